Source: an optimization exercise on an open RTL-to-GDS flow (aim: a short achievable clock period and few clock cycles per item). Production flows keep margins and buffers that such runs may drop. The RTL was checked by simulation tests, not by an equivalence proof against the original design. The runs stand in the order in which they began. Some may have run side by side, so a run need not build on the results above it, and the first need not be the original design. The series may have gaps, and a smaller design here may also do less where the tests do not look.

## design.v

```verilog
`default_nettype none
package nx_pkg;
    localparam int NX_NODES      = 4;
    localparam int NX_NODE_W     = 2;
    localparam int NX_MSG_W      = 32;
    localparam int NX_REGS       = 8;
    localparam int NX_REG_IDX_W  = 3;
    localparam int NX_MAX_INSTRS = 16;
    localparam int NX_COUNT_W    = 5;
    localparam int NX_INSTR_W    = 11;
    localparam int NX_RUNS_W     = 8;
    localparam int NX_RESULT_W   = NX_RUNS_W + NX_REGS;
    localparam int NX_CMD_HI  = 31;
    localparam int NX_CMD_LO  = 30;
    localparam int NX_NODE_HI = 29;
    localparam int NX_NODE_LO = 28;
    localparam int NX_OP_HI    = 10;
    localparam int NX_OP_LO    = 9;
    localparam int NX_SRC_A_LO = 6;
    localparam int NX_SRC_B_LO = 3;
    localparam int NX_DST_LO   = 0;
    localparam logic [1:0] NX_CMD_LOAD    = 2'd0;
    localparam logic [1:0] NX_CMD_INPUTS  = 2'd1;
    localparam logic [1:0] NX_CMD_TRIGGER = 2'd2;
    localparam logic [1:0] NX_CMD_CLEAR   = 2'd3;
    localparam logic [1:0] NX_OP_AND  = 2'd0;
    localparam logic [1:0] NX_OP_OR   = 2'd1;
    localparam logic [1:0] NX_OP_XOR  = 2'd2;
    localparam logic [1:0] NX_OP_NAND = 2'd3;
    localparam int NX_APB_AW = 8;
    localparam logic [NX_APB_AW-1:0] NX_REG_MSG         = 8'h00;
    localparam logic [NX_APB_AW-1:0] NX_REG_STATUS      = 8'h04;
    localparam logic [NX_APB_AW-1:0] NX_REG_RESULT_BASE = 8'h10;
endpackage
`default_nettype wire
`timescale 1ns/1ps
`default_nettype none
import nx_pkg::*;
module nx_apb_host
(
      input  logic                                  clk_i
    , input  logic                                  reset_i
    , input  logic                                  psel_i
    , input  logic                                  penable_i
    , input  logic                                  pwrite_i
    , input  logic [NX_APB_AW-1:0]                  paddr_i
    , input  logic [NX_MSG_W-1:0]                   pwdata_i
    , output logic [NX_MSG_W-1:0]                   prdata_o
    , output logic                                  pready_o
    , output logic                                  pslverr_o
    , output logic [NX_MSG_W-1:0]                   msg_data_o
    , output logic                                  msg_valid_o
    , input  logic                                  msg_ready_i
    , input  logic [NX_NODES-1:0]                   busy_i
    , input  logic [NX_NODES-1:0][NX_RESULT_W-1:0]  results_i
);
logic                 setup, access;
logic                 is_msg, is_status, is_result;
logic                 msg_wr, legal;
logic [NX_APB_AW-1:0] res_off;
logic [NX_NODE_W-1:0] res_idx;
logic [NX_MSG_W-1:0]  rdata_d, prdata_q;
assign setup  = psel_i && !penable_i;
assign access = psel_i && penable_i;
assign is_msg    = (paddr_i == NX_REG_MSG);
assign is_status = (paddr_i == NX_REG_STATUS);
assign res_off   = paddr_i - NX_REG_RESULT_BASE;
assign res_idx   = res_off[NX_NODE_W+1:2];
assign is_result = (paddr_i >= NX_REG_RESULT_BASE)
                && (res_off < NX_APB_AW'(4 * NX_NODES))
                && (res_off[1:0] == 2'b00);
assign msg_wr = pwrite_i && is_msg;
assign legal  = pwrite_i ? is_msg : (is_status || is_result);
assign msg_valid_o = access && msg_wr;
assign msg_data_o  = pwdata_i;
assign pready_o  = access && (!msg_wr || msg_ready_i);
assign pslverr_o = access && !legal;
always_comb begin
    rdata_d = '0;
    if (is_status) begin
        rdata_d[NX_NODES-1:0] = busy_i;
    end else if (is_result) begin
        rdata_d[NX_RESULT_W-1:0] = results_i[res_idx];
    end
end
always_ff @(posedge clk_i) begin
    if (reset_i) begin
        prdata_q <= '0;
    end else if (setup && !pwrite_i) begin
        prdata_q <= rdata_d;
    end
end
assign prdata_o = prdata_q;
endmodule
`default_nettype wire
`timescale 1ns/1ps
`default_nettype none
import nx_pkg::*;
module nx_msg_dispatch
(
      input  logic                               clk_i
    , input  logic                               reset_i
    , input  logic [NX_MSG_W-1:0]                msg_data_i
    , input  logic                               msg_valid_i
    , output logic                               msg_ready_o
    , output logic [NX_NODES-1:0][NX_MSG_W-1:0]  node_data_o
    , output logic [NX_NODES-1:0]                node_valid_o
    , input  logic [NX_NODES-1:0]                node_ready_i
);
logic                 full_q;
logic [NX_MSG_W-1:0]  data_q;
logic [NX_NODE_W-1:0] target;
logic                 take, drain;
assign target = data_q[NX_NODE_HI:NX_NODE_LO];
always_comb begin
    node_valid_o         = '0;
    node_valid_o[target] = full_q;
end
always_comb begin
    for (int i = 0; i < NX_NODES; i++) begin
        node_data_o[i] = data_q;
    end
end
assign drain = |(node_valid_o & node_ready_i);
assign msg_ready_o = !full_q || drain;
assign take        = msg_valid_i && msg_ready_o;
always_ff @(posedge clk_i) begin
    if (reset_i) begin
        full_q <= 1'b0;
    end else if (take) begin
        full_q <= 1'b1;
    end else if (drain) begin
        full_q <= 1'b0;
    end
end
always_ff @(posedge clk_i) begin
    if (take) begin
        data_q <= msg_data_i;
    end
end
endmodule
`default_nettype wire
`timescale 1ns/1ps
`default_nettype none
import nx_pkg::*;
module nx_node
(
      input  logic                clk_i
    , input  logic                reset_i
    , input  logic [NX_MSG_W-1:0] msg_data_i
    , input  logic                msg_valid_i
    , output logic                msg_ready_o
    , output logic                busy_o
    , output logic                done_o
    , output logic [NX_REGS-1:0]  outputs_o
);
logic [NX_INSTR_W-1:0]   store_q [NX_MAX_INSTRS];
logic [NX_COUNT_W-1:0]   count_q;
logic [NX_REGS-1:0]      inputs_q;
logic [NX_REGS-1:0]      regs_q;
logic [NX_REGS-1:0]      outputs_q;
logic [NX_COUNT_W-1:0]   pc_q;
logic                    busy_q, done_q;
logic                    accept, store_full, trigger, run_end;
logic [1:0]              cmd;
logic [NX_INSTR_W-1:0]   instr;
logic [1:0]              op;
logic [NX_REG_IDX_W-1:0] src_a, src_b, dst;
logic                    opnd_a, opnd_b, result;
assign msg_ready_o = !busy_q;
assign accept      = msg_valid_i && msg_ready_o;
assign cmd         = msg_data_i[NX_CMD_HI:NX_CMD_LO];
assign trigger     = accept && (cmd == NX_CMD_TRIGGER);
assign store_full  = (count_q == NX_COUNT_W'(NX_MAX_INSTRS));
always_ff @(posedge clk_i) begin
    if (accept && (cmd == NX_CMD_LOAD) && !store_full) begin
        store_q[count_q[$clog2(NX_MAX_INSTRS)-1:0]] <= msg_data_i[NX_INSTR_W-1:0];
    end
end
always_ff @(posedge clk_i) begin
    if (reset_i) begin
        count_q  <= '0;
        inputs_q <= '0;
    end else if (accept) begin
        case (cmd)
            NX_CMD_LOAD: begin
                if (!store_full) begin
                    count_q <= count_q + 1'b1;
                end
            end
            NX_CMD_INPUTS: inputs_q <= msg_data_i[NX_REGS-1:0];
            NX_CMD_CLEAR:  count_q  <= '0;
            default: ;
        endcase
    end
end
assign instr = store_q[pc_q[$clog2(NX_MAX_INSTRS)-1:0]];
assign op    = instr[NX_OP_HI:NX_OP_LO];
assign src_a = instr[NX_SRC_A_LO +: NX_REG_IDX_W];
assign src_b = instr[NX_SRC_B_LO +: NX_REG_IDX_W];
assign dst   = instr[NX_DST_LO  +: NX_REG_IDX_W];
assign opnd_a = regs_q[src_a];
assign opnd_b = regs_q[src_b];
always_comb begin
    case (op)
        NX_OP_AND:  result = opnd_a & opnd_b;
        NX_OP_OR:   result = opnd_a | opnd_b;
        NX_OP_XOR:  result = opnd_a ^ opnd_b;
        default:    result = !(opnd_a & opnd_b);
    endcase
end
assign run_end = (pc_q == count_q);
always_ff @(posedge clk_i) begin
    if (reset_i) begin
        busy_q    <= 1'b0;
        done_q    <= 1'b0;
        pc_q      <= '0;
        outputs_q <= '0;
    end else begin
        done_q <= 1'b0;
        if (trigger) begin
            busy_q <= 1'b1;
            pc_q   <= '0;
        end else if (busy_q) begin
            if (run_end) begin
                busy_q    <= 1'b0;
                done_q    <= 1'b1;
                outputs_q <= regs_q;
            end else begin
                pc_q <= pc_q + 1'b1;
            end
        end
    end
end
always_ff @(posedge clk_i) begin
    if (trigger) begin
        regs_q <= inputs_q;
    end else if (busy_q && !run_end) begin
        regs_q[dst] <= result;
    end
end
assign busy_o    = busy_q;
assign done_o    = done_q;
assign outputs_o = outputs_q;
endmodule
`default_nettype wire
`timescale 1ns/1ps
`default_nettype none
import nx_pkg::*;
module nx_result_collect
(
      input  logic                                  clk_i
    , input  logic                                  reset_i
    , input  logic [NX_NODES-1:0][NX_REGS-1:0]      outputs_i
    , input  logic [NX_NODES-1:0]                   done_i
    , output logic [NX_NODES-1:0][NX_RESULT_W-1:0]  results_o
);
logic [NX_NODES-1:0][NX_REGS-1:0]   out_q;
logic [NX_NODES-1:0][NX_RUNS_W-1:0] runs_q;
always_ff @(posedge clk_i) begin
    if (reset_i) begin
        out_q  <= '0;
        runs_q <= '0;
    end else begin
        for (int i = 0; i < NX_NODES; i++) begin
            if (done_i[i]) begin
                out_q[i]  <= outputs_i[i];
                runs_q[i] <= runs_q[i] + 1'b1;
            end
        end
    end
end
always_comb begin
    for (int i = 0; i < NX_NODES; i++) begin
        results_o[i] = {runs_q[i], out_q[i]};
    end
end
endmodule
`default_nettype wire
`timescale 1ns/1ps
`default_nettype none
import nx_pkg::*;
module nx_grid_top
(
      input  logic                 clk_i
    , input  logic                 reset_i
    , input  logic                 psel_i
    , input  logic                 penable_i
    , input  logic                 pwrite_i
    , input  logic [NX_APB_AW-1:0] paddr_i
    , input  logic [NX_MSG_W-1:0]  pwdata_i
    , output logic [NX_MSG_W-1:0]  prdata_o
    , output logic                 pready_o
    , output logic                 pslverr_o
);
logic [NX_MSG_W-1:0] msg_data;
logic                msg_valid, msg_ready;
logic [NX_NODES-1:0][NX_MSG_W-1:0]    node_data;
logic [NX_NODES-1:0]                  node_valid, node_ready;
logic [NX_NODES-1:0]                  node_busy, node_done;
logic [NX_NODES-1:0][NX_REGS-1:0]     node_outputs;
logic [NX_NODES-1:0][NX_RESULT_W-1:0] results;
nx_apb_host u_host (
      .clk_i      (clk_i    )
    , .reset_i    (reset_i  )
    , .psel_i     (psel_i   )
    , .penable_i  (penable_i)
    , .pwrite_i   (pwrite_i )
    , .paddr_i    (paddr_i  )
    , .pwdata_i   (pwdata_i )
    , .prdata_o   (prdata_o )
    , .pready_o   (pready_o )
    , .pslverr_o  (pslverr_o)
    , .msg_data_o (msg_data )
    , .msg_valid_o(msg_valid)
    , .msg_ready_i(msg_ready)
    , .busy_i     (node_busy)
    , .results_i  (results  )
);
nx_msg_dispatch u_dispatch (
      .clk_i       (clk_i     )
    , .reset_i     (reset_i   )
    , .msg_data_i  (msg_data  )
    , .msg_valid_i (msg_valid )
    , .msg_ready_o (msg_ready )
    , .node_data_o (node_data )
    , .node_valid_o(node_valid)
    , .node_ready_i(node_ready)
);
for (genvar i = 0; i < NX_NODES; i++) begin : g_node
    nx_node u_node (
          .clk_i      (clk_i          )
        , .reset_i    (reset_i        )
        , .msg_data_i (node_data[i]   )
        , .msg_valid_i(node_valid[i]  )
        , .msg_ready_o(node_ready[i]  )
        , .busy_o     (node_busy[i]   )
        , .done_o     (node_done[i]   )
        , .outputs_o  (node_outputs[i])
    );
end
nx_result_collect u_collect (
      .clk_i    (clk_i       )
    , .reset_i  (reset_i     )
    , .outputs_i(node_outputs)
    , .done_i   (node_done   )
    , .results_o(results     )
);
endmodule
`default_nettype wire
```

## run.sh

```bash
#!/bin/bash
# synth_recipe.tcl (not shown) runs the flow's synth.tcl, then flattens the netlist and writes it again
# the make line also repeats each setting of config.mk as NAME=value (left out here)
make -C /OpenROAD-flow-scripts/flow DESIGN_CONFIG=/design/flow/config.mk WORK_HOME=/design/flow/orfs CLKGATE_MAP_FILE= SYNTH_SCRIPT=/design/flow/synth_recipe.tcl finish
```

## config.mk

```make
export PLATFORM = sky130hd
export DESIGN_NAME = nx_grid_top
export DESIGN_NICKNAME = nx_grid_top
export VERILOG_FILES = /design/flow/design.v
export SDC_FILE = /design/flow/constraint.sdc
export NUM_CORES = 4
export LEC_CHECK = 0
export CAP_MARGIN = 20
export CORE_MARGIN = 2
export CORE_UTILIZATION = 40
export SLEW_MARGIN = 20
```

## constraint.sdc

```tcl
create_clock -name core_clock -period 5.0 [get_ports {clk_i}]
set_input_delay 1.0000 -clock core_clock [delete_from_list [all_inputs] [get_ports {clk_i}]]
set_output_delay 1.0000 -clock core_clock [all_outputs]
set_load 0.01 [all_outputs]
```

==> flow_metrics.tcl, run 1 <==
set metrics [dict create \
    grt_max_degree 73 \
    gr-total-overflow 0 \
    async_flop_share 0 \
    routedWlPerCell_um 22.2 \
    grt_first_pass_wirelength_um 128000 \
    cts_resized 0 \
    start_util 0.404 \
    synth-seq-cells 960 \
    core_area_um2 96900 \
    ys_seq_area_frac 0.683 \
    status "timing/DRC/antenna clean" \
    synth_comb_area_leader "multiplexers" \
    max_freq_mhz 237 \
    io_pins 79 \
    clock_path_buffers 3 \
    hold_buffers 0 \
    route.vias.total 20500 \
    synth_edf_count 751 \
    tightest_slew_ps 1080 \
    synth-compound-area-share 0.0272 \
    yosys-top-cells-area "edfxtp_1 58%, mux4_2 12%, dfxtp_1 11%" \
    cts_root_buffer "clkbuf_16" \
    dp_hpwl_um 52700 \
    fin_crit_ps 4210 \
    finClkSkew_ps 28.1 \
    synthFlopType "edfxtp_1" \
    cap_violations 0 \
    synth_cells 2314 \
    synth_cell_types 68 \
    rsz0062_at_grt "false" \
    startpoint_type "register" \
    grt_use_total 0.169 \
    syn_area_um2 39100 \
    gp_congestion 0.822 \
    drtAntennaViolNets 0 \
    path_clk_slew_ps 60 \
    drt_wl_total_um 84400 \
    worstPathArrival_ps 4660 \
    drive_gt1_frac 0.188 \
    synth_xor_area_frac 0.0166 \
    stdcell_area_um2 44500 \
    insertion_delay_ps 660 \
    worstSetupPathType "register to register" \
    final_nets 2522 \
    final-max-slew-violation-count 0 \
    rows 114 \
    die_y_um 317 \
    synth-simple-area-share 0.0626 \
    end_kind "register" \
    clock_sinks 960 \
    synth_top_area_share 0.576 \
    hold_viol 0 \
    relSlewSlack 0.280 \
    drt_iter0_drc 1875 \
    cts_made_buffers 100 \
    vias_per_cell 5.39 \
    worstPathRequired_ps 5450 \
    layout_commonest_cell "edfxtp_1" \
    path_max_fanout 19 \
    fin_setup_tns_ps 0 \
    antenna_found_initial 0 \
    fp.dieArea_um2 100000 \
    synthToLayoutAreaGrowth_pct 13.6 \
    synth_fa_ha_area_frac 0.0144 \
    grt_pass1_vias 20800 \
    synthMuxAreaShare 0.175 \
    yosys.area.top_type "edfxtp_1" \
    hp-class "register to register" \
    dpl_cell_area_um2 41200 \
    final_core_util 0.459 \
    port_buffers 45 \
    layout_common_cells "751 x edfxtp_1, 234 x nor2_1, 205 x mux4_2, 201 x dfxtp_1, 132 x mux2i_1" \
    htreeDepth 3 \
    setup_viol 0 \
    nFillCells 8204 \
    die_w_um 317 \
    synth.avg_cell_area_um2 16.9 \
    drc 0 \
    post_cts_buffers 0 \
    firstDrtPassIters 5 \
    yosysWarnings 4 \
    fin_crit_sh 0.843 \
    cts_tree "done" \
]
==> final timing paths <==
check	cells past startpoint	slack [ps]	from	end
worst max-delay path	11	790	register	g_node[3].u_node.regs_q[1]$_DFFE_PP_
worst min-delay path	2	460	u_host.prdata_q[0]$_SDFFE_PP0P_	u_host.prdata_q[0]$_SDFFE_PP0P_
worst max register to register	11	790	register	g_node[3].u_node.regs_q[1]$_DFFE_PP_
worst min register to register	2	460	u_host.prdata_q[0]$_SDFFE_PP0P_	u_host.prdata_q[0]$_SDFFE_PP0P_
==> per-stage QoR <==
| step | setup WS, ps | hold slack (ps) | std cells |
|---|---|---|---|
| 2_1_floorplan | 1230 | 455 | 2329 |
| 3_3_place_gp | 776 | 445 | 3600 |
| 3_5_place_dp | 710 | 451 | 3602 |
| 4_1_cts | 673 | 458 | 3790 |
| 5_1_grt | 417 | 480 | 3794 |
| 6_report | 786 | 459 | 3796 |
==> Yosys cell counts, types with 42 or more instances <==
master	instances
xor2_1	50
dfxtp_1	209
nor2_1	244
mux2i_1	132
mux4_2	205
ha_1	45
inv_1	52
edfxtp_1	751
nand2_1	84
clkbuf_1	62
nor3_1	42
==> sequential cells by signal (all words and copies together) (netlist names), named ones only <==
signal	flops
u_collect.runs_q	32
g_node.u_node.inputs_q	32
u_host.prdata_q	16
u_collect.out_q	32
u_dispatch.data_q	15
g_node.u_node.count_q	20
g_node.u_node.store_q	704
u_dispatch.full_q	1
g_node.u_node.outputs_q	32
g_node.u_node.regs_q	32
g_node.u_node.busy_q	4
g_node.u_node.done_q	4
g_node.u_node.pc_q	20
==> worst max-delay path, stage by stage, from the launching register on <==
cell	delay [ps]
dfxtp_2	760
buf_4	280
mux4_2	530
mux4_2	560
mux4_2	310
mux2_2	290
ha_1	230
inv_1	110
mux2i_1	80
a211oi_1	270
nor2b_1	170
o41ai_1	410
==> layer usage <==
metal	part of all wire	routed length [um]	global-route usage	vias up
met5	0	0	0	-
met4	0.017	1460	0.0444	0
met3	0.056	4740	0.0292	109
met2	0.46	39100	0.263	502
met1	0.46	39100	0.248	10600
li1	-	-	-	9265
==> layout make-up <==
class,instances,area [um2],share of cell area
antenna,2,5.00,0.000113
clock buffer,141,2790,0.0628
clock inverter,47,380,0.00855
inverter,53,199,0.00447
multi-input combinational,1196,11700,0.262
sequential,960,26700,0.601
tap,1276,1600,0.0359
timing repair buffer,121,1090,0.0246
==> kinds of logic (layout without fill, tap and decap cells) <==
family / Yosys count / count (layout)
other: 1 / 18
multiplexers: 376 / 376
adder cells (fa/ha/maj): 45 / 45
flip-flops: 960 / 960
XOR/XNOR: 74 / 74
buffers and inverters: 173 / 362
AND/OR/NAND/NOR: 527 / 527
AO/OA/AOI/OAI: 158 / 158
Testbench counts, summed over its fixed seeds: cycles 24,922, runs 2,020.
Power of run 1 is not shown: the default activity estimate is doubtful for this run.
==> run 2: changes to the inputs <==
==> design.v (replaced) <==
`default_nettype none
package nx_pkg;
    localparam int NX_NODES      = 4;
    localparam int NX_NODE_W     = 2;
    localparam int NX_MSG_W      = 32;
    localparam int NX_REGS       = 8;
    localparam int NX_REG_IDX_W  = 3;
    localparam int NX_MAX_INSTRS = 16;
    localparam int NX_COUNT_W    = 5;
    localparam int NX_INSTR_W    = 11;
    localparam int NX_RUNS_W     = 8;
    localparam int NX_RESULT_W   = NX_RUNS_W + NX_REGS;
    localparam int NX_CMD_HI  = 31;
    localparam int NX_CMD_LO  = 30;
    localparam int NX_NODE_HI = 29;
    localparam int NX_NODE_LO = 28;
    localparam int NX_OP_HI    = 10;
    localparam int NX_OP_LO    = 9;
    localparam int NX_SRC_A_LO = 6;
    localparam int NX_SRC_B_LO = 3;
    localparam int NX_DST_LO   = 0;
    localparam logic [1:0] NX_CMD_LOAD    = 2'd0;
    localparam logic [1:0] NX_CMD_INPUTS  = 2'd1;
    localparam logic [1:0] NX_CMD_TRIGGER = 2'd2;
    localparam logic [1:0] NX_CMD_CLEAR   = 2'd3;
    localparam logic [1:0] NX_OP_AND  = 2'd0;
    localparam logic [1:0] NX_OP_OR   = 2'd1;
    localparam logic [1:0] NX_OP_XOR  = 2'd2;
    localparam logic [1:0] NX_OP_NAND = 2'd3;
    localparam int NX_APB_AW = 8;
    localparam logic [NX_APB_AW-1:0] NX_REG_MSG         = 8'h00;
    localparam logic [NX_APB_AW-1:0] NX_REG_STATUS      = 8'h04;
    localparam logic [NX_APB_AW-1:0] NX_REG_RESULT_BASE = 8'h10;
    localparam int NX_IPC = 2;
endpackage
`default_nettype wire
`timescale 1ns/1ps
`default_nettype none
import nx_pkg::*;
module nx_apb_host
(
      input  logic                                  clk_i
    , input  logic                                  reset_i
    , input  logic                                  psel_i
    , input  logic                                  penable_i
    , input  logic                                  pwrite_i
    , input  logic [NX_APB_AW-1:0]                  paddr_i
    , input  logic [NX_MSG_W-1:0]                   pwdata_i
    , output logic [NX_MSG_W-1:0]                   prdata_o
    , output logic                                  pready_o
    , output logic                                  pslverr_o
    , output logic [NX_MSG_W-1:0]                   msg_data_o
    , output logic                                  msg_valid_o
    , input  logic [NX_NODES-1:0]                   busy_i
    , input  logic [NX_NODES-1:0][NX_RESULT_W-1:0]  results_i
);
logic                 setup;
logic                 is_msg, is_status;
logic [NX_NODES-1:0]  is_result;
logic                 legal, blocked;
logic                 msg_q_v, take;
logic [NX_MSG_W-1:0]  msg_q;
logic                 ready_q, slverr_q;
logic [NX_RESULT_W-1:0] rdata_d, rdata_q;
assign setup     = psel_i && !penable_i;
assign is_msg    = (paddr_i == NX_REG_MSG);
assign is_status = (paddr_i == NX_REG_STATUS);
for (genvar i = 0; i < NX_NODES; i++) begin : g_dec
    assign is_result[i] = (paddr_i == NX_REG_RESULT_BASE + NX_APB_AW'(4 * i));
end
assign legal = pwrite_i ? is_msg : (is_status || (|is_result));
assign blocked = pwrite_i ? (is_msg && busy_i[pwdata_i[NX_NODE_HI:NX_NODE_LO]])
                          : (|(is_result & busy_i));
always_comb begin
    rdata_d = '0;
    if (is_status) begin
        rdata_d[NX_NODES-1:0] = busy_i;
    end
    for (int i = 0; i < NX_NODES; i++) begin
        if (is_result[i]) begin
            rdata_d = rdata_d | results_i[i];
        end
    end
end
always_ff @(posedge clk_i) begin
    if (reset_i) begin
        ready_q  <= 1'b0;
        slverr_q <= 1'b0;
        rdata_q  <= '0;
    end else begin
        ready_q  <= !blocked;
        slverr_q <= !legal;
        rdata_q  <= rdata_d;
    end
end
assign pready_o  = ready_q;
assign pslverr_o = slverr_q;
assign prdata_o  = {{(NX_MSG_W-NX_RESULT_W){1'b0}}, rdata_q};
assign take = msg_q_v && ready_q;
always_ff @(posedge clk_i) begin
    if (reset_i) begin
        msg_q_v <= 1'b0;
    end else begin
        msg_q_v <= (setup && pwrite_i && is_msg) || (msg_q_v && !ready_q);
    end
end
always_ff @(posedge clk_i) begin
    msg_q <= pwdata_i;
end
assign msg_valid_o = take;
assign msg_data_o  = msg_q;
endmodule
`default_nettype wire
`timescale 1ns/1ps
`default_nettype none
import nx_pkg::*;
module nx_msg_dispatch
(
      input  logic                               clk_i
    , input  logic                               reset_i
    , input  logic [NX_MSG_W-1:0]                msg_data_i
    , input  logic                               msg_valid_i
    , output logic [NX_NODES-1:0][NX_MSG_W-1:0]  node_data_o
    , output logic [NX_NODES-1:0]                node_valid_o
);
logic [NX_NODE_W-1:0] target;
assign target = msg_data_i[NX_NODE_HI:NX_NODE_LO];
always_comb begin
    node_valid_o         = '0;
    node_valid_o[target] = msg_valid_i;
    for (int i = 0; i < NX_NODES; i++) begin
        node_data_o[i] = msg_data_i;
    end
end
endmodule
`default_nettype wire
`timescale 1ns/1ps
`default_nettype none
import nx_pkg::*;
module nx_node
(
      input  logic                clk_i
    , input  logic                reset_i
    , input  logic [NX_MSG_W-1:0] msg_data_i
    , input  logic                msg_valid_i
    , output logic                busy_o         
    , output logic                done_o         
    , output logic [NX_REGS-1:0]  outputs_o      
);
localparam int K      = NX_IPC;
localparam int GROUPS = (NX_MAX_INSTRS + K - 1) / K;
localparam int SLOTS  = GROUPS * K;
localparam int GIDX_W = $clog2(GROUPS + 1);
localparam int CAND_W = NX_REGS + K;
localparam int SLOT_DW  = 4 + 2 * CAND_W;
localparam int GROUP_DW = K * SLOT_DW + NX_REGS * (K + 1);
logic [NX_INSTR_W-1:0]  store_q [SLOTS];
logic [NX_COUNT_W-1:0]  count_q;
logic [NX_REGS-1:0]     inputs_q;
logic [GROUP_DW-1:0]    grp_q, grp0_q;
logic [GIDX_W-1:0]      gidx_q;
logic [NX_REGS-1:0]     regs_q;
logic                   ready_q, restart_q, pend_q;
logic [1:0]             cmd;
logic                   do_load, do_inputs, do_trigger, do_clear;
logic                   store_full;
logic [NX_REGS-1:0]     fresh_regs, step_regs;
logic [GIDX_W-1:0]      gidx_d;
logic [GROUP_DW-1:0]    grp_d, grp0_d;
logic                   publish;
function automatic logic [GROUP_DW-1:0] decode_group(
        input logic [K*NX_INSTR_W-1:0] ins, input logic [K-1:0] en);
    logic [GROUP_DW-1:0]   g;
    logic [NX_INSTR_W-1:0] in_k, in_m;
    logic [CAND_W-1:0]     asel, bsel;
    logic [K:0]            wsel;
    logic [3:0]            tt;
    logic [2:0]            sa, sb;
    g = '0;
    for (int k = 0; k < K; k++) begin
        in_k = ins[k*NX_INSTR_W +: NX_INSTR_W];
        case (in_k[NX_OP_HI:NX_OP_LO])
            NX_OP_AND: tt = 4'b1000;
            NX_OP_OR:  tt = 4'b1110;
            NX_OP_XOR: tt = 4'b0110;
            default:   tt = 4'b0111;
        endcase
        sa   = in_k[NX_SRC_A_LO +: NX_REG_IDX_W];
        sb   = in_k[NX_SRC_B_LO +: NX_REG_IDX_W];
        asel = CAND_W'(1) << sa;
        bsel = CAND_W'(1) << sb;
        for (int m = 0; m < k; m++) begin
            in_m = ins[m*NX_INSTR_W +: NX_INSTR_W];
            if (en[m] && (in_m[NX_DST_LO +: NX_REG_IDX_W] == sa)) asel = CAND_W'(1) << (NX_REGS + m);
            if (en[m] && (in_m[NX_DST_LO +: NX_REG_IDX_W] == sb)) bsel = CAND_W'(1) << (NX_REGS + m);
        end
        g[k*SLOT_DW +: SLOT_DW] = {tt, bsel, asel};
    end
    for (int j = 0; j < NX_REGS; j++) begin
        wsel = (K+1)'(1);
        for (int k = 0; k < K; k++) begin
            in_k = ins[k*NX_INSTR_W +: NX_INSTR_W];
            if (en[k] && (in_k[NX_DST_LO +: NX_REG_IDX_W] == 3'(j))) wsel = (K+1)'(1) << (k + 1);
        end
        g[K*SLOT_DW + j*(K+1) +: (K+1)] = wsel;
    end
    decode_group = g;
endfunction
function automatic logic [NX_REGS-1:0] exec_group(
        input logic [GROUP_DW-1:0] g, input logic [NX_REGS-1:0] r);
    logic [CAND_W-1:0]   cand;
    logic [K-1:0]        y;
    logic [SLOT_DW-1:0]  s;
    logic [NX_REGS-1:0]  rn;
    logic [K:0]          wsel;
    logic                a, b;
    y = '0;
    for (int k = 0; k < K; k++) begin
        s    = g[k*SLOT_DW +: SLOT_DW];
        cand = {y, r};
        a    = |(cand & s[0 +: CAND_W]);
        b    = |(cand & s[CAND_W +: CAND_W]);
        y[k] = s[2*CAND_W + {a, b}];
    end
    for (int j = 0; j < NX_REGS; j++) begin
        wsel  = g[K*SLOT_DW + j*(K+1) +: (K+1)];
        rn[j] = |(wsel & {y, r[j]});
    end
    exec_group = rn;
endfunction
assign cmd        = msg_data_i[NX_CMD_HI:NX_CMD_LO];
assign do_load    = msg_valid_i && (cmd == NX_CMD_LOAD);
assign do_inputs  = msg_valid_i && (cmd == NX_CMD_INPUTS);
assign do_trigger = msg_valid_i && (cmd == NX_CMD_TRIGGER);
assign do_clear   = msg_valid_i && (cmd == NX_CMD_CLEAR);
assign store_full = (count_q == NX_COUNT_W'(NX_MAX_INSTRS));
always_ff @(posedge clk_i) begin
    for (int k = 0; k < SLOTS; k++) begin
        if (k >= NX_MAX_INSTRS) begin
            store_q[k] <= '0;
        end else if (do_load && !store_full && (count_q == NX_COUNT_W'(k))) begin
            store_q[k] <= msg_data_i[NX_INSTR_W-1:0];
        end
    end
end
always_ff @(posedge clk_i) begin
    if (reset_i) begin
        count_q  <= '0;
        inputs_q <= '0;
    end else begin
        if (do_load && !store_full) count_q <= count_q + 1'b1;
        if (do_clear)               count_q <= '0;
        if (do_inputs)              inputs_q <= msg_data_i[NX_REGS-1:0];
    end
end
always_comb begin
    logic [K*NX_INSTR_W-1:0] ins, ins0;
    logic [K-1:0]            en, en0;
    for (int k = 0; k < K; k++) begin
        ins[k*NX_INSTR_W +: NX_INSTR_W]  = '0;
        for (int g = 0; g < GROUPS; g++) begin
            if (gidx_d == GIDX_W'(g)) ins[k*NX_INSTR_W +: NX_INSTR_W] = store_q[g * K + k];
        end
        en[k]                            = ((NX_COUNT_W+1)'(int'(gidx_d) * K + k) < count_q);
        ins0[k*NX_INSTR_W +: NX_INSTR_W] = store_q[k];
        en0[k]                           = (NX_COUNT_W'(k) < count_q);
    end
    grp_d  = decode_group(ins, en);
    grp0_d = decode_group(ins0, en0);
end
assign fresh_regs = exec_group(grp0_q, msg_data_i[NX_REGS-1:0]);
assign step_regs  = exec_group(grp_q, regs_q);
always_comb begin
    if (do_inputs)      gidx_d = GIDX_W'(1 % GROUPS);
    else if (restart_q) gidx_d = '0;
    else if (ready_q)   gidx_d = gidx_q;
    else                gidx_d = gidx_q + 1'b1;
end
always_ff @(posedge clk_i) begin
    gidx_q <= gidx_d;
    grp_q  <= grp_d;
    grp0_q <= grp0_d;
    if (do_inputs) begin
        regs_q <= fresh_regs;
    end else if (restart_q) begin
        regs_q <= inputs_q;
    end else if (!ready_q) begin
        regs_q <= step_regs;
    end
end
always_ff @(posedge clk_i) begin
    if (reset_i) begin
        restart_q <= 1'b1;
        ready_q   <= 1'b0;
    end else begin
        restart_q <= do_load || do_clear;
        if (do_load || do_clear) begin
            ready_q <= 1'b0;
        end else if (do_inputs || restart_q || !ready_q) begin
            ready_q <= !((NX_COUNT_W+1)'(int'(gidx_d) * K) < count_q)
                    || (do_inputs && (GROUPS == 1));
        end
    end
end
assign publish = (pend_q || do_trigger) && ready_q;
always_ff @(posedge clk_i) begin
    if (reset_i) begin
        pend_q <= 1'b0;
    end else begin
        pend_q <= (pend_q || do_trigger) && !ready_q;
    end
end
assign busy_o    = (pend_q || do_trigger) && !ready_q;
assign done_o    = publish;
assign outputs_o = regs_q;
endmodule
`default_nettype wire
`timescale 1ns/1ps
`default_nettype none
import nx_pkg::*;
module nx_result_collect
(
      input  logic                                  clk_i
    , input  logic                                  reset_i
    , input  logic [NX_NODES-1:0][NX_REGS-1:0]      outputs_i
    , input  logic [NX_NODES-1:0]                   done_i
    , output logic [NX_NODES-1:0][NX_RESULT_W-1:0]  results_o
);
logic [NX_NODES-1:0][NX_REGS-1:0]   out_q;
logic [NX_NODES-1:0][NX_RUNS_W-1:0] runs_q;
always_ff @(posedge clk_i) begin
    if (reset_i) begin
        out_q  <= '0;
        runs_q <= '0;
    end else begin
        for (int i = 0; i < NX_NODES; i++) begin
            if (done_i[i]) begin
                out_q[i]  <= outputs_i[i];
                runs_q[i] <= runs_q[i] + 1'b1;
            end
        end
    end
end
always_comb begin
    for (int i = 0; i < NX_NODES; i++) begin
        results_o[i] = done_i[i] ? {runs_q[i] + 1'b1, outputs_i[i]} : {runs_q[i], out_q[i]};
    end
end
endmodule
`default_nettype wire
`timescale 1ns/1ps
`default_nettype none
import nx_pkg::*;
module nx_grid_top
(
      input  logic                 clk_i
    , input  logic                 reset_i
    , input  logic                 psel_i
    , input  logic                 penable_i
    , input  logic                 pwrite_i
    , input  logic [NX_APB_AW-1:0] paddr_i
    , input  logic [NX_MSG_W-1:0]  pwdata_i
    , output logic [NX_MSG_W-1:0]  prdata_o
    , output logic                 pready_o
    , output logic                 pslverr_o
);
logic [NX_MSG_W-1:0] msg_data;
logic                msg_valid;
logic [NX_NODES-1:0][NX_MSG_W-1:0]    node_data;
logic [NX_NODES-1:0]                  node_valid;
logic [NX_NODES-1:0]                  node_busy, node_done;
logic [NX_NODES-1:0][NX_REGS-1:0]     node_outputs;
logic [NX_NODES-1:0][NX_RESULT_W-1:0] results;
nx_apb_host u_host (
      .clk_i      (clk_i    )
    , .reset_i    (reset_i  )
    , .psel_i     (psel_i   )
    , .penable_i  (penable_i)
    , .pwrite_i   (pwrite_i )
    , .paddr_i    (paddr_i  )
    , .pwdata_i   (pwdata_i )
    , .prdata_o   (prdata_o )
    , .pready_o   (pready_o )
    , .pslverr_o  (pslverr_o)
    , .msg_data_o (msg_data )
    , .msg_valid_o(msg_valid)
    , .busy_i     (node_busy)
    , .results_i  (results  )
);
nx_msg_dispatch u_dispatch (
      .clk_i       (clk_i     )
    , .reset_i     (reset_i   )
    , .msg_data_i  (msg_data  )
    , .msg_valid_i (msg_valid )
    , .node_data_o (node_data )
    , .node_valid_o(node_valid)
);
for (genvar i = 0; i < NX_NODES; i++) begin : g_node
    nx_node u_node (
          .clk_i      (clk_i          )
        , .reset_i    (reset_i        )
        , .msg_data_i (node_data[i]   )
        , .msg_valid_i(node_valid[i]  )
        , .busy_o     (node_busy[i]   )
        , .done_o     (node_done[i]   )
        , .outputs_o  (node_outputs[i])
    );
end
nx_result_collect u_collect (
      .clk_i    (clk_i       )
    , .reset_i  (reset_i     )
    , .outputs_i(node_outputs)
    , .done_i   (node_done   )
    , .results_o(results     )
);
endmodule
`default_nettype wire
--- a/config.mk
+++ b/config.mk
@@ -5,7 +5,10 @@
 export SDC_FILE = /design/flow/constraint.sdc
 export NUM_CORES = 4
 export LEC_CHECK = 0
+export ABC_CLOCK_PERIOD_IN_PS = 2000
 export CAP_MARGIN = 20
 export CORE_MARGIN = 2
 export CORE_UTILIZATION = 40
+export SETUP_SLACK_MARGIN = 2.5
 export SLEW_MARGIN = 20
+export TNS_END_PERCENT = 5
==> flow_metrics.tcl, run 2 <==
set metrics [dict create \
    path_max_fanout 7 \
    layout_common_cells "736 x edfxtp_1, 660 x dfxtp_1, 472 x nor2_1, 464 x nand2_1, 341 x buf_4" \
    finClkSkew_ps 39.0 \
    gp_congestion 0.876 \
    fin_setup_tns_ps 0 \
    drc 0 \
    async_flop_share 0 \
    grt_first_pass_wirelength_um 251000 \
    firstDrtPassIters 8 \
    fin_crit_ps 3330 \
    core_area_um2 141000 \
    die_w_um 381 \
    drt_iter0_drc 3986 \
    path_cells "inv_2, ha_4, nand4bb_4, buf_12, o211ai_4, clkinv_4, buf_6, o211ai_4, o21ai_2, a221o_1, a221o_1, or4b_4, nor2_4, nor2b_1" \
    tightest_slew_ps 1150 \
    max_freq_mhz 301 \
    n_antenna_cell 0 \
    port_buffers 45 \
    routedWlPerCell_um 24.0 \
    start_util 0.402 \
    worstPathArrival_ps 4010 \
    synth_edf_count 736 \
    hold_buffers 0 \
    hold_viol 0 \
    slowest_stage "or4b_4" \
    drt_wl_total_um 174000 \
    insertion_delay_ps 800 \
    synthFlopType "edfxtp_1" \
    synth.most_common_cell "edfxtp_1" \
    die_y_um 381 \
    cts_tree "done" \
    reg_top3 "g_node.u_node.store_q (704), g_node.u_node.grp0_q (256), g_node.u_node.grp_q (256)" \
    layout_commonest_cell "edfxtp_1" \
    synth_top_area_share 0.389 \
    final_nets 5398 \
    cpPeakStageDelay_ps 590 \
    yosysWarnings 5 \
    synth-seq-cells 1426 \
    rsz0062_at_grt "true" \
    relSlewSlack 0.230 \
    htreeDepth 4 \
    grt_use_total 0.230 \
    startpoint_type "register" \
    clock_path_buffers 3 \
    drtAntennaViolNets 0 \
    yosys-top-cells-area "edfxtp_1 39%, dfxtp_1 24%, nor2_1 3.5%" \
    worstSetupPathType "register to register" \
    route.vias.total 41100 \
    dp_hpwl_um 105000 \
    ys_seq_area_frac 0.632 \
    synth_top_cells_by_count "736 x edfxtp_1, 690 x dfxtp_1, 531 x nor2_1" \
    path_clk_slew_ps 60 \
    cap_violations 0 \
    fp.dieArea_um2 145000 \
    vias_per_cell 5.65 \
    largest_reg_flops 704 \
    final-max-slew-violation-count 0 \
    worstPathRequired_ps 5680 \
    gr-total-overflow 0 \
    synth.avg_cell_area_um2 11.7 \
    cts_made_buffers 150 \
    synth_cell_types 122 \
    antenna_found_initial 6 \
    drive_gt1_frac 0.227 \
    nFillCells 12300 \
    syn_area_um2 56800 \
    io_pins 79 \
    synthToLayoutAreaGrowth_pct 24.1 \
    fin_crit_sh 0.666 \
    yosys.area.top_type "edfxtp_1" \
    status "timing/DRC/antenna clean" \
    setup_viol 0 \
    end_kind "register" \
    grt_pass1_vias 38400 \
    synth_cells 4836 \
    clock_sinks 1426 \
    hp-class "register to register" \
    grt_max_degree 73 \
    rows 138 \
    cts_root_buffer "clkbuf_16" \
]
==> run 2: cell types whose count changed in the layout (fill, tap and decap cells not counted), sizes merged, moves of 107 or more <==
cell and delta:
a22oi +158, a21oi +192, dfxtp +481, nor3 +107
mux4 -236, nor2 +291, nand2 +407, buf +350
==> run 2: stage by stage <==
step / hold slack (ps) / cells / utilization / instance area (um2) / worst slack, ps
final: 456 / 7262 / 0.499 / 70500 / 1670
after global routing: 476 / 7262 / 0.499 / 70500 / 1580
after CTS: 458 / 7130 / 0.484 / 68300 / 1780
after detailed placement: 448 / 6667 / 0.423 / 59800 / 701
after global placement: 439 / 6663 / 0.423 / 59700 / 755
after floorplan: 433 / 4851 / - / 57200 / 1920
==> run 2: layout make-up <==
cell class	instances	area, um2	area share
clock buffer	214	4510	0.0640
clock inverter	54	470	0.00667
inverter	93	397	0.00562
multi-input combinational	3110	22500	0.318
sequential	1426	36000	0.510
tap	1890	2360	0.0335
timing repair buffer	474	4310	0.0612
timing repair inverter	1	6.26	0.0000887
==> run 2: final timing paths <==
check / from / to / slack, ps / cells after the start
hold / removal: g_node[2].u_node.inputs_q[3]$_SDFFE_PP0N_ / g_node[2].u_node.inputs_q[3]$_SDFFE_PP0N_ / 460 / 2
setup / recovery: u_host.msg_q[28]$_DFF_P_ / g_node[1].u_node.grp_q[49]$_SDFF_PP0_ / 1670 / 14
hold reg to reg: g_node[2].u_node.inputs_q[3]$_SDFFE_PP0N_ / g_node[2].u_node.inputs_q[3]$_SDFFE_PP0N_ / 460 / 2
setup reg to reg: u_host.msg_q[28]$_DFF_P_ / g_node[1].u_node.grp_q[49]$_SDFF_PP0_ / 1670 / 14
==> run 2: kinds of logic after synthesis <==
logic type / Yosys count / share of synthesized area
AOI/OAI and AO/OA: 1024 / 0.132
xor gates and xnor gates: 124 / 0.0201
adders and majority gates: 97 / 0.0214
buffers and inverters: 325 / 0.0257
DFF: 1426 / 0.632
muxes: 111 / 0.0197
other: 1 / 0.0000660
and+or+nand+nor: 1728 / 0.149
==> run 2: routing by layer <==
layer,GRT usage,routed length [um]
met4,0.0763,5370
met3,0.0427,14400
met2,0.355,78800
met1,0.326,75300
met5,0,53
==> run 2: repair_timing <==
| action | in CTS | in global routing |
|---|---|---|
| pin swaps | 115 | 107 |
| hold endpoints to repair | 0 | 0 |
| setup buffers | 185 | 124 |
| endpoints found under the setup margin | 1057 | 1051 |
| gates cloned | 10 | 5 |
| gates resized for setup | 373 | 261 |
==> run 2: critical path: cells and delay by family, from the launching register on <==
family,cells,cell delay [ps]
fa+ha+maj,1,330
compound gates,5,1110
flops,1,360
simple gates,4,920
buf+inv,4,480
Testbench counts for the RTL of run 2, summed over its fixed seeds: cycles 15,105, runs 2,020.
Power of run 2 is not shown: the default activity estimate is doubtful for this run.
==> run 3: changes to the inputs <==
--- a/design.v
+++ b/design.v
@@ -51,6 +51,10 @@
     , output logic                                  pslverr_o
     , output logic [NX_MSG_W-1:0]                   msg_data_o
     , output logic                                  msg_valid_o
+    , output logic [NX_NODES-1:0][3:0]              msg_cmd_o
+    , output logic [NX_NODES-1:0]                   early_valid_o
+    , output logic [NX_REGS-1:0]                    early_data_o
+    , input  logic [NX_NODES-1:0]                   early_ok_i
     , input  logic [NX_NODES-1:0]                   busy_i
     , input  logic [NX_NODES-1:0][NX_RESULT_W-1:0]  results_i
 );
@@ -58,9 +62,9 @@
 logic                 is_msg, is_status;
 logic [NX_NODES-1:0]  is_result;
 logic                 legal, blocked;
-logic                 msg_q_v, take;
 logic [NX_MSG_W-1:0]  msg_q;
-logic                 ready_q, slverr_q;
+logic [NX_NODES-1:0][3:0] msg_cmd_q;
+logic                 ready_q, slverr_q, take_q, waiting;
 logic [NX_RESULT_W-1:0] rdata_d, rdata_q;
 assign setup     = psel_i && !penable_i;
 assign is_msg    = (paddr_i == NX_REG_MSG);
@@ -85,10 +89,12 @@
 always_ff @(posedge clk_i) begin
     if (reset_i) begin
         ready_q  <= 1'b0;
+        take_q   <= 1'b0;
         slverr_q <= 1'b0;
         rdata_q  <= '0;
     end else begin
         ready_q  <= !blocked;
+        take_q   <= !blocked && waiting;
         slverr_q <= !legal;
         rdata_q  <= rdata_d;
     end
@@ -96,19 +102,34 @@
 assign pready_o  = ready_q;
 assign pslverr_o = slverr_q;
 assign prdata_o  = {{(NX_MSG_W-NX_RESULT_W){1'b0}}, rdata_q};
-assign take = msg_q_v && ready_q;
 always_ff @(posedge clk_i) begin
-    if (reset_i) begin
-        msg_q_v <= 1'b0;
-    end else begin
-        msg_q_v <= (setup && pwrite_i && is_msg) || (msg_q_v && !ready_q);
-    end
+    msg_q <= pwdata_i;
 end
 always_ff @(posedge clk_i) begin
-    msg_q <= pwdata_i;
+    for (int i = 0; i < NX_NODES; i++) begin
+        for (int c = 0; c < 4; c++) begin
+            if (reset_i) begin
+                msg_cmd_q[i][c] <= 1'b0;
+            end else begin
+                msg_cmd_q[i][c] <= (setup && pwrite_i && is_msg
+                                    && (pwdata_i[NX_NODE_HI:NX_NODE_LO] == NX_NODE_W'(i))
+                                    && (pwdata_i[NX_CMD_HI:NX_CMD_LO] == 2'(c)))
+                                || (msg_cmd_q[i][c] && !take_q);
+            end
+        end
+    end
 end
-assign msg_valid_o = take;
+assign msg_cmd_o = msg_cmd_q;
+assign waiting = (setup && pwrite_i && is_msg) || ((|msg_cmd_q) && !take_q);
+assign msg_valid_o = take_q;
 assign msg_data_o  = msg_q;
+always_comb begin
+    early_valid_o = '0;
+    early_valid_o[pwdata_i[NX_NODE_HI:NX_NODE_LO]] =
+        setup && pwrite_i && is_msg && (pwdata_i[NX_CMD_HI:NX_CMD_LO] == NX_CMD_INPUTS);
+    early_valid_o = early_valid_o & early_ok_i & ~busy_i;
+end
+assign early_data_o = pwdata_i[NX_REGS-1:0];
 endmodule
 `default_nettype wire
 `timescale 1ns/1ps
@@ -142,163 +163,201 @@
       input  logic                clk_i
     , input  logic                reset_i
     , input  logic [NX_MSG_W-1:0] msg_data_i
-    , input  logic                msg_valid_i
+    , input  logic                msg_valid_i    
+    , input  logic [3:0]          msg_cmd_i      
+    , input  logic                early_valid_i
+    , input  logic [NX_REGS-1:0]  early_data_i
+    , output logic                early_ok_o
     , output logic                busy_o         
     , output logic                done_o         
     , output logic [NX_REGS-1:0]  outputs_o      
 );
-localparam int K      = NX_IPC;
-localparam int GROUPS = (NX_MAX_INSTRS + K - 1) / K;
-localparam int SLOTS  = GROUPS * K;
-localparam int GIDX_W = $clog2(GROUPS + 1);
-localparam int CAND_W = NX_REGS + K;
-localparam int SLOT_DW  = 4 + 2 * CAND_W;
-localparam int GROUP_DW = K * SLOT_DW + NX_REGS * (K + 1);
-logic [NX_INSTR_W-1:0]  store_q [SLOTS];
-logic [NX_COUNT_W-1:0]  count_q;
-logic [NX_REGS-1:0]     inputs_q;
-logic [GROUP_DW-1:0]    grp_q, grp0_q;
-logic [GIDX_W-1:0]      gidx_q;
-logic [NX_REGS-1:0]     regs_q;
-logic                   ready_q, restart_q, pend_q;
-logic [1:0]             cmd;
-logic                   do_load, do_inputs, do_trigger, do_clear;
-logic                   store_full;
-logic [NX_REGS-1:0]     fresh_regs, step_regs;
-logic [GIDX_W-1:0]      gidx_d;
-logic [GROUP_DW-1:0]    grp_d, grp0_d;
-logic                   publish;
-function automatic logic [GROUP_DW-1:0] decode_group(
-        input logic [K*NX_INSTR_W-1:0] ins, input logic [K-1:0] en);
-    logic [GROUP_DW-1:0]   g;
-    logic [NX_INSTR_W-1:0] in_k, in_m;
-    logic [CAND_W-1:0]     asel, bsel;
-    logic [K:0]            wsel;
-    logic [3:0]            tt;
-    logic [2:0]            sa, sb;
-    g = '0;
-    for (int k = 0; k < K; k++) begin
-        in_k = ins[k*NX_INSTR_W +: NX_INSTR_W];
-        case (in_k[NX_OP_HI:NX_OP_LO])
-            NX_OP_AND: tt = 4'b1000;
-            NX_OP_OR:  tt = 4'b1110;
-            NX_OP_XOR: tt = 4'b0110;
-            default:   tt = 4'b0111;
-        endcase
-        sa   = in_k[NX_SRC_A_LO +: NX_REG_IDX_W];
-        sb   = in_k[NX_SRC_B_LO +: NX_REG_IDX_W];
-        asel = CAND_W'(1) << sa;
-        bsel = CAND_W'(1) << sb;
-        for (int m = 0; m < k; m++) begin
-            in_m = ins[m*NX_INSTR_W +: NX_INSTR_W];
-            if (en[m] && (in_m[NX_DST_LO +: NX_REG_IDX_W] == sa)) asel = CAND_W'(1) << (NX_REGS + m);
-            if (en[m] && (in_m[NX_DST_LO +: NX_REG_IDX_W] == sb)) bsel = CAND_W'(1) << (NX_REGS + m);
-        end
-        g[k*SLOT_DW +: SLOT_DW] = {tt, bsel, asel};
-    end
-    for (int j = 0; j < NX_REGS; j++) begin
-        wsel = (K+1)'(1);
-        for (int k = 0; k < K; k++) begin
-            in_k = ins[k*NX_INSTR_W +: NX_INSTR_W];
-            if (en[k] && (in_k[NX_DST_LO +: NX_REG_IDX_W] == 3'(j))) wsel = (K+1)'(1) << (k + 1);
-        end
-        g[K*SLOT_DW + j*(K+1) +: (K+1)] = wsel;
+localparam int GROUPS = NX_MAX_INSTRS / 2;
+localparam int X_W = 1 + 2 * NX_REGS + 2 + 8;
+localparam int S_W = 4 * NX_REGS;
+localparam int F_W = 8;
+localparam int D_W = X_W + S_W + F_W;
+logic [NX_INSTR_W-1:0]    store_q [NX_MAX_INSTRS];
+logic [NX_MAX_INSTRS-1:0] en_q;            
+logic [NX_REGS-1:0]       inputs_q;
+logic [NX_REGS-1:0]       regs_q;
+logic [3:0]               opd_q;
+logic [X_W-1:0]           cur_q;
+logic [D_W-1:0]           nxt_q;
+logic [GROUPS-1:0]        gnext_q;         
+logic [2*NX_INSTR_W+1:0]  raw_q;           
+logic [2*NX_INSTR_W+1:0]  raw_d, raw1;
+logic                     ready_q, restart_q, pend_q, early_q, park_q;
+logic                     stepping;
+logic [D_W-1:0]           g0_d, g1_d, g2_e, g0_q, g1_q;
+logic [D_W-1:0]           fetch_d;
+logic                     do_load, do_inputs, do_trigger, do_clear;
+logic                     store_full, restart;
+logic [NX_MAX_INSTRS-1:0] slot_free;       
+logic [NX_REGS+3:0]       step_d, early_d, restart_d, other_d;
+logic                     publish;
+function automatic logic [3:0] truth_table(input logic [1:0] op);
+    case (op)
+        NX_OP_AND: truth_table = 4'b1000;
+        NX_OP_OR:  truth_table = 4'b1110;
+        NX_OP_XOR: truth_table = 4'b0110;
+        default:   truth_table = 4'b0111;
+    endcase
+endfunction
+function automatic logic [NX_REGS-1:0] onehot(input logic [2:0] i);
+    onehot = NX_REGS'(1) << i;
+endfunction
+function automatic logic [D_W-1:0] decode_group(
+        input logic [NX_INSTR_W-1:0] i0, input logic [NX_INSTR_W-1:0] i1,
+        input logic en0, input logic en1, input logic [X_W-1:0] prev_x);
+    logic [NX_REGS-1:0] d0, w0, w1, sa0, sb0, sa1, sb1, pw0, pw1;
+    logic [S_W-1:0]     src;
+    logic [F_W-1:0]     f;
+    logic               fa, fb;
+    sa0 = onehot(i0[NX_SRC_A_LO +: NX_REG_IDX_W]);
+    sb0 = onehot(i0[NX_SRC_B_LO +: NX_REG_IDX_W]);
+    sa1 = onehot(i1[NX_SRC_A_LO +: NX_REG_IDX_W]);
+    sb1 = onehot(i1[NX_SRC_B_LO +: NX_REG_IDX_W]);
+    d0  = en0 ? onehot(i0[NX_DST_LO +: NX_REG_IDX_W]) : '0;
+    w1  = en1 ? onehot(i1[NX_DST_LO +: NX_REG_IDX_W]) : '0;
+    w0  = d0 & ~w1;
+    fa  = |(sa1 & d0);
+    fb  = |(sb1 & d0);
+    src = {sb1, sa1, sb0, sa0};
+    pw0 = prev_x[8 +: NX_REGS];
+    pw1 = prev_x[8 + NX_REGS +: NX_REGS];
+    for (int o = 0; o < 4; o++) begin
+        f[2*o]   = |(src[o*NX_REGS +: NX_REGS] & pw0);
+        f[2*o+1] = |(src[o*NX_REGS +: NX_REGS] & pw1);
+    end
+    decode_group = {f, src, fb, fa, en0, w1, w0,
+                    truth_table(i1[NX_OP_HI:NX_OP_LO]),
+                    truth_table(i0[NX_OP_HI:NX_OP_LO])};
+endfunction
+function automatic logic [3:0] read_operands(input logic [S_W-1:0] src,
+                                             input logic [NX_REGS-1:0] r);
+    for (int o = 0; o < 4; o++) begin
+        read_operands[o] = |(src[o*NX_REGS +: NX_REGS] & r);
     end
-    decode_group = g;
 endfunction
-function automatic logic [NX_REGS-1:0] exec_group(
-        input logic [GROUP_DW-1:0] g, input logic [NX_REGS-1:0] r);
-    logic [CAND_W-1:0]   cand;
-    logic [K-1:0]        y;
-    logic [SLOT_DW-1:0]  s;
-    logic [NX_REGS-1:0]  rn;
-    logic [K:0]          wsel;
-    logic                a, b;
-    y = '0;
-    for (int k = 0; k < K; k++) begin
-        s    = g[k*SLOT_DW +: SLOT_DW];
-        cand = {y, r};
-        a    = |(cand & s[0 +: CAND_W]);
-        b    = |(cand & s[CAND_W +: CAND_W]);
-        y[k] = s[2*CAND_W + {a, b}];
-    end
-    for (int j = 0; j < NX_REGS; j++) begin
-        wsel  = g[K*SLOT_DW + j*(K+1) +: (K+1)];
-        rn[j] = |(wsel & {y, r[j]});
+function automatic logic [NX_REGS+3:0] advance(
+        input logic [X_W-1:0] x, input logic [3:0] opd,
+        input logic [NX_REGS-1:0] r, input logic [D_W-1:0] nx);
+    logic [3:0]         tt0, tt1, nopd;
+    logic [NX_REGS-1:0] w0, w1, rn;
+    logic               fa, fb, y0, y1_0, y1_1, y1;
+    logic [S_W-1:0]     src;
+    logic [F_W-1:0]     f;
+    tt0  = x[3:0];
+    tt1  = x[7:4];
+    w0   = x[8 +: NX_REGS];
+    w1   = x[8 + NX_REGS +: NX_REGS];
+    {fb, fa} = x[X_W-2 +: 2];
+    y0   = tt0[{opd[0], opd[1]}];
+    y1_0 = tt1[{fa ? 1'b0 : opd[2], fb ? 1'b0 : opd[3]}];
+    y1_1 = tt1[{fa ? 1'b1 : opd[2], fb ? 1'b1 : opd[3]}];
+    y1   = y0 ? y1_1 : y1_0;
+    rn   = (r & ~w0 & ~w1) | ({NX_REGS{y0}} & w0) | ({NX_REGS{y1}} & w1);
+    src  = nx[X_W +: S_W];
+    f    = nx[X_W + S_W +: F_W];
+    for (int o = 0; o < 4; o++) begin
+        nopd[o] = f[2*o+1] ? y1 : (f[2*o] ? y0 : |(src[o*NX_REGS +: NX_REGS] & r));
     end
-    exec_group = rn;
+    advance = {rn, nopd};
 endfunction
-assign cmd        = msg_data_i[NX_CMD_HI:NX_CMD_LO];
-assign do_load    = msg_valid_i && (cmd == NX_CMD_LOAD);
-assign do_inputs  = msg_valid_i && (cmd == NX_CMD_INPUTS);
-assign do_trigger = msg_valid_i && (cmd == NX_CMD_TRIGGER);
-assign do_clear   = msg_valid_i && (cmd == NX_CMD_CLEAR);
-assign store_full = (count_q == NX_COUNT_W'(NX_MAX_INSTRS));
+assign do_load    = msg_valid_i && msg_cmd_i[NX_CMD_LOAD];
+assign do_inputs  = msg_valid_i && msg_cmd_i[NX_CMD_INPUTS];
+assign do_trigger = msg_valid_i && msg_cmd_i[NX_CMD_TRIGGER];
+assign do_clear   = msg_valid_i && msg_cmd_i[NX_CMD_CLEAR];
+assign store_full = en_q[NX_MAX_INSTRS-1];
+assign slot_free  = ~en_q & {en_q[NX_MAX_INSTRS-2:0], 1'b1};
 always_ff @(posedge clk_i) begin
-    for (int k = 0; k < SLOTS; k++) begin
-        if (k >= NX_MAX_INSTRS) begin
-            store_q[k] <= '0;
-        end else if (do_load && !store_full && (count_q == NX_COUNT_W'(k))) begin
+    for (int k = 0; k < NX_MAX_INSTRS; k++) begin
+        if (do_load && slot_free[k]) begin
             store_q[k] <= msg_data_i[NX_INSTR_W-1:0];
         end
     end
 end
 always_ff @(posedge clk_i) begin
     if (reset_i) begin
-        count_q  <= '0;
+        en_q     <= '0;
         inputs_q <= '0;
     end else begin
-        if (do_load && !store_full) count_q <= count_q + 1'b1;
-        if (do_clear)               count_q <= '0;
-        if (do_inputs)              inputs_q <= msg_data_i[NX_REGS-1:0];
+        if (do_load)   en_q     <= {en_q[NX_MAX_INSTRS-2:0], 1'b1};
+        if (do_clear)  en_q     <= '0;
+        if (do_inputs) inputs_q <= msg_data_i[NX_REGS-1:0];
     end
 end
-always_comb begin
-    logic [K*NX_INSTR_W-1:0] ins, ins0;
-    logic [K-1:0]            en, en0;
-    for (int k = 0; k < K; k++) begin
-        ins[k*NX_INSTR_W +: NX_INSTR_W]  = '0;
-        for (int g = 0; g < GROUPS; g++) begin
-            if (gidx_d == GIDX_W'(g)) ins[k*NX_INSTR_W +: NX_INSTR_W] = store_q[g * K + k];
-        end
-        en[k]                            = ((NX_COUNT_W+1)'(int'(gidx_d) * K + k) < count_q);
-        ins0[k*NX_INSTR_W +: NX_INSTR_W] = store_q[k];
-        en0[k]                           = (NX_COUNT_W'(k) < count_q);
-    end
-    grp_d  = decode_group(ins, en);
-    grp0_d = decode_group(ins0, en0);
+assign g0_d = decode_group(store_q[0], store_q[1], en_q[0], en_q[1], '0);
+assign g1_d = decode_group(store_q[2], store_q[3], en_q[2], en_q[3], g0_d[X_W-1:0]);
+assign g2_e = decode_group(store_q[4], store_q[5], en_q[4], en_q[5], g1_q[X_W-1:0]);
+always_ff @(posedge clk_i) begin
+    g0_q <= g0_d;
+    g1_q <= g1_d;
 end
-assign fresh_regs = exec_group(grp0_q, msg_data_i[NX_REGS-1:0]);
-assign step_regs  = exec_group(grp_q, regs_q);
 always_comb begin
-    if (do_inputs)      gidx_d = GIDX_W'(1 % GROUPS);
-    else if (restart_q) gidx_d = '0;
-    else if (ready_q)   gidx_d = gidx_q;
-    else                gidx_d = gidx_q + 1'b1;
-end
+    raw_d = '0;
+    for (int g = 0; g < GROUPS; g++) begin
+        raw_d = raw_d | (gnext_q[g] ? {en_q[2*g+1], en_q[2*g], store_q[2*g+1], store_q[2*g]} : '0);
+    end
+end
+assign raw1    = {en_q[3], en_q[2], store_q[3], store_q[2]};
+assign fetch_d = decode_group(raw_q[0 +: NX_INSTR_W], raw_q[NX_INSTR_W +: NX_INSTR_W],
+                              raw_q[2*NX_INSTR_W], raw_q[2*NX_INSTR_W+1], nxt_q[X_W-1:0]);
+assign early_ok_o = park_q && !restart_q;
+assign restart    = restart_q && !early_valid_i;
+assign early_d   = advance(g0_q[X_W-1:0], read_operands(g0_q[X_W +: S_W], early_data_i),
+                           early_data_i, g1_q);
+assign restart_d = {inputs_q, 4'b0};
+assign step_d    = advance(cur_q, opd_q, regs_q, nxt_q);
+assign other_d   = early_valid_i ? early_d : (restart_q ? restart_d : {regs_q, opd_q});
+assign stepping  = !early_valid_i && !restart_q && !park_q;
 always_ff @(posedge clk_i) begin
-    gidx_q <= gidx_d;
-    grp_q  <= grp_d;
-    grp0_q <= grp0_d;
-    if (do_inputs) begin
-        regs_q <= fresh_regs;
-    end else if (restart_q) begin
-        regs_q <= inputs_q;
-    end else if (!ready_q) begin
-        regs_q <= step_regs;
+    {regs_q, opd_q} <= stepping ? step_d : other_d;
+    if (restart_q) begin
+        cur_q   <= '0;
+        nxt_q   <= g0_d;
+        raw_q   <= raw1;
+        gnext_q <= GROUPS'(1) << 2;
+    end else if (park_q) begin
+        cur_q   <= cur_q;
+        nxt_q   <= nxt_q;
+        raw_q   <= raw_q;
+        gnext_q <= gnext_q;
+    end else if (ready_q) begin
+        cur_q   <= g1_q[X_W-1:0];
+        nxt_q   <= g2_e;
+        raw_q   <= {en_q[7], en_q[6], store_q[7], store_q[6]};
+        gnext_q <= GROUPS'(1) << 4;
+    end else begin
+        cur_q   <= nxt_q[X_W-1:0];
+        nxt_q   <= fetch_d;
+        raw_q   <= raw_d;
+        gnext_q <= gnext_q << 1;
     end
 end
 always_ff @(posedge clk_i) begin
     if (reset_i) begin
         restart_q <= 1'b1;
         ready_q   <= 1'b0;
+        early_q   <= 1'b0;
+        park_q    <= 1'b0;
     end else begin
-        restart_q <= do_load || do_clear;
-        if (do_load || do_clear) begin
+        early_q   <= early_valid_i;
+        restart_q <= do_load || do_clear || (do_inputs && !early_q);
+        if (do_load || do_clear || (do_inputs && !early_q)) begin
             ready_q <= 1'b0;
-        end else if (do_inputs || restart_q || !ready_q) begin
-            ready_q <= !((NX_COUNT_W+1)'(int'(gidx_d) * K) < count_q)
-                    || (do_inputs && (GROUPS == 1));
+        end else if (early_valid_i) begin
+            ready_q <= !g1_q[24];
+        end else if (restart_q) begin
+            ready_q <= !g0_d[24];
+        end else if (!park_q && !ready_q) begin
+            ready_q <= !nxt_q[24];
+        end
+        if (restart_q || early_valid_i) begin
+            park_q <= 1'b0;
+        end else if (ready_q) begin
+            park_q <= 1'b1;
         end
     end
 end
@@ -366,6 +425,9 @@
 );
 logic [NX_MSG_W-1:0] msg_data;
 logic                msg_valid;
+logic [NX_NODES-1:0][3:0] msg_cmd;
+logic [NX_NODES-1:0] early_valid, early_ok;
+logic [NX_REGS-1:0]  early_data;
 logic [NX_NODES-1:0][NX_MSG_W-1:0]    node_data;
 logic [NX_NODES-1:0]                  node_valid;
 logic [NX_NODES-1:0]                  node_busy, node_done;
@@ -384,6 +446,10 @@
     , .pslverr_o  (pslverr_o)
     , .msg_data_o (msg_data )
     , .msg_valid_o(msg_valid)
+    , .msg_cmd_o  (msg_cmd  )
+    , .early_valid_o(early_valid)
+    , .early_data_o(early_data)
+    , .early_ok_i (early_ok )
     , .busy_i     (node_busy)
     , .results_i  (results  )
 );
@@ -400,7 +466,11 @@
           .clk_i      (clk_i          )
         , .reset_i    (reset_i        )
         , .msg_data_i (node_data[i]   )
-        , .msg_valid_i(node_valid[i]  )
+        , .msg_valid_i(msg_valid      )
+        , .msg_cmd_i  (msg_cmd[i]     )
+        , .early_valid_i(early_valid[i])
+        , .early_data_i(early_data    )
+        , .early_ok_o (early_ok[i]    )
         , .busy_o     (node_busy[i]   )
         , .done_o     (node_done[i]   )
         , .outputs_o  (node_outputs[i])
==> flow/run.sh (new file) <==
#!/bin/bash
# Standard layout, except that the port buffers are plain buffers rather than
# the delay-cell the resizer picks by default, and that timing repair may
# swap a cell for any other of the same function (not only the same footprint).
set -euo pipefail
cd "$(dirname "$0")/.."
bash standard.sh synth > synth.log 2>&1
bash standard.sh finish \
    "BUFFER_PORTS_ARGS=-buffer_cell sky130_fd_sc_hd__buf_4" \
    MATCH_CELL_FOOTPRINT=0 > layout.log 2>&1
==> standard.sh (new file) <==
#!/bin/bash
# synth_recipe.tcl (not shown) runs the flow's synth.tcl, then flattens the netlist and writes it again
# the make line also repeats each setting of config.mk as NAME=value (left out here)
make -C /OpenROAD-flow-scripts/flow DESIGN_CONFIG=/design/flow/config.mk WORK_HOME=/design/flow/orfs CLKGATE_MAP_FILE= SYNTH_SCRIPT=/design/flow/synth_recipe.tcl "${@:-finish}"
--- a/config.mk
+++ b/config.mk
@@ -5,7 +5,7 @@
 export SDC_FILE = /design/flow/constraint.sdc
 export NUM_CORES = 4
 export LEC_CHECK = 0
-export ABC_CLOCK_PERIOD_IN_PS = 2000
+export ABC_CLOCK_PERIOD_IN_PS = 100
 export CAP_MARGIN = 20
 export CORE_MARGIN = 2
 export CORE_UTILIZATION = 40
removed: run.sh
==> flow_metrics.tcl, run 3 <==
set metrics [dict create \
    status "timing/DRC/antenna clean" \
    drive_gt1_frac 0.115 \
    synth_edf_count 1076 \
    antenna_found_initial 19 \
    synth.avg_cell_area_um2 10.9 \
    layout_common_cells "1076 x edfxtp_1, 852 x nor2_1, 836 x dfxtp_1, 632 x nand2_1, 614 x a21oi_1" \
    route.vias.total 64300 \
    cts_made_buffers 203 \
    port_buffers 45 \
    io_pins 79 \
    hold_viol 0 \
    worstPathRequired_ps 5590 \
    cp.buffers_inverters 2 \
    syn_area_um2 83700 \
    synthFlopType "edfxtp_1" \
    grt_use_total 0.259 \
    fin_setup_tns_ps 0 \
    rows 167 \
    tightest_slew_ps 1130 \
    grt_pass1_vias 60700 \
    wl_met2_um 130000 \
    dp_hpwl_um 190000 \
    reg_top3 "g_node.u_node.store_q (704), g_node.u_node.g1_q (260), g_node.u_node.nxt_q (260)" \
    vias_per_cell 6.09 \
    crit_path_frequent_cell "xor2_1" \
    worstPathArrival_ps 3420 \
    reg2reg_to "g_node[2].u_node.regs_q[6]$_DFFE_PP_" \
    hold_end "u_host.msg_q[8]$_DFF_P_" \
    yosys-top-cells-area "edfxtp_1 39%, dfxtp_1 21%, nor2_1 3.8%" \
    path_cells "xor2_1, a211o_4, mux2i_4, xor2_1, a221oi_2, buf_4, buf_6, a221o_1, o22ai_2, nor3_2" \
    r2r_slack_ps 2170 \
    worstSetupPathType "register to register" \
    path_max_fanout 6 \
    core_area_um2 208000 \
    cpPeakStageDelay_ps 460 \
    hold_buffers 0 \
    cpLargestDelayFamily "compound AO/OA/AOI/OAI gates" \
    r2r_cells 10 \
    hp-class "input port to register" \
    fin_crit_ps 2830 \
    synth_top_area_share 0.386 \
    nFillCells 19000 \
    hold_start "pwdata_i[8]" \
    end_kind "register" \
    gr-total-overflow 0 \
    die_y_um 462 \
    cts_root_buffer "clkbuf_16" \
    synth_top_cells_by_count "1076 x edfxtp_1, 862 x dfxtp_1, 854 x nor2_1" \
    synthToLayoutAreaGrowth_pct 13.1 \
    grt_first_pass_wirelength_um 410000 \
    synth_cells 7693 \
    clock_path_buffers 3 \
    top_layer "met5" \
    drt_wl_total_um 283000 \
    slowest_stage "edfxtp_1" \
    cap_violations 0 \
    largest_reg_flops 704 \
    start_util 0.403 \
    ys_seq_area_frac 0.592 \
    synth_cell_types 93 \
    rr_startpoint "g_node[2].u_node.opd_q[1]$_DFFE_PP_" \
    yosys.area.top_type "edfxtp_1" \
    final_nets 7627 \
    final-max-slew-violation-count 0 \
    max_freq_mhz 353 \
    min_path_cells 1 \
    firstDrtPassIters 7 \
    relSlewSlack 0.243 \
    met3_length_um 23400 \
    layout_commonest_cell "edfxtp_1" \
    startpoint_type "register" \
    async_flop_share 0 \
    drc 0 \
    rsz0062_at_grt "true" \
    grt_max_degree 177 \
    die_w_um 462 \
    dpl_cell_area_um2 87000 \
    setup_viol 0 \
    wl_met1_um 116000 \
    drtAntennaViolNets 0 \
    yosysWarnings 5 \
    fp.dieArea_um2 213000 \
    insertion_delay_ps 860 \
    stdcell_area_um2 94800 \
    cts_tree "done" \
    gp_congestion 0.928 \
    clock_sinks 1938 \
    routedWlPerCell_um 26.8 \
    finClkSkew_ps 37.8 \
    fin_crit_sh 0.566 \
    synth-seq-cells 1938 \
    path_clk_slew_ps 60 \
    synth.most_common_cell "edfxtp_1" \
    drt_iter0_drc 8335 \
    htreeDepth 4 \
]
## run 3: cell families after synthesis
group,Yosys count,synth area share
compound gates,2040,0.166
mux,327,0.0483
simple gates,2558,0.148
flops,1938,0.592
fa+ha+maj,8,0.00120
other cells,1,0.0000448
buf+inv,717,0.0335
xor+xnor,104,0.0111
## run 3: final cells by class
class | count | area (um2) | share of cell area
Sequential cell | 1938 | 49700 | 0.524
Multi-Input combinational cell | 5055 | 32200 | 0.340
Clock buffer | 274 | 5740 | 0.0606
Tap cell | 2788 | 3490 | 0.0368
Timing Repair Buffer | 237 | 1930 | 0.0203
Clock inverter | 112 | 1160 | 0.0122
Inverter | 139 | 527 | 0.00556
Antenna cell | 11 | 27.5 | 0.000291
## run 3: worst max-delay path by stage
stage	startpoint	end	slack (ps)	cells past startpoint
2_1_floorplan	paddr_i[0]	g_node[1].u_node.regs_q[0]$_DFFE_PP_	1710	8
3_3_place_gp	pwdata_i[3]	g_node[2].u_node.opd_q[2]$_DFFE_PP_	1070	9
3_5_place_dp	pwdata_i[3]	g_node[2].u_node.opd_q[1]$_DFFE_PP_	1030	9
4_1_cts	g_node[2].u_node.opd_q[0]$_DFFE_PP_	g_node[2].u_node.regs_q[6]$_DFFE_PP_	2210	10
5_1_grt	g_node[2].u_node.opd_q[1]$_DFFE_PP_	g_node[2].u_node.regs_q[6]$_DFFE_PP_	2170	10
6_report	g_node[2].u_node.opd_q[1]$_DFFE_PP_	g_node[2].u_node.regs_q[6]$_DFFE_PP_	2170	10
## run 3: repair_timing
action	4_1_cts	5_1_grt
setup endpoints to repair	309	272
setup buffers	17	14
cloned	3	0
resized for setup	117	20
pin swaps	44	18
## run 3: metrics by stage
stage                     hold slack [ps]  setup WS (ps)   util  instances
after CTS                             199           2210  0.455      10500
after floorplan                       329           1710      -       7708
after global routing                  229           2170  0.456      10600
final                                 258           2170  0.456      10600
after global placement                447           1070  0.419      10100
after detailed placement              447           1030  0.419      10100
## run 3: metal layers
| metal | vias to the layer above | global-route usage |
|---|---|---|
| met5 | - | 0 |
| met4 | 2 | 0.116 |
| met2 | 3205 | 0.411 |
| met3 | 645 | 0.0401 |
| li1 | 28700 | - |
| met1 | 31700 | 0.350 |
## run 3: worst reg2reg max path, cell delays in order, from the launching register on
cell and delay, ps:
edfxtp_1 460, xor2_1 210, a211o_4 390, mux2i_4 270, xor2_1 210, a221oi_2 80, buf_4 160, buf_6 130
a221o_1 400, o22ai_2 210, nor3_2 60
Testbench counts for the RTL of run 3, summed over its fixed seeds: cycles 14,898, runs 2,020.
Power of run 3 is not shown: the default activity estimate is doubtful for this run.
==> run 4: changes to the inputs <==
--- a/design.v
+++ b/design.v
@@ -62,9 +62,10 @@
 logic                 is_msg, is_status;
 logic [NX_NODES-1:0]  is_result;
 logic                 legal, blocked;
+logic                 msg_q_v, take;
 logic [NX_MSG_W-1:0]  msg_q;
 logic [NX_NODES-1:0][3:0] msg_cmd_q;
-logic                 ready_q, slverr_q, take_q, waiting;
+logic                 ready_q, slverr_q;
 logic [NX_RESULT_W-1:0] rdata_d, rdata_q;
 assign setup     = psel_i && !penable_i;
 assign is_msg    = (paddr_i == NX_REG_MSG);
@@ -89,12 +90,10 @@
 always_ff @(posedge clk_i) begin
     if (reset_i) begin
         ready_q  <= 1'b0;
-        take_q   <= 1'b0;
         slverr_q <= 1'b0;
         rdata_q  <= '0;
     end else begin
         ready_q  <= !blocked;
-        take_q   <= !blocked && waiting;
         slverr_q <= !legal;
         rdata_q  <= rdata_d;
     end
@@ -102,26 +101,25 @@
 assign pready_o  = ready_q;
 assign pslverr_o = slverr_q;
 assign prdata_o  = {{(NX_MSG_W-NX_RESULT_W){1'b0}}, rdata_q};
+assign take = msg_q_v && ready_q;
 always_ff @(posedge clk_i) begin
-    msg_q <= pwdata_i;
+    if (reset_i) begin
+        msg_q_v <= 1'b0;
+    end else begin
+        msg_q_v <= (setup && pwrite_i && is_msg) || (msg_q_v && !ready_q);
+    end
 end
 always_ff @(posedge clk_i) begin
+    msg_q <= pwdata_i;
     for (int i = 0; i < NX_NODES; i++) begin
         for (int c = 0; c < 4; c++) begin
-            if (reset_i) begin
-                msg_cmd_q[i][c] <= 1'b0;
-            end else begin
-                msg_cmd_q[i][c] <= (setup && pwrite_i && is_msg
-                                    && (pwdata_i[NX_NODE_HI:NX_NODE_LO] == NX_NODE_W'(i))
-                                    && (pwdata_i[NX_CMD_HI:NX_CMD_LO] == 2'(c)))
-                                || (msg_cmd_q[i][c] && !take_q);
-            end
+            msg_cmd_q[i][c] <= (pwdata_i[NX_NODE_HI:NX_NODE_LO] == NX_NODE_W'(i))
+                            && (pwdata_i[NX_CMD_HI:NX_CMD_LO] == 2'(c));
         end
     end
 end
 assign msg_cmd_o = msg_cmd_q;
-assign waiting = (setup && pwrite_i && is_msg) || ((|msg_cmd_q) && !take_q);
-assign msg_valid_o = take_q;
+assign msg_valid_o = take;
 assign msg_data_o  = msg_q;
 always_comb begin
     early_valid_o = '0;
@@ -185,11 +183,8 @@
 logic [X_W-1:0]           cur_q;
 logic [D_W-1:0]           nxt_q;
 logic [GROUPS-1:0]        gnext_q;         
-logic [2*NX_INSTR_W+1:0]  raw_q;           
-logic [2*NX_INSTR_W+1:0]  raw_d, raw1;
-logic                     ready_q, restart_q, pend_q, early_q, park_q;
-logic                     stepping;
-logic [D_W-1:0]           g0_d, g1_d, g2_e, g0_q, g1_q;
+logic                     ready_q, restart_q, pend_q, early_q;
+logic [D_W-1:0]           g0_d, g1_d, g2_d, g0_q;
 logic [D_W-1:0]           fetch_d;
 logic                     do_load, do_inputs, do_trigger, do_clear;
 logic                     store_full, restart;
@@ -290,49 +285,45 @@
 end
 assign g0_d = decode_group(store_q[0], store_q[1], en_q[0], en_q[1], '0);
 assign g1_d = decode_group(store_q[2], store_q[3], en_q[2], en_q[3], g0_d[X_W-1:0]);
-assign g2_e = decode_group(store_q[4], store_q[5], en_q[4], en_q[5], g1_q[X_W-1:0]);
+assign g2_d = decode_group(store_q[4], store_q[5], en_q[4], en_q[5], g1_d[X_W-1:0]);
 always_ff @(posedge clk_i) begin
     g0_q <= g0_d;
-    g1_q <= g1_d;
 end
 always_comb begin
-    raw_d = '0;
+    logic [NX_INSTR_W-1:0] i0, i1;
+    logic                  e0, e1;
+    i0 = '0;
+    i1 = '0;
+    e0 = 1'b0;
+    e1 = 1'b0;
     for (int g = 0; g < GROUPS; g++) begin
-        raw_d = raw_d | (gnext_q[g] ? {en_q[2*g+1], en_q[2*g], store_q[2*g+1], store_q[2*g]} : '0);
+        i0 = i0 | (gnext_q[g] ? store_q[2*g]   : '0);
+        i1 = i1 | (gnext_q[g] ? store_q[2*g+1] : '0);
+        e0 = e0 | (gnext_q[g] && en_q[2*g]);
+        e1 = e1 | (gnext_q[g] && en_q[2*g+1]);
     end
+    fetch_d = decode_group(i0, i1, e0, e1, nxt_q[X_W-1:0]);
 end
-assign raw1    = {en_q[3], en_q[2], store_q[3], store_q[2]};
-assign fetch_d = decode_group(raw_q[0 +: NX_INSTR_W], raw_q[NX_INSTR_W +: NX_INSTR_W],
-                              raw_q[2*NX_INSTR_W], raw_q[2*NX_INSTR_W+1], nxt_q[X_W-1:0]);
-assign early_ok_o = park_q && !restart_q;
+assign early_ok_o = !restart_q;
 assign restart    = restart_q && !early_valid_i;
 assign early_d   = advance(g0_q[X_W-1:0], read_operands(g0_q[X_W +: S_W], early_data_i),
-                           early_data_i, g1_q);
+                           early_data_i, g1_d);
 assign restart_d = {inputs_q, 4'b0};
 assign step_d    = advance(cur_q, opd_q, regs_q, nxt_q);
-assign other_d   = early_valid_i ? early_d : (restart_q ? restart_d : {regs_q, opd_q});
-assign stepping  = !early_valid_i && !restart_q && !park_q;
+assign other_d   = early_valid_i ? early_d : restart_d;
 always_ff @(posedge clk_i) begin
-    {regs_q, opd_q} <= stepping ? step_d : other_d;
-    if (restart_q) begin
+    {regs_q, opd_q} <= (early_valid_i || restart_q) ? other_d : step_d;
+    if (early_valid_i) begin
+        cur_q   <= g1_d[X_W-1:0];
+        nxt_q   <= g2_d;
+        gnext_q <= GROUPS'(1) << 3;
+    end else if (restart_q) begin
         cur_q   <= '0;
         nxt_q   <= g0_d;
-        raw_q   <= raw1;
-        gnext_q <= GROUPS'(1) << 2;
-    end else if (park_q) begin
-        cur_q   <= cur_q;
-        nxt_q   <= nxt_q;
-        raw_q   <= raw_q;
-        gnext_q <= gnext_q;
-    end else if (ready_q) begin
-        cur_q   <= g1_q[X_W-1:0];
-        nxt_q   <= g2_e;
-        raw_q   <= {en_q[7], en_q[6], store_q[7], store_q[6]};
-        gnext_q <= GROUPS'(1) << 4;
+        gnext_q <= GROUPS'(1) << 1;
     end else begin
         cur_q   <= nxt_q[X_W-1:0];
         nxt_q   <= fetch_d;
-        raw_q   <= raw_d;
         gnext_q <= gnext_q << 1;
     end
 end
@@ -341,24 +332,18 @@
         restart_q <= 1'b1;
         ready_q   <= 1'b0;
         early_q   <= 1'b0;
-        park_q    <= 1'b0;
     end else begin
         early_q   <= early_valid_i;
         restart_q <= do_load || do_clear || (do_inputs && !early_q);
         if (do_load || do_clear || (do_inputs && !early_q)) begin
             ready_q <= 1'b0;
         end else if (early_valid_i) begin
-            ready_q <= !g1_q[24];
+            ready_q <= !g1_d[24];
         end else if (restart_q) begin
             ready_q <= !g0_d[24];
-        end else if (!park_q && !ready_q) begin
+        end else begin
             ready_q <= !nxt_q[24];
         end
-        if (restart_q || early_valid_i) begin
-            park_q <= 1'b0;
-        end else if (ready_q) begin
-            park_q <= 1'b1;
-        end
     end
 end
 assign publish = (pend_q || do_trigger) && ready_q;
--- a/config.mk
+++ b/config.mk
@@ -5,7 +5,7 @@
 export SDC_FILE = /design/flow/constraint.sdc
 export NUM_CORES = 4
 export LEC_CHECK = 0
-export ABC_CLOCK_PERIOD_IN_PS = 100
+export ABC_CLOCK_PERIOD_IN_PS = 2000
 export CAP_MARGIN = 20
 export CORE_MARGIN = 2
 export CORE_UTILIZATION = 40
==> flow_metrics.tcl, run 4 <==
set metrics [dict create \
    drc 0 \
    yosysWarnings 5 \
    gr-total-overflow 0 \
    synth_top_cells_by_count "878 x dfxtp_1, 742 x nand2_1, 704 x edfxtp_1" \
    route.vias.total 57700 \
    fin_crit_sh 0.556 \
    relSlewSlack 0.252 \
    final_nets 6955 \
    drt_iter0_drc 7572 \
    synthFlopType "dfxtp_1" \
    end_kind "register" \
    cts_tree "done" \
    status "timing/DRC/antenna clean" \
    syn_area_um2 70300 \
    dpl_cell_area_um2 73100 \
    layout_commonest_cell "dfxtp_1" \
    path_clk_slew_ps 60 \
    dp_hpwl_um 169000 \
    worstPathArrival_ps 3460 \
    grt_use_total 0.276 \
    vias_per_cell 6.15 \
    hold_viol 0 \
    worst_slack_ps 2220 \
    multiInputGateArea_um2 30800 \
    insertion_delay_ps 830 \
    drt_wl_total_um 257000 \
    clock_sinks 1582 \
    gp_congestion 0.946 \
    synth_edf_count 704 \
    synth.most_common_cell "dfxtp_1" \
    start_util 0.403 \
    grt_pass1_vias 54400 \
    async_flop_share 0 \
    synthToLayoutAreaGrowth_pct 17.9 \
    final-max-slew-violation-count 0 \
    firstDrtPassIters 8 \
    port_buffers 45 \
    worstSetupPathType "input port to register" \
    cap_violations 0 \
    routedWlPerCell_um 27.3 \
    die_w_um 423 \
    htreeDepth 4 \
    largest_reg_flops 704 \
    fin_cells 9380 \
    synth-seq-cells 1582 \
    synth_cells 6804 \
    max_freq_mhz 360 \
    synth_cell_types 92 \
    rsz0062_at_grt "true" \
    hp-class "input port to register" \
    core_area_um2 174000 \
    stdcell_area_um2 82900 \
    grt_max_degree 83 \
    synth.avg_cell_area_um2 10.3 \
    antenna_found_initial 18 \
    die_y_um 423 \
    synth_top_area_share 0.301 \
    layout_common_cells "837 x dfxtp_1, 727 x nand2_1, 704 x edfxtp_1, 559 x nor2_1, 402 x buf_4" \
    worstPathRequired_ps 5680 \
    drtAntennaViolNets 0 \
    grt_first_pass_wirelength_um 370000 \
    finClkSkew_ps 32.8 \
    tightest_slew_ps 1120 \
    io_pins 79 \
    setup_viol 0 \
    cts_root_buffer "clkbuf_16" \
    nFillCells 16000 \
    dp_slack_ps 816 \
    regArea_um2 38800 \
    cts_made_buffers 171 \
    clock_path_buffers 3 \
    fin_setup_tns_ps 0 \
    yosys.area.top_type "edfxtp_1" \
    path_max_fanout 6 \
    fin_crit_ps 2780 \
    fp.dieArea_um2 179000 \
    yosys-top-cells-area "edfxtp_1 30%, dfxtp_1 25%, nand2_1 4.0%" \
    reg_top3 "g_node.u_node.store_q (704), g_node.u_node.nxt_q (260), g_node.u_node.g0_q (224)" \
    ys_seq_area_frac 0.551 \
    drive_gt1_frac 0.182 \
    place_inst 8785 \
    startpoint_type "input port" \
    rows 153 \
]
## run 4: stage by stage
step                      hold WS (ps)  utilization
final                              285        0.476
after global routing               255        0.476
after CTS                          226        0.467
after detailed placement           434        0.420
after global placement             424        0.420
after floorplan                    417            -
## run 4: worst paths after layout
kind | slack, ps | to | cells after the start | from
hold / removal | 290 | u_host.msg_q[10]$_DFF_P_ | 1 | pwdata_i[10]
hold reg to reg | 440 | g_node[3].u_node.cur_q[0]$_DFF_P_ | 2 | g_node[3].u_node.nxt_q[0]$_DFF_P_
setup / recovery | 2220 | g_node[1].u_node.opd_q[0]$_DFF_P_ | 12 | pwdata_i[0]
setup reg to reg | 2270 | g_node[3].u_node.opd_q[3]$_DFF_P_ | 10 | g_node[3].u_node.store_q[1][1]$_DFFE_PP_
## run 4: what timing repair did
item / in CTS / in global routing
setup endpoints to repair: 820 / 493
hold endpoints to repair: 0 / 0
setup buffers: 152 / 109
resized for setup: 280 / 147
hold buffers: 0 / 0
gates cloned: 4 / 2
pin swaps: 78 / 62
## run 4: layout make-up
cell class / count / area share
flip-flops and latches: 1582 / 0.468
multi-input cells: 4570 / 0.372
clock buffers: 245 / 0.0595
repair buffers: 475 / 0.0494
well taps: 2325 / 0.0351
clock inverters: 76 / 0.0109
inverters: 102 / 0.00466
diodes: 5 / 0.000151
## run 4: kinds of logic (layout without fill, tap and decap cells)
group	after synthesis	after routing	synth area share
compound gates	1531	1531	0.150
xor+xnor	197	197	0.0245
fa+ha+maj	8	8	0.00142
buf+inv	671	898	0.0380
flops	1582	1582	0.551
mux	276	276	0.0554
other cells	1	21	0.0000534
simple gates	2538	2542	0.180
## run 4: metal layers
layer	routed length, um	global-route usage	vias to the layer above
li1	-	-	25500
met1	105000	0.374	28500
met2	117000	0.434	2973
met3	22400	0.0453	612
met4	12300	0.126	4
met5	27	0	-
## run 4: critical path, stage by stage
cell	delay, ps
buf_16	130
buf_12	140
a22oi_2	180
nand4_1	250
xnor2_2	260
o221ai_4	220
a32o_2	370
and4_4	190
nor4_4	260
buf_4	190
buf_8	150
o211ai_1	100
Testbench counts for the RTL of run 4, summed over its fixed seeds: cycles 14,886, runs 2,020.
Power of run 4 is not shown: the default activity estimate is doubtful for this run.
==> run 5: changes to the inputs <==
--- a/design.v
+++ b/design.v
@@ -62,10 +62,9 @@
 logic                 is_msg, is_status;
 logic [NX_NODES-1:0]  is_result;
 logic                 legal, blocked;
-logic                 msg_q_v, take;
 logic [NX_MSG_W-1:0]  msg_q;
 logic [NX_NODES-1:0][3:0] msg_cmd_q;
-logic                 ready_q, slverr_q;
+logic                 ready_q, slverr_q, take_q, waiting;
 logic [NX_RESULT_W-1:0] rdata_d, rdata_q;
 assign setup     = psel_i && !penable_i;
 assign is_msg    = (paddr_i == NX_REG_MSG);
@@ -90,10 +89,12 @@
 always_ff @(posedge clk_i) begin
     if (reset_i) begin
         ready_q  <= 1'b0;
+        take_q   <= 1'b0;
         slverr_q <= 1'b0;
         rdata_q  <= '0;
     end else begin
         ready_q  <= !blocked;
+        take_q   <= !blocked && waiting;
         slverr_q <= !legal;
         rdata_q  <= rdata_d;
     end
@@ -101,25 +102,26 @@
 assign pready_o  = ready_q;
 assign pslverr_o = slverr_q;
 assign prdata_o  = {{(NX_MSG_W-NX_RESULT_W){1'b0}}, rdata_q};
-assign take = msg_q_v && ready_q;
 always_ff @(posedge clk_i) begin
-    if (reset_i) begin
-        msg_q_v <= 1'b0;
-    end else begin
-        msg_q_v <= (setup && pwrite_i && is_msg) || (msg_q_v && !ready_q);
-    end
+    msg_q <= pwdata_i;
 end
 always_ff @(posedge clk_i) begin
-    msg_q <= pwdata_i;
     for (int i = 0; i < NX_NODES; i++) begin
         for (int c = 0; c < 4; c++) begin
-            msg_cmd_q[i][c] <= (pwdata_i[NX_NODE_HI:NX_NODE_LO] == NX_NODE_W'(i))
-                            && (pwdata_i[NX_CMD_HI:NX_CMD_LO] == 2'(c));
+            if (reset_i) begin
+                msg_cmd_q[i][c] <= 1'b0;
+            end else begin
+                msg_cmd_q[i][c] <= (setup && pwrite_i && is_msg
+                                    && (pwdata_i[NX_NODE_HI:NX_NODE_LO] == NX_NODE_W'(i))
+                                    && (pwdata_i[NX_CMD_HI:NX_CMD_LO] == 2'(c)))
+                                || (msg_cmd_q[i][c] && !take_q);
+            end
         end
     end
 end
 assign msg_cmd_o = msg_cmd_q;
-assign msg_valid_o = take;
+assign waiting = (setup && pwrite_i && is_msg) || ((|msg_cmd_q) && !take_q);
+assign msg_valid_o = take_q;
 assign msg_data_o  = msg_q;
 always_comb begin
     early_valid_o = '0;
@@ -183,8 +185,10 @@
 logic [X_W-1:0]           cur_q;
 logic [D_W-1:0]           nxt_q;
 logic [GROUPS-1:0]        gnext_q;         
-logic                     ready_q, restart_q, pend_q, early_q;
-logic [D_W-1:0]           g0_d, g1_d, g2_d, g0_q;
+logic [2*NX_INSTR_W+1:0]  raw_q;           
+logic [2*NX_INSTR_W+1:0]  raw_d, raw1;
+logic                     ready_q, restart_q, rs1_q, pend_q, early_q, park_q;
+logic [D_W-1:0]           g0_d, g1_d, g0_q, g1_q;
 logic [D_W-1:0]           fetch_d;
 logic                     do_load, do_inputs, do_trigger, do_clear;
 logic                     store_full, restart;
@@ -285,65 +289,76 @@
 end
 assign g0_d = decode_group(store_q[0], store_q[1], en_q[0], en_q[1], '0);
 assign g1_d = decode_group(store_q[2], store_q[3], en_q[2], en_q[3], g0_d[X_W-1:0]);
-assign g2_d = decode_group(store_q[4], store_q[5], en_q[4], en_q[5], g1_d[X_W-1:0]);
 always_ff @(posedge clk_i) begin
     g0_q <= g0_d;
+    g1_q <= g1_d;
 end
 always_comb begin
-    logic [NX_INSTR_W-1:0] i0, i1;
-    logic                  e0, e1;
-    i0 = '0;
-    i1 = '0;
-    e0 = 1'b0;
-    e1 = 1'b0;
+    raw_d = '0;
     for (int g = 0; g < GROUPS; g++) begin
-        i0 = i0 | (gnext_q[g] ? store_q[2*g]   : '0);
-        i1 = i1 | (gnext_q[g] ? store_q[2*g+1] : '0);
-        e0 = e0 | (gnext_q[g] && en_q[2*g]);
-        e1 = e1 | (gnext_q[g] && en_q[2*g+1]);
-    end
-    fetch_d = decode_group(i0, i1, e0, e1, nxt_q[X_W-1:0]);
-end
-assign early_ok_o = !restart_q;
-assign restart    = restart_q && !early_valid_i;
-assign early_d   = advance(g0_q[X_W-1:0], read_operands(g0_q[X_W +: S_W], early_data_i),
-                           early_data_i, g1_d);
+        raw_d = raw_d | (gnext_q[g] ? {en_q[2*g+1], en_q[2*g], store_q[2*g+1], store_q[2*g]} : '0);
+    end
+end
+assign raw1    = {en_q[3], en_q[2], store_q[3], store_q[2]};
+assign fetch_d = decode_group(raw_q[0 +: NX_INSTR_W], raw_q[NX_INSTR_W +: NX_INSTR_W],
+                              raw_q[2*NX_INSTR_W], raw_q[2*NX_INSTR_W+1], nxt_q[X_W-1:0]);
+assign early_ok_o = park_q && !rs1_q && !restart_q;
+assign early_d   = {early_data_i, read_operands(g0_q[X_W +: S_W], early_data_i)};
 assign restart_d = {inputs_q, 4'b0};
 assign step_d    = advance(cur_q, opd_q, regs_q, nxt_q);
 assign other_d   = early_valid_i ? early_d : restart_d;
 always_ff @(posedge clk_i) begin
     {regs_q, opd_q} <= (early_valid_i || restart_q) ? other_d : step_d;
     if (early_valid_i) begin
-        cur_q   <= g1_d[X_W-1:0];
-        nxt_q   <= g2_d;
+        cur_q <= g0_q[X_W-1:0];
+    end else if (restart_q || park_q || ready_q) begin
+        cur_q <= '0;
+    end else begin
+        cur_q <= nxt_q[X_W-1:0];
+    end
+    if (restart_q) begin
+        nxt_q   <= g0_q;
+        raw_q   <= raw1;
+        gnext_q <= GROUPS'(1) << 2;
+    end else if (park_q) begin
+        nxt_q   <= nxt_q;
+        raw_q   <= raw_q;
+        gnext_q <= gnext_q;
+    end else if (ready_q) begin
+        nxt_q   <= g1_q;
+        raw_q   <= {en_q[5], en_q[4], store_q[5], store_q[4]};
         gnext_q <= GROUPS'(1) << 3;
-    end else if (restart_q) begin
-        cur_q   <= '0;
-        nxt_q   <= g0_d;
-        gnext_q <= GROUPS'(1) << 1;
     end else begin
-        cur_q   <= nxt_q[X_W-1:0];
         nxt_q   <= fetch_d;
+        raw_q   <= raw_d;
         gnext_q <= gnext_q << 1;
     end
 end
 always_ff @(posedge clk_i) begin
     if (reset_i) begin
-        restart_q <= 1'b1;
+        rs1_q     <= 1'b1;
+        restart_q <= 1'b0;
         ready_q   <= 1'b0;
         early_q   <= 1'b0;
+        park_q    <= 1'b0;
     end else begin
         early_q   <= early_valid_i;
-        restart_q <= do_load || do_clear || (do_inputs && !early_q);
+        rs1_q     <= do_load || do_clear || (do_inputs && !early_q);
+        restart_q <= rs1_q;
         if (do_load || do_clear || (do_inputs && !early_q)) begin
             ready_q <= 1'b0;
         end else if (early_valid_i) begin
-            ready_q <= !g1_d[24];
+            ready_q <= !g0_q[24];
         end else if (restart_q) begin
-            ready_q <= !g0_d[24];
-        end else begin
+            ready_q <= !g0_q[24];
+        end else if (!park_q && !ready_q && !rs1_q) begin
             ready_q <= !nxt_q[24];
         end
+        if (restart_q || early_valid_i) begin
+            park_q <= 1'b0;
+        end else if (ready_q && !rs1_q) begin
+            park_q <= 1'b1;
+        end
     end
 end
 assign publish = (pend_q || do_trigger) && ready_q;
--- a/config.mk
+++ b/config.mk
@@ -5,7 +5,7 @@
 export SDC_FILE = /design/flow/constraint.sdc
 export NUM_CORES = 4
 export LEC_CHECK = 0
-export ABC_CLOCK_PERIOD_IN_PS = 2000
+export ABC_CLOCK_PERIOD_IN_PS = 100
 export CAP_MARGIN = 20
 export CORE_MARGIN = 2
 export CORE_UTILIZATION = 40
==> flow_metrics.tcl, run 5 <==
set metrics [dict create \
    fp.dieArea_um2 197000 \
    grt_use_total 0.223 \
    io_pins 79 \
    yosys-top-cells-area "edfxtp_1 40%, dfxtp_1 24%, a21oi_1 3.4%" \
    grt_pass1_vias 51600 \
    port_buffers 45 \
    status "timing/DRC/antenna clean" \
    worstPathArrival_ps 1620 \
    path_clk_slew_ps 60 \
    cts_made_buffers 198 \
    rr_startpoint "g_node[0].u_node.gnext_q[4]$_SDFFE_PP0N_" \
    antenna_found_initial 11 \
    hold_buffers 0 \
    cts_tree "done" \
    synth_cell_types 83 \
    nFillCells 17500 \
    ys_seq_area_frac 0.635 \
    clock_sinks 1946 \
    grt_first_pass_wirelength_um 335000 \
    dp_hpwl_um 147000 \
    start_util 0.403 \
    largest_reg_flops 704 \
    async_flop_share 0 \
    relSlewSlack 0.213 \
    setup_viol 0 \
    synthFlopType "edfxtp_1" \
    hold_viol 0 \
    tightest_slew_ps 1170 \
    r2r_cells 4 \
    die_y_um 444 \
    max_freq_mhz 381 \
    end_kind "output pin" \
    drtAntennaViolNets 0 \
    endpoint "prdata_o[1]" \
    synth_cells 6749 \
    final_nets 6753 \
    core_area_um2 193000 \
    die_w_um 444 \
    clock_path_buffers 3 \
    syn_area_um2 77600 \
    cts_root_buffer "clkbuf_16" \
    routedWlPerCell_um 24.3 \
    vias_per_cell 5.79 \
    synth.most_common_cell "edfxtp_1" \
    reg2reg_to "g_node[0].u_node.raw_q[9]$_DFFE_PP_" \
    synth_top_cells_by_count "1028 x edfxtp_1, 918 x dfxtp_1, 657 x nand2_1" \
    path_max_fanout 1 \
    startpoint_type "register" \
    gp_congestion 0.899 \
    drc 0 \
    worstPathRequired_ps 4000 \
    cap_violations 0 \
    cpLargestDelayFamily "flip-flops" \
    multiInputGateArea_um2 26100 \
    drive_gt1_frac 0.101 \
    gr-total-overflow 0 \
    cpPeakStageDelay_ps 570 \
    synthToLayoutAreaGrowth_pct 12.8 \
    yosysWarnings 5 \
    hp-class "input port to register" \
    fin_crit_ps 2620 \
    cp.buffers_inverters 1 \
    finClkSkew_ps 28.3 \
    slowest_stage "dfxtp_1" \
    fin_setup_tns_ps 0 \
    regArea_um2 49300 \
    final-max-slew-violation-count 0 \
    drt_wl_total_um 227000 \
    worstSetupPathType "register to output pin" \
    fin_crit_sh 0.524 \
    htreeDepth 4 \
    grt_max_degree 107 \
    yosys.area.top_type "edfxtp_1" \
    path_cells "buf_4" \
    rsz0062_at_grt "true" \
    synth.avg_cell_area_um2 11.5 \
    rows 161 \
    synth-seq-cells 1946 \
    synth_edf_count 1028 \
    synth_top_area_share 0.398 \
    crit_cells 1 \
    startpoint "u_host.rdata_q[1]$_SDFF_PP0_" \
    layout_commonest_cell "edfxtp_1" \
    insertion_delay_ps 860 \
    reg_top3 "g_node.u_node.store_q (704), g_node.u_node.g1_q (260), g_node.u_node.nxt_q (260)" \
    r2r_slack_ps 2450 \
    layout_common_cells "1028 x edfxtp_1, 894 x dfxtp_1, 655 x nand2_1, 526 x a21oi_1, 421 x nor2_1" \
    route.vias.total 54200 \
    drt_iter0_drc 6171 \
    firstDrtPassIters 7 \
]
run 5: cell types whose count changed after synthesis, moves of 79 or more:
cell / before / now
nand2_1: 742 / 657
edfxtp_1: 704 / 1028
nand3_1: 263 / 94
and3_1: 127 / 48
o21ai_0: 164 / 349
a22o_1: 13 / 126
a21oi_1: 385 / 528
nor2_1: 578 / 428
run 5: repair_timing:
action,in CTS,in global routing
gates cloned,2,0
setup buffers,11,21
gates resized for setup,19,39
endpoints found under the setup margin,767,600
pin swaps,3,6
run 5: cells by family after synthesis:
logic type	after synthesis	share of synthesized area
flip-flops	1946	0.635
adder cells (fa/ha/maj)	56	0.00903
other	1	0.0000483
AND/OR/NAND/NOR	1998	0.128
XOR/XNOR	117	0.0132
AO/OA/AOI/OAI	1794	0.154
buffers and inverters	668	0.0334
multiplexers	169	0.0276
run 5: how the worst min path moves through the flow:
stage,from,slack (ps),endpoint,depth (start not counted)
2_1_floorplan,g_node[0].u_node.en_q[2]$_SDFFE_PP0P_,330,g_node[0].u_node.g1_q[24]$_DFF_P_,0
3_3_place_gp,g_node[2].u_node.g0_q[24]$_DFF_P_,430,g_node[2].u_node.ready_q$_SDFFE_PP0P_,1
3_5_place_dp,g_node[1].u_node.g0_q[24]$_DFF_P_,420,g_node[1].u_node.ready_q$_SDFFE_PP0P_,1
4_1_cts,pwdata_i[8],200,u_host.msg_q[8]$_DFF_P_,1
5_1_grt,pwdata_i[9],210,u_host.msg_q[9]$_DFF_P_,1
6_report,pwdata_i[10],250,u_host.msg_q[10]$_DFF_P_,1
run 5: per-layer routing:
metal / part of all wire / track usage / up-vias / wire [um]
li1: - / - / 25000 / -
met1: 0.43 / 0.303 / 26700 / 96700
met2: 0.47 / 0.360 / 2128 / 107000
met3: 0.068 / 0.0325 / 396 / 15500
met4: 0.036 / 0.0818 / 0 / 8170
met5: 0 / 0 / - / 0
run 5: cell type report:
class	count	area share
clock buffers	288	0.0654
flip-flops and latches	1946	0.564
clock inverters	88	0.00977
diodes	7	0.000200
well taps	2526	0.0361
inverters	154	0.00679
repair inverters	1	0.0000572
multi-input cells	4151	0.298
repair buffers	200	0.0200
run 5: metrics by stage:
step / std cells / hold WS [ps] / worst slack, ps / cell area [um2] / util
floorplan: 6764 / 329 / 1700 / 77700 / -
global placement: 8939 / 425 / 1060 / 80200 / 0.417
detailed placement: 8940 / 424 / 985 / 80200 / 0.417
CTS: 9329 / 203 / 2140 / 87000 / 0.452
global route: 9359 / 209 / 2350 / 87500 / 0.454
finish: 9361 / 249 / 2380 / 87500 / 0.454
Testbench counts for the RTL of run 5, summed over its fixed seeds: cycles 15,310, runs 2,020.
Power of run 5 is not shown: the default activity estimate is doubtful for this run.
==> run 6: changes to the inputs <==
--- a/config.mk
+++ b/config.mk
@@ -8,7 +8,9 @@
 export ABC_CLOCK_PERIOD_IN_PS = 100
 export CAP_MARGIN = 20
 export CORE_MARGIN = 2
-export CORE_UTILIZATION = 40
+export CORE_UTILIZATION = 60
+export CTS_CLUSTER_DIAMETER = 60
+export CTS_CLUSTER_SIZE = 25
 export SETUP_SLACK_MARGIN = 2.5
 export SLEW_MARGIN = 20
 export TNS_END_PERCENT = 5
==> flow_metrics.tcl, run 6 <==
set metrics [dict create \
    synth_top_area_share 0.398 \
    startpoint "g_node[3].u_node.park_q$_SDFFE_PP0P_" \
    final-max-slew-violation-count 0 \
    die_w_um 364 \
    drt_wl_total_um 219000 \
    core_area_um2 128000 \
    yosys.area.top_type "edfxtp_1" \
    cpPeakStageDelay_ps 600 \
    cpLargestDelayFamily "simple AND/OR/NAND/NOR gates" \
    layout_common_cells "1028 x edfxtp_1, 897 x dfxtp_1, 657 x nand2_1, 527 x a21oi_1, 423 x nor2_1" \
    clock_path_buffers 3 \
    hp-class "input port to register" \
    worstPathRequired_ps 5680 \
    r2r_cells 7 \
    grt_pass1_vias 50700 \
    insertion_delay_ps 800 \
    cts_tree "done" \
    start_util 0.606 \
    rsz0062_at_grt "true" \
    worstPathArrival_ps 3510 \
    endpoint "g_node[3].u_node.opd_q[0]$_DFF_P_" \
    cp.buffers_inverters 2 \
    fin_setup_tns_ps 0 \
    grt_first_pass_wirelength_um 323000 \
    synthFlopType "edfxtp_1" \
    route.vias.total 54600 \
    dpl_cell_area_um2 79400 \
    synth.most_common_cell "edfxtp_1" \
    reg2reg_to "g_node[3].u_node.opd_q[0]$_DFF_P_" \
    fp.dieArea_um2 132000 \
    final_nets 6696 \
    crit_cells 7 \
    grt_max_degree 120 \
    gp_congestion 0.959 \
    end_kind "register" \
    slowest_stage "or4_4" \
    cts_made_buffers 143 \
    status "timing/DRC/antenna clean" \
    synth_cell_types 83 \
    path_cells "and2b_4, clkinvlp_4, buf_4, or4_4, o21ai_4, a2111oi_4, a221o_1" \
    ys_seq_area_frac 0.635 \
    relSlewSlack 0.227 \
    synth.avg_cell_area_um2 11.5 \
    dp_hpwl_um 145000 \
    yosysWarnings 5 \
    drc 0 \
    gr-total-overflow 0 \
    tightest_slew_ps 1150 \
    htreeDepth 4 \
    clock_sinks 1946 \
    grt_use_total 0.328 \
    drive_gt1_frac 0.0910 \
    synth_cells 6749 \
    max_freq_mhz 354 \
    cap_violations 0 \
    largest_reg_flops 704 \
    rows 131 \
    r2r_slack_ps 2170 \
    hold_viol 0 \
    fin_crit_sh 0.566 \
    async_flop_share 0 \
    layout_commonest_cell "edfxtp_1" \
    drt_iter0_drc 7121 \
    routedWlPerCell_um 26.0 \
    cts_root_buffer "clkbuf_16" \
    stdcell_area_um2 84500 \
    setup_viol 0 \
    vias_per_cell 6.47 \
    reg_top3 "g_node.u_node.store_q (704), g_node.u_node.g1_q (260), g_node.u_node.nxt_q (260)" \
    hold_buffers 0 \
    final_core_util 0.660 \
    yosys-top-cells-area "edfxtp_1 40%, dfxtp_1 24%, a21oi_1 3.4%" \
    startpoint_type "register" \
    finClkSkew_ps 28.4 \
    port_buffers 45 \
    synth-seq-cells 1946 \
    synth_edf_count 1028 \
    firstDrtPassIters 7 \
    path_max_fanout 39 \
    rr_startpoint "g_node[3].u_node.park_q$_SDFFE_PP0P_" \
    path_clk_slew_ps 80 \
    synth_top_cells_by_count "1028 x edfxtp_1, 918 x dfxtp_1, 657 x nand2_1" \
    die_y_um 364 \
    syn_area_um2 77600 \
    io_pins 79 \
    synthToLayoutAreaGrowth_pct 8.99 \
    fin_crit_ps 2830 \
    drtAntennaViolNets 0 \
    worstSetupPathType "register to register" \
    antenna_found_initial 9 \
]
==> run 6: through the flow <==
step | hold WS (ps) | cells | worst slack, ps
after floorplan | 329 | 6764 | 1700
after global placement | 427 | 8162 | 1070
after detailed placement | 424 | 8162 | 980
after CTS | 267 | 8426 | 2150
after global routing | 286 | 8434 | 2070
final | 310 | 8438 | 2170
==> run 6: worst reg2reg max path, cell delays in order, from the launching register on <==
cell        delay (ps)
dfxtp_4            530
and2b_4            310
clkinvlp_4         180
buf_4              310
or4_4              600
o21ai_4            260
a2111oi_4          140
a221o_1            380
==> run 6: repair_timing <==
action,CTS,global route
setup endpoints to repair,497,393
gates resized for setup,19,15
pin swaps,3,3
setup buffers,9,8
==> run 6: cell type report <==
type / count / area, um2
clock inverters: 104 / 1200
multi-input cells: 4150 / 26100
diodes: 4 / 10.0
inverters: 154 / 594
well taps: 1729 / 2160
repair buffers: 200 / 1550
fillers: 9726 / 43500
flip-flops and latches: 1946 / 49300
clock buffers: 151 / 3650
==> run 6: cell families (layout without fill, tap and decap cells) <==
group	count (synthesis)	in the layout	share of synthesized area
flops	1946	1946	0.635
mux	169	169	0.0276
fa+ha+maj	56	56	0.00903
simple gates	1998	1998	0.128
compound gates	1794	1794	0.154
xor+xnor	117	117	0.0132
other cells	1	20	0.0000483
buf+inv	668	609	0.0334
==> run 6: metal layers <==
layer  vias to the layer above  global-route usage  share of wire
li1                      24800                   -              -
met1                     26700               0.478           0.42
met2                      2613               0.499           0.45
met3                       432              0.0496          0.089
met4                         4               0.124          0.037
met5                         -                   0       0.000091
==> run 6: how the worst min path moves through the flow <==
stage                     cells after the start                                  endpoint  slack [ps]                                startpoint
final                                         1                   u_host.msg_q[9]$_DFF_P_         310                               pwdata_i[9]
after global routing                          1                   u_host.msg_q[9]$_DFF_P_         290                               pwdata_i[9]
after CTS                                     1                   u_host.msg_q[9]$_DFF_P_         270                               pwdata_i[9]
after detailed placement                      1     g_node[0].u_node.ready_q$_SDFFE_PP0P_         420         g_node[0].u_node.g0_q[24]$_DFF_P_
after global placement                        1  g_node[1].u_node.gnext_q[2]$_SDFFE_PP1N_         430  g_node[1].u_node.gnext_q[2]$_SDFFE_PP1N_
after floorplan                               0         g_node[0].u_node.g1_q[24]$_DFF_P_         330     g_node[0].u_node.en_q[2]$_SDFFE_PP0P_
Power of run 6 is not shown: the default activity estimate is doubtful for this run.
==> run 7: changes to the inputs <==
--- a/design.v
+++ b/design.v
@@ -320,11 +320,7 @@
         nxt_q   <= g0_q;
         raw_q   <= raw1;
         gnext_q <= GROUPS'(1) << 2;
-    end else if (park_q) begin
-        nxt_q   <= nxt_q;
-        raw_q   <= raw_q;
-        gnext_q <= gnext_q;
-    end else if (ready_q) begin
+    end else if (park_q || ready_q) begin
         nxt_q   <= g1_q;
         raw_q   <= {en_q[5], en_q[4], store_q[5], store_q[4]};
         gnext_q <= GROUPS'(1) << 3;
--- a/config.mk
+++ b/config.mk
@@ -8,9 +8,7 @@
 export ABC_CLOCK_PERIOD_IN_PS = 100
 export CAP_MARGIN = 20
 export CORE_MARGIN = 2
-export CORE_UTILIZATION = 60
-export CTS_CLUSTER_DIAMETER = 60
-export CTS_CLUSTER_SIZE = 25
+export CORE_UTILIZATION = 40
 export SETUP_SLACK_MARGIN = 2.5
 export SLEW_MARGIN = 20
 export TNS_END_PERCENT = 5
==> flow_metrics.tcl, run 7 <==
set metrics [dict create \
    status "timing/DRC/antenna clean" \
    clock_sinks 1946 \
    end_kind "register" \
    gr-total-overflow 0 \
    fp.dieArea_um2 187000 \
    finClkSkew_ps 48.2 \
    drtAntennaViolNets 0 \
    setup_viol 0 \
    hold_slack_ps 281 \
    worstPathArrival_ps 3410 \
    synth_edf_count 704 \
    antenna_found_initial 15 \
    synth_cells 6394 \
    cap_violations 0 \
    worstPathRequired_ps 5730 \
    drc 0 \
    route.vias.total 51100 \
    fin_crit_ps 2690 \
    final_nets 6406 \
    hold_viol 0 \
    die_w_um 432 \
    synth_top_area_share 0.339 \
    drive_gt1_frac 0.104 \
    port_buffers 45 \
    synthFlopType "dfxtp_1" \
    die_y_um 432 \
    yosys-top-cells-area "dfxtp_1 34%, edfxtp_1 29%, a22oi_1 3.3%" \
    largest_reg_flops 704 \
    final_core_util 0.453 \
    async_flop_share 0 \
    relSlewSlack 0.246 \
    synth.avg_cell_area_um2 11.5 \
    layout_common_cells "1221 x dfxtp_1, 704 x edfxtp_1, 547 x nand2_1, 422 x nor2_1, 389 x a21oi_1" \
    regArea_um2 46100 \
    firstDrtPassIters 9 \
    cts_tree "done" \
    grt_pass1_vias 48500 \
    rows 157 \
    yosysWarnings 5 \
    gp_congestion 0.894 \
    htreeDepth 4 \
    vias_per_cell 5.76 \
    synth_cell_types 84 \
    hp-class "input port to register" \
    final-max-slew-violation-count 0 \
    insertion_delay_ps 850 \
    grt_first_pass_wirelength_um 314000 \
    yosys.area.top_type "dfxtp_1" \
    syn_area_um2 73300 \
    ys_seq_area_frac 0.627 \
    fin_crit_sh 0.537 \
    rsz0062_at_grt "true" \
    fin_setup_tns_ps 0 \
    path_clk_slew_ps 60 \
    synth_top_cells_by_count "1242 x dfxtp_1, 704 x edfxtp_1, 549 x nand2_1" \
    grt_use_total 0.222 \
    hold_buffers 0 \
    synthToLayoutAreaGrowth_pct 12.9 \
    clock_path_buffers 3 \
    core_area_um2 183000 \
    multiInputGateArea_um2 25400 \
    layout_commonest_cell "dfxtp_1" \
    nFillCells 16600 \
    drt_wl_total_um 212000 \
    synth-seq-cells 1946 \
    synth.most_common_cell "dfxtp_1" \
    routedWlPerCell_um 24.0 \
    cts_made_buffers 193 \
    drt_iter0_drc 6031 \
    start_util 0.401 \
    grt_max_degree 107 \
    cts_root_buffer "clkbuf_16" \
    reg_top3 "g_node.u_node.store_q (704), g_node.u_node.g1_q (260), g_node.u_node.nxt_q (260)" \
    tightest_slew_ps 1130 \
    max_freq_mhz 372 \
    io_pins 79 \
    startpoint_type "input port" \
    worstSetupPathType "input port to register" \
    dp_hpwl_um 139000 \
    path_max_fanout 12 \
]
==> run 7: cell count changes in the layout (fill, tap and decap cells not counted), sizes merged, moves of 28 or more <==
cell	before	now
dfxtp	918	1242
edfxtp	1028	704
a21oi	529	389
clkbuf	151	283
nand2	657	549
a221o	17	112
o21ai	349	277
inv	184	116
a22o	126	98
==> run 7: worst max-delay path, cell delays in order <==
cell	delay, ps
buf_4	110
nor2_2	410
nand4_2	330
or4_1	700
a41o_1	410
a221o_2	440
==> run 7: what timing repair did <==
action / 4_1_cts / 5_1_grt
resized for setup: 23 / 6
setup endpoints to repair: 456 / 329
setup buffers: 5 / 0
gates cloned: 0 / 1
pin swaps: 2 / 1
==> run 7: final timing paths <==
check,startpoint,endpoint,slack [ps],depth (start not counted)
max,paddr_i[7],g_node[1].u_node.opd_q[1]$_DFF_P_,2310,6
min,pwdata_i[8],u_host.msg_q[8]$_DFF_P_,280,1
max reg2reg,g_node[0].u_node.en_q[0]$_SDFFE_PP0P_,g_node[0].u_node.g1_q[61]$_DFF_P_,2390,5
min reg2reg,g_node[2].u_node.nxt_q[4]$_DFF_P_,g_node[2].u_node.cur_q[4]$_DFF_P_,410,1
==> run 7: metal layers <==
metal  global-route usage  up-vias  share of wire
li1                     -    23600              -
met1                0.302    25100           0.43
met2                0.355     1994           0.46
met3               0.0356      409          0.069
met4               0.0847        0          0.037
met5                    0        -              0
==> run 7: kinds of logic after synthesis <==
kind of cell / synth area share
flops: 0.627
other cells: 0.0000511
mux: 0.0341
xor+xnor: 0.0129
fa+ha+maj: 0.00955
buf+inv: 0.0317
compound gates: 0.152
simple gates: 0.132
==> run 7: through the flow <==
| step | setup WS, ps | instance area [um2] | std cells |
|---|---|---|---|
| CTS | 2250 | 82700 | 8859 |
| global placement | 1040 | 76000 | 8488 |
| floorplan | 2120 | 73500 | 6409 |
| global route | 2280 | 82800 | 8863 |
| finish | 2310 | 82800 | 8868 |
| detailed placement | 1010 | 76000 | 8488 |
==> run 7: cell type report <==
| class | count | share of cell area |
|---|---|---|
| flip-flops and latches | 1946 | 0.556 |
| multi-input cells | 3868 | 0.306 |
| clock buffers | 283 | 0.0668 |
| well taps | 2385 | 0.0360 |
| repair buffers | 184 | 0.0176 |
| clock inverters | 83 | 0.0112 |
| inverters | 112 | 0.00517 |
| diodes | 7 | 0.000212 |
Testbench counts for the RTL of run 7, summed over its fixed seeds: cycles 15,310, runs 2,020.
Power of run 7 is not shown: the default activity estimate is doubtful for this run.
==> run 8: changes to the inputs <==
--- a/config.mk
+++ b/config.mk
@@ -9,6 +9,6 @@
 export CAP_MARGIN = 20
 export CORE_MARGIN = 2
 export CORE_UTILIZATION = 40
-export SETUP_SLACK_MARGIN = 2.5
+export SETUP_SLACK_MARGIN = 2.6
 export SLEW_MARGIN = 20
-export TNS_END_PERCENT = 5
+export TNS_END_PERCENT = 100
==> flow_metrics.tcl, run 8 <==
set metrics [dict create \
    status "timing/DRC/antenna clean" \
    clock_path_buffers 3 \
    die_w_um 432 \
    place_inst 8429 \
    hold_viol 0 \
    cp.buffers_inverters 4 \
    vias_per_cell 5.79 \
    worstPathArrival_ps 3110 \
    syn_area_um2 73300 \
    cap_violations 0 \
    drtAntennaViolNets 0 \
    wl_met2_um 103000 \
    final-max-slew-violation-count 0 \
    relSlewSlack 0.241 \
    hold_slack_ps 271 \
    gp_congestion 0.890 \
    fin_crit_ps 2390 \
    cts_tree "done" \
    rows 157 \
    cpLargestDelayFamily "simple AND/OR/NAND/NOR gates" \
    final_nets 6423 \
    worstSetupPathType "input port to register" \
    fin_cells 8886 \
    setup_viol 0 \
    antenna_found_initial 14 \
    start_util 0.401 \
    path_max_fanout 12 \
    stdcell_area_um2 84500 \
    cts_made_buffers 193 \
    synth_edf_count 704 \
    gr-total-overflow 0 \
    synthToLayoutAreaGrowth_pct 15.3 \
    ys_seq_area_frac 0.627 \
    synth.avg_cell_area_um2 11.5 \
    hp-class "input port to register" \
    tightest_slew_ps 1140 \
    fin_crit_sh 0.479 \
    grt_use_total 0.227 \
    grt_max_degree 88 \
    insertion_delay_ps 840 \
    yosysWarnings 5 \
    path_clk_slew_ps 60 \
    dpl_cell_area_um2 75900 \
    reg_top3 "g_node.u_node.store_q (704), g_node.u_node.g1_q (260), g_node.u_node.nxt_q (260)" \
    end_kind "register" \
    max_freq_mhz 418 \
    die_y_um 432 \
    path_cells "buf_4, nor4_4, buf_6, and4_4, nor4b_4, buf_4, or3b_4, o22ai_4, buf_12, a221o_1" \
    layout_commonest_cell "dfxtp_1" \
    yosys.area.top_type "dfxtp_1" \
    rsz0062_at_grt "true" \
    layout_common_cells "1206 x dfxtp_1, 704 x edfxtp_1, 544 x nand2_1, 420 x nor2_1, 388 x a21oi_1" \
    synth.most_common_cell "dfxtp_1" \
    worstPathRequired_ps 5720 \
    core_area_um2 183000 \
    port_buffers 45 \
    drt_iter0_drc 5683 \
    wl_met1_um 91100 \
    grt_pass1_vias 49900 \
    synth_cells 6394 \
    synthFlopType "dfxtp_1" \
    drt_wl_total_um 217000 \
    async_flop_share 0 \
    met3_length_um 14900 \
    clock_sinks 1946 \
    io_pins 79 \
    finClkSkew_ps 26.3 \
    fp.dieArea_um2 187000 \
    grt_first_pass_wirelength_um 321000 \
    cpPeakStageDelay_ps 350 \
    crit_path_frequent_cell "buf_4" \
    startpoint_type "input port" \
    fin_setup_tns_ps 0 \
    routedWlPerCell_um 24.4 \
    hold_buffers 0 \
    r2r_slack_ps 2650 \
    firstDrtPassIters 7 \
    synth_cell_types 84 \
    synth_top_area_share 0.339 \
    synth-seq-cells 1946 \
    htreeDepth 4 \
    top_layer "met5" \
    yosys-top-cells-area "dfxtp_1 34%, edfxtp_1 29%, a22oi_1 3.3%" \
    slowest_stage "nor4b_4" \
    drive_gt1_frac 0.124 \
    route.vias.total 51400 \
    synth_top_cells_by_count "1242 x dfxtp_1, 704 x edfxtp_1, 549 x nand2_1" \
    cts_root_buffer "clkbuf_16" \
    largest_reg_flops 704 \
    drc 0 \
    dp_hpwl_um 141000 \
]
==> run 8: changes by cell type in the layout (fill, tap and decap cells not counted), moves of 10 or more <==
cell,change
clkbuf_8,+15
nor3b_4,+46
nor3b_1,-52
o21ai_0,-28
clkinv_2,-10
buf_4,-43
dfxtp_1,-15
buf_6,+19
buf_12,+40
o21ai_1,+28
dfxtp_4,+16
clkbuf_1,-16
==> run 8: area by class of cell <==
class / instances / area (um2)
fill: 16300 / 98200
inverter: 112 / 432
sequential: 1946 / 46100
clock buffer: 293 / 5900
clock inverter: 72 / 823
tap: 2385 / 2980
timing repair buffer: 201 / 2180
antenna: 9 / 22.5
multi-input combinational: 3868 / 26100
==> run 8: logic make-up after synthesis <==
kind of cell / share of synthesized area
buffers and inverters: 0.0317
DFF: 0.627
muxes: 0.0341
and+or+nand+nor: 0.132
other: 0.0000511
adders and majority gates: 0.00955
AOI/OAI and AO/OA: 0.152
xor gates and xnor gates: 0.0129
==> run 8: what timing repair did <==
action,CTS,global route
endpoints found under the setup margin,827,198
pin swaps,46,6
cloned,0,2
resized for setup,131,31
hold endpoints to repair,0,0
setup buffers,68,13
==> run 8: per-stage QoR <==
stage	util	setup WS (ps)
2_1_floorplan	-	2120
3_3_place_gp	0.415	1170
3_5_place_dp	0.416	1150
4_1_cts	0.461	2570
5_1_grt	0.463	2560
6_report	0.463	2610
==> run 8: worst paths after layout <==
check,start,cells past startpoint,to
hold / removal,pwdata_i[9],1,u_host.msg_q[9]$_DFF_P_
hold reg to reg,g_node[2].u_node.g1_q[65]$_DFF_P_,2,g_node[2].u_node.nxt_q[65]$_SDFF_PP0_
setup reg to reg,u_host.take_q$_SDFF_PP0_,8,g_node[2].u_node.opd_q[1]$_DFF_P_
setup / recovery,paddr_i[0],10,g_node[2].u_node.opd_q[1]$_DFF_P_
==> run 8: routing by layer <==
layer  vias to the layer above  GRT usage
met2                      1933      0.375
met1                     25400      0.301
met5                         -          0
met4                         2     0.0821
met3                       378     0.0351
li1                      23700          -
Power of run 8 is not shown: the default activity estimate is doubtful for this run.
==> run 9: changes to the inputs <==
--- a/config.mk
+++ b/config.mk
@@ -9,6 +9,6 @@
 export CAP_MARGIN = 20
 export CORE_MARGIN = 2
 export CORE_UTILIZATION = 40
-export SETUP_SLACK_MARGIN = 2.6
+export SETUP_SLACK_MARGIN = 2.8
 export SLEW_MARGIN = 20
 export TNS_END_PERCENT = 100
==> flow_metrics.tcl, run 9 <==
set metrics [dict create \
    drtAntennaViolNets 0 \
    yosys-top-cells-area "dfxtp_1 34%, edfxtp_1 29%, a22oi_1 3.3%" \
    syn_area_um2 73300 \
    worstSetupPathType "register to output pin" \
    slowest_stage "dfxtp_4" \
    core_area_um2 183000 \
    synthFlopType "dfxtp_1" \
    rsz0062_at_grt "true" \
    layout_common_cells "1187 x dfxtp_1, 704 x edfxtp_1, 542 x nand2_1, 403 x nor2_1, 385 x a21oi_1" \
    cts_made_buffers 195 \
    gr-total-overflow 0 \
    dp_hpwl_um 142000 \
    fin_crit_sh 0.474 \
    nFillCells 16500 \
    synth_cells 6394 \
    hp-class "input port to register" \
    fin_crit_ps 2370 \
    min_path_cells 1 \
    hold_buffers 0 \
    drt_wl_total_um 222000 \
    start_util 0.401 \
    status "timing/DRC/antenna clean" \
    synth-compound-area-share 0.152 \
    tightest_slew_ps 1120 \
    r2r_cells 7 \
    synth_top_cells_by_count "1242 x dfxtp_1, 704 x edfxtp_1, 549 x nand2_1" \
    cts_tree "done" \
    synth_edf_count 704 \
    grt_use_total 0.230 \
    synth_xor_area_frac 0.0129 \
    synth_cell_types 84 \
    fin_setup_tns_ps 0 \
    yosys.area.top_type "dfxtp_1" \
    layout_commonest_cell "dfxtp_1" \
    gp_congestion 0.920 \
    multiInputGateArea_um2 26500 \
    clock_sinks 1946 \
    largest_reg_flops 704 \
    synth-seq-cells 1946 \
    max_freq_mhz 422 \
    async_flop_share 0 \
    vias_per_cell 5.83 \
    cp.buffers_inverters 1 \
    worstPathRequired_ps 4000 \
    ys_seq_area_frac 0.627 \
    cap_violations 0 \
    cpLargestDelayFamily "flip-flops" \
    firstDrtPassIters 9 \
    cts_root_buffer "clkbuf_16" \
    synth.avg_cell_area_um2 11.5 \
    relSlewSlack 0.251 \
    port_buffers 45 \
    grt_first_pass_wirelength_um 323000 \
    setup_viol 0 \
    drc 0 \
    startpoint_type "register" \
    cpPeakStageDelay_ps 410 \
    end_kind "output pin" \
    io_pins 79 \
    hold_viol 0 \
    route.vias.total 52000 \
    rows 157 \
    regArea_um2 46200 \
    worstPathArrival_ps 1370 \
    synthToLayoutAreaGrowth_pct 15.8 \
    insertion_delay_ps 850 \
    finClkSkew_ps 33.9 \
    reg_top3 "g_node.u_node.store_q (704), g_node.u_node.g1_q (260), g_node.u_node.nxt_q (260)" \
    drt_iter0_drc 5624 \
    synth_fa_ha_area_frac 0.00955 \
    htreeDepth 4 \
    yosysWarnings 5 \
    path_cells "buf_6" \
    routedWlPerCell_um 24.9 \
    antenna_found_initial 15 \
    synthMuxAreaShare 0.0341 \
    drive_gt1_frac 0.134 \
    synth_comb_area_leader "compound AO/OA/AOI/OAI gates" \
    synth.most_common_cell "dfxtp_1" \
    fp.dieArea_um2 187000 \
    grt_max_degree 100 \
    path_max_fanout 1 \
    die_w_um 432 \
    die_y_um 432 \
    clock_path_buffers 3 \
    path_clk_slew_ps 60 \
    crit_cells 1 \
    final-max-slew-violation-count 0 \
    final_nets 6459 \
    synth_top_area_share 0.339 \
    grt_pass1_vias 49400 \
    synth-simple-area-share 0.132 \
]
run 9: what timing repair did:
action                     4_1_cts  5_1_grt
setup endpoints to repair     1205      325
pin swaps                       46       32
setup buffers                   74       34
gates resized for setup        197       91
cloned                           3        8
run 9: final cells by class:
cell class | count | area share
flip-flops and latches | 1946 | 0.543
diodes | 9 | 0.000265
inverters | 112 | 0.00504
well taps | 2385 | 0.0351
multi-input cells | 3874 | 0.312
repair buffers | 229 | 0.0299
clock buffers | 279 | 0.0649
clock inverters | 90 | 0.00962
run 9: metrics by stage:
step                hold slack (ps)  std cells  setup WS [ps]  cell area (um2)  utilization
finish                          254       8924           2630            84900        0.465
global route                    226       8920           2610            84900        0.465
CTS                             212       8871           2580            84100        0.460
detailed placement              421       8425           1170            75900        0.415
global placement                421       8425           1220            75900        0.415
floorplan                       329       6409           2120            73900            -
run 9: cells by family (layout without fill, tap and decap cells):
family | Yosys count | after routing
DFF | 1946 | 1946
and+or+nand+nor | 1923 | 1929
AOI/OAI and AO/OA | 1587 | 1588
buffers and inverters | 596 | 710
muxes | 177 | 177
xor gates and xnor gates | 108 | 108
adders and majority gates | 56 | 56
other | 1 | 25
run 9: per-layer routing:
layer,vias up,wire length (um),global-route usage
li1,23800,-,-
met1,25600,92400,0.306
met2,2177,103000,0.369
met3,472,17500,0.0440
met4,6,9070,0.0965
met5,-,77,0
run 9: worst paths after layout:
path,from,to,slack [ps]
max,u_host.rdata_q[3]$_SDFF_PP0_,prdata_o[3],2630
min,pwdata_i[9],u_host.msg_q[9]$_DFF_P_,250
max reg2reg,g_node[0].u_node.opd_q[1]$_DFF_P_,g_node[0].u_node.opd_q[2]$_DFF_P_,2690
min reg2reg,g_node[1].u_node.nxt_q[3]$_DFF_P_,g_node[1].u_node.cur_q[3]$_DFF_P_,440
Power of run 9 is not shown: the default activity estimate is doubtful for this run.
==> run 10: changes to the inputs <==
--- a/config.mk
+++ b/config.mk
@@ -9,6 +9,8 @@
 export CAP_MARGIN = 20
 export CORE_MARGIN = 2
 export CORE_UTILIZATION = 40
-export SETUP_SLACK_MARGIN = 2.8
+export CTS_CLUSTER_DIAMETER = 60
+export CTS_CLUSTER_SIZE = 25
+export SETUP_SLACK_MARGIN = 2.7
 export SLEW_MARGIN = 20
 export TNS_END_PERCENT = 100
==> flow_metrics.tcl, run 10 <==
set metrics [dict create \
    synth.avg_cell_area_um2 11.5 \
    reg_top3 "g_node.u_node.store_q (704), g_node.u_node.g1_q (260), g_node.u_node.nxt_q (260)" \
    largest_reg_flops 704 \
    worstPathRequired_ps 4000 \
    dpl_cell_area_um2 75900 \
    yosysWarnings 5 \
    grt_first_pass_wirelength_um 314000 \
    firstDrtPassIters 6 \
    fp.dieArea_um2 187000 \
    cts_root_buffer "clkbuf_16" \
    synth_top_area_share 0.339 \
    drt_iter0_drc 5575 \
    worstPathArrival_ps 1360 \
    slowest_stage "dfxtp_4" \
    worstSetupPathType "register to output pin" \
    route.vias.total 51000 \
    drc 0 \
    hp-class "input port to register" \
    die_y_um 432 \
    status "timing/DRC/antenna clean" \
    grt_max_degree 107 \
    startpoint_type "register" \
    fin_crit_ps 2360 \
    gp_congestion 0.922 \
    start_util 0.401 \
    synth_cells 6394 \
    antenna_found_initial 12 \
    end_kind "output pin" \
    fin_crit_sh 0.471 \
    drtAntennaViolNets 0 \
    core_area_um2 183000 \
    tightest_slew_ps 1150 \
    async_flop_share 0 \
    synth_cell_types 84 \
    clock_sinks 1946 \
    clock_path_buffers 3 \
    final_nets 6355 \
    synth.most_common_cell "dfxtp_1" \
    grt_pass1_vias 48700 \
    grt_use_total 0.223 \
    insertion_delay_ps 820 \
    vias_per_cell 5.82 \
    final-max-slew-violation-count 0 \
    gr-total-overflow 0 \
    max_freq_mhz 424 \
    worst_slack_ps 2640 \
    nFillCells 16500 \
    layout_commonest_cell "dfxtp_1" \
    cap_violations 0 \
    die_w_um 432 \
    finClkSkew_ps 37.3 \
    yosys.area.top_type "dfxtp_1" \
    synth-seq-cells 1946 \
    cpPeakStageDelay_ps 430 \
    port_buffers 45 \
    drt_wl_total_um 215000 \
    cts_made_buffers 131 \
    synth_top_cells_by_count "1242 x dfxtp_1, 704 x edfxtp_1, 549 x nand2_1" \
    stdcell_area_um2 82300 \
    io_pins 79 \
    yosys-top-cells-area "dfxtp_1 34%, edfxtp_1 29%, a22oi_1 3.3%" \
    regArea_um2 46100 \
    cpLargestDelayFamily "flip-flops" \
    drive_gt1_frac 0.116 \
    ys_seq_area_frac 0.627 \
    path_cells "buf_6" \
    synth_edf_count 704 \
    rows 157 \
    htreeDepth 4 \
    cp.buffers_inverters 1 \
    setup_viol 0 \
    path_clk_slew_ps 80 \
    dp_hpwl_um 141000 \
    path_max_fanout 1 \
    multiInputGateArea_um2 26100 \
    dp_slack_ps 1130 \
    relSlewSlack 0.232 \
    synthToLayoutAreaGrowth_pct 12.2 \
    fin_setup_tns_ps 0 \
    rsz0062_at_grt "true" \
    routedWlPerCell_um 24.6 \
    hold_viol 0 \
    cts_tree "done" \
    syn_area_um2 73300 \
    synthFlopType "dfxtp_1" \
    layout_common_cells "1194 x dfxtp_1, 704 x edfxtp_1, 544 x nand2_1, 416 x nor2_1, 387 x a21oi_1" \
]
-- run 10: changes by cell type in the layout (fill, tap and decap cells not counted), moves of 19 or more --
cell,delta
clkinv_2,-29
nor3b_4,-26
inv_6,+26
clkbuf_16,-61
clkbuf_1,-52
nor3b_2,+25
clkbuf_8,-19
clkinv_1,-24
-- run 10: logic make-up after synthesis --
logic type / after synthesis / synth area share
AND/OR/NAND/NOR: 1923 / 0.132
XOR/XNOR: 108 / 0.0129
multiplexers: 177 / 0.0341
AO/OA/AOI/OAI: 1587 / 0.152
adder cells (fa/ha/maj): 56 / 0.00955
flip-flops: 1946 / 0.627
other: 1 / 0.0000511
buffers and inverters: 596 / 0.0317
-- run 10: cell type report --
class,count,area share
Clock inverter,99,0.0139
Timing Repair Buffer,191,0.0237
Inverter,112,0.00525
Sequential cell,1946,0.561
Clock buffer,145,0.0425
Tap cell,2385,0.0363
Antenna cell,5,0.000152
Multi-Input combinational cell,3872,0.317
-- run 10: worst paths after layout --
path | from | end | slack (ps) | cells past startpoint
hold / removal | pwdata_i[10] | u_host.msg_q[10]$_DFF_P_ | 290 | 1
setup / recovery | u_host.rdata_q[1]$_SDFF_PP0_ | prdata_o[1] | 2640 | 1
hold reg to reg | g_node[1].u_node.nxt_q[4]$_DFF_P_ | g_node[1].u_node.cur_q[4]$_DFF_P_ | 450 | 1
setup reg to reg | u_host.take_q$_SDFF_PP0_ | g_node[1].u_node.regs_q[1]$_DFF_P_ | 2730 | 8
-- run 10: repair_timing --
action | in CTS | in global routing
hold buffers | 0 | 0
setup buffers | 41 | 29
hold endpoints to repair | 0 | 0
pin swaps | 25 | 17
gates cloned | 2 | 7
gates resized for setup | 138 | 59
endpoints found under the setup margin | 1063 | 266
-- run 10: metrics by stage --
| step | hold slack, ps | util | std cells |
|---|---|---|---|
| floorplan | 329 | - | 6409 |
| global placement | 423 | 0.415 | 8426 |
| detailed placement | 426 | 0.415 | 8427 |
| CTS | 228 | 0.447 | 8714 |
| global route | 271 | 0.450 | 8753 |
| finish | 292 | 0.450 | 8755 |
-- run 10: metal layers --
| layer | wire [um] | track usage | vias up |
|---|---|---|---|
| met3 | 13700 | 0.0283 | 368 |
| met1 | 90000 | 0.295 | 25200 |
| met2 | 103000 | 0.369 | 1920 |
| met5 | 0 | 0 | - |
| li1 | - | - | 23500 |
| met4 | 8460 | 0.0938 | 0 |
Power of run 10 is not shown: the default activity estimate is doubtful for this run.
==> run 11: changes to the inputs <==
--- a/design.v
+++ b/design.v
@@ -288,7 +288,7 @@
     end
 end
 assign g0_d = decode_group(store_q[0], store_q[1], en_q[0], en_q[1], '0);
-assign g1_d = decode_group(store_q[2], store_q[3], en_q[2], en_q[3], g0_d[X_W-1:0]);
+assign g1_d = decode_group(store_q[2], store_q[3], en_q[2], en_q[3], g0_q[X_W-1:0]);
 always_ff @(posedge clk_i) begin
     g0_q <= g0_d;
     g1_q <= g1_d;
==> flow_metrics.tcl, run 11 <==
set metrics [dict create \
    reg2reg_to "g_node[1].u_node.opd_q[1]$_DFF_P_" \
    drt_wl_total_um 213000 \
    synth_cell_types 79 \
    yosysWarnings 5 \
    drt_iter0_drc 6191 \
    synthFlopType "dfxtp_1" \
    multiInputGateArea_um2 26100 \
    antenna_found_initial 3 \
    reg_top3 "g_node.u_node.store_q (704), g_node.u_node.g1_q (260), g_node.u_node.nxt_q (260)" \
    drc 0 \
    rsz0062_at_grt "true" \
    layout_common_cells "1198 x dfxtp_1, 704 x edfxtp_1, 548 x nand2_1, 419 x nor2_1, 384 x a21oi_1" \
    gp_congestion 0.902 \
    cts_root_buffer "clkbuf_16" \
    synth.avg_cell_area_um2 11.4 \
    cts_tree "done" \
    fin_crit_ps 2340 \
    syn_area_um2 73400 \
    slowest_stage "dfxtp_4" \
    drtAntennaViolNets 0 \
    yosys-top-cells-area "dfxtp_1 34%, edfxtp_1 29%, a22oi_1 3.9%" \
    cp.buffers_inverters 2 \
    io_pins 79 \
    end_kind "register" \
    synth_cells 6409 \
    relSlewSlack 0.247 \
    core_area_um2 183000 \
    grt.met2_usage 0.353 \
    htreeDepth 4 \
    rows 157 \
    cpLargestDelayFamily "compound AO/OA/AOI/OAI gates" \
    cap_violations 0 \
    hold_buffers 0 \
    die_w_um 432 \
    status "timing/DRC/antenna clean" \
    worstSetupPathType "register to register" \
    die_y_um 432 \
    yosys.area.top_type "dfxtp_1" \
    path_clk_slew_ps 90 \
    fin_setup_tns_ps 0 \
    firstDrtPassIters 7 \
    clock_path_buffers 3 \
    route.vias.total 51300 \
    r2r_cells 8 \
    hp-class "input port to register" \
    synth_edf_count 704 \
    cpPeakStageDelay_ps 400 \
    max_freq_mhz 428 \
    routedWlPerCell_um 24.4 \
    finClkSkew_ps 64.2 \
    busiest_layer "met2" \
    hold_start "pwdata_i[9]" \
    final_nets 6347 \
    final-max-slew-violation-count 0 \
    path_max_fanout 19 \
    setup_viol 0 \
    largest_reg_flops 704 \
    fin_crit_sh 0.467 \
    path_cells "buf_8, a21oi_4, nor2_2, nor3_4, or2_4, a211oi_1, buf_4, a221o_1" \
    gr-total-overflow 0 \
    port_buffers 45 \
    ys_seq_area_frac 0.627 \
    synth_top_cells_by_count "1242 x dfxtp_1, 704 x edfxtp_1, 549 x nand2_1" \
    grtUsageMet1 0.306 \
    synth-seq-cells 1946 \
    layout_commonest_cell "dfxtp_1" \
    hold_end "u_host.msg_q[9]$_DFF_P_" \
    cts_made_buffers 135 \
    start_util 0.402 \
    grt_max_degree 90 \
    synth.most_common_cell "dfxtp_1" \
    drive_gt1_frac 0.106 \
    worstPathRequired_ps 5700 \
    tightest_slew_ps 1130 \
    grtUsageMet3 0.0287 \
    fp.dieArea_um2 187000 \
    grt_pass1_vias 47900 \
    rr_startpoint "u_host.take_q$_SDFF_PP0_" \
    synth_top_area_share 0.339 \
    nFillCells 16600 \
    min_path_cells 1 \
    clock_sinks 1946 \
    synthToLayoutAreaGrowth_pct 12.5 \
    hold_viol 0 \
    grt_use_total 0.221 \
    dp_hpwl_um 137000 \
    startpoint_type "register" \
    insertion_delay_ps 850 \
    regArea_um2 46100 \
    grt_first_pass_wirelength_um 313000 \
    vias_per_cell 5.87 \
    async_flop_share 0 \
    r2r_slack_ps 2660 \
    worstPathArrival_ps 3030 \
]
run 11: logic make-up (layout without fill, tap and decap cells):
group                    after synthesis  in the layout  synth area share
AND/OR/NAND/NOR                     1947           1949             0.134
flip-flops                          1946           1946             0.627
AO/OA/AOI/OAI                       1617           1618             0.156
buffers and inverters                582            515            0.0311
multiplexers                         175            175            0.0324
XOR/XNOR                              85             85            0.0101
adder cells (fa/ha/maj)               56             56           0.00955
other                                  1             19         0.0000511
run 11: repair_timing:
action,4_1_cts,5_1_grt
pin swaps,18,24
endpoints found under the hold margin,0,0
setup buffers,29,31
gates resized for setup,131,31
endpoints found under the setup margin,851,358
gates cloned,2,3
run 11: worst max-delay path by stage:
stage	slack (ps)	start	depth (start not counted)	endpoint
detailed placement	1490	pwdata_i[28]	10	g_node[0].u_node.regs_q[0]$_DFF_P_
floorplan	2220	pwdata_i[28]	10	g_node[3].u_node.opd_q[2]$_DFF_P_
global route	2640	u_host.take_q$_SDFF_PP0_	8	g_node[1].u_node.opd_q[1]$_DFF_P_
finish	2660	u_host.take_q$_SDFF_PP0_	8	g_node[1].u_node.opd_q[1]$_DFF_P_
global placement	1500	pwdata_i[28]	10	g_node[0].u_node.regs_q[2]$_DFF_P_
CTS	2560	u_host.take_q$_SDFF_PP0_	8	g_node[1].u_node.opd_q[1]$_DFF_P_
run 11: area by class of cell:
class / count / share of cell area
Antenna cell: 3 / 0.0000910
Clock buffer: 150 / 0.0435
Clock inverter: 101 / 0.0185
Inverter: 97 / 0.00470
Multi-Input combinational cell: 3899 / 0.316
Sequential cell: 1946 / 0.559
Tap cell: 2385 / 0.0362
Timing Repair Buffer: 167 / 0.0224
run 11: stage by stage:
stage	hold slack, ps	util	area [um2]	worst slack (ps)	instances
after floorplan	326	-	73900	2220	6424
after global placement	423	0.415	75800	1500	8427
after detailed placement	424	0.415	75800	1490	8428
after CTS	207	0.449	81900	2560	8710
after global routing	226	0.452	82500	2640	8746
final	267	0.452	82500	2660	8748
run 11: routing by layer:
metal	part of all wire	wire length [um]	vias to the layer above
met2	0.46	98100	1968
li1	-	-	23600
met1	0.43	92500	25300
met5	0	0	-
met3	0.063	13500	428
met4	0.043	9100	0
Testbench counts for the RTL of run 11, summed over its fixed seeds: cycles 15,310, runs 2,020.
Power of run 11 is not shown: the default activity estimate is doubtful for this run.
==> run 12: changes to the inputs <==
--- a/config.mk
+++ b/config.mk
@@ -9,8 +9,6 @@
 export CAP_MARGIN = 20
 export CORE_MARGIN = 2
 export CORE_UTILIZATION = 40
-export CTS_CLUSTER_DIAMETER = 60
-export CTS_CLUSTER_SIZE = 25
-export SETUP_SLACK_MARGIN = 2.7
+export SETUP_SLACK_MARGIN = 3.0
 export SLEW_MARGIN = 20
 export TNS_END_PERCENT = 100
==> flow_metrics.tcl, run 12 <==
set metrics [dict create \
    status "timing/DRC/antenna clean" \
    cts_made_buffers 197 \
    grt_pass1_vias 49900 \
    tightest_slew_ps 1080 \
    synth_fa_ha_area_frac 0.00955 \
    reg_top3 "g_node.u_node.store_q (704), g_node.u_node.g1_q (260), g_node.u_node.nxt_q (260)" \
    startpoint_type "register" \
    max_freq_mhz 419 \
    drt_wl_total_um 217000 \
    cpLargestDelayFamily "flip-flops" \
    synth_top_area_share 0.339 \
    core_area_um2 183000 \
    rows 157 \
    hold_end "u_host.msg_q[9]$_DFF_P_" \
    cap_violations 0 \
    relSlewSlack 0.282 \
    synth-simple-area-share 0.134 \
    drive_gt1_frac 0.140 \
    yosys-top-cells-area "dfxtp_1 34%, edfxtp_1 29%, a22oi_1 3.9%" \
    setup_viol 0 \
    cpPeakStageDelay_ps 430 \
    hold_start "pwdata_i[9]" \
    vias_per_cell 5.81 \
    synthToLayoutAreaGrowth_pct 17.3 \
    io_pins 79 \
    fin_cells 8958 \
    die_y_um 432 \
    grt_max_degree 95 \
    async_flop_share 0 \
    synth-seq-cells 1946 \
    gr-total-overflow 0 \
    start_util 0.402 \
    r2r_slack_ps 2870 \
    r2r_cells 8 \
    nFillCells 16200 \
    grt_first_pass_wirelength_um 322000 \
    place_inst 8421 \
    path_max_fanout 1 \
    slowest_stage "dfxtp_4" \
    firstDrtPassIters 7 \
    synth_xor_area_frac 0.0101 \
    final-max-slew-violation-count 0 \
    yosysWarnings 5 \
    antenna_found_initial 13 \
    synth_cell_types 79 \
    path_clk_slew_ps 60 \
    worstPathRequired_ps 4000 \
    fin_crit_ps 2380 \
    fp.dieArea_um2 187000 \
    cts_root_buffer "clkbuf_16" \
    rsz0062_at_grt "true" \
    fin_setup_tns_ps 0 \
    gp_congestion 0.871 \
    die_w_um 432 \
    fin_crit_sh 0.477 \
    synth-compound-area-share 0.156 \
    clock_sinks 1946 \
    hold_buffers 0 \
    hold_viol 0 \
    synth.avg_cell_area_um2 11.4 \
    final_nets 6496 \
    synth.most_common_cell "dfxtp_1" \
    clock_path_buffers 3 \
    htreeDepth 4 \
    cts_tree "done" \
    worstSetupPathType "register to output pin" \
    cp.buffers_inverters 1 \
    path_cells "buf_6" \
    largest_reg_flops 704 \
    min_path_cells 1 \
    route.vias.total 52100 \
    rr_startpoint "g_node[1].u_node.restart_q$_SDFF_PP0_" \
    finClkSkew_ps 48.1 \
    layout_common_cells "1167 x dfxtp_1, 704 x edfxtp_1, 543 x nand2_1, 417 x nor2_1" \
    layout_commonest_cell "dfxtp_1" \
    grt_use_total 0.227 \
    ys_seq_area_frac 0.627 \
    hold_slack_ps 275 \
    synth_comb_area_leader "compound AO/OA/AOI/OAI gates" \
    drt_iter0_drc 5904 \
    dp_hpwl_um 137000 \
    worstPathArrival_ps 1380 \
    reg2reg_to "g_node[1].u_node.opd_q[1]$_DFF_P_" \
    synth_cells 6409 \
    routedWlPerCell_um 24.3 \
    drtAntennaViolNets 0 \
    synth_top_cells_by_count "1242 x dfxtp_1, 704 x edfxtp_1, 549 x nand2_1" \
    end_kind "output pin" \
    drc 0 \
    synth_edf_count 704 \
    syn_area_um2 73400 \
    yosys.area.top_type "dfxtp_1" \
    hp-class "input port to register" \
    insertion_delay_ps 840 \
    port_buffers 45 \
    synthMuxAreaShare 0.0324 \
    synthFlopType "dfxtp_1" \
]
[run 12: changes by cell type in the layout (fill, tap and decap cells not counted), sizes merged]
cell,change
clkinv,+23
bufinv,+13
buf,+83
diode,+4
inv,-38
clkinvlp,+1
clkbuf,+123
or2,+1
[run 12: worst register-to-register path, stage by stage, from the launching register on]
cell and delay [ps]:
dfxtp_4 470, nor2_1 150, nand4_1 190, nor3_4 270
or2_4 230, a211oi_2 50, buf_4 150, buf_8 140
a221o_1 370
[run 12: area by class of cell]
| type | instances | area, um2 | area share |
|---|---|---|---|
| sequential | 1946 | 46200 | 0.537 |
| timing repair buffer | 253 | 3110 | 0.0361 |
| clock inverter | 100 | 1180 | 0.0138 |
| clock buffer | 270 | 5700 | 0.0662 |
| antenna | 7 | 17.5 | 0.000204 |
| tap | 2385 | 2980 | 0.0347 |
| multi-input combinational | 3900 | 26500 | 0.308 |
| inverter | 97 | 388 | 0.00451 |
[run 12: how the worst max path moves through the flow]
stage,start,endpoint,slack (ps),cells after the start
floorplan,pwdata_i[28],g_node[3].u_node.opd_q[2]$_DFF_P_,2220,10
global placement,paddr_i[0],g_node[0].u_node.regs_q[7]$_DFF_P_,1320,8
detailed placement,paddr_i[0],g_node[0].u_node.regs_q[2]$_DFF_P_,1280,8
CTS,u_host.ready_q$_SDFF_PP0_,pready_o,2560,1
global route,u_host.ready_q$_SDFF_PP0_,pready_o,2570,1
finish,u_host.ready_q$_SDFF_PP0_,pready_o,2620,1
[run 12: metrics by stage]
step                setup WS [ps]  utilization  instance area, um2
detailed placement           1280        0.417               76200
CTS                          2560        0.467               85200
floorplan                    2220            -               74400
global route                 2570        0.471               86100
finish                       2620        0.471               86100
global placement             1320        0.417               76200
[run 12: cells by family after synthesis]
logic type / after synthesis
flip-flops: 1946
AND/OR/NAND/NOR: 1947
adder cells (fa/ha/maj): 56
buffers and inverters: 582
other: 1
AO/OA/AOI/OAI: 1617
XOR/XNOR: 85
multiplexers: 175
[run 12: what timing repair did]
| action | 4_1_cts | 5_1_grt |
|---|---|---|
| setup buffers | 110 | 39 |
| pin swaps | 87 | 42 |
| cloned | 8 | 2 |
| setup endpoints to repair | 1291 | 449 |
| gates resized for setup | 197 | 80 |
| hold endpoints to repair | 0 | 0 |
[run 12: routing by layer]
metal | up-vias | track usage | wire [um]
met5 | - | 0 | 0
met4 | 0 | 0.0913 | 8530
met3 | 437 | 0.0340 | 15000
met2 | 2057 | 0.370 | 102000
met1 | 25600 | 0.303 | 91500
li1 | 24000 | - | -
Power of run 12 is not shown: the default activity estimate is doubtful for this run.
==> run 13: changes to the inputs <==
--- a/design.v
+++ b/design.v
@@ -288,7 +288,7 @@
     end
 end
 assign g0_d = decode_group(store_q[0], store_q[1], en_q[0], en_q[1], '0);
-assign g1_d = decode_group(store_q[2], store_q[3], en_q[2], en_q[3], g0_q[X_W-1:0]);
+assign g1_d = decode_group(store_q[2], store_q[3], en_q[2], en_q[3], g0_d[X_W-1:0]);
 always_ff @(posedge clk_i) begin
     g0_q <= g0_d;
     g1_q <= g1_d;
==> flow_metrics.tcl, run 13 <==
set metrics [dict create \
    route.vias.total 52800 \
    fin_crit_ps 2370 \
    clock_sinks 1946 \
    grt_max_degree 81 \
    drt_wl_total_um 223000 \
    finClkSkew_ps 35.2 \
    hold_viol 0 \
    yosys.area.top_type "dfxtp_1" \
    io_pins 79 \
    slowest_stage "dfxtp_4" \
    gr-total-overflow 0 \
    drtAntennaViolNets 0 \
    cp.buffers_inverters 1 \
    gp_congestion 0.898 \
    insertion_delay_ps 870 \
    final_nets 6576 \
    path_max_fanout 1 \
    async_flop_share 0 \
    core_area_um2 183000 \
    drive_gt1_frac 0.164 \
    cpLargestDelayFamily "flip-flops" \
    synth_top_cells_by_count "1242 x dfxtp_1, 704 x edfxtp_1, 549 x nand2_1" \
    largest_reg_flops 704 \
    final-max-slew-violation-count 0 \
    cap_violations 0 \
    die_y_um 432 \
    synth-seq-cells 1946 \
    worstSetupPathType "register to output pin" \
    synthToLayoutAreaGrowth_pct 19.0 \
    grt_use_total 0.231 \
    path_clk_slew_ps 70 \
    synth_cells 6394 \
    relSlewSlack 0.284 \
    cts_made_buffers 200 \
    synth_cell_types 84 \
    dp_hpwl_um 139000 \
    status "timing/DRC/antenna clean" \
    drc 0 \
    nFillCells 16100 \
    grt_pass1_vias 49700 \
    cpPeakStageDelay_ps 400 \
    start_util 0.401 \
    hold_slack_ps 258 \
    fin_crit_sh 0.475 \
    hold_buffers 0 \
    max_freq_mhz 421 \
    rows 157 \
    tightest_slew_ps 1070 \
    synth_top_area_share 0.339 \
    fp.dieArea_um2 187000 \
    synth.avg_cell_area_um2 11.5 \
    end_kind "output pin" \
    vias_per_cell 5.83 \
    yosys-top-cells-area "dfxtp_1 34%, edfxtp_1 29%, a22oi_1 3.3%" \
    synth.most_common_cell "dfxtp_1" \
    synthFlopType "dfxtp_1" \
    die_w_um 432 \
    fin_setup_tns_ps 0 \
    cts_root_buffer "clkbuf_16" \
    layout_commonest_cell "dfxtp_1" \
    cts_tree "done" \
    syn_area_um2 73300 \
    rsz0062_at_grt "true" \
    grt_first_pass_wirelength_um 325000 \
    hp-class "input port to register" \
    routedWlPerCell_um 24.7 \
    worstPathRequired_ps 4000 \
    reg_top3 "g_node.u_node.store_q (704), g_node.u_node.g1_q (260), g_node.u_node.nxt_q (260)" \
    ys_seq_area_frac 0.627 \
    worstPathArrival_ps 1370 \
    yosysWarnings 5 \
    startpoint_type "register" \
    antenna_found_initial 18 \
    clock_path_buffers 3 \
    drt_iter0_drc 6521 \
    htreeDepth 4 \
    firstDrtPassIters 7 \
    layout_common_cells "1174 x dfxtp_1, 704 x edfxtp_1, 535 x nand2_1, 395 x nor2_1, 371 x a21oi_1" \
    synth_edf_count 704 \
    path_cells "buf_6" \
    port_buffers 45 \
    setup_viol 0 \
]
==> run 13: changes by cell type after synthesis, sizes merged, moves of 9 or more <==
cell	change
nor3	-28
a221oi	+10
o21ai	+25
a22oi	-51
xnor2	+10
xor2	+13
mux4	+9
inv	+16
nor3b	-16
a221o	-15
nor2b	+21
mux2	-9
a22o	-16
==> run 13: path summary, 6_finish.rpt <==
kind	start	to	slack [ps]	cells after the start
worst max-delay path	u_host.rdata_q[15]$_SDFF_PP0_	prdata_o[15]	2630	1
worst min-delay path	pwdata_i[8]	u_host.msg_q[8]$_DFF_P_	260	1
worst max register to register	g_node[2].u_node.opd_q[1]$_DFF_P_	g_node[2].u_node.opd_q[0]$_DFF_P_	2730	7
worst min register to register	g_node[0].u_node.nxt_q[6]$_DFF_P_	g_node[0].u_node.cur_q[6]$_DFF_P_	430	1
==> run 13: metrics by stage <==
stage               setup slack [ps]   util  cell area (um2)  cells
floorplan                       2120      -            74400   6409
global placement                1180  0.418            76300   8427
detailed placement              1200  0.418            76300   8427
CTS                             2560  0.470            85900   8970
global route                    2600  0.478            87300   9040
finish                          2630  0.478            87300   9043
==> run 13: cell type report <==
| class | instances | area [um2] | share of cell area |
|---|---|---|---|
| antenna | 5 | 12.5 | 0.000143 |
| clock inverter | 86 | 913 | 0.0105 |
| multi-input combinational | 3876 | 27000 | 0.310 |
| timing repair buffer | 339 | 3920 | 0.0449 |
| clock buffer | 294 | 5780 | 0.0663 |
| sequential | 1946 | 46200 | 0.529 |
| tap | 2385 | 2980 | 0.0342 |
| inverter | 112 | 432 | 0.00495 |
==> run 13: kinds of logic after synthesis <==
family | count (synthesis) | share of synthesized area
AO/OA/AOI/OAI | 1587 | 0.152
XOR/XNOR | 108 | 0.0129
adder cells (fa/ha/maj) | 56 | 0.00955
buffers and inverters | 596 | 0.0317
flip-flops | 1946 | 0.627
multiplexers | 177 | 0.0341
other | 1 | 0.0000511
AND/OR/NAND/NOR | 1923 | 0.132
==> run 13: repair_timing <==
| item | 4_1_cts | 5_1_grt |
|---|---|---|
| setup buffers | 150 | 53 |
| endpoints found under the setup margin | 1280 | 385 |
| resized for setup | 261 | 152 |
| pin swaps | 102 | 30 |
| gates cloned | 13 | 13 |
==> run 13: metal layers <==
metal | up-vias | part of all wire | global-route usage
met4 | 0 | 0.045 | 0.100
met3 | 506 | 0.076 | 0.0355
met1 | 25900 | 0.42 | 0.310
li1 | 24000 | - | -
met2 | 2336 | 0.46 | 0.369
met5 | - | 0 | 0
Testbench counts for the RTL of run 13, summed over its fixed seeds: cycles 15,310, runs 2,020.
Power of run 13 is not shown: the default activity estimate is doubtful for this run.

separate check: timing with driven ports:
Ports are ideal in the flow. The routed layouts listed here were re-timed in OpenROAD.
Step 1 (the two cells are an assumption about what drives the block):
set clk [get_ports {clk_i}]
set_driving_cell -lib_cell sky130_fd_sc_hd__clkbuf_16 $clk
set_driving_cell -lib_cell sky130_fd_sc_hd__buf_2 [delete_from_list [all_inputs] $clk]
Step 2, shift: input delay + t, output delay - t, t = (earliest + latest rising clock arrival at the registers) / 2. This alone moves slack from input paths to output paths.
a / b / c = ideal / step 1 / step 2; a / b = the first two.
| run | shift t [ns] | setup WS [ns] | worst slew at a driven data input, ns |
|---|---|---|---|
| run 1 | 0.714 | 0.786 / 0.786 / 0.786 | 0.08 |
| run 2 | 0.849 | 1.672 / 1.672 / 1.622 | 0.21 |
| run 3 | 0.938 | 2.169 / 2.169 / 1.274 | 0.20 |
| run 4 | 0.897 | 2.222 / 2.234 / 1.337 | 0.15 |
| run 5 | 0.919 | 2.378 / 2.303 / 1.598 | 0.26 |
| run 6 | 0.864 | 2.172 / 2.172 / 1.494 | 0.18 |
| run 7 | 0.913 | 2.314 / 2.295 / 1.382 | 0.18 |
| run 8 | 0.906 | 2.607 / 2.563 / 1.677 | 0.18 |
| run 9 | 0.920 | 2.629 / 2.546 / 1.761 | 0.20 |
| run 10 | 0.895 | 2.644 / 2.553 / 1.691 | 0.20 |
| run 11 | 0.909 | 2.664 / 2.611 / 1.757 | 0.08 |
| run 12 | 0.898 | 2.616 / 2.534 / 1.702 | 0.23 |
| run 13 | 0.924 | 2.625 / 2.551 / 1.718 | 0.22 |
After both steps every run listed still meets setup and hold. For run 10, which loses most, drivers alone change the setup slack by -0.091 ns; drivers and shift together by -0.953 ns.
